Context: an optimization exercise on an open-source flow, tuned for small area, a short achievable clock period and few clock cycles. The choices shown serve that exercise and are no tape-out recipe.
RTL that was checked went through simulation tests only; none was proved equivalent to the original.
The runs stand in the order in which they began. Some may have run side by side, so a run need not build on the results above it, and the first need not be the original design.
Some runs may be left out. An edit can pass the tests and still lose a function that they never use.
Function not checked in runs 4 to 8, 12 to 16, 18 to 20, 23, 24, 26, 29 and 30: the RTL went through the layout flow alone.

==> flow/design.v <==
module transpose_pingpong #(
  parameter  int VALUE_WIDTH     = 17,
  parameter  int N               = 8,
  localparam int AXIS_DATA_WIDTH = 8 * ((VALUE_WIDTH - 1) / 8 + 1)
) (
  input  logic                       i_clk,
  input  logic                       i_aresetn,
  input  logic                       i_axis_TVALID,
  output logic                       o_axis_TREADY,
  input  logic [AXIS_DATA_WIDTH-1:0] i_axis_TDATA,
  input  logic                       i_axis_TLAST,
  output logic                       o_axis_TVALID,
  input  logic                       i_axis_TREADY,
  output logic [AXIS_DATA_WIDTH-1:0] o_axis_TDATA,
  output logic                       o_axis_TLAST,
  output logic                       o_tlast_err
);
  localparam int DEPTH = N * N;
  localparam int CW    = $clog2(N);
  localparam int AW    = $clog2(DEPTH);
  logic signed [VALUE_WIDTH-1:0] bank [2][DEPTH];
  logic [1:0]    full;
  logic          wr_sel;
  logic          rd_sel;
  logic [CW-1:0] wr_r;
  logic [CW-1:0] wr_c;
  logic [CW-1:0] rd_r;
  logic [CW-1:0] rd_c;
  logic [AW-1:0] wr_addr;
  logic [AW-1:0] rd_addr;
  logic          accept;
  logic          wr_last;
  logic          load;
  logic          rd_last;
  logic          pad_unused;
  logic signed [VALUE_WIDTH-1:0] in_value;
  logic signed [VALUE_WIDTH-1:0] rd_value_p0;
  function automatic logic signed [AXIS_DATA_WIDTH-1:0] sign_extend(
    input logic signed [VALUE_WIDTH-1:0] v
  );
    sign_extend = v;
  endfunction
  assign pad_unused = ^i_axis_TDATA;
  assign in_value   = signed'(i_axis_TDATA[VALUE_WIDTH-1:0]);
  assign o_axis_TREADY = !full[wr_sel];
  assign accept        = i_axis_TVALID && o_axis_TREADY;
  assign wr_last       = (wr_r == CW'(N - 1)) && (wr_c == CW'(N - 1));
  assign wr_addr       = AW'(wr_r) * AW'(N) + AW'(wr_c);
  assign load        = full[rd_sel] && (!o_axis_TVALID || i_axis_TREADY);
  assign rd_last     = (rd_r == CW'(N - 1)) && (rd_c == CW'(N - 1));
  assign rd_addr     = AW'(rd_r) * AW'(N) + AW'(rd_c);
  assign rd_value_p0 = bank[rd_sel][rd_addr];
  always_ff @(posedge i_clk) begin
    if (accept) begin
      bank[wr_sel][wr_addr] <= in_value;
    end
  end
  always_ff @(posedge i_clk or negedge i_aresetn) begin
    if (!i_aresetn) begin
      wr_r        <= '0;
      wr_c        <= '0;
      wr_sel      <= 1'b0;
      o_tlast_err <= 1'b0;
    end else begin
      o_tlast_err <= accept && (i_axis_TLAST != wr_last);
      if (accept) begin
        if (wr_last) begin
          wr_r   <= '0;
          wr_c   <= '0;
          wr_sel <= ~wr_sel;
        end else if (wr_c == CW'(N - 1)) begin
          wr_c <= '0;
          wr_r <= wr_r + 1'b1;
        end else begin
          wr_c <= wr_c + 1'b1;
        end
      end
    end
  end
  always_ff @(posedge i_clk or negedge i_aresetn) begin
    if (!i_aresetn) begin
      full <= '0;
    end else begin
      if (load && rd_last) begin
        full[rd_sel] <= 1'b0;
      end
      if (accept && wr_last) begin
        full[wr_sel] <= 1'b1;
      end
    end
  end
  always_ff @(posedge i_clk or negedge i_aresetn) begin
    if (!i_aresetn) begin
      rd_r          <= '0;
      rd_c          <= '0;
      rd_sel        <= 1'b0;
      o_axis_TVALID <= 1'b0;
      o_axis_TDATA  <= '0;
      o_axis_TLAST  <= 1'b0;
    end else if (load) begin
      o_axis_TVALID <= 1'b1;
      o_axis_TDATA  <= sign_extend(rd_value_p0);
      o_axis_TLAST  <= rd_last;
      if (rd_last) begin
        rd_r   <= '0;
        rd_c   <= '0;
        rd_sel <= ~rd_sel;
      end else if (rd_r == CW'(N - 1)) begin
        rd_r <= '0;
        rd_c <= rd_c + 1'b1;
      end else begin
        rd_r <= rd_r + 1'b1;
      end
    end else if (i_axis_TREADY) begin
      o_axis_TVALID <= 1'b0;
      o_axis_TLAST  <= 1'b0;
    end
  end
endmodule
==> flow/run.sh <==
#!/bin/bash
# synth_recipe.tcl (not shown) runs the flow's synth.tcl, then flattens the netlist and writes it again
# the make line also repeats each setting of config.mk as NAME=value (left out here)
make -C /OpenROAD-flow-scripts/flow DESIGN_CONFIG=/design/flow/config.mk WORK_HOME=/design/flow/orfs CLKGATE_MAP_FILE= SYNTH_SCRIPT=/design/flow/synth_recipe.tcl finish
==> flow/config.mk <==
export PLATFORM = sky130hd
export DESIGN_NAME = transpose_pingpong
export DESIGN_NICKNAME = transpose_pingpong
export VERILOG_FILES = /design/flow/design.v
export SDC_FILE = /design/flow/constraint.sdc
export NUM_CORES = 4
export LEC_CHECK = 0
export CAP_MARGIN = 20
export CORE_MARGIN = 2
export CORE_UTILIZATION = 40
export PLACE_DENSITY = 0.6
export SLEW_MARGIN = 20
==> flow/constraint.sdc <==
create_clock -name core_clock -period 4.0 [get_ports {i_clk}]
set_input_delay 0.8000 -clock core_clock [delete_from_list [all_inputs] [get_ports {i_clk}]]
set_output_delay 0.8000 -clock core_clock [all_outputs]
set_load 0.01 [all_outputs]
==> flow_summary.ini, run 1 <==
[outcome]
status = no timing/DRC/antenna violations

[finish]
final_nets = 4457
fillCellCount = 17600
areaGrowthSynthToFinish_pct = 14.4
final_area_um2 = 98000
final_layout_size_suffix_gt1_frac = 0.267

[hold_path]
hold_path_end = bank[71][1]
hp-start = i_axis_TDATA[1]
hold_class = in2reg
whs_path_depth = 1

[synthesis]
syn_nets = 4096
synth_top_area_cell = edfxtp_1
yosysWarnings = 1
synth-edff-count = 2176
netlist.area_leader.share = 0.763
syn_area_per_cell_um2 = 21.1
synth_flop_cell = edfxtp_1
synthTopCellsByArea = edfxtp_1 (76%), mux4_2 (11%), mux2i_1 (3.9%)
synthCells = 4056
yosysSeqAreaShare = 0.773
async_reset_ff_frac = 0.0163
ys_seq_elements = 2212
syn_area_um2 = 85700
synth.distinct_cells = 45

[sta]
worst_pin_slew_ns = 1.15
timing.fmax_mhz = 275
finClkSkew_ns = 0.0232
finalSetupViolCount = 0
hold_viol_final = 0
post-route-min-period_ns = 3.64
tns_ns = 0
rsz0062_at_grt = false
fin_crit_sh = 0.909
slew_violations = 0
max-slew-margin-rel = 0.232

[global_routing]
grt_pass1_vias = 41600
grt.total_usage = 0.196
antenna_found_initial = 4
grt_remaining_overflow = 0
grt_max_degree = 129
grt_pass1_wl_um = 305000

[die]
die_area_um2 = 218000
die_w_um = 467
ios = 57
coreArea_um2 = 213000
die_h_um = 467
num_rows = 169
start_util = 0.403

[clock_tree]
numCtsBuffers = 218
cts_max_path_buffers = 3
cts.sinks = 2212
htree_levels = 4
clk_pin_slew_ns = 0.06
tritoncts = done
postCtsSetupRepairBufs = 0
worst_skew_pair.late_latency_ns = 0.86
cts-root-buf = clkbuf_16

[setup_path]
slowest_delay_ns = 0.69
crit_fanout = 38
start_kind = register
r2r-start = rd_c[2]
r2r_slack_ns = 0.36
critPathBufInv = 2
r2r_cells = 8
path_delay_family = compound AO/OA/AOI/OAI gates
slowest_stage = dfrtp_4
cp.arrival_ns = 4.37
path_cells = buf_12 -> buf_4 -> mux4_2 -> a22oi_1 -> a21oi_1 -> a211oi_1 -> nor3_1 -> a221o_1
r2r-end = o_axis_TDATA[10]
path_class = reg2reg
critPathCaptureType = register
critical_path_required_ns = 4.73

[routing]
postRouteAntennaNets = 0
wl_per_cell_um = 29.0
drc_errors = 0
vias_per_cell = 5.66
first_pass_iters = 5
routed_wl_um = 215000
vias = 42000
dr.first_iter.drc_count = 4542

[placed_design]
gp_congestion = 0.870
placed_area_um2 = 91400
io_buffers = 49
dp_hpwl_um = 130000

[run]
maxCapViolCount = 0
[kinds of logic (layout without fill, tap and decap cells)]
| family | after synthesis | after routing | share of synthesized area |
|---|---|---|---|
| adders and majority gates | 11 | 11 | 0.00161 |
| buffers and inverters | 241 | 775 | 0.0170 |
| other | 0 | 3 | 0 |
| muxes | 840 | 840 | 0.159 |
| and+or+nand+nor | 365 | 365 | 0.0188 |
| DFF | 2212 | 2212 | 0.773 |
| AOI/OAI and AO/OA | 385 | 385 | 0.0302 |
| xor gates and xnor gates | 2 | 2 | 0.000205 |
[metrics by stage]
stage | util | setup WS (ns) | hold slack [ns] | std cells
final | 0.461 | 0.364 | 0.383 | 7414
after global placement | 0.430 | 0.422 | 0.517 | 7016
after CTS | 0.461 | 0.427 | 0.116 | 7409
after floorplan | - | 1.25 | 0.474 | 4056
after detailed placement | 0.430 | 0.473 | 0.526 | 7016
after global routing | 0.461 | 0.378 | 0.353 | 7412
[layout by cell type, fill, tap and decap left out, drive strengths merged, types with 31 or more instances in the layout]
master	instances
nor3	31
mux4	407
buf	344
clkinv	103
nor2	148
o21ai	51
a21oi	54
o22ai	106
mux2i	337
edfxtp	2176
dfrtp	36
nand2	106
a22oi	70
clkbuf	269
clkdlybuf4s50	31
mux2	96
[repair_timing]
action / 4_1_cts / 5_1_grt
endpoints found under the hold margin: 0 / 36
hold buffers: 0 / 1
resized for setup: 0 / 0
[cell type report]
class / instances / area (um2) / area share
clock inverter: 124 / 873 / 0.00891
timing repair buffer: 376 / 3420 / 0.0349
sequential: 2212 / 66300 / 0.676
tap: 2821 / 3530 / 0.0360
inverter: 6 / 22.5 / 0.000230
clock buffer: 269 / 5720 / 0.0584
multi-input combinational: 1603 / 18200 / 0.186
antenna: 3 / 7.51 / 0.0000766
[cells in the mapped netlist, types with 2 or more instances]
master     count
or4_1         12
nand2b_1       7
buf_2         35
buf_1         17
edfxtp_1    2176
nor3_1        31
a41oi_1        2
a31oi_1        5
a221oi_1      22
nor2_1       148
buf_8          5
buf_6         42
nor2b_1       13
and2_1         3
nand2_1      106
mux2i_1      337
dfrtp_1       36
or3_1          6
o31ai_1       12
buf_4         33
o21ai_0       41
o21ai_1       10
or2_2          3
o221ai_1      29
o2111ai_1     12
a21oi_1       54
clkbuf_1     102
a22oi_1       70
inv_1          5
nand3_1       13
a221o_1        5
a211oi_1      10
ha_1          11
a21o_1         5
nor4_1        22
o22ai_1      106
mux2_2        96
mux4_2       407
[registers in the layout, summed over array words and instances, names as in the netlist, 2 cells and up]
signal	count
rd_c	3
full	2
bank	2176
wr_r	3
wr_c	3
o_axis_TDATA	17
rd_r	3
[worst max-delay path by stage]
stage	cells after the start	to	startpoint	slack [ns]
after floorplan	5	bank[111][0]	i_axis_TVALID	1.25
after global placement	8	o_axis_TDATA[10]	rd_c[2]	0.42
after detailed placement	8	o_axis_TDATA[1]	rd_c[0]	0.47
after CTS	8	o_axis_TDATA[1]	rd_c[2]	0.43
after global routing	8	o_axis_TDATA[1]	rd_c[0]	0.38
final	8	o_axis_TDATA[10]	rd_c[2]	0.36
[layer usage]
| metal | vias up | track usage | wire length (um) |
|---|---|---|---|
| met5 | - | 0 | 8 |
| met4 | 2 | 0.0633 | 6480 |
| li1 | 17700 | - | - |
| met1 | 22400 | 0.274 | 90300 |
| met2 | 1614 | 0.313 | 103000 |
| met3 | 286 | 0.0328 | 15000 |
Testbench counts, summed over its fixed seeds: cycles 16,904.
Power of run 1 is not shown: the default activity estimate is doubtful for this run.
==> run 2, diff against run 1 <==
==> flow/design.v (replaced) <==
module transpose_pingpong #(
  parameter  int VALUE_WIDTH     = 17,
  parameter  int N               = 8,
  localparam int AXIS_DATA_WIDTH = 8 * ((VALUE_WIDTH - 1) / 8 + 1)
) (
  input  logic                       i_clk,
  input  logic                       i_aresetn,
  input  logic                       i_axis_TVALID,
  output logic                       o_axis_TREADY,
  input  logic [AXIS_DATA_WIDTH-1:0] i_axis_TDATA,
  input  logic                       i_axis_TLAST,
  output logic                       o_axis_TVALID,
  input  logic                       i_axis_TREADY,
  output logic [AXIS_DATA_WIDTH-1:0] o_axis_TDATA,
  output logic                       o_axis_TLAST,
  output logic                       o_tlast_err
);
  localparam int DEPTH = N * N;
  localparam int CW    = $clog2(N);
  localparam int AW    = $clog2(DEPTH);
  logic [VALUE_WIDTH-1:0] mem [DEPTH];
  logic          wpar;
  logic [CW-1:0] w_hi, w_lo;
  logic [AW-1:0] w_slot;
  logic [AW-1:0] w_idx;         
  logic          w_last;
  logic          rpar;
  logic [CW-1:0] r_hi, r_lo;
  logic [AW-1:0] r_slot;
  logic [AW-1:0] r_idx;         
  logic [AW-1:0] r_beat;        
  logic          r_last;
  logic [AW:0]   occ;           
  logic          ready_q;
  logic          accept;
  logic          can_read;
  logic          load;
  logic          pad_unused;
  assign pad_unused = ^i_axis_TDATA;
  assign w_slot = {w_hi, w_lo};
  assign w_idx  = wpar ? {w_lo, w_hi} : {w_hi, w_lo};
  assign w_last = (w_hi == CW'(N - 1)) && (w_lo == CW'(N - 1));
  assign r_slot = {r_hi, r_lo};
  assign r_idx  = rpar ? {r_lo, r_hi} : {r_hi, r_lo};
  assign r_beat = rpar ? {r_hi, r_lo} : {r_lo, r_hi};
  assign r_last = (r_hi == CW'(N - 1)) && (r_lo == CW'(N - 1));
  assign o_axis_TREADY = ready_q;
  assign accept        = i_axis_TVALID && ready_q;
  assign can_read = (wpar != rpar) || (r_idx < w_idx);
  assign load     = can_read && (!o_axis_TVALID || i_axis_TREADY);
  always_ff @(posedge i_clk) begin
    if (ready_q) begin
      mem[w_slot] <= i_axis_TDATA[VALUE_WIDTH-1:0];
    end
  end
  always_ff @(posedge i_clk or negedge i_aresetn) begin
    if (!i_aresetn) begin
      wpar        <= 1'b0;
      w_hi        <= '0;
      w_lo        <= '0;
      o_tlast_err <= 1'b0;
    end else begin
      o_tlast_err <= accept && (i_axis_TLAST != w_last);
      if (accept) begin
        if (w_last) begin
          w_hi <= '0;
          w_lo <= '0;
          wpar <= ~wpar;
        end else if (!wpar) begin
          if (w_lo == CW'(N - 1)) begin
            w_lo <= '0;
            w_hi <= w_hi + 1'b1;
          end else begin
            w_lo <= w_lo + 1'b1;
          end
        end else begin
          if (w_hi == CW'(N - 1)) begin
            w_hi <= '0;
            w_lo <= w_lo + 1'b1;
          end else begin
            w_hi <= w_hi + 1'b1;
          end
        end
      end
    end
  end
  always_ff @(posedge i_clk or negedge i_aresetn) begin
    if (!i_aresetn) begin
      occ     <= '0;
      ready_q <= 1'b1;
    end else begin
      if (accept && !load) begin
        occ     <= occ + 1'b1;
        ready_q <= (occ < (AW + 1)'(DEPTH - 1));
      end else if (!accept && load) begin
        occ     <= occ - 1'b1;
        ready_q <= 1'b1;
      end else begin
        ready_q <= (occ < (AW + 1)'(DEPTH));
      end
    end
  end
  always_ff @(posedge i_clk or negedge i_aresetn) begin
    if (!i_aresetn) begin
      rpar <= 1'b0;
      r_hi <= '0;
      r_lo <= '0;
    end else if (load) begin
      if (r_last) begin
        r_hi <= '0;
        r_lo <= '0;
        rpar <= ~rpar;
      end else if (!rpar) begin
        if (r_hi == CW'(N - 1)) begin
          r_hi <= '0;
          r_lo <= r_lo + 1'b1;
        end else begin
          r_hi <= r_hi + 1'b1;
        end
      end else begin
        if (r_lo == CW'(N - 1)) begin
          r_lo <= '0;
          r_hi <= r_hi + 1'b1;
        end else begin
          r_lo <= r_lo + 1'b1;
        end
      end
    end
  end
  logic [VALUE_WIDTH-1:0] o_value;
  always_ff @(posedge i_clk) begin
    if (load) begin
      o_value <= mem[r_slot];
    end
  end
  always_ff @(posedge i_clk or negedge i_aresetn) begin
    if (!i_aresetn) begin
      o_axis_TVALID <= 1'b0;
      o_axis_TLAST  <= 1'b0;
    end else if (load) begin
      o_axis_TVALID <= 1'b1;
      o_axis_TLAST  <= r_last;
    end else if (i_axis_TREADY) begin
      o_axis_TVALID <= 1'b0;
      o_axis_TLAST  <= 1'b0;
    end
  end
  assign o_axis_TDATA = {{(AXIS_DATA_WIDTH - VALUE_WIDTH){o_value[VALUE_WIDTH-1]}}, o_value};
endmodule
==> flow_summary.ini, run 2 <==
[die]
start_util = 0.401
die_h_um = 334
ios = 57
num_rows = 121
die_w_um = 334
die_area_um2 = 111000
coreArea_um2 = 108000

[sta]
worst_pin_slew_ns = 1.12
tns_ns = 0
timing.fmax_mhz = 271
rsz0062_at_grt = false
hold_viol_final = 0
max-slew-margin-rel = 0.252
post-route-min-period_ns = 3.70
finClkSkew_ns = 0.0528
hold_slack_ns = 0.520
finalSetupViolCount = 0
fin_crit_sh = 0.924
slew_violations = 0

[clock_tree]
htree_levels = 3
worst_skew_pair.late_latency_ns = 0.71
cts.sinks = 1130
numCtsBuffers = 108
cts-root-buf = clkbuf_16
cts_resized = 0
postCtsSetupRepairBufs = 0
clk_pin_slew_ns = 0.06
cts_max_path_buffers = 3
cts_hold_buffers = 0
tritoncts = done

[placed_design]
gp_congestion = 0.796
dp_cells = 3461
io_buffers = 49
dp_hpwl_um = 61200

[routing]
vias_per_cell = 5.70
routed_wl_um = 102000
postRouteAntennaNets = 0
dr.first_iter.drc_count = 2578
wl_per_cell_um = 27.9
drc_errors = 0
first_pass_iters = 5
vias = 20900

[finish]
fillCellCount = 8921
mostFrequentLayoutCell = edfxtp_1
largestRegisters = mem: 1088 flops, o_value: 17 flops, occ: 7 flops
largest_register_ffs = 1088
layout_common_cells = edfxtp_1 (1,105), mux4_2 (272), a22oi_1 (136), buf_4 (131), clkbuf_16 (108)
final_nets = 2207
layoutNonFillerInstCount = 3665
final_layout_size_suffix_gt1_frac = 0.280
largest-register = mem
areaGrowthSynthToFinish_pct = 14.4
fin_util = 0.459

[synthesis]
synthTopCellsByArea = edfxtp_1 (76%), mux4_2 (14%), a22oi_1 (2.3%)
netlist.area_leader.share = 0.762
yosysSeqAreaShare = 0.777
syn_area_um2 = 43500
ys_seq_elements = 1130
synthCells = 1986
synth.distinct_cells = 46
syn_area_per_cell_um2 = 21.9
synth_top_area_cell = edfxtp_1
syn_nets = 2036
synth-edff-count = 1105
synth_flop_cell = edfxtp_1
synthTopCellsByCount = edfxtp_1 (1,105), mux4_2 (272), a22oi_1 (136)
yosysWarnings = 1
synth.most_common_cell = edfxtp_1
async_reset_ff_frac = 0.0221

[setup_path]
start_kind = register
crit_fanout = 9
path_class = reg2reg
critical_path_required_ns = 4.53
critPathCaptureType = register
cp.arrival_ns = 4.22

[global_routing]
grt_pass1_wl_um = 148000
grt_remaining_overflow = 0
grt.total_usage = 0.184
antenna_found_initial = 2
grt_max_degree = 136
grt_pass1_vias = 21200

[hold_path]
hold_class = reg2reg

[run]
maxCapViolCount = 0

[outcome]
status = no timing/DRC/antenna violations
-- run 2: cell count changes in the layout (fill, tap and decap cells not counted), sizes merged, moves of 66 or more --
cell and change:
edfxtp -1071, mux2i -331, buf -193, clkbuf -148, mux4 -135, o22ai -106, mux2 -84, nand2 -81
nor2 -73, a22oi +66
-- run 2: routing by layer --
metal,part of all wire,track usage,wire length [um],vias to the layer above
met1,0.41,0.255,42200,11100
met5,0.00016,0,16,-
li1,-,-,-,8749
met3,0.073,0.0319,7450,167
met2,0.48,0.290,48900,852
met4,0.036,0.0716,3660,2
-- run 2: area by class of cell --
type / instances / area (um2) / share of cell area
Sequential cell: 1130 / 33800 / 0.679
Timing Repair Buffer: 183 / 1460 / 0.0294
Clock buffer: 121 / 2750 / 0.0553
Antenna cell: 1 / 2.50 / 0.0000503
Clock inverter: 82 / 753 / 0.0151
Multi-Input combinational cell: 722 / 9180 / 0.184
Inverter: 12 / 45.0 / 0.000905
Tap cell: 1414 / 1770 / 0.0355
-- run 2: through the flow --
step	area, um2	worst slack, ns
floorplan	43500	0.0107
global placement	46300	0.357
detailed placement	46300	0.306
CTS	49800	0.300
global route	49800	0.0434
finish	49800	0.305
-- run 2: worst max-delay path, cell delays in order (launching register included) --
cell      delay [ns]
dfrtp_1         0.50
mux2_2          0.38
ha_1            0.30
and4_1          0.23
nand2_1         0.12
nand3b_4        0.15
a31oi_4         0.21
inv_1           0.08
ha_1            0.27
inv_2           0.16
ha_1            0.25
a21o_1          0.17
a21oi_1         0.22
o21bai_1        0.09
a21oi_1         0.19
xor2_1          0.15
o21ai_0         0.08
-- run 2: logic make-up after synthesis --
kind of cell | count (synthesis) | share of synthesized area
AND/OR/NAND/NOR | 227 | 0.0260
multiplexers | 290 | 0.145
AO/OA/AOI/OAI | 176 | 0.0293
buffers and inverters | 134 | 0.0148
XOR/XNOR | 8 | 0.00161
adder cells (fa/ha/maj) | 21 | 0.00621
flip-flops | 1130 | 0.777
-- run 2: final timing paths --
check / from / end / slack (ns) / depth (start not counted)
min: occ[6] / ready_q / 0.52 / 3
max in group asynchronous: i_aresetn / w_hi[0] / 2.73 / 2
min reg2reg: occ[6] / ready_q / 0.52 / 3
max: rpar / occ[5] / 0.30 / 16
min in group asynchronous: i_aresetn / r_lo[1] / 0.58 / 1
max reg2reg: rpar / occ[5] / 0.30 / 16
Testbench counts for the RTL of run 2, summed over its fixed seeds: cycles 16,792.
Power of run 2 is not shown: the default activity estimate is doubtful for this run.
==> run 3, diff against run 2 <==
==> flow/design.v (replaced) <==
module transpose_pingpong #(
  parameter  int VALUE_WIDTH     = 17,
  parameter  int N               = 8,
  localparam int AXIS_DATA_WIDTH = 8 * ((VALUE_WIDTH - 1) / 8 + 1)
) (
  input  logic                       i_clk,
  input  logic                       i_aresetn,
  input  logic                       i_axis_TVALID,
  output logic                       o_axis_TREADY,
  input  logic [AXIS_DATA_WIDTH-1:0] i_axis_TDATA,
  input  logic                       i_axis_TLAST,
  output logic                       o_axis_TVALID,
  input  logic                       i_axis_TREADY,
  output logic [AXIS_DATA_WIDTH-1:0] o_axis_TDATA,
  output logic                       o_axis_TLAST,
  output logic                       o_tlast_err
);
  localparam int VW    = VALUE_WIDTH;
  localparam int DEPTH = N * N;        
  localparam int AW    = $clog2(DEPTH);
  localparam int D1   = 7;
  localparam int D2   = 14;
  localparam int D3   = 28;
  localparam int TAIL = DEPTH - 3 - D1 - D2 - D3;    
  logic pad_unused;
  assign pad_unused = ^i_axis_TDATA;
  logic [AW-1:0] cnt;         
  logic          fpar;        
  logic [AW-1:0] cnt_n;
  logic          fpar_n;
  logic          s1, s2, s3;  
  logic [AW-1:0] q2, q3;
  assign cnt_n  = cnt + 1'b1;
  assign q2     = cnt - AW'(D1 + 1);
  assign q3     = cnt - AW'(D1 + D2 + 2);
  assign fpar_n = fpar ^ (&cnt);
  logic [VW-1:0] ring_in;
  logic [VW-1:0] p0, p1, p2;
  logic [VW-1:0] b1 [D1];
  logic [VW-1:0] b2 [D2];
  logic [VW-1:0] b3 [D3];
  logic [VW-1:0] tl [TAIL];
  logic [VW-1:0] y1, y2, y3;
  logic [VW-1:0] ring_out;    
  logic [VW-1:0] ring_next;   
  assign y1 = s1 ? p0 : b1[D1-1];
  assign y2 = s2 ? p1 : b2[D2-1];
  assign y3 = s3 ? p2 : b3[D3-1];
  assign ring_out  = tl[TAIL-1];
  assign ring_next = tl[TAIL-2];
  always_ff @(posedge i_clk) begin
    p0    <= ring_in;
    b1[0] <= s1 ? b1[D1-1] : p0;
    for (int i = 1; i < D1; i++) b1[i] <= b1[i-1];
    p1    <= y1;
    b2[0] <= s2 ? b2[D2-1] : p1;
    for (int i = 1; i < D2; i++) b2[i] <= b2[i-1];
    p2    <= y2;
    b3[0] <= s3 ? b3[D3-1] : p2;
    for (int i = 1; i < D3; i++) b3[i] <= b3[i-1];
    tl[0] <= y3;
    for (int i = 1; i < TAIL; i++) tl[i] <= tl[i-1];
  end
  logic [AW-1:0] wp;          
  logic          wpar;        
  logic          have_out;    
  logic [AW-1:0] rp;          
  logic          rpar;        
  logic          ready_q;
  logic          accept;
  logic          load;
  logic          w_last;
  logic          r_last;
  logic [VW-1:0] o_value;
  logic [AW-1:0] wp_n, rp_n;
  logic          wpar_n, rpar_n, have_out_n, ready_n;
  assign o_axis_TREADY = ready_q;
  assign ring_in = ready_q ? i_axis_TDATA[VW-1:0] : ring_out;
  assign accept  = i_axis_TVALID && ready_q;
  assign w_last  = &wp;
  assign r_last  = &rp;
  assign load = ((have_out && (cnt_n == rp) && (fpar_n == rpar)) || (accept && w_last)) &&
                (!o_axis_TVALID || i_axis_TREADY);
  always_comb begin
    wp_n       = wp;
    wpar_n     = wpar;
    rp_n       = rp;
    rpar_n     = rpar;
    have_out_n = have_out;
    if (load) begin
      rp_n = rp + 1'b1;
      if (r_last) have_out_n = 1'b0;
    end
    if (accept) begin
      if (wp == '0) wpar_n = fpar;
      if (w_last) begin
        wp_n       = '0;
        have_out_n = 1'b1;
        rp_n       = AW'(load);
        rpar_n     = ~wpar;
      end else begin
        wp_n = wp + 1'b1;
      end
    end
    ready_n = (cnt_n == wp_n) &&
              ((wp_n == '0) ? (!have_out_n || (fpar_n == rpar_n)) : (fpar_n == wpar_n)) &&
              (!have_out_n || (cnt_n < rp_n));
  end
  always_ff @(posedge i_clk or negedge i_aresetn) begin
    if (!i_aresetn) begin
      cnt         <= '0;
      fpar        <= 1'b0;
      s1          <= 1'b0;
      s2          <= 1'b0;
      s3          <= 1'b0;
      wp          <= '0;
      wpar        <= 1'b0;
      rp          <= '0;
      rpar        <= 1'b0;
      have_out    <= 1'b0;
      ready_q     <= 1'b1;
      o_tlast_err <= 1'b0;
    end else begin
      cnt         <= cnt_n;
      fpar        <= fpar_n;
      s1          <= cnt[3] & ~cnt[0];
      s2          <= q2[4] & ~q2[1];
      s3          <= q3[5] & ~q3[2];
      wp          <= wp_n;
      wpar        <= wpar_n;
      rp          <= rp_n;
      rpar        <= rpar_n;
      have_out    <= have_out_n;
      ready_q     <= ready_n;
      o_tlast_err <= accept && (i_axis_TLAST != w_last);
    end
  end
  always_ff @(posedge i_clk) begin
    if (load) o_value <= ring_next;
  end
  always_ff @(posedge i_clk or negedge i_aresetn) begin
    if (!i_aresetn) begin
      o_axis_TVALID <= 1'b0;
      o_axis_TLAST  <= 1'b0;
    end else if (load) begin
      o_axis_TVALID <= 1'b1;
      o_axis_TLAST  <= r_last;
    end else if (i_axis_TREADY) begin
      o_axis_TVALID <= 1'b0;
      o_axis_TLAST  <= 1'b0;
    end
  end
  assign o_axis_TDATA = {{(AXIS_DATA_WIDTH - VW){o_value[VW-1]}}, o_value};
endmodule
==> flow_summary.ini, run 3 <==
[routing]
postRouteAntennaNets = 0
vias = 9984
wl_per_cell_um = 12.9
first_pass_iters = 4
drc_errors = 0
routed_wl_um = 32500
dr.first_iter.drc_count = 520
vias_per_cell = 3.96

[placed_design]
io_buffers = 49
gp_congestion = 0.739
dp_hpwl_um = 17000

[clock_tree]
htree_levels = 3
tritoncts = done
clk_pin_slew_ns = 0.06
worst_skew_pair.late_latency_ns = 0.65
cts_hold_buffers = 0
cts_resized = 0
numCtsBuffers = 100
cts.sinks = 1134
cts-root-buf = clkbuf_16
postCtsSetupRepairBufs = 0
cts_max_path_buffers = 3

[setup_path]
path_class = reg2reg
crit_fanout = 7
start_kind = register
cp.arrival_ns = 4.21
r2r_slack_ns = 0.33
critical_path_required_ns = 4.54
critPathCaptureType = register

[finish]
final_layout_size_suffix_gt1_frac = 0.190
layout_common_cells = dfxtp_1 (1,088), mux2_2 (120), clkbuf_16 (103), clkdlybuf4s50_1 (49), dfrtp_1 (28)
largest-register = b3
largestRegisters = b3: 476 flops, b2: 238 flops, tl: 204 flops
largest_register_ffs = 476
areaGrowthSynthToFinish_pct = 20.0
antenna_cells = 0
mostFrequentLayoutCell = dfxtp_1
final_nets = 1621

[synthesis]
syn_area_per_cell_um2 = 17.8
synthCells = 1445
synth.most_common_cell = dfxtp_1
synth_flop_cell = dfxtp_1
netlist.area_leader.share = 0.846
synth_top_area_cell = dfxtp_1
yosysWarnings = 5
syn_nets = 1485
ys_seq_elements = 1134
async_reset_ff_frac = 0.0256
synthTopCellsByArea = dfxtp_1 (85%), mux2_2 (5.2%), dfrtp_1 (2.7%)
synthTopCellsByCount = dfxtp_1 (1,088), mux2_2 (120), dfrtp_1 (28)
yosysSeqAreaShare = 0.894
syn_area_um2 = 25700
synth.distinct_cells = 63
synth-edff-count = 17

[die]
ios = 57
num_rows = 93
coreArea_um2 = 64000
die_w_um = 258
die_h_um = 258
start_util = 0.402
die_area_um2 = 66400

[sta]
rsz0062_at_grt = false
worst_pin_slew_ns = 0.948
finClkSkew_ns = 0.0225
slew_violations = 0
timing.fmax_mhz = 273
fin_crit_sh = 0.917
hold_viol_final = 0
finalSetupViolCount = 0
max-slew-margin-rel = 0.368
tns_ns = 0
post-route-min-period_ns = 3.67

[global_routing]
grt_remaining_overflow = 0
grt_pass1_vias = 10300
antenna_found_initial = 1
grt_pass1_wl_um = 53900
grt.total_usage = 0.101
grt_max_degree = 35

[run]
maxCapViolCount = 0

[hold_path]
hold_class = reg2reg

[outcome]
status = no timing/DRC/antenna violations
==> run 3: worst paths after layout <==
path                                     to       from  cells after the start
worst min-delay path              b3[24][3]  b3[23][3]                      0
worst max register to register      ready_q     cnt[0]                     14
max in group asynchronous           ready_q  i_aresetn                      2
worst min register to register    b3[24][3]  b3[23][3]                      0
worst max-delay path                ready_q     cnt[0]                     14
min in group asynchronous       o_tlast_err  i_aresetn                      2
==> run 3: routing by layer <==
layer  track usage  vias up  wire length, um
li1              -     4976                -
met1         0.139     4758            16400
met2         0.144      163            13500
met3        0.0257       87             1400
met4        0.0564        0             1130
met5             0        -                0
==> run 3: critical path: stages (launching register included) <==
cell and delay [ns]:
dfrtp_1 0.47, ha_1 0.29, xnor3_1 0.37, and4_4 0.23, and4_4 0.24, a31oi_4 0.09
buf_4 0.18, nor4b_1 0.36, nor2_1 0.09, ha_1 0.30, a21o_1 0.16, a21oi_1 0.18
nor3b_1 0.21, nand4_1 0.11, a311oi_1 0.30
==> run 3: cell type report <==
class,count,area (um2)
Clock buffer,139,2880
Clock inverter,46,759
Fill cell,5292,33100
Inverter,9,33.8
Multi-Input combinational cell,277,2560
Sequential cell,1134,23000
Tap cell,855,1070
Timing Repair Buffer,59,566
==> run 3: logic make-up (layout without fill, tap and decap cells) <==
kind of cell | count (synthesis) | after routing | synth area share
buf+inv | 34 | 253 | 0.00651
fa+ha+maj | 11 | 11 | 0.00535
simple gates | 81 | 81 | 0.0189
flops | 1134 | 1134 | 0.894
xor+xnor | 18 | 18 | 0.00831
compound gates | 43 | 43 | 0.0124
mux | 124 | 124 | 0.0544
==> run 3: metrics by stage <==
step	instance area, um2	std cells	utilization	worst slack, ns	hold slack, ns
2_1_floorplan	25700	1445	-	0.276	0.310
3_3_place_gp	27200	2334	0.426	0.0618	0.310
3_5_place_dp	27200	2334	0.426	0.0498	0.312
4_1_cts	30900	2519	0.483	0.310	0.296
5_1_grt	30900	2519	0.483	0.0527	0.316
6_report	30900	2519	0.483	0.332	0.304
Testbench counts for the RTL of run 3, summed over its fixed seeds: cycles 16,896.
Power of run 3 is not shown: the default activity estimate is doubtful for this run.
==> run 4, diff against run 3 <==
--- a/flow/design.v
+++ b/flow/design.v
@@ -74,36 +74,32 @@
   logic [VW-1:0] o_value;
-  logic [AW-1:0] wp_n, rp_n;
-  logic          wpar_n, rpar_n, have_out_n, ready_n;
+  logic          cnt_last;    
+  logic          beat_next;   
+  logic          eq_next;     
+  logic          sink_free;
+  logic          a_last;
+  logic [3:0]    rdy_case;    
+  logic          ready_n;
   assign o_axis_TREADY = ready_q;
-  assign ring_in = ready_q ? i_axis_TDATA[VW-1:0] : ring_out;
-  assign accept  = i_axis_TVALID && ready_q;
-  assign w_last  = &wp;
-  assign r_last  = &rp;
-  assign load = ((have_out && (cnt_n == rp) && (fpar_n == rpar)) || (accept && w_last)) &&
-                (!o_axis_TVALID || i_axis_TREADY);
+  assign ring_in   = ready_q ? i_axis_TDATA[VW-1:0] : ring_out;
+  assign accept    = i_axis_TVALID && ready_q;
+  assign w_last    = &wp;
+  assign r_last    = &rp;
+  assign cnt_last  = &cnt;
+  assign sink_free = !o_axis_TVALID || i_axis_TREADY;
+  assign a_last    = accept && w_last;
+  assign beat_next = have_out && (cnt_n == rp) && (fpar_n == rpar);
+  assign load      = (beat_next || a_last) && sink_free;
+  assign eq_next = (wp == cnt_n);
   always_comb begin
-    wp_n       = wp;
-    wpar_n     = wpar;
-    rp_n       = rp;
-    rpar_n     = rpar;
-    have_out_n = have_out;
-    if (load) begin
-      rp_n = rp + 1'b1;
-      if (r_last) have_out_n = 1'b0;
-    end
-    if (accept) begin
-      if (wp == '0) wpar_n = fpar;
-      if (w_last) begin
-        wp_n       = '0;
-        have_out_n = 1'b1;
-        rp_n       = AW'(load);
-        rpar_n     = ~wpar;
-      end else begin
-        wp_n = wp + 1'b1;
-      end
-    end
-    ready_n = (cnt_n == wp_n) &&
-              ((wp_n == '0) ? (!have_out_n || (fpar_n == rpar_n)) : (fpar_n == wpar_n)) &&
-              (!have_out_n || (cnt_n < rp_n));
+    logic par_ok;
+    logic gone;
+    par_ok = (wp == '0) ? (!have_out || (fpar_n == rpar)) : (fpar_n == wpar);
+    gone   = have_out && r_last;
+    rdy_case[0] = eq_next && par_ok && (!have_out || (cnt_n < rp));
+    rdy_case[1] = eq_next && ((wp == '0) ? ((!have_out || gone) || (fpar_n == rpar)) : (fpar_n == wpar)) &&
+                  (!have_out || gone || (cnt_n <= rp));
+    rdy_case[2] = !w_last && (!have_out || (cnt_n < rp));
+    rdy_case[3] = w_last || !have_out || gone || (cnt_n <= rp);
   end
+  assign ready_n = rdy_case[{accept, load}];
   always_ff @(posedge i_clk or negedge i_aresetn) begin
@@ -128,9 +124,16 @@
       s3          <= q3[5] & ~q3[2];
-      wp          <= wp_n;
-      wpar        <= wpar_n;
-      rp          <= rp_n;
-      rpar        <= rpar_n;
-      have_out    <= have_out_n;
       ready_q     <= ready_n;
       o_tlast_err <= accept && (i_axis_TLAST != w_last);
+      if (accept) begin
+        if (wp == '0) wpar <= fpar;
+        wp <= wp + 1'b1;
+      end
+      if (a_last) begin
+        have_out <= 1'b1;
+        rpar     <= ~wpar;
+        rp       <= AW'(load);
+      end else if (load) begin
+        rp <= rp + 1'b1;
+        if (r_last) have_out <= 1'b0;
+      end
     end
--- a/flow/config.mk
+++ b/flow/config.mk
@@ -11,2 +11,3 @@
 export PLACE_DENSITY = 0.6
+export SETUP_SLACK_MARGIN = 2.0
 export SLEW_MARGIN = 20
==> flow_summary.ini, run 4 <==
[setup_path]
slowest_stage = or4_1
r2r-start = cnt[3]
critical_path_required_ns = 4.58
critical_path.startpoint = cnt[3]
path_class = reg2reg
r2r_slack_ns = 1.37
cp.depth = 10
slowest_delay_ns = 0.43
critPathBufInv = 0
critPathCaptureType = register
path_delay_family = simple AND/OR/NAND/NOR gates
r2r_cells = 10
crit_fanout = 7
cp.arrival_ns = 3.22
start_kind = register
crit_path_end = rp[5]
r2r-end = rp[5]
path_cells = ha_4 -> nand4_1 -> xnor2_1 -> ha_1 -> and4_4 -> nand4_1 -> a21oi_2 -> nand3_4 -> or4_1 -> a21oi_1
cpMostUsedCell = nand4_1

[finish]
largest-register = b3
largest_register_ffs = 476
largestRegisters = b3: 476 flops, b2: 238 flops, tl: 204 flops
mostFrequentLayoutCell = dfxtp_1
antenna_cells = 0
fin_util = 0.486
areaGrowthSynthToFinish_pct = 20.4
layout_common_cells = dfxtp_1 (1,088), mux2_2 (120), clkbuf_16 (102), dfrtp_1 (24)
final_layout_size_suffix_gt1_frac = 0.225
final_nets = 1607

[synthesis]
synthCells = 1409
syn_nets = 1450
syn_area_per_cell_um2 = 18.0
async_reset_ff_frac = 0.0256
ys_seq_elements = 1134
synth_flop_cell = dfxtp_1
syn_area_um2 = 25400
synth.most_common_cell = dfxtp_1
yosysSeqAreaShare = 0.907
netlist.area_leader.share = 0.858
synthTopCellsByArea = dfxtp_1 (86%), mux2_2 (5.3%), dfrtp_1 (2.8%)
synth.distinct_cells = 41
synth-edff-count = 17
yosysWarnings = 5
synth_top_area_cell = dfxtp_1
synthTopCellsByCount = dfxtp_1 (1,088), mux2_2 (120), dfrtp_1 (28)

[routing]
wl_per_cell_um = 12.4
dr.first_iter.drc_count = 358
drc_errors = 0
vias = 9751
vias_per_cell = 3.91
routed_wl_um = 30900
first_pass_iters = 4
postRouteAntennaNets = 0

[clock_tree]
cts_hold_buffers = 0
cts_max_path_buffers = 3
clk_pin_slew_ns = 0.07
worst_skew_pair.late_latency_ns = 0.66
cts-root-buf = clkbuf_16
cts.sinks = 1134
tritoncts = done
htree_levels = 3
numCtsBuffers = 99

[die]
die_h_um = 256
die_w_um = 256
start_util = 0.404
num_rows = 92
die_area_um2 = 65500
coreArea_um2 = 62900
ios = 57

[placed_design]
dp_hpwl_um = 15300
io_buffers = 49
gp_congestion = 0.757
dpl_worst_slack_ns = 0.876

[global_routing]
grt_pass1_wl_um = 51700
antenna_found_initial = 1
grt_pass1_vias = 10300
grt.total_usage = 0.0978
grt_max_degree = 35
grt_remaining_overflow = 0

[hold_path]
hold_class = reg2reg
whs_path_depth = 0
hp-start = b3[16][10]

[sta]
tns_ns = 0
timing.fmax_mhz = 380
rsz0062_at_grt = true
fin_crit_sh = 0.658
slew_violations = 0
worst_pin_slew_ns = 0.583
max-slew-margin-rel = 0.611
finClkSkew_ns = 0.0503
hold_viol_final = 0
post-route-min-period_ns = 2.63
setup_slack_ns = 1.37
finalSetupViolCount = 0

[run]
maxCapViolCount = 0

[outcome]
status = no timing/DRC/antenna violations
[run 4: kinds of logic after synthesis]
group | count (synthesis) | synth area share
muxes | 121 | 0.0536
xor gates and xnor gates | 20 | 0.00745
DFF | 1134 | 0.907
buffers and inverters | 41 | 0.00789
and+or+nand+nor | 54 | 0.0114
adders and majority gates | 12 | 0.00592
AOI/OAI and AO/OA | 27 | 0.00656
[run 4: final cells by class]
| cell class | instances | area (um2) |
|---|---|---|
| fillers | 5249 | 32300 |
| flip-flops and latches | 1134 | 23000 |
| clock buffers | 133 | 2850 |
| multi-input cells | 235 | 2260 |
| well taps | 846 | 1060 |
| repair buffers | 79 | 671 |
| clock inverters | 49 | 591 |
| inverters | 15 | 82.6 |
| repair inverters | 2 | 27.5 |
[run 4: worst min path at each step]
stage                 endpoint  slack (ns)
finish              b3[17][10]        0.28
global route          b2[9][0]        0.28
CTS                   b2[9][0]        0.27
detailed placement    b2[1][5]        0.31
global placement     tl[4][13]        0.31
floorplan             b1[1][0]        0.31
[run 4: metrics by stage]
stage,hold slack [ns],cell area (um2),std cells
final,0.283,30600,2493
after detailed placement,0.312,26800,2283
after global routing,0.276,30600,2493
after CTS,0.271,30500,2490
after floorplan,0.310,25400,1409
after global placement,0.310,26800,2283
[run 4: routing by layer]
layer,vias up,GRT usage,part of all wire
met4,2,0.0549,0.031
met5,-,0,0.00042
met3,70,0.0264,0.049
met2,174,0.140,0.42
li1,4843,-,-
met1,4662,0.134,0.50
[run 4: repair_timing]
action                                  in CTS  in global routing
setup buffers                               23                  2
pin swaps                                   11                  6
endpoints found under the setup margin      63                 54
cloned                                       2                  1
endpoints found under the hold margin        0                  0
gates resized for setup                    136                 15
Power of run 4 is not shown: the default activity estimate is doubtful for this run.
==> run 5, diff against run 4 <==
--- a/flow/config.mk
+++ b/flow/config.mk
@@ -9,5 +9,7 @@
 export CORE_MARGIN = 2
-export CORE_UTILIZATION = 40
-export PLACE_DENSITY = 0.6
-export SETUP_SLACK_MARGIN = 2.0
+export CORE_UTILIZATION = 50
+export CTS_BUF_LIST = sky130_fd_sc_hd__clkbuf_8
+export CTS_CLUSTER_SIZE = 30
+export PLACE_DENSITY = 0.65
+export SETUP_SLACK_MARGIN = 2.2
 export SLEW_MARGIN = 20
==> flow_summary.ini, run 5 <==
[routing]
wl_per_cell_um = 12.8
vias_per_cell = 4.16
highest_layer = met4
postRouteAntennaNets = 0
routed_wl_um = 31100
wl_met3_um = 1460
vias = 10100
first_pass_iters = 5
wl_met1_um = 15200
wl_met2_um = 13600
dr.first_iter.drc_count = 432
drc_errors = 0

[finish]
mostFrequentLayoutCell = dfxtp_1
largest-register = b3
final_area_um2 = 30300
areaGrowthSynthToFinish_pct = 19.5
final_nets = 1689
largest_register_ffs = 476
fin_util = 0.604
final_layout_size_suffix_gt1_frac = 0.259
largestRegisters = b3: 476 flops, b2: 238 flops, tl: 204 flops
layout_common_cells = dfxtp_1 (1,088), clkbuf_8 (199), mux2_2 (120), inv_1 (57), buf_4 (37)

[clock_tree]
cts_max_path_buffers = 3
clk_pin_slew_ns = 0.06
tritoncts = done
htree_levels = 4
numCtsBuffers = 157
cts-root-buf = clkbuf_8
worst_skew_pair.late_latency_ns = 0.75
cts.sinks = 1134

[placed_design]
gp_congestion = 0.719
dp_hpwl_um = 14900
io_buffers = 49
placed_area_um2 = 26600

[synthesis]
ys_seq_elements = 1134
synth_flop_cell = dfxtp_1
syn_area_per_cell_um2 = 18.0
synth.most_common_cell = dfxtp_1
async_reset_ff_frac = 0.0256
synthCells = 1409
yosysWarnings = 5
netlist.area_leader.share = 0.858
synthTopCellsByArea = dfxtp_1 (86%), mux2_2 (5.3%), dfrtp_1 (2.8%)
syn_area_um2 = 25400
syn_nets = 1450
yosysSeqAreaShare = 0.907
synth_top_area_cell = dfxtp_1
synth-edff-count = 17
synth.distinct_cells = 41
synthTopCellsByCount = dfxtp_1 (1,088), mux2_2 (120), dfrtp_1 (28)

[sta]
max-slew-margin-rel = 0.630
finClkSkew_ns = 0.0303
finalSetupViolCount = 0
tns_ns = 0
hold_slack_ns = 0.302
timing.fmax_mhz = 380
fin_crit_sh = 0.659
slew_violations = 0
hold_viol_final = 0
rsz0062_at_grt = true
worst_pin_slew_ns = 0.555
post-route-min-period_ns = 2.63

[setup_path]
cpMostUsedCell = nand4_1
critical_path_required_ns = 4.67
start_kind = register
cp.arrival_ns = 3.31
slowest_delay_ns = 0.43
critPathCaptureType = register
crit_fanout = 6
slowest_stage = or4_1
path_cells = ha_4 -> nand4_1 -> xnor2_1 -> ha_1 -> and4_1 -> nand4_1 -> a21oi_2 -> nand3_4 -> or4_1 -> a21oi_1
path_class = reg2reg

[die]
num_rows = 82
die_h_um = 229
ios = 57
die_w_um = 229
die_area_um2 = 52600
start_util = 0.506
coreArea_um2 = 50200

[hold_path]
hold_class = reg2reg

[run]
maxCapViolCount = 0

[global_routing]
grt_pass1_wl_um = 53200
grt.total_usage = 0.128
grt_pass1_vias = 10900
antenna_found_initial = 1
grt_max_degree = 35
grt_remaining_overflow = 0

[outcome]
status = no timing/DRC/antenna violations
==> run 5: final timing paths <==
kind | start | endpoint | slack, ns | cells past startpoint
worst max-delay path | cnt[4] | rp[5] | 1.37 | 10
worst min-delay path | b3[17][9] | b3[18][9] | 0.30 | 0
worst max register to register | cnt[4] | rp[5] | 1.37 | 10
worst min register to register | b3[17][9] | b3[18][9] | 0.30 | 0
max in group asynchronous | i_aresetn | ready_q | 3.25 | 2
min in group asynchronous | i_aresetn | o_tlast_err | 0.45 | 2
==> run 5: metrics by stage <==
stage / setup WS [ns] / std cells
final: 1.37 / 2438
after global routing: 1.26 / 2438
after CTS: 1.48 / 2431
after detailed placement: 0.884 / 2109
after global placement: 0.941 / 2109
after floorplan: 1.67 / 1409
==> run 5: layer usage <==
layer  vias up  global-route usage
li1       5040                   -
met1      4829               0.162
met2       192               0.185
met3        72              0.0479
met4         0              0.0769
met5         -                   0
==> run 5: cell type report <==
cell class                 count  area [um2]
antenna                        1        2.50
tap                          672         841
timing repair buffer         104         905
multi-input combinational    235        2270
fill                        3594       19800
timing repair inverter         1        20.0
inverter                      15        68.8
clock inverter                77         454
sequential                  1134       23000
clock buffer                 199        2740
==> run 5: logic make-up (layout without fill, tap and decap cells) <==
family / Yosys count / count (layout) / synth area share
multiplexers: 121 / 121 / 0.0536
AO/OA/AOI/OAI: 27 / 27 / 0.00656
AND/OR/NAND/NOR: 54 / 55 / 0.0114
flip-flops: 1134 / 1134 / 0.907
other: 0 / 1 / 0
buffers and inverters: 41 / 396 / 0.00789
XOR/XNOR: 20 / 20 / 0.00745
adder cells (fa/ha/maj): 12 / 12 / 0.00592
==> run 5: what timing repair did <==
action / CTS / global route
gates cloned: 2 / 0
gates resized for setup: 150 / 12
endpoints found under the setup margin: 91 / 56
pin swaps: 20 / 4
hold endpoints to repair: 0 / 0
hold buffers: 0 / 0
setup buffers: 44 / 6
==> run 5: worst max-delay path, delay by kind of cell, from the launching register on <==
kind	cells	cell delay (ns)
flops	1	0.41
fa+ha+maj	2	0.47
simple gates	5	1.09
xor+xnor	1	0.17
compound gates	2	0.41
Power of run 5 is not shown: the default activity estimate is doubtful for this run.
==> run 6, diff against run 5 <==
--- a/flow/design.v
+++ b/flow/design.v
@@ -26,12 +26,10 @@
   assign pad_unused = ^i_axis_TDATA;
-  logic [AW-1:0] cnt;         
+  logic [AW-1:0] c1, c2;
   logic          fpar;        
-  logic [AW-1:0] cnt_n;
-  logic          fpar_n;
+  logic          fp1, fp2;    
   logic          s1, s2, s3;  
-  logic [AW-1:0] q2, q3;
-  assign cnt_n  = cnt + 1'b1;
-  assign q2     = cnt - AW'(D1 + 1);
-  assign q3     = cnt - AW'(D1 + D2 + 2);
-  assign fpar_n = fpar ^ (&cnt);
+  logic [AW-1:0] q1, q2, q3;
+  assign q1 = c1 - AW'(1);
+  assign q2 = c1 - AW'(D1 + 2);
+  assign q3 = c1 - AW'(D1 + D2 + 3);
   logic [VW-1:0] ring_in;
@@ -74,4 +72,3 @@
   logic [VW-1:0] o_value;
-  logic          cnt_last;    
-  logic          beat_next;   
+  logic          bn_q;        
   logic          eq_next;     
@@ -79,4 +76,6 @@
   logic          a_last;
+  logic          x_next;
   logic [3:0]    rdy_case;    
   logic          ready_n;
+  logic          bn_n;
   assign o_axis_TREADY = ready_q;
@@ -86,18 +85,21 @@
   assign r_last    = &rp;
-  assign cnt_last  = &cnt;
   assign sink_free = !o_axis_TVALID || i_axis_TREADY;
   assign a_last    = accept && w_last;
-  assign beat_next = have_out && (cnt_n == rp) && (fpar_n == rpar);
-  assign load      = (beat_next || a_last) && sink_free;
-  assign eq_next = (wp == cnt_n);
+  assign load = (bn_q || a_last) && sink_free;
+  assign x_next = have_out && (c2 == rp) && (fp2 == rpar);
+  assign bn_n   = load ? !r_last : (x_next && !a_last);
+  assign eq_next = (wp == c1);
   always_comb begin
-    logic par_ok;
     logic gone;
-    par_ok = (wp == '0) ? (!have_out || (fpar_n == rpar)) : (fpar_n == wpar);
-    gone   = have_out && r_last;
-    rdy_case[0] = eq_next && par_ok && (!have_out || (cnt_n < rp));
-    rdy_case[1] = eq_next && ((wp == '0) ? ((!have_out || gone) || (fpar_n == rpar)) : (fpar_n == wpar)) &&
-                  (!have_out || gone || (cnt_n <= rp));
-    rdy_case[2] = !w_last && (!have_out || (cnt_n < rp));
-    rdy_case[3] = w_last || !have_out || gone || (cnt_n <= rp);
+    logic lt, le, lt1;
+    gone = have_out && r_last;
+    lt   = (wp < rp);         
+    le   = (wp <= rp);        
+    lt1  = (wp + 1'b1 < rp);  
+    rdy_case[0] = eq_next && (!have_out || lt) &&
+                  ((wp == '0) ? (!have_out || (fp1 == rpar)) : (fp1 == wpar));
+    rdy_case[1] = eq_next && (!have_out || gone || le) &&
+                  ((wp == '0) ? (!have_out || gone || (fp1 == rpar)) : (fp1 == wpar));
+    rdy_case[2] = !w_last && (!have_out || lt1);
+    rdy_case[3] = w_last || !have_out || gone || lt;
   end
@@ -106,4 +108,7 @@
     if (!i_aresetn) begin
-      cnt         <= '0;
+      c1          <= AW'(1);
+      c2          <= AW'(2);
       fpar        <= 1'b0;
+      fp1         <= 1'b0;
+      fp2         <= 1'b0;
       s1          <= 1'b0;
@@ -116,2 +121,3 @@
       have_out    <= 1'b0;
+      bn_q        <= 1'b0;
       ready_q     <= 1'b1;
@@ -119,7 +125,11 @@
     end else begin
-      cnt         <= cnt_n;
-      fpar        <= fpar_n;
-      s1          <= cnt[3] & ~cnt[0];
+      c1          <= c2;
+      c2          <= c2 + 1'b1;
+      fpar        <= fp1;
+      fp1         <= fp2;
+      fp2         <= fp2 ^ (&c2);
+      s1          <= q1[3] & ~q1[0];
       s2          <= q2[4] & ~q2[1];
       s3          <= q3[5] & ~q3[2];
+      bn_q        <= bn_n;
       ready_q     <= ready_n;
--- a/flow/config.mk
+++ b/flow/config.mk
@@ -9,7 +9,5 @@
 export CORE_MARGIN = 2
-export CORE_UTILIZATION = 50
-export CTS_BUF_LIST = sky130_fd_sc_hd__clkbuf_8
-export CTS_CLUSTER_SIZE = 30
-export PLACE_DENSITY = 0.65
-export SETUP_SLACK_MARGIN = 2.2
+export CORE_UTILIZATION = 40
+export PLACE_DENSITY = 0.6
+export SETUP_SLACK_MARGIN = 1.9
 export SLEW_MARGIN = 20
==> flow_summary.ini, run 6 <==
[sta]
tns_ns = 0
finClkSkew_ns = 0.0176
finalSetupViolCount = 0
fin_crit_sh = 0.550
rsz0062_at_grt = true
worst_pin_slew_ns = 0.946
post-route-min-period_ns = 2.20
timing.fmax_mhz = 455
hold_viol_final = 0
slew_violations = 0
max-slew-margin-rel = 0.370

[clock_tree]
worst_skew_pair.late_latency_ns = 0.64
cts.sinks = 1143
cts-root-buf = clkbuf_16
cts_max_path_buffers = 3
cts_hold_buffers = 0
clk_pin_slew_ns = 0.06
tritoncts = done
htree_levels = 3
numCtsBuffers = 98

[synthesis]
synth_top_area_cell = dfxtp_1
synthTopCellsByCount = dfxtp_1 (1,088), mux2_2 (121), dfrtp_1 (35)
yosysWarnings = 5
async_reset_ff_frac = 0.0332
synth.distinct_cells = 44
synthCells = 1440
netlist.area_leader.share = 0.843
syn_nets = 1486
synth.most_common_cell = dfxtp_1
syn_area_per_cell_um2 = 17.9
ys_seq_elements = 1143
synthTopCellsByArea = dfxtp_1 (84%), mux2_2 (5.3%), dfrtp_1 (3.4%)
synth_flop_cell = dfxtp_1
synth-edff-count = 17
syn_area_um2 = 25800
yosysSeqAreaShare = 0.900

[routing]
wl_met1_um = 16000
wl_met2_um = 13100
drc_errors = 0
postRouteAntennaNets = 0
highest_layer = met4
routed_wl_um = 31500
vias = 9897
wl_met3_um = 1460
wl_per_cell_um = 12.5
first_pass_iters = 4
dr.first_iter.drc_count = 450
vias_per_cell = 3.94

[finish]
final_area_um2 = 30900
layout_common_cells = dfxtp_1 (1,088), mux2_2 (121), clkbuf_16 (102), dfrtp_1 (30), clkbuf_8 (22)
final_layout_size_suffix_gt1_frac = 0.205
mostFrequentLayoutCell = dfxtp_1
largest_register_ffs = 476
final_nets = 1627
largest-register = b3
areaGrowthSynthToFinish_pct = 19.7
antenna_cells = 0
fin_util = 0.482
fillCellCount = 5272
layoutNonFillerInstCount = 2515
largestRegisters = b3: 476 flops, b2: 238 flops, tl: 204 flops

[placed_design]
gp_congestion = 0.749
placed_area_um2 = 27300
dp_hpwl_um = 15800
dp_cells = 2323
io_buffers = 49

[global_routing]
grt_pass1_wl_um = 52600
grt.total_usage = 0.0985
grt_pass1_vias = 10300
antenna_found_initial = 1
grt_max_degree = 39
grt_remaining_overflow = 0

[setup_path]
critical_path.startpoint = o_value[16]
critPathCaptureType = output pin
cp.arrival_ns = 1.40
crit_fanout = 6
start_kind = register
critical_path_required_ns = 3.20
r2r-start = wp[3]
path_class = reg2out

[die]
start_util = 0.403
die_area_um2 = 66600
num_rows = 93
coreArea_um2 = 64100
die_w_um = 258
ios = 57
die_h_um = 258

[hold_path]
hold_class = reg2reg
hp-start = tl[7][15]

[outcome]
status = no timing/DRC/antenna violations

[run]
maxCapViolCount = 0
## run 6: cell count changes after synthesis, sizes merged, moves of 4 or more
cell / before / now
nor2: 8 / 12
dfrtp: 28 / 35
o21ai: 10 / 4
clkbuf: 9 / 4
ha: 12 / 17
xnor2: 12 / 16
or3: 5 / 1
buf: 17 / 22
xor2: 7 / 19
## run 6: timing repair
action,CTS,global route
setup buffers,5,7
endpoints found under the setup margin,49,25
cloned,1,0
resized for setup,100,9
## run 6: area by class of cell
cell class	count	area (um2)	area share
clock inverters	43	609	0.0197
inverters	12	58.8	0.00190
clock buffers	136	2900	0.0938
flip-flops and latches	1143	23300	0.752
multi-input cells	259	2380	0.0772
well taps	855	1070	0.0346
repair buffers	67	634	0.0205
## run 6: per-stage QoR
step	hold WS (ns)	worst slack, ns
3_3_place_gp	0.309	0.897
5_1_grt	0.321	1.74
4_1_cts	0.305	1.73
3_5_place_dp	0.312	0.879
2_1_floorplan	0.310	2.08
6_report	0.312	1.80
## run 6: kinds of logic (layout without fill, tap and decap cells)
family | count (synthesis) | count (layout) | share of synthesized area
AOI/OAI and AO/OA | 23 | 23 | 0.00606
xor gates and xnor gates | 35 | 35 | 0.0119
buffers and inverters | 38 | 258 | 0.00785
muxes | 121 | 121 | 0.0528
adders and majority gates | 17 | 17 | 0.00824
DFF | 1143 | 1143 | 0.900
and+or+nand+nor | 63 | 63 | 0.0132
## run 6: layer usage
layer | GRT usage | up-vias
met1 | 0.136 | 4740
li1 | - | 4914
met2 | 0.141 | 167
met4 | 0.0548 | 0
met3 | 0.0258 | 76
met5 | 0 | -
## run 6: worst max-delay path, stage by stage (launching register included)
cell and delay, ns:
edfxtp_1 0.40, buf_6 0.16, buf_6 0.11, buf_6 0.11
## run 6: final timing paths
check / cells past startpoint / slack, ns / to
setup / recovery: 3 / 1.80 / o_axis_TDATA[22]
hold / removal: 0 / 0.31 / tl[8][15]
setup reg to reg: 8 / 1.94 / ready_q
hold reg to reg: 0 / 0.31 / tl[8][15]
max in group asynchronous: 2 / 3.03 / ready_q
min in group asynchronous: 2 / 0.59 / wp[4]
Power of run 6 is not shown: the default activity estimate is doubtful for this run.
==> run 7, diff against run 6 <==
--- a/flow/config.mk
+++ b/flow/config.mk
@@ -9,5 +9,5 @@
 export CORE_MARGIN = 2
-export CORE_UTILIZATION = 40
-export PLACE_DENSITY = 0.6
-export SETUP_SLACK_MARGIN = 1.9
+export CORE_UTILIZATION = 60
+export PLACE_DENSITY = 0.75
+export SETUP_SLACK_MARGIN = 2.0
 export SLEW_MARGIN = 20
==> flow_summary.ini, run 7 <==
[outcome]
status = no timing/DRC/antenna violations

[global_routing]
antenna_found_initial = 0
grt_pass1_vias = 10800
grt_pass1_wl_um = 58200
grt_remaining_overflow = 0
grt_max_degree = 39
grt.total_usage = 0.169

[synthesis]
synthCells = 1440
async_reset_ff_frac = 0.0332
synth_top_area_cell = dfxtp_1
synth.distinct_cells = 44
synthTopCellsByArea = dfxtp_1 (84%), mux2_2 (5.3%), dfrtp_1 (3.4%)
yosysSeqAreaShare = 0.900
yosysWarnings = 5
syn_area_per_cell_um2 = 17.9
netlist.area_leader.share = 0.843
ys_seq_elements = 1143
synth_flop_cell = dfxtp_1
syn_nets = 1486
synthTopCellsByCount = dfxtp_1 (1,088), mux2_2 (121), dfrtp_1 (35)
synth.most_common_cell = dfxtp_1
syn_area_um2 = 25800
synth-edff-count = 17

[placed_design]
io_buffers = 49
dp_hpwl_um = 16700
gp_congestion = 0.837

[setup_path]
slowest_delay_ns = 0.57
r2r_cells = 7
path_cells = buf_12 -> buf_6
r2r-end = ready_q
r2r_slack_ns = 2.01
slowest_stage = dfstp_2
path_class = reg2out
crit_fanout = 2
start_kind = register
cp.arrival_ns = 1.40
r2r-start = wp[3]
critical_path_required_ns = 3.20
critPathCaptureType = output pin

[finish]
antenna_cells = 0
fillCellCount = 2454
largest-register = b3
mostFrequentLayoutCell = dfxtp_1
largest_register_ffs = 476
areaGrowthSynthToFinish_pct = 17.6
layout_common_cells = dfxtp_1 (1,088), mux2_2 (121), clkbuf_16 (99), dfrtp_1 (30), clkbuf_8 (24)
largestRegisters = b3: 476 flops, b2: 238 flops, tl: 204 flops
fin_util = 0.710
final_layout_size_suffix_gt1_frac = 0.214
final_nets = 1633

[die]
die_h_um = 211
die_area_um2 = 44700
die_w_um = 211
ios = 57
num_rows = 76
start_util = 0.604
coreArea_um2 = 42800

[sta]
finalSetupViolCount = 0
fin_crit_sh = 0.549
post-route-min-period_ns = 2.20
finClkSkew_ns = 0.0204
slew_violations = 0
timing.fmax_mhz = 455
tns_ns = 0
rsz0062_at_grt = true
worst_pin_slew_ns = 0.600
max-slew-margin-rel = 0.600
hold_viol_final = 0

[routing]
postRouteAntennaNets = 0
vias_per_cell = 4.54
routed_wl_um = 36400
wl_per_cell_um = 16.4
vias = 10100
dr.first_iter.drc_count = 598
drc_errors = 0
first_pass_iters = 5

[clock_tree]
htree_levels = 3
worst_skew_pair.late_latency_ns = 0.64
clk_pin_slew_ns = 0.06
cts_hold_buffers = 0
cts_max_path_buffers = 3
cts-root-buf = clkbuf_16
numCtsBuffers = 98
tritoncts = done
cts.sinks = 1143

[hold_path]
whs_path_depth = 0
hp-start = tl[1][15]
hold_class = reg2reg
hold_path_end = tl[2][15]

[run]
maxCapViolCount = 0
run 7: cell count changes in the layout (fill, tap and decap cells not counted), moves of 5 or more:
cell and change:
buf_2 +13, bufinv_16 -8, clkbuf_1 +6, clkbuf_2 -5
clkdlybuf4s15_1 -8
run 7: how the worst max path moves through the flow:
stage               slack [ns]       endpoint           from
global route              1.77  o_axis_TREADY        ready_q
detailed placement        0.88       have_out  i_axis_TVALID
global placement          0.98       have_out  i_axis_TVALID
finish                    1.80  o_axis_TREADY        ready_q
floorplan                 2.08        ready_q          wp[2]
CTS                       1.80  o_axis_TREADY        ready_q
run 7: per-layer routing:
metal	vias up	wire [um]	GRT usage	share of wire
met4	0	848	0.0714	0.023
li1	4927	-	-	-
met3	66	1420	0.0356	0.039
met5	-	0	0	0
met2	179	17200	0.272	0.47
met1	4887	16900	0.224	0.46
run 7: metrics by stage:
| stage | instance area, um2 | hold WS [ns] | setup slack (ns) | std cells |
|---|---|---|---|---|
| after floorplan | 25800 | 0.310 | 2.08 | 1440 |
| after global placement | 26900 | 0.310 | 0.977 | 2015 |
| after detailed placement | 26900 | 0.312 | 0.877 | 2015 |
| after CTS | 30300 | 0.314 | 1.80 | 2208 |
| after global routing | 30400 | 0.322 | 1.77 | 2217 |
| final | 30400 | 0.309 | 1.80 | 2217 |
run 7: kinds of logic (layout without fill, tap and decap cells):
family,Yosys count,in the layout,synth area share
AND/OR/NAND/NOR,63,63,0.0132
buffers and inverters,38,269,0.00785
adder cells (fa/ha/maj),17,17,0.00824
multiplexers,121,121,0.0528
flip-flops,1143,1143,0.900
AO/OA/AOI/OAI,23,23,0.00606
XOR/XNOR,35,35,0.0119
run 7: final cells by class:
class | count | area (um2) | area share
repair buffers | 72 | 656 | 0.0216
clock buffers | 141 | 2880 | 0.0946
clock inverters | 43 | 412 | 0.0135
inverters | 12 | 58.8 | 0.00194
multi-input cells | 259 | 2440 | 0.0804
flip-flops and latches | 1143 | 23300 | 0.765
well taps | 546 | 683 | 0.0225
repair inverters | 1 | 6.26 | 0.000206
run 7: critical path: cells and delay by family (launching register included):
kind | cells | cell delay (ns)
flip-flops | 1 | 0.57
buffers and inverters | 2 | 0.19
run 7: what timing repair did:
action / in CTS / in global routing
hold endpoints to repair: 0 / 0
resized for setup: 136 / 11
setup endpoints to repair: 50 / 35
setup buffers: 7 / 9
pin swaps: 0 / 2
cloned: 2 / 0
Power of run 7 is not shown: the default activity estimate is doubtful for this run.
==> run 8, diff against run 7 <==
--- a/flow/config.mk
+++ b/flow/config.mk
@@ -10,2 +10,5 @@
 export CORE_UTILIZATION = 60
+export CTS_BUF_LIST = sky130_fd_sc_hd__clkbuf_16 sky130_fd_sc_hd__clkbuf_8
+export CTS_CLUSTER_DIAMETER = 60
+export CTS_CLUSTER_SIZE = 30
 export PLACE_DENSITY = 0.75
==> flow_summary.ini, run 8 <==
[clock_tree]
cts.sinks = 1143
cts-root-buf = clkbuf_16
cts_max_path_buffers = 3
numCtsBuffers = 47
tritoncts = done
htree_levels = 2
worst_skew_pair.late_latency_ns = 0.60
clk_pin_slew_ns = 0.11

[routing]
routed_wl_um = 32000
vias_per_cell = 4.52
vias = 9533
dr.first_iter.drc_count = 492
drc_errors = 0
postRouteAntennaNets = 0
wl_per_cell_um = 15.2
first_pass_iters = 4

[setup_path]
critPathCaptureType = output pin
crit_fanout = 2
r2r_slack_ns = 1.99
cp.arrival_ns = 1.37
start_kind = register
critical_path_required_ns = 3.20
path_class = reg2out

[finish]
largestRegisters = b3: 476 flops, b2: 238 flops, tl: 204 flops
largest_register_ffs = 476
layout_common_cells = dfxtp_1 (1,088), mux2_2 (121), clkbuf_16 (49), dfrtp_1 (30), buf_4 (24)
largest-register = b3
seq_area_um2 = 23300
final_layout_size_suffix_gt1_frac = 0.168
mostFrequentLayoutCell = dfxtp_1
areaGrowthSynthToFinish_pct = 10.7
fillCellCount = 2698
final_nets = 1587
multi_input_comb_area_um2 = 2470
antenna_cells = 0

[global_routing]
grt_pass1_wl_um = 50900
antenna_found_initial = 1
grt_max_degree = 39
grt_pass1_vias = 9705
grt.total_usage = 0.145
grt_remaining_overflow = 0

[synthesis]
synth_top_area_cell = dfxtp_1
yosysWarnings = 5
synth_flop_cell = dfxtp_1
syn_nets = 1486
synth-edff-count = 17
synthTopCellsByCount = dfxtp_1 (1,088), mux2_2 (121), dfrtp_1 (35)
syn_area_um2 = 25800
synthTopCellsByArea = dfxtp_1 (84%), mux2_2 (5.3%), dfrtp_1 (3.4%)
synth.distinct_cells = 44
synthCells = 1440
netlist.area_leader.share = 0.843
syn_area_per_cell_um2 = 17.9
synth.most_common_cell = dfxtp_1
ys_seq_elements = 1143
yosysSeqAreaShare = 0.900
async_reset_ff_frac = 0.0332

[sta]
rsz0062_at_grt = true
max-slew-margin-rel = 0.573
post-route-min-period_ns = 2.17
hold_viol_final = 0
tns_ns = 0
timing.fmax_mhz = 462
slew_violations = 0
worst_pin_slew_ns = 0.640
finClkSkew_ns = 0.0206
finalSetupViolCount = 0
fin_crit_sh = 0.541

[die]
ios = 57
start_util = 0.604
die_w_um = 211
coreArea_um2 = 42800
num_rows = 76
die_h_um = 211
die_area_um2 = 44700

[placed_design]
io_buffers = 49
gp_congestion = 0.837
dp_hpwl_um = 16700

[outcome]
status = no timing/DRC/antenna violations

[run]
maxCapViolCount = 0

[hold_path]
hold_class = reg2reg
## run 8: cells by family (layout without fill, tap and decap cells)
group / Yosys count / after routing / share of synthesized area
AO/OA/AOI/OAI: 23 / 23 / 0.00606
XOR/XNOR: 35 / 35 / 0.0119
adder cells (fa/ha/maj): 17 / 17 / 0.00824
buffers and inverters: 38 / 162 / 0.00785
flip-flops: 1143 / 1143 / 0.900
multiplexers: 121 / 121 / 0.0528
AND/OR/NAND/NOR: 63 / 63 / 0.0132
## run 8: final timing paths
path	cells after the start	from	endpoint
max	2	ready_q	o_axis_TREADY
min	0	b3[9][3]	b3[10][3]
max reg2reg	7	wp[3]	ready_q
min reg2reg	0	b3[9][3]	b3[10][3]
max in group asynchronous	2	i_aresetn	wp[0]
min in group asynchronous	2	i_aresetn	bn_q
## run 8: worst max-delay path, cell delays in order, from the launching register on
cell and delay, ns:
dfstp_2 0.58, buf_12 0.10, buf_6 0.09
## run 8: per-layer routing
layer,global-route usage,wire [um],vias up
li1,-,-,4762
met1,0.202,15500,4563
met2,0.228,14400,146
met3,0.0291,1270,62
met4,0.0539,818,0
met5,0,0,-
## run 8: what timing repair did
| item | CTS | global route |
|---|---|---|
| hold buffers | 0 | 0 |
| gates cloned | 2 | 0 |
| pin swaps | 0 | 2 |
| resized for setup | 136 | 16 |
| endpoints found under the setup margin | 50 | 18 |
| setup buffers | 10 | 11 |
## run 8: cell type report
type / count / share of cell area
clock buffer: 51 / 0.0439
clock inverter: 21 / 0.00731
inverter: 12 / 0.00184
multi-input combinational: 259 / 0.0863
sequential: 1143 / 0.813
tap: 546 / 0.0239
timing repair buffer: 77 / 0.0232
timing repair inverter: 1 / 0.000219
## run 8: stage by stage
stage	area, um2	hold WS (ns)	setup WS [ns]	instances	utilization
floorplan	25800	0.310	2.08	1440	-
global placement	26900	0.310	0.977	2015	0.628
detailed placement	26900	0.312	0.877	2015	0.628
CTS	28400	0.315	1.80	2099	0.664
global route	28600	0.316	1.78	2110	0.668
finish	28600	0.315	1.83	2110	0.668
Power of run 8 is not shown: the default activity estimate is doubtful for this run.
==> run 9, diff against run 8 <==
--- a/flow/design.v
+++ b/flow/design.v
@@ -67,2 +67,3 @@
   logic          ready_q;
+  logic          nready_q;    
   logic          accept;
@@ -80,2 +81,3 @@
   logic          bn_n;
+  assign ready_q       = !nready_q;
   assign o_axis_TREADY = ready_q;
@@ -122,3 +124,3 @@
       bn_q        <= 1'b0;
-      ready_q     <= 1'b1;
+      nready_q    <= 1'b0;
       o_tlast_err <= 1'b0;
@@ -134,3 +136,3 @@
       bn_q        <= bn_n;
-      ready_q     <= ready_n;
+      nready_q    <= !ready_n;
       o_tlast_err <= accept && (i_axis_TLAST != w_last);
==> flow_summary.ini, run 9 <==
[synthesis]
synthCells = 1440
synthTopCellsByCount = dfxtp_1 (1,088), mux2_2 (121), dfrtp_1 (36)
synth_top_area_cell = dfxtp_1
synth_comb_area_leader = multiplexers
synth_flop_cell = dfxtp_1
synth_compound_area_frac = 0.00562
yosysSeqAreaShare = 0.900
syn_area_um2 = 25800
synthXorXnorAreaFrac = 0.0126
synth-edff-count = 17
synth.most_common_cell = dfxtp_1
syn_area_per_cell_um2 = 17.9
syn_nets = 1486
async_reset_ff_frac = 0.0332
yosysWarnings = 5
synth_mux_area_frac = 0.0528
synthSimpleGateAreaFrac = 0.0133
synthTopCellsByArea = dfxtp_1 (84%), mux2_2 (5.3%), dfrtp_1 (3.5%)
ys_seq_elements = 1143
netlist.area_leader.share = 0.844
synth.distinct_cells = 46
synth-adder-area-share = 0.00824

[outcome]
status = no timing/DRC/antenna violations

[global_routing]
grt_max_degree = 39
grt_remaining_overflow = 0
antenna_found_initial = 0
grt_pass1_wl_um = 49500
grt.total_usage = 0.141
grt_pass1_vias = 9709

[finish]
largestRegisters = b3: 476 flops, b2: 238 flops, tl: 204 flops
areaGrowthSynthToFinish_pct = 10.8
final_nets = 1588
largest_register_ffs = 476
antenna_cells = 0
final_layout_size_suffix_gt1_frac = 0.178
seq_area_um2 = 23300
mostFrequentLayoutCell = dfxtp_1
multi_input_comb_area_um2 = 2470
largest-register = b3
fillCellCount = 2786
layout_common_cells = dfxtp_1 (1,088), mux2_2 (121), clkbuf_16 (51), dfrtp_1 (27), buf_4 (26)

[routing]
vias_per_cell = 4.52
dr.first_iter.drc_count = 425
vias = 9546
routed_wl_um = 30900
postRouteAntennaNets = 0
drc_errors = 0
first_pass_iters = 4
wl_per_cell_um = 14.6

[clock_tree]
clk_pin_slew_ns = 0.10
cts-root-buf = clkbuf_16
cts_max_path_buffers = 3
htree_levels = 2
worst_skew_pair.late_latency_ns = 0.61
numCtsBuffers = 48
tritoncts = done
cts.sinks = 1143
cts_hold_buffers = 0

[setup_path]
critPathCaptureType = register
cp.arrival_ns = 2.67
critPathBufInv = 1
r2r_slack_ns = 1.84
path_delay_family = compound AO/OA/AOI/OAI gates
start_kind = register
path_cells = inv_2 -> ha_1 -> nand3_1 -> a21boi_0 -> o31a_1 -> or4b_1 -> a32oi_1
crit_fanout = 6
path_class = reg2reg
slowest_stage = or4b_1
critical_path_required_ns = 4.51
slowest_delay_ns = 0.46

[sta]
slew_violations = 0
finalSetupViolCount = 0
worst_pin_slew_ns = 0.907
post-route-min-period_ns = 2.16
hold_viol_final = 0
tns_ns = 0
rsz0062_at_grt = true
timing.fmax_mhz = 463
finClkSkew_ns = 0.0221
max-slew-margin-rel = 0.395
fin_crit_sh = 0.540

[die]
coreArea_um2 = 42800
num_rows = 76
ios = 57
start_util = 0.603
die_area_um2 = 44700
die_w_um = 211
die_h_um = 211

[placed_design]
gp_congestion = 0.843
io_buffers = 49
dp_hpwl_um = 16400

[hold_path]
hold_class = reg2reg

[run]
maxCapViolCount = 0
==> run 9: cell types whose count changed after synthesis, moves of 3 or more <==
cell      delta
xnor2_1      +3
buf_1        +4
buf_2        -6
clkbuf_1     +5
nand2_1      -3
and3_1       -3
==> run 9: path summary, 6_finish.rpt <==
check	to	start	cells past startpoint
worst max register to register	nready_q	rp[3]	7
worst min-delay path	b3[13][4]	b3[12][4]	0
max in group asynchronous	nready_q	i_aresetn	2
worst max-delay path	nready_q	rp[3]	7
worst min register to register	b3[13][4]	b3[12][4]	0
min in group asynchronous	wp[0]	i_aresetn	2
==> run 9: logic make-up after synthesis <==
| family | after synthesis |
|---|---|
| AOI/OAI and AO/OA | 21 |
| xor gates and xnor gates | 37 |
| adders and majority gates | 17 |
| buffers and inverters | 40 |
| DFF | 1143 |
| muxes | 121 |
| and+or+nand+nor | 61 |
==> run 9: stage by stage <==
stage	hold WS [ns]	util	worst slack (ns)	cells	instance area, um2
final	0.315	0.669	1.84	2111	28600
after global routing	0.317	0.669	1.79	2111	28600
after CTS	0.318	0.667	1.83	2105	28500
after detailed placement	0.312	0.628	0.929	2012	26900
after global placement	0.310	0.628	0.965	2012	26900
after floorplan	0.310	-	2.05	1440	25800
==> run 9: what timing repair did <==
action                     4_1_cts  5_1_grt
setup buffers                   20        6
resized for setup              145        8
pin swaps                        8        6
setup endpoints to repair       55       17
cloned                           0        0
==> run 9: layout make-up <==
class                   instances  area share
repair buffers                 79      0.0220
well taps                     546      0.0239
clock inverters                20     0.00726
flip-flops and latches       1143       0.813
inverters                      13     0.00197
multi-input cells             257      0.0864
clock buffers                  53      0.0456
==> run 9: layer usage <==
metal,routed length (um),part of all wire,global-route usage
met5,0,0,0
met4,728,0.024,0.0471
met3,1160,0.037,0.0322
met2,13600,0.44,0.215
met1,15500,0.50,0.201
Testbench counts for the RTL of run 9, summed over its fixed seeds: cycles 16,896.
Power of run 9 is not shown: the default activity estimate is doubtful for this run.
==> run 10, diff against run 9 <==
--- a/flow/config.mk
+++ b/flow/config.mk
@@ -7,2 +7,3 @@
 export LEC_CHECK = 0
+export ABC_CLOCK_PERIOD_IN_PS = 2000
 export CAP_MARGIN = 20
@@ -11,4 +12,4 @@
 export CTS_BUF_LIST = sky130_fd_sc_hd__clkbuf_16 sky130_fd_sc_hd__clkbuf_8
-export CTS_CLUSTER_DIAMETER = 60
-export CTS_CLUSTER_SIZE = 30
+export CTS_CLUSTER_DIAMETER = 70
+export CTS_CLUSTER_SIZE = 36
 export PLACE_DENSITY = 0.75
==> flow_summary.ini, run 10 <==
[outcome]
status = no timing/DRC/antenna violations

[setup_path]
critPathCaptureType = output pin
critical_path_required_ns = 3.20
cp.arrival_ns = 1.30
path_cells = buf_6 -> buf_6
start_kind = register
slowest_delay_ns = 0.47
cpMostUsedCell = buf_6
path_class = reg2out
crit_fanout = 7
slowest_stage = edfxtp_1

[die]
die_w_um = 211
die_area_um2 = 44700
ios = 57
die_h_um = 211
coreArea_um2 = 42800
num_rows = 76
start_util = 0.603

[finish]
antenna_cells = 0
mostFrequentLayoutCell = dfxtp_1
layout_common_cells = dfxtp_1 (1,088), mux2_2 (121), clkbuf_16 (41), dfrtp_1 (27)
largestRegisters = b3: 476 flops, b2: 238 flops, tl: 204 flops
areaGrowthSynthToFinish_pct = 9.49
seq_area_um2 = 23300
fillCellCount = 2829
largest-register = b3
final_layout_size_suffix_gt1_frac = 0.168
largest_register_ffs = 476
multi_input_comb_area_um2 = 2440
final_nets = 1578

[placed_design]
dp_hpwl_um = 16400
io_buffers = 49
gp_congestion = 0.843

[sta]
tns_ns = 0
finalSetupViolCount = 0
rsz0062_at_grt = true
post-route-min-period_ns = 2.10
timing.fmax_mhz = 475
slew_violations = 0
finClkSkew_ns = 0.0341
max-slew-margin-rel = 0.421
hold_viol_final = 0
worst_pin_slew_ns = 0.868
fin_crit_sh = 0.526

[hold_path]
hold_class = reg2reg

[synthesis]
synthTopCellsByCount = dfxtp_1 (1,088), mux2_2 (121), dfrtp_1 (36)
async_reset_ff_frac = 0.0332
syn_area_per_cell_um2 = 17.9
netlist.area_leader.share = 0.844
yosysSeqAreaShare = 0.900
synth.most_common_cell = dfxtp_1
syn_area_um2 = 25800
yosysWarnings = 5
synthTopCellsByArea = dfxtp_1 (84%), mux2_2 (5.3%), dfrtp_1 (3.5%)
syn_nets = 1486
synth_flop_cell = dfxtp_1
ys_seq_elements = 1143
synth-edff-count = 17
synth.distinct_cells = 46
synth_top_area_cell = dfxtp_1
synthCells = 1440

[global_routing]
grt_pass1_vias = 9552
grt_pass1_wl_um = 48000
grt_remaining_overflow = 0
grt.total_usage = 0.136
antenna_found_initial = 0
grt_max_degree = 39

[routing]
vias = 9420
wl_per_cell_um = 14.2
routed_wl_um = 29800
postRouteAntennaNets = 0
first_pass_iters = 4
vias_per_cell = 4.50
drc_errors = 0
dr.first_iter.drc_count = 495

[clock_tree]
cts_hold_buffers = 0
numCtsBuffers = 41
clk_pin_slew_ns = 0.11
cts_max_path_buffers = 3
tritoncts = done
htree_levels = 2
cts.sinks = 1143
cts-root-buf = clkbuf_16
worst_skew_pair.late_latency_ns = 0.58

[run]
maxCapViolCount = 0
-- run 10: metrics by stage --
step	util	setup WS (ns)	hold slack, ns	area [um2]	std cells
final	0.661	1.90	0.299	28300	2095
after global routing	0.661	1.81	0.289	28300	2095
after CTS	0.658	1.85	0.298	28200	2087
after detailed placement	0.628	0.929	0.312	26900	2012
after global placement	0.628	0.965	0.310	26900	2012
after floorplan	-	2.05	0.310	25800	1440
-- run 10: kinds of logic (layout without fill, tap and decap cells) --
group | after synthesis | count (layout) | synth area share
flops | 1143 | 1143 | 0.900
simple gates | 61 | 61 | 0.0133
compound gates | 21 | 21 | 0.00562
mux | 121 | 121 | 0.0528
xor+xnor | 37 | 37 | 0.0126
buf+inv | 40 | 149 | 0.00727
fa+ha+maj | 17 | 17 | 0.00824
-- run 10: routing by layer --
layer	share of wire	wire, um	up-vias	global-route usage
met5	0	0	-	0
met4	0.024	716	0	0.0532
met3	0.037	1120	54	0.0254
met2	0.43	12700	123	0.204
met1	0.51	15200	4504	0.198
li1	-	-	4739	-
-- run 10: cell type report --
type	instances	share of cell area
flip-flops and latches	1143	0.823
multi-input cells	257	0.0863
clock buffers	42	0.0368
well taps	546	0.0242
repair buffers	76	0.0205
clock inverters	18	0.00690
inverters	13	0.00266
-- run 10: repair_timing --
action,CTS,global route
gates resized for setup,134,9
gates cloned,0,0
pin swaps,2,7
endpoints found under the setup margin,54,12
setup buffers,15,8
-- run 10: worst paths after layout --
| path | from | endpoint | slack (ns) | cells past startpoint |
|---|---|---|---|---|
| max | o_value[16] | o_axis_TDATA[21] | 1.90 | 2 |
| min reg2reg | b3[7][3] | b3[8][3] | 0.30 | 0 |
| min | b3[7][3] | b3[8][3] | 0.30 | 0 |
| max in group asynchronous | i_aresetn | nready_q | 2.97 | 2 |
| min in group asynchronous | i_aresetn | c1[4] | 0.64 | 2 |
| max reg2reg | wp[2] | nready_q | 1.98 | 9 |
-- run 10: worst max-delay path, delay by kind of cell, from the launching register on --
kind                   cells  cell delay (ns)
buffers and inverters      2             0.27
flip-flops                 1             0.47
Power of run 10 is not shown: the default activity estimate is doubtful for this run.
==> run 11, diff against run 10 <==
--- a/flow/config.mk
+++ b/flow/config.mk
@@ -10,8 +10,8 @@
 export CORE_MARGIN = 2
-export CORE_UTILIZATION = 60
+export CORE_UTILIZATION = 70
 export CTS_BUF_LIST = sky130_fd_sc_hd__clkbuf_16 sky130_fd_sc_hd__clkbuf_8
-export CTS_CLUSTER_DIAMETER = 70
-export CTS_CLUSTER_SIZE = 36
-export PLACE_DENSITY = 0.75
-export SETUP_SLACK_MARGIN = 2.0
+export CTS_CLUSTER_DIAMETER = 60
+export CTS_CLUSTER_SIZE = 32
+export PLACE_DENSITY = 0.8
+export SETUP_SLACK_MARGIN = 2.1
 export SLEW_MARGIN = 20
==> flow_summary.ini, run 11 <==
[synthesis]
ys_seq_elements = 1143
synth-adder-area-share = 0.00824
synth_flop_cell = dfxtp_1
synthTopCellsByArea = dfxtp_1 (84%), mux2_2 (5.3%), dfrtp_1 (3.5%)
syn_area_per_cell_um2 = 17.9
synth_mux_area_frac = 0.0528
yosysWarnings = 5
synth.most_common_cell = dfxtp_1
synth-edff-count = 17
synthXorXnorAreaFrac = 0.0126
synthTopCellsByCount = dfxtp_1 (1,088), mux2_2 (121), dfrtp_1 (36)
async_reset_ff_frac = 0.0332
synth.distinct_cells = 46
yosysSeqAreaShare = 0.900
synthSimpleGateAreaFrac = 0.0133
syn_area_um2 = 25800
syn_nets = 1486
netlist.area_leader.share = 0.844
synth_top_area_cell = dfxtp_1
synth_compound_area_frac = 0.00562
synthCells = 1440
synth_comb_area_leader = multiplexers

[finish]
seq_area_um2 = 23300
areaGrowthSynthToFinish_pct = 11.0
mostFrequentLayoutCell = dfxtp_1
multi_input_comb_area_um2 = 2560
final_nets = 1591
fillCellCount = 1855
layout_common_cells = dfxtp_1 (1,088), mux2_2 (121), clkbuf_16 (48), buf_4 (32), dfrtp_1 (28)
largestRegisters = b3: 476 flops, b2: 238 flops, tl: 204 flops
largest-register = b3
largest_register_ffs = 476
final_layout_size_suffix_gt1_frac = 0.186
antenna_cells = 0

[sta]
slew_violations = 0
fin_crit_sh = 0.531
finalSetupViolCount = 0
worst_pin_slew_ns = 0.577
tns_ns = 0
hold_viol_final = 0
timing.fmax_mhz = 471
rsz0062_at_grt = true
finClkSkew_ns = 0.0200
max-slew-margin-rel = 0.615
post-route-min-period_ns = 2.12

[setup_path]
crit_fanout = 6
r2r_cells = 6
r2r_slack_ns = 2.00
slowest_delay_ns = 0.48
r2r-end = nready_q
path_class = reg2out
start_kind = register
cpMostUsedCell = buf_6
cp.arrival_ns = 1.32
r2r-start = wp[4]
path_cells = buf_6 -> buf_6
crit_path_end = o_axis_TDATA[18]
critical_path.startpoint = o_value[16]
critical_path_required_ns = 3.20
slowest_stage = edfxtp_1
critPathCaptureType = output pin

[clock_tree]
cts-root-buf = clkbuf_16
numCtsBuffers = 45
worst_skew_pair.late_latency_ns = 0.59
tritoncts = done
cts.sinks = 1143
clk_pin_slew_ns = 0.11
cts_max_path_buffers = 3
htree_levels = 2

[global_routing]
grt_remaining_overflow = 0
grt_max_degree = 39
antenna_found_initial = 0
grt_pass1_vias = 9916
grt.total_usage = 0.181
grt_pass1_wl_um = 54000

[routing]
first_pass_iters = 4
wl_per_cell_um = 16.9
dr.first_iter.drc_count = 393
drc_errors = 0
vias = 9633
routed_wl_um = 34400
postRouteAntennaNets = 0
vias_per_cell = 4.72

[die]
num_rows = 70
start_util = 0.709
ios = 57
die_area_um2 = 38400
coreArea_um2 = 36400
die_h_um = 196
die_w_um = 196

[placed_design]
gp_congestion = 0.806
dp_hpwl_um = 17300
io_buffers = 49

[hold_path]
hold_class = reg2reg

[run]
maxCapViolCount = 0

[outcome]
status = no timing/DRC/antenna violations
[run 11: routing by layer]
layer / vias up / wire length [um] / track usage
met5: - / 0 / 0
met4: 0 / 779 / 0.0567
met3: 64 / 1070 / 0.0309
met2: 139 / 16300 / 0.299
met1: 4660 / 16300 / 0.251
li1: 4770 / - / -
[run 11: timing repair]
| item | in CTS | in global routing |
|---|---|---|
| resized for setup | 139 | 26 |
| endpoints found under the setup margin | 59 | 31 |
| gates cloned | 0 | 1 |
| setup buffers | 20 | 11 |
| pin swaps | 3 | 13 |
| hold buffers | 0 | 0 |
[run 11: area by class of cell]
type                            instances  area share
Clock buffer                           49      0.0424
Clock inverter                         26      0.0100
Inverter                               13     0.00271
Multi-Input combinational cell        257      0.0893
Sequential cell                      1143       0.812
Tap cell                              468      0.0204
Timing Repair Buffer                   84      0.0230
Timing Repair inverter                  1    0.000306
[run 11: worst min path at each step]
stage | from | end | slack, ns | depth (start not counted)
2_1_floorplan | b1[0][0] | b1[1][0] | 0.31 | 0
4_1_cts | b3[19][8] | b3[20][8] | 0.33 | 0
3_3_place_gp | tl[9][14] | tl[10][14] | 0.31 | 0
6_report | b3[19][8] | b3[20][8] | 0.32 | 0
5_1_grt | b3[5][4] | b3[6][4] | 0.33 | 0
3_5_place_dp | b1[0][2] | b1[1][2] | 0.31 | 0
[run 11: cells by family after synthesis]
kind of cell / Yosys count
DFF: 1143
muxes: 121
and+or+nand+nor: 61
buffers and inverters: 40
xor gates and xnor gates: 37
AOI/OAI and AO/OA: 21
adders and majority gates: 17
[run 11: stage by stage]
step | hold WS, ns | setup WS, ns | utilization | area (um2) | instances
after CTS | 0.326 | 1.85 | 0.780 | 28400 | 2029
after global routing | 0.330 | 1.81 | 0.786 | 28600 | 2041
after floorplan | 0.310 | 2.11 | - | 25800 | 1440
after detailed placement | 0.312 | 0.947 | 0.735 | 26800 | 1934
after global placement | 0.310 | 1.02 | 0.735 | 26800 | 1934
final | 0.321 | 1.88 | 0.786 | 28600 | 2041
[run 11: worst max-delay path: cells and delay by family (launching register included)]
family | cells | cell delay (ns)
flip-flops | 1 | 0.48
buffers and inverters | 2 | 0.27
Power of run 11 is not shown: the default activity estimate is doubtful for this run.
==> run 12, diff against run 11 <==
--- a/flow/design.v
+++ b/flow/design.v
@@ -107,3 +107,13 @@
   end
-  assign ready_n = rdy_case[{accept, load}];
+  logic [3:0] rdy_late;       
+  always_comb begin
+    logic fr0, fr1;           
+    fr0 = !o_axis_TVALID;
+    fr1 = 1'b1;
+    rdy_late[0] = rdy_case[{1'b0, bn_q && fr0}];
+    rdy_late[1] = rdy_case[{1'b0, bn_q && fr1}];
+    rdy_late[2] = rdy_case[{ready_q, (bn_q || (ready_q && w_last)) && fr0}];
+    rdy_late[3] = rdy_case[{ready_q, (bn_q || (ready_q && w_last)) && fr1}];
+  end
+  assign ready_n = rdy_late[{i_axis_TVALID, i_axis_TREADY}];
   always_ff @(posedge i_clk or negedge i_aresetn) begin
@@ -153,3 +163,6 @@
   always_ff @(posedge i_clk) begin
-    if (load) o_value <= ring_next;
+    if (sink_free) begin
+      o_value      <= ring_next;
+      o_axis_TLAST <= r_last;
+    end
   end
@@ -158,9 +171,4 @@
       o_axis_TVALID <= 1'b0;
-      o_axis_TLAST  <= 1'b0;
-    end else if (load) begin
-      o_axis_TVALID <= 1'b1;
-      o_axis_TLAST  <= r_last;
-    end else if (i_axis_TREADY) begin
-      o_axis_TVALID <= 1'b0;
-      o_axis_TLAST  <= 1'b0;
+    end else if (sink_free) begin
+      o_axis_TVALID <= load;
     end
--- a/flow/config.mk
+++ b/flow/config.mk
@@ -10,7 +10,7 @@
 export CORE_MARGIN = 2
-export CORE_UTILIZATION = 70
+export CORE_UTILIZATION = 60
 export CTS_BUF_LIST = sky130_fd_sc_hd__clkbuf_16 sky130_fd_sc_hd__clkbuf_8
-export CTS_CLUSTER_DIAMETER = 60
+export CTS_CLUSTER_DIAMETER = 70
 export CTS_CLUSTER_SIZE = 32
-export PLACE_DENSITY = 0.8
+export PLACE_DENSITY = 0.75
 export SETUP_SLACK_MARGIN = 2.1
==> flow_summary.ini, run 12 <==
[synthesis]
synth_flop_cell = dfxtp_1
synth.most_common_cell = dfxtp_1
synthTopCellsByArea = dfxtp_1 (84%), mux2_2 (5.2%), dfrtp_1 (3.4%)
yosysWarnings = 5
syn_area_per_cell_um2 = 17.9
syn_area_um2 = 25900
ys_seq_elements = 1143
synth_top_area_cell = dfxtp_1
synthTopCellsByCount = dfxtp_1 (1,088), mux2_2 (120), dfrtp_1 (35)
async_reset_ff_frac = 0.0324
synthCells = 1447
netlist.area_leader.share = 0.842
synth-edff-count = 18
syn_nets = 1493
yosysSeqAreaShare = 0.899
synth.distinct_cells = 45

[global_routing]
grt_max_degree = 38
grt.total_usage = 0.140
antenna_found_initial = 0
grt_pass1_vias = 9564
grt_pass1_wl_um = 49300
grt_remaining_overflow = 0

[sta]
hold_slack_ns = 0.304
fin_crit_sh = 0.546
hold_viol_final = 0
max-slew-margin-rel = 0.581
rsz0062_at_grt = true
finClkSkew_ns = 0.0259
timing.fmax_mhz = 458
post-route-min-period_ns = 2.19
worst_pin_slew_ns = 0.628
finalSetupViolCount = 0
slew_violations = 0
tns_ns = 0

[finish]
largest-register = b3
largestRegisters = b3: 476 flops, b2: 238 flops, tl: 204 flops
layout_common_cells = dfxtp_1 (1,088), mux2_2 (120), clkbuf_16 (45), dfrtp_1 (28), xnor2_1 (24)
largest_register_ffs = 476
areaGrowthSynthToFinish_pct = 9.71
final_nets = 1580
antenna_cells = 0
fillCellCount = 2799
final_layout_size_suffix_gt1_frac = 0.161
mostFrequentLayoutCell = dfxtp_1

[routing]
routed_wl_um = 30500
dr.first_iter.drc_count = 365
first_pass_iters = 4
vias_per_cell = 4.52
drc_errors = 0
vias = 9485
wl_per_cell_um = 14.5
postRouteAntennaNets = 0

[setup_path]
slowest_stage = dfrtp_2
crit_fanout = 2
r2r-end = nready_q
r2r-start = wp[1]
r2r_cells = 9
path_delay_family = compound AO/OA/AOI/OAI gates
start_kind = register
critical_path_required_ns = 4.46
path_class = reg2reg
cp.arrival_ns = 2.64
r2r_slack_ns = 1.81
critPathBufInv = 0
path_cells = ha_4 -> nand3_4 -> xnor2_2 -> ha_1 -> a21o_1 -> a221o_1 -> a41o_1 -> a211oi_2 -> a211oi_1
critPathCaptureType = register
slowest_delay_ns = 0.41

[placed_design]
dp_hpwl_um = 16500
io_buffers = 49
gp_congestion = 0.788

[die]
start_util = 0.605
die_w_um = 212
die_area_um2 = 44800
num_rows = 76
ios = 57
die_h_um = 212
coreArea_um2 = 42800

[hold_path]
hold_class = reg2reg
hp-start = b3[16][4]
hold_path_end = b3[17][4]
whs_path_depth = 0

[clock_tree]
cts-root-buf = clkbuf_16
worst_skew_pair.late_latency_ns = 0.58
cts_hold_buffers = 0
clk_pin_slew_ns = 0.11
numCtsBuffers = 43
cts_max_path_buffers = 3
htree_levels = 2
cts.sinks = 1143
tritoncts = done

[outcome]
status = no timing/DRC/antenna violations

[run]
maxCapViolCount = 0
[run 12: cell types whose count changed after synthesis, sizes merged, moves of 2 or more]
cell / previous run / this run
inv: 13 / 15
clkbuf: 9 / 7
xor2: 18 / 11
xnor2: 19 / 25
nand2b: 4 / 1
a211oi: 0 / 4
and3: 1 / 5
a31oi: 0 / 2
nand2: 12 / 9
nor4: 5 / 2
nand4: 3 / 6
buf: 18 / 23
nor3: 2 / 5
[run 12: what timing repair did]
| action | in CTS | in global routing |
|---|---|---|
| pin swaps | 4 | 2 |
| gates resized for setup | 141 | 4 |
| setup buffers | 13 | 4 |
| hold endpoints to repair | 0 | 0 |
| setup endpoints to repair | 54 | 31 |
[run 12: per-stage QoR]
stage	cell area, um2	instances	worst slack (ns)	utilization
after detailed placement	26900	2018	1.17	0.630
after CTS	28300	2094	1.83	0.662
after global routing	28400	2098	1.71	0.663
after global placement	26900	2018	1.24	0.630
final	28400	2098	1.81	0.663
after floorplan	25900	1447	1.83	-
[run 12: final cells by class]
type / count / area (um2) / share of cell area
clock inverters: 15 / 145 / 0.00511
inverters: 15 / 58.8 / 0.00207
repair buffers: 72 / 614 / 0.0216
well taps: 546 / 683 / 0.0241
multi-input cells: 259 / 2460 / 0.0866
flip-flops and latches: 1143 / 23300 / 0.819
clock buffers: 48 / 1170 / 0.0411
[run 12: worst max-delay path by stage]
stage                   from  endpoint  slack, ns  depth (start not counted)
2_1_floorplan          wp[0]  nready_q       1.83                          9
3_3_place_gp   i_axis_TREADY  nready_q       1.24                          7
3_5_place_dp   i_axis_TREADY  nready_q       1.17                          7
4_1_cts                wp[0]  nready_q       1.83                          9
5_1_grt                wp[1]  nready_q       1.71                          9
6_report               wp[1]  nready_q       1.81                          9
[run 12: cells by family (layout without fill, tap and decap cells)]
kind of cell               Yosys count  count (layout)  synth area share
xor gates and xnor gates            36              36            0.0122
muxes                              120             120            0.0522
and+or+nand+nor                     60              60            0.0131
DFF                               1143            1143             0.899
adders and majority gates           17              17           0.00822
AOI/OAI and AO/OA                   26              26           0.00721
buffers and inverters               45             150           0.00856
[run 12: per-layer routing]
layer  track usage  share of wire  up-vias
li1              -              -     4756
met1         0.204           0.51     4566
met2         0.209           0.43      108
met3        0.0307          0.035       55
met4        0.0454          0.024        0
met5             0              0        -
[run 12: worst reg2reg max path, cell delays in order, from the launching register on]
cell and delay [ns]:
dfrtp_2 0.41, ha_4 0.16, nand3_4 0.08, xnor2_2 0.15
ha_1 0.31, a21o_1 0.17, a221o_1 0.31, a41o_1 0.23
a211oi_2 0.18, a211oi_1 0.06
Power of run 12 is not shown: the default activity estimate is doubtful for this run.
==> run 13, diff against run 12 <==
==> flow/flow/run.sh (new file) <==
#!/bin/bash
# Standard layout, but let the resizer change cell footprints (e.g. replace
# the slow delay-cell port buffers) while repairing timing.
set -euo pipefail
bash standard.sh MATCH_CELL_FOOTPRINT=0 finish > standard_flow.log 2>&1
==> flow/standard.sh (new file) <==
#!/bin/bash
# synth_recipe.tcl (not shown) runs the flow's synth.tcl, then flattens the netlist and writes it again
# the make line also repeats each setting of config.mk as NAME=value (left out here)
make -C /OpenROAD-flow-scripts/flow DESIGN_CONFIG=/design/flow/config.mk WORK_HOME=/design/flow/orfs CLKGATE_MAP_FILE= SYNTH_SCRIPT=/design/flow/synth_recipe.tcl "${@:-finish}"
removed: flow/run.sh
==> flow_summary.ini, run 13 <==
[die]
start_util = 0.605
die_area_um2 = 44800
coreArea_um2 = 42800
num_rows = 76
die_h_um = 212
ios = 57
die_w_um = 212

[synthesis]
synth_flop_cell = dfxtp_1
synthCells = 1447
yosysSeqAreaShare = 0.899
synthTopCellsByCount = dfxtp_1 (1,088), mux2_2 (120), dfrtp_1 (35)
yosysWarnings = 5
synth.distinct_cells = 45
synth_top_area_cell = dfxtp_1
synth-edff-count = 18
syn_area_per_cell_um2 = 17.9
synthTopCellsByArea = dfxtp_1 (84%), mux2_2 (5.2%), dfrtp_1 (3.4%)
ys_seq_elements = 1143
async_reset_ff_frac = 0.0324
syn_nets = 1493
netlist.area_leader.share = 0.842
synth.most_common_cell = dfxtp_1
syn_area_um2 = 25900

[sta]
timing.fmax_mhz = 456
fin_crit_sh = 0.548
worst_pin_slew_ns = 0.628
hold_viol_final = 0
finalSetupViolCount = 0
slew_violations = 0
rsz0062_at_grt = true
post-route-min-period_ns = 2.19
finClkSkew_ns = 0.0259
tns_ns = 0
max-slew-margin-rel = 0.581

[setup_path]
cp.arrival_ns = 2.65
critPathCaptureType = register
start_kind = register
path_cells = ha_4 -> nand3_4 -> xnor2_2 -> ha_1 -> a21o_1 -> a221o_1 -> a41o_1 -> a211oi_2 -> a211oi_1
slowest_delay_ns = 0.41
path_class = reg2reg
slowest_stage = dfrtp_2
crit_fanout = 2
critical_path_required_ns = 4.46

[finish]
mostFrequentLayoutCell = dfxtp_1
largest_register_ffs = 476
largest-register = b3
final_nets = 1580
layout_common_cells = dfxtp_1 (1,088), mux2_2 (120), clkbuf_16 (45), dfrtp_1 (28), xnor2_1 (24)
antenna_cells = 0
largestRegisters = b3: 476 flops, b2: 238 flops, tl: 204 flops
areaGrowthSynthToFinish_pct = 9.71
final_layout_size_suffix_gt1_frac = 0.161

[routing]
vias = 9469
wl_met1_um = 15600
wl_per_cell_um = 14.5
vias_per_cell = 4.51
wl_met3_um = 1090
dr.first_iter.drc_count = 358
postRouteAntennaNets = 0
wl_met2_um = 13000
first_pass_iters = 4
routed_wl_um = 30400
drc_errors = 0
highest_layer = met4

[global_routing]
grt_remaining_overflow = 0
grt_max_degree = 38
grt.total_usage = 0.140
grt_pass1_vias = 9564
grt_pass1_wl_um = 49300
antenna_found_initial = 0

[outcome]
status = no timing/DRC/antenna violations

[run]
maxCapViolCount = 0

[placed_design]
gp_congestion = 0.788
io_buffers = 49
dp_hpwl_um = 16500

[clock_tree]
cts.sinks = 1143
worst_skew_pair.late_latency_ns = 0.58
cts_max_path_buffers = 3
htree_levels = 2
cts-root-buf = clkbuf_16
numCtsBuffers = 43
tritoncts = done
cts_hold_buffers = 0
clk_pin_slew_ns = 0.10

[hold_path]
hold_class = reg2reg
[run 13: cell types whose count changed in the layout (fill, tap and decap cells not counted), sizes merged]
| cell | delta |
|---|---|
| buf | -19 |
| clkbuf | +19 |
[run 13: per-stage QoR]
stage	hold slack (ns)	util	cell area [um2]	worst slack, ns	std cells
3_3_place_gp	0.309	0.630	26900	1.24	2018
4_1_cts	0.308	0.662	28300	1.83	2094
2_1_floorplan	0.310	-	25900	1.83	1447
6_report	0.304	0.663	28400	1.81	2098
3_5_place_dp	0.312	0.630	26900	1.17	2018
5_1_grt	0.311	0.663	28400	1.71	2098
[run 13: logic make-up after synthesis]
logic type	Yosys count	synth area share
buf+inv	45	0.00856
xor+xnor	36	0.0122
flops	1143	0.899
mux	120	0.0522
fa+ha+maj	17	0.00822
compound gates	26	0.00721
simple gates	60	0.0131
[run 13: layout make-up]
class / count / area, um2
Inverter: 15 / 58.8
Sequential cell: 1143 / 23300
Clock inverter: 15 / 145
Multi-Input combinational cell: 259 / 2460
Tap cell: 546 / 683
Clock buffer: 48 / 1170
Fill cell: 2799 / 14400
Timing Repair Buffer: 72 / 614
[run 13: layer usage]
| metal | up-vias | GRT usage |
|---|---|---|
| met1 | 4549 | 0.204 |
| met3 | 57 | 0.0307 |
| li1 | 4753 | - |
| met4 | 0 | 0.0454 |
| met2 | 110 | 0.209 |
| met5 | - | 0 |
[run 13: worst paths after layout]
| check | endpoint | start | cells past startpoint | slack (ns) |
|---|---|---|---|---|
| max in group asynchronous | wp[2] | i_aresetn | 2 | 3.00 |
| min in group asynchronous | wp[4] | i_aresetn | 2 | 0.63 |
| max reg2reg | nready_q | wp[1] | 9 | 1.81 |
| min reg2reg | b3[17][4] | b3[16][4] | 0 | 0.30 |
| min | b3[17][4] | b3[16][4] | 0 | 0.30 |
| max | nready_q | wp[1] | 9 | 1.81 |
[run 13: timing repair]
item | 4_1_cts | 5_1_grt
endpoints found under the setup margin | 54 | 31
gates resized for setup | 88 | 10
setup buffers | 13 | 4
pin swaps | 4 | 2
[run 13: worst max-delay path: cells and delay by family (launching register included)]
family / cells / cell delay, ns
AOI/OAI and AO/OA: 5 / 0.96
adders and majority gates: 2 / 0.47
DFF: 1 / 0.41
and+or+nand+nor: 1 / 0.08
xor gates and xnor gates: 1 / 0.15
Power of run 13 is not shown: the default activity estimate is doubtful for this run.
==> run 14, diff against run 13 <==
--- a/flow/design.v
+++ b/flow/design.v
@@ -75,2 +75,3 @@
   logic          eq_next;     
+  logic [AW-1:0] dd;          
   logic          sink_free;
@@ -92,13 +93,11 @@
   assign bn_n   = load ? !r_last : (x_next && !a_last);
-  assign eq_next = (wp == c1);
   always_comb begin
     logic gone;
-    logic lt, le, lt1;
+    logic lt, lt1;
     gone = have_out && r_last;
-    lt   = (wp < rp);         
-    le   = (wp <= rp);        
-    lt1  = (wp + 1'b1 < rp);  
+    lt   = (dd != '0);        
+    lt1  = (dd[AW-1:1] != '0);  
     rdy_case[0] = eq_next && (!have_out || lt) &&
                   ((wp == '0) ? (!have_out || (fp1 == rpar)) : (fp1 == wpar));
-    rdy_case[1] = eq_next && (!have_out || gone || le) &&
+    rdy_case[1] = eq_next &&
                   ((wp == '0) ? (!have_out || gone || (fp1 == rpar)) : (fp1 == wpar));
@@ -134,2 +133,4 @@
       bn_q        <= 1'b0;
+      eq_next     <= 1'b0;
+      dd          <= '0;
       nready_q    <= 1'b0;
@@ -146,2 +147,6 @@
       bn_q        <= bn_n;
+      eq_next     <= !accept && (wp == c2);
+      if (a_last)             dd <= AW'(load);
+      else if (load && !accept) dd <= dd + 1'b1;
+      else if (accept && !load) dd <= dd - 1'b1;
       nready_q    <= !ready_n;
@@ -168,2 +173,6 @@
   end
+  logic o_sign;
+  always_ff @(posedge i_clk) begin
+    o_sign <= sink_free ? ring_next[VW-1] : o_value[VW-1];
+  end
   always_ff @(posedge i_clk or negedge i_aresetn) begin
@@ -175,3 +184,3 @@
   end
-  assign o_axis_TDATA = {{(AXIS_DATA_WIDTH - VW){o_value[VW-1]}}, o_value};
+  assign o_axis_TDATA = {{(AXIS_DATA_WIDTH - VW + 1){o_sign}}, o_value[VW-2:0]};
 endmodule
==> flow/run.sh (new file) <==
#!/bin/bash
# synth_recipe.tcl (not shown) runs the flow's synth.tcl, then flattens the netlist and writes it again
# the make line also repeats each setting of config.mk as NAME=value (left out here)
make -C /OpenROAD-flow-scripts/flow DESIGN_CONFIG=/design/flow/config.mk WORK_HOME=/design/flow/orfs CLKGATE_MAP_FILE= SYNTH_SCRIPT=/design/flow/synth_recipe.tcl finish
--- a/flow/config.mk
+++ b/flow/config.mk
@@ -13,5 +13,5 @@
 export CTS_CLUSTER_DIAMETER = 70
-export CTS_CLUSTER_SIZE = 32
+export CTS_CLUSTER_SIZE = 36
 export PLACE_DENSITY = 0.75
-export SETUP_SLACK_MARGIN = 2.1
+export SETUP_SLACK_MARGIN = 2.0
 export SLEW_MARGIN = 20
removed: flow/flow/run.sh
removed: flow/standard.sh
==> flow_summary.ini, run 14 <==
[setup_path]
cp.arrival_ns = 1.28
cp.depth = 3
crit_fanout = 2
path_cells = buf_12 -> clkinv_4 -> buf_6
slowest_stage = dfrtp_1
path_delay_family = flip-flops
r2r_cells = 10
r2r-start = o_axis_TVALID
critPathBufInv = 3
start_kind = register
r2r-end = dd[5]
critPathCaptureType = output pin
r2r_slack_ns = 1.99
path_class = reg2out
critical_path_required_ns = 3.20
slowest_delay_ns = 0.42

[hold_path]
hold_path_end = b2[7][2]
hp-start = b2[6][2]
hold_class = reg2reg
whs_path_depth = 0

[sta]
worst_pin_slew_ns = 0.978
max-slew-margin-rel = 0.348
post-route-min-period_ns = 2.08
finClkSkew_ns = 0.0272
hold_slack_ns = 0.308
slew_violations = 0
timing.fmax_mhz = 481
hold_viol_final = 0
fin_crit_sh = 0.520
finalSetupViolCount = 0
tns_ns = 0
setup_slack_ns = 1.92
rsz0062_at_grt = true

[die]
die_area_um2 = 45200
die_h_um = 213
die_w_um = 213
start_util = 0.607
coreArea_um2 = 43100
num_rows = 76
ios = 57

[routing]
postRouteAntennaNets = 0
dr.first_iter.drc_count = 556
first_pass_iters = 6
vias = 9607
wl_per_cell_um = 14.3
routed_wl_um = 30800
drc_errors = 0
vias_per_cell = 4.46

[synthesis]
synthSimpleGateAreaFrac = 0.0119
synthXorXnorAreaFrac = 0.0121
netlist.area_leader.share = 0.834
synthTopCellsByCount = dfxtp_1 (1,089), mux2_2 (120), dfrtp_1 (42)
synth_comb_area_leader = multiplexers
syn_area_per_cell_um2 = 17.7
synthTopCellsByArea = dfxtp_1 (83%), mux2_2 (5.2%), dfrtp_1 (4.0%)
synth-adder-area-share = 0.00508
synth_flop_cell = dfxtp_1
yosysSeqAreaShare = 0.897
synth.distinct_cells = 43
synthCells = 1477
yosysWarnings = 5
synth.most_common_cell = dfxtp_1
synth-edff-count = 18
ys_seq_elements = 1151
synth_top_area_cell = dfxtp_1
syn_nets = 1516
syn_area_um2 = 26100
async_reset_ff_frac = 0.0382
synth_mux_area_frac = 0.0517
synth_compound_area_frac = 0.00953

[placed_design]
dpl_worst_slack_ns = 0.929
gp_congestion = 0.780
dp_hpwl_um = 16600
io_buffers = 49

[global_routing]
grt_remaining_overflow = 0
grt.total_usage = 0.141
grt_pass1_vias = 9485
grt_pass1_wl_um = 49700
grt_max_degree = 45
antenna_found_initial = 1

[clock_tree]
htree_levels = 2
tritoncts = done
cts_max_path_buffers = 3
numCtsBuffers = 40
worst_skew_pair.late_latency_ns = 0.61
cts.sinks = 1151
cts-root-buf = clkbuf_16
clk_pin_slew_ns = 0.11

[run]
maxCapViolCount = 0

[finish]
largestRegisters = b3: 476 flops, b2: 238 flops, tl: 204 flops
final_nets = 1587
layout_common_cells = dfxtp_1 (1,088), mux2_2 (120), clkbuf_16 (41), dfrtp_1 (40), buf_2 (26)
final_layout_size_suffix_gt1_frac = 0.160
mostFrequentLayoutCell = dfxtp_1
antenna_cells = 0
largest-register = b3
fin_util = 0.662
areaGrowthSynthToFinish_pct = 9.08
largest_register_ffs = 476

[outcome]
status = no timing/DRC/antenna violations
==> run 14: metal layers <==
metal | GRT usage | vias up | share of wire
met3 | 0.0331 | 52 | 0.039
met4 | 0.0444 | 2 | 0.023
met2 | 0.211 | 142 | 0.43
met1 | 0.206 | 4606 | 0.51
li1 | - | 4805 | -
met5 | 0 | - | 0.00042
==> run 14: per-stage QoR <==
step / instance area, um2 / cells
floorplan: 26200 / 1477
global placement: 27200 / 2072
detailed placement: 27200 / 2072
CTS: 28400 / 2145
global route: 28500 / 2152
finish: 28500 / 2152
==> run 14: area by class of cell <==
class / instances / area, um2
clock buffer: 41 / 1030
fill: 2833 / 14600
sequential: 1151 / 23500
timing repair inverter: 1 / 8.76
inverter: 15 / 77.6
timing repair buffer: 73 / 571
clock inverter: 20 / 184
multi-input combinational: 266 / 2450
tap: 585 / 732
==> run 14: how the worst max path moves through the flow <==
stage,end,slack (ns),startpoint
finish,o_axis_TREADY,1.92,nready_q
global route,o_axis_TREADY,1.87,nready_q
CTS,o_axis_TREADY,1.88,nready_q
detailed placement,dd[5],0.93,i_axis_TREADY
global placement,dd[5],1.02,i_axis_TREADY
floorplan,dd[4],1.69,i_axis_TREADY
==> run 14: timing repair <==
item / CTS / global route
pin swaps: 6 / 10
hold buffers: 0 / 0
setup endpoints to repair: 36 / 24
resized for setup: 132 / 13
setup buffers: 11 / 7
gates cloned: 1 / 0
==> run 14: worst reg2reg max path: cells and delay by family, from the launching register on <==
kind | cells | cell delay [ns]
adders and majority gates | 1 | 0.31
DFF | 1 | 0.39
buffers and inverters | 4 | 0.47
AOI/OAI and AO/OA | 2 | 0.38
xor gates and xnor gates | 1 | 0.09
and+or+nand+nor | 2 | 0.27
==> run 14: cells by family after synthesis <==
| family | Yosys count |
|---|---|
| xor+xnor | 36 |
| compound gates | 39 |
| simple gates | 61 |
| buf+inv | 60 |
| mux | 120 |
| fa+ha+maj | 10 |
| flops | 1151 |
Power of run 14 is not shown: the default activity estimate is doubtful for this run.
==> run 15, diff against run 14 <==
--- a/flow/design.v
+++ b/flow/design.v
@@ -68,2 +68,3 @@
   logic          nready_q;    
+  logic          ready_o;     
   logic          accept;
@@ -83,3 +84,3 @@
   assign ready_q       = !nready_q;
-  assign o_axis_TREADY = ready_q;
+  assign o_axis_TREADY = ready_o;
   assign ring_in   = ready_q ? i_axis_TDATA[VW-1:0] : ring_out;
@@ -117,2 +118,13 @@
   assign ready_n = rdy_late[{i_axis_TVALID, i_axis_TREADY}];
+  logic [AW-1:0] dd_inc, dd_dec, dd_n;
+  assign dd_inc = dd + 1'b1;
+  assign dd_dec = dd - 1'b1;
+  always_comb begin
+    case ({accept, load})
+      2'b01:   dd_n = dd_inc;
+      2'b10:   dd_n = w_last ? '0 : dd_dec;
+      2'b11:   dd_n = w_last ? AW'(1) : dd;
+      default: dd_n = dd;
+    endcase
+  end
   always_ff @(posedge i_clk or negedge i_aresetn) begin
@@ -136,2 +148,3 @@
       nready_q    <= 1'b0;
+      ready_o     <= 1'b1;
       o_tlast_err <= 1'b0;
@@ -148,6 +161,5 @@
       eq_next     <= !accept && (wp == c2);
-      if (a_last)             dd <= AW'(load);
-      else if (load && !accept) dd <= dd + 1'b1;
-      else if (accept && !load) dd <= dd - 1'b1;
+      dd          <= dd_n;
       nready_q    <= !ready_n;
+      ready_o     <= ready_n;
       o_tlast_err <= accept && (i_axis_TLAST != w_last);
==> flow_summary.ini, run 15 <==
[die]
die_area_um2 = 45400
die_w_um = 213
start_util = 0.608
die_h_um = 213
ios = 57
num_rows = 76
coreArea_um2 = 43100

[sta]
fin_crit_sh = 0.508
rsz0062_at_grt = true
tns_ns = 0
timing.fmax_mhz = 492
worst_pin_slew_ns = 0.963
finClkSkew_ns = 0.0278
slew_violations = 0
hold_viol_final = 0
max-slew-margin-rel = 0.358
post-route-min-period_ns = 2.03
finalSetupViolCount = 0

[clock_tree]
clk_pin_slew_ns = 0.12
cts.sinks = 1152
tritoncts = done
cts-root-buf = clkbuf_16
worst_skew_pair.late_latency_ns = 0.60
cts_hold_buffers = 0
numCtsBuffers = 40
htree_levels = 2
cts_max_path_buffers = 3

[synthesis]
yosysSeqAreaShare = 0.896
netlist.area_leader.share = 0.832
syn_area_um2 = 26200
async_reset_ff_frac = 0.0391
synthTopCellsByCount = dfxtp_1 (1,089), mux2_2 (120), dfrtp_1 (42)
synth_top_area_cell = dfxtp_1
synth-edff-count = 18
syn_area_per_cell_um2 = 17.7
synthXorXnorAreaFrac = 0.0107
synth_compound_area_frac = 0.00855
synth.most_common_cell = dfxtp_1
synth_flop_cell = dfxtp_1
synth-adder-area-share = 0.00334
yosysWarnings = 5
synth_mux_area_frac = 0.0516
synth_comb_area_leader = multiplexers
synthSimpleGateAreaFrac = 0.0171
synth.distinct_cells = 50
syn_nets = 1520
ys_seq_elements = 1152
synthTopCellsByArea = dfxtp_1 (83%), mux2_2 (5.2%), dfrtp_1 (4.0%)
synthCells = 1484

[global_routing]
grt.total_usage = 0.142
grt_pass1_wl_um = 50500
grt_max_degree = 46
antenna_found_initial = 0
grt_pass1_vias = 9720
grt_remaining_overflow = 0

[finish]
largestRegisters = b3: 476 flops, b2: 238 flops, tl: 204 flops
final_nets = 1578
largest_register_ffs = 476
areaGrowthSynthToFinish_pct = 8.31
antenna_cells = 0
largest-register = b3
mostFrequentLayoutCell = dfxtp_1
final_layout_size_suffix_gt1_frac = 0.147
layout_common_cells = dfxtp_1 (1,088), mux2_2 (120), dfrtp_1 (41), clkbuf_16 (41), buf_2 (27)
fillCellCount = 2780

[routing]
postRouteAntennaNets = 0
drc_errors = 0
vias = 9579
wl_per_cell_um = 14.6
routed_wl_um = 31200
first_pass_iters = 4
dr.first_iter.drc_count = 576
vias_per_cell = 4.47

[hold_path]
hp-start = b3[20][2]
hold_class = reg2reg

[setup_path]
critPathBufInv = 1
crit_fanout = 1
path_cells = buf_6
critPathCaptureType = output pin
start_kind = register
slowest_delay_ns = 0.55
r2r-start = s3
path_delay_family = flip-flops
slowest_stage = dfstp_2
path_class = reg2out
critical_path_required_ns = 3.20
critical_path.startpoint = ready_o
cp.arrival_ns = 1.23

[outcome]
status = no timing/DRC/antenna violations

[placed_design]
dp_hpwl_um = 16900
gp_congestion = 0.794
io_buffers = 49

[run]
maxCapViolCount = 0
[run 15: path summary, 6_finish.rpt]
path / endpoint / slack, ns / depth (start not counted)
setup / recovery: o_axis_TREADY / 1.97 / 1
min in group asynchronous: o_tlast_err / 0.35 / 1
max in group asynchronous: nready_q / 2.98 / 1
hold reg to reg: b3[21][2] / 0.31 / 0
hold / removal: b3[21][2] / 0.31 / 0
setup reg to reg: tl[0][6] / 2.12 / 2
[run 15: logic make-up (layout without fill, tap and decap cells)]
kind of cell | count (synthesis) | in the layout
compound gates | 34 | 34
xor+xnor | 32 | 32
fa+ha+maj | 7 | 7
buf+inv | 57 | 133
flops | 1152 | 1152
mux | 120 | 120
simple gates | 82 | 82
[run 15: area by class of cell]
cell class | count | area [um2] | share of cell area
timing repair buffer | 61 | 448 | 0.0158
multi-input combinational | 275 | 2410 | 0.0848
clock inverter | 17 | 209 | 0.00736
timing repair inverter | 1 | 6.26 | 0.000220
tap | 585 | 732 | 0.0258
inverter | 11 | 48.8 | 0.00172
clock buffer | 43 | 1050 | 0.0371
sequential | 1152 | 23500 | 0.827
[run 15: timing repair]
action	4_1_cts	5_1_grt
pin swaps	0	1
hold endpoints to repair	0	0
setup endpoints to repair	49	13
gates cloned	1	0
resized for setup	119	4
setup buffers	1	7
[run 15: per-stage QoR]
step	instances	setup WS, ns	cell area (um2)	hold WS [ns]	utilization
2_1_floorplan	1484	2.06	26200	0.310	-
3_3_place_gp	2076	1.22	27200	0.310	0.630
3_5_place_dp	2076	1.16	27200	0.312	0.630
4_1_cts	2138	1.92	28300	0.314	0.657
5_1_grt	2145	1.91	28400	0.313	0.659
6_report	2145	1.97	28400	0.309	0.659
[run 15: routing by layer]
layer	share of wire	track usage	routed length, um
met5	0	0	0
met4	0.026	0.0490	797
met3	0.039	0.0312	1220
met2	0.43	0.215	13400
met1	0.51	0.204	15800
Power of run 15 is not shown: the default activity estimate is doubtful for this run.
==> run 16, diff against run 15 <==
==> flow/config.mk (replaced) <==
export PLATFORM = sky130hd
export DESIGN_NAME = transpose_pingpong
export DESIGN_NICKNAME = transpose_pingpong
export VERILOG_FILES = /design/flow/design.v
export SDC_FILE = /design/flow/constraint.sdc
export NUM_CORES = 4
export LEC_CHECK = 0
export ABC_CLOCK_PERIOD_IN_PS = 1800
export CAP_MARGIN = 20
export CORE_MARGIN = 2
export CORE_UTILIZATION = 55
export CTS_BUF_LIST = sky130_fd_sc_hd__clkbuf_16 sky130_fd_sc_hd__clkbuf_8
export CTS_CLUSTER_DIAMETER = 70
export CTS_CLUSTER_SIZE = 34
export PLACE_DENSITY = 0.7
export SETUP_SLACK_MARGIN = 2.2
export SLEW_MARGIN = 20
==> flow_summary.ini, run 16 <==
[setup_path]
critPathCaptureType = output pin
path_cells = buf_2
crit_fanout = 1
r2r_cells = 6
cp.arrival_ns = 1.23
slowest_stage = edfxtp_1
path_class = reg2out
start_kind = register
r2r-start = rp[1]
r2r-end = ready_o
critical_path_required_ns = 3.20
critPathBufInv = 1
path_delay_family = flip-flops
r2r_slack_ns = 2.28
slowest_delay_ns = 0.46

[synthesis]
synth.most_common_cell = dfxtp_1
synth_top_area_cell = dfxtp_1
syn_area_per_cell_um2 = 17.7
synthTopCellsByArea = dfxtp_1 (83%), mux2_2 (5.2%), dfrtp_1 (4.0%)
syn_nets = 1520
synth-edff-count = 18
syn_area_um2 = 26200
async_reset_ff_frac = 0.0391
netlist.area_leader.share = 0.832
synth.distinct_cells = 50
synthCells = 1484
yosysSeqAreaShare = 0.896
synthTopCellsByCount = dfxtp_1 (1,089), mux2_2 (120), dfrtp_1 (42)
ys_seq_elements = 1152
yosysWarnings = 5
synth_flop_cell = dfxtp_1

[placed_design]
dpl_worst_slack_ns = 1.30
io_buffers = 49
dp_hpwl_um = 16700
gp_congestion = 0.770

[clock_tree]
htree_levels = 2
cts_hold_buffers = 0
cts.sinks = 1152
clk_pin_slew_ns = 0.12
numCtsBuffers = 42
cts-root-buf = clkbuf_16
cts_max_path_buffers = 3
worst_skew_pair.late_latency_ns = 0.60
tritoncts = done

[routing]
wl_per_cell_um = 14.0
drc_errors = 0
postRouteAntennaNets = 0
first_pass_iters = 5
vias_per_cell = 4.43
routed_wl_um = 30500
vias = 9650
dr.first_iter.drc_count = 545

[finish]
largest_register_ffs = 476
final_nets = 1591
areaGrowthSynthToFinish_pct = 9.12
fin_util = 0.612
layout_common_cells = dfxtp_1 (1,088), mux2_2 (120), clkbuf_16 (45), dfrtp_1 (39), buf_4 (23)
antenna_cells = 0
final_layout_size_suffix_gt1_frac = 0.159
mostFrequentLayoutCell = dfxtp_1
largestRegisters = b3: 476 flops, b2: 238 flops, tl: 204 flops
largest-register = b3

[die]
die_area_um2 = 49400
num_rows = 79
coreArea_um2 = 46800
die_h_um = 222
ios = 57
start_util = 0.560
die_w_um = 222

[sta]
timing.fmax_mhz = 493
finClkSkew_ns = 0.0240
worst_pin_slew_ns = 0.588
hold_viol_final = 0
rsz0062_at_grt = true
finalSetupViolCount = 0
slew_violations = 0
tns_ns = 0
fin_crit_sh = 0.507
setup_slack_ns = 1.97
post-route-min-period_ns = 2.03
max-slew-margin-rel = 0.608

[global_routing]
antenna_found_initial = 0
grt_pass1_vias = 9723
grt_remaining_overflow = 0
grt_max_degree = 46
grt.total_usage = 0.127
grt_pass1_wl_um = 50500

[run]
maxCapViolCount = 0

[hold_path]
hold_class = in2async

[outcome]
status = no timing/DRC/antenna violations
## run 16: cell counts after synthesis
Identical to the previous run, type by type.
## run 16: kinds of logic (layout without fill, tap and decap cells)
kind of cell / Yosys count / after routing / synth area share
flops: 1152 / 1152 / 0.896
mux: 120 / 120 / 0.0516
fa+ha+maj: 7 / 7 / 0.00334
compound gates: 34 / 34 / 0.00855
xor+xnor: 32 / 32 / 0.0107
buf+inv: 57 / 144 / 0.0130
simple gates: 82 / 82 / 0.0171
## run 16: layout make-up
cell class                 instances  area (um2)
timing repair buffer              72         583
tap                              607         759
clock buffer                      47        1150
multi-input combinational        275        2430
inverter                          11        48.8
sequential                      1152       23500
timing repair inverter             1        6.26
clock inverter                    13         138
fill                            3321       18200
## run 16: how the worst max path moves through the flow
| stage | startpoint | to | slack [ns] | depth (start not counted) |
|---|---|---|---|---|
| after CTS | o_value[15] | o_axis_TDATA[15] | 1.94 | 1 |
| after global placement | i_axis_TREADY | ready_o | 1.32 | 7 |
| after detailed placement | i_axis_TREADY | ready_o | 1.30 | 7 |
| after floorplan | i_axis_TREADY | ready_o | 2.16 | 6 |
| final | o_value[15] | o_axis_TDATA[15] | 1.97 | 1 |
| after global routing | o_value[15] | o_axis_TDATA[15] | 1.92 | 1 |
## run 16: metal layers
metal	track usage	routed length (um)	vias to the layer above
li1	-	-	4838
met1	0.185	15800	4608
met2	0.189	12800	136
met3	0.0291	1130	68
met4	0.0423	845	0
met5	0	0	-
## run 16: through the flow
stage	cells	hold WS, ns	cell area (um2)
after floorplan	1484	0.310	26200
after global placement	2099	0.310	27200
after detailed placement	2099	0.312	27200
after CTS	2165	0.321	28400
after global routing	2178	0.192	28600
final	2178	0.189	28600
## run 16: timing repair
action | in CTS | in global routing
setup buffers | 5 | 13
setup endpoints to repair | 73 | 37
pin swaps | 0 | 4
gates cloned | 1 | 0
gates resized for setup | 121 | 14
Power of run 16 is not shown: the default activity estimate is doubtful for this run.
==> run 17, diff against run 16 <==
--- a/flow/design.v
+++ b/flow/design.v
@@ -67,4 +67,2 @@
   logic          ready_q;
-  logic          nready_q;    
-  logic          ready_o;     
   logic          accept;
@@ -83,4 +81,3 @@
   logic          bn_n;
-  assign ready_q       = !nready_q;
-  assign o_axis_TREADY = ready_o;
+  assign o_axis_TREADY = ready_q;
   assign ring_in   = ready_q ? i_axis_TDATA[VW-1:0] : ring_out;
@@ -131,5 +128,5 @@
     if (!i_aresetn) begin
-      c1          <= AW'(1);
-      c2          <= AW'(2);
-      fpar        <= 1'b0;
+      c1          <= AW'(0);
+      c2          <= AW'(1);
+      fpar        <= 1'b1;
       fp1         <= 1'b0;
@@ -145,6 +142,5 @@
       bn_q        <= 1'b0;
-      eq_next     <= 1'b0;
+      eq_next     <= 1'b1;
       dd          <= '0;
-      nready_q    <= 1'b0;
-      ready_o     <= 1'b1;
+      ready_q     <= 1'b0;
       o_tlast_err <= 1'b0;
@@ -162,4 +158,3 @@
       dd          <= dd_n;
-      nready_q    <= !ready_n;
-      ready_o     <= ready_n;
+      ready_q     <= ready_n;
       o_tlast_err <= accept && (i_axis_TLAST != w_last);
@@ -185,5 +180,6 @@
   end
-  logic o_sign;
+  logic o_sign_a, o_sign_b;
   always_ff @(posedge i_clk) begin
-    o_sign <= sink_free ? ring_next[VW-1] : o_value[VW-1];
+    o_sign_a <= sink_free ? ring_next[VW-1] : o_value[VW-1];
+    o_sign_b <= sink_free ? ring_next[VW-1] : o_sign_a;
   end
@@ -196,3 +192,3 @@
   end
-  assign o_axis_TDATA = {{(AXIS_DATA_WIDTH - VW + 1){o_sign}}, o_value[VW-2:0]};
+  assign o_axis_TDATA = {{(AXIS_DATA_WIDTH - VW - 3){o_sign_b}}, {4{o_sign_a}}, o_value[VW-2:0]};
 endmodule
==> flow/config.mk (replaced) <==
export PLATFORM = sky130hd
export DESIGN_NAME = transpose_pingpong
export DESIGN_NICKNAME = transpose_pingpong
export VERILOG_FILES = /design/flow/design.v
export SDC_FILE = /design/flow/constraint.sdc
export NUM_CORES = 4
export LEC_CHECK = 0
export ABC_CLOCK_PERIOD_IN_PS = 2000
export CAP_MARGIN = 20
export CORE_MARGIN = 2
export CORE_UTILIZATION = 60
export CTS_BUF_LIST = sky130_fd_sc_hd__clkbuf_16 sky130_fd_sc_hd__clkbuf_8
export CTS_CLUSTER_DIAMETER = 70
export CTS_CLUSTER_SIZE = 36
export PLACE_DENSITY = 0.75
export SETUP_SLACK_MARGIN = 2.3
export SLEW_MARGIN = 20
==> flow_summary.ini, run 17 <==
[outcome]
status = no timing/DRC/antenna violations

[synthesis]
synth_flop_cell = dfxtp_1
yosysSeqAreaShare = 0.896
synthSimpleGateAreaFrac = 0.0157
synth.most_common_cell = dfxtp_1
yosysWarnings = 5
synth-edff-count = 18
async_reset_ff_frac = 0.0382
synth_top_area_cell = dfxtp_1
synthXorXnorAreaFrac = 0.0110
syn_area_per_cell_um2 = 17.6
synthCells = 1488
netlist.area_leader.share = 0.833
synth.distinct_cells = 48
synth_mux_area_frac = 0.0516
synth_compound_area_frac = 0.00989
synth_comb_area_leader = multiplexers
syn_area_um2 = 26200
synth-adder-area-share = 0.00334
synthTopCellsByCount = dfxtp_1 (1,090), mux2_2 (120), dfrtp_1 (41)
syn_nets = 1524
synthTopCellsByArea = dfxtp_1 (83%), mux2_2 (5.2%), dfrtp_1 (3.9%)
ys_seq_elements = 1152

[setup_path]
slowest_stage = dfrtp_2
crit_fanout = 2
cp.depth = 2
r2r-end = dd[5]
slowest_delay_ns = 0.44
r2r_cells = 7
r2r_slack_ns = 2.36
critPathCaptureType = output pin
path_cells = buf_12 -> buf_6
path_delay_family = flip-flops
start_kind = register
crit_path_end = o_axis_TREADY
critical_path_required_ns = 3.20
r2r-start = o_axis_TVALID
path_class = reg2out
critPathBufInv = 2
critical_path.startpoint = ready_q
cp.arrival_ns = 1.25

[routing]
first_pass_iters = 4
routed_wl_um = 30200
wl_per_cell_um = 13.9
vias_per_cell = 4.45
vias = 9649
dr.first_iter.drc_count = 525
postRouteAntennaNets = 0
drc_errors = 0

[placed_design]
io_buffers = 49
gp_congestion = 0.771
dp_hpwl_um = 16500
dp_cells = 2080

[finish]
multi_input_comb_area_um2 = 2520
seq_area_um2 = 23500
areaGrowthSynthToFinish_pct = 9.49
layout_common_cells = dfxtp_1 (1,088), mux2_2 (120), clkbuf_16 (41), dfrtp_1 (31), nand2_1 (29)
antenna_cells = 0
largest_register_ffs = 476
fillCellCount = 2822
mostFrequentLayoutCell = dfxtp_1
final_layout_size_suffix_gt1_frac = 0.169
final_nets = 1600
layoutNonFillerInstCount = 2168
largestRegisters = b3: 476 flops, b2: 238 flops, tl: 204 flops
largest-register = b3

[clock_tree]
cts.sinks = 1152
cts_max_path_buffers = 3
worst_skew_pair.late_latency_ns = 0.59
numCtsBuffers = 40
clk_pin_slew_ns = 0.12
tritoncts = done
htree_levels = 2
cts-root-buf = clkbuf_16

[die]
coreArea_um2 = 43100
ios = 57
num_rows = 76
die_w_um = 213
start_util = 0.608
die_area_um2 = 45400
die_h_um = 213

[sta]
tns_ns = 0
rsz0062_at_grt = true
post-route-min-period_ns = 2.05
finClkSkew_ns = 0.0213
max-slew-margin-rel = 0.619
fin_crit_sh = 0.512
hold_viol_final = 0
timing.fmax_mhz = 488
worst_pin_slew_ns = 0.571
finalSetupViolCount = 0
slew_violations = 0

[hold_path]
hold_class = in2async

[global_routing]
grt_pass1_wl_um = 48600
grt_remaining_overflow = 0
antenna_found_initial = 0
grt_max_degree = 45
grt_pass1_vias = 9514
grt.total_usage = 0.135

[run]
maxCapViolCount = 0
==> run 17: cell types whose count changed after synthesis, moves of 3 or more <==
cell / previous run / this run
buf_2: 10 / 4
o21ai_0: 6 / 12
o21ai_1: 3 / 0
nand3_1: 12 / 9
or3_1: 5 / 1
and2_1: 2 / 5
a31oi_1: 5 / 2
nand2_1: 20 / 31
buf_1: 4 / 9
==> run 17: timing repair <==
| item | in CTS | in global routing |
|---|---|---|
| setup buffers | 10 | 17 |
| pin swaps | 3 | 8 |
| setup endpoints to repair | 95 | 40 |
| hold buffers | 0 | 0 |
| gates resized for setup | 146 | 29 |
==> run 17: kinds of logic after synthesis <==
logic type	Yosys count
fa+ha+maj	7
flops	1152
compound gates	36
xor+xnor	33
buf+inv	58
simple gates	82
mux	120
==> run 17: worst min path at each step <==
| stage | to | slack, ns | cells past startpoint | start |
|---|---|---|---|---|
| final | rp[4] | 0.19 | 1 | i_aresetn |
| after global routing | rp[5] | 0.21 | 1 | i_aresetn |
| after CTS | b3[4][5] | 0.32 | 0 | b3[3][5] |
| after detailed placement | b3[6][3] | 0.31 | 0 | b3[5][3] |
| after global placement | tl[8][5] | 0.31 | 0 | tl[7][5] |
| after floorplan | b1[1][0] | 0.31 | 0 | b1[0][0] |
==> run 17: cell type report <==
type,instances,share of cell area
clock inverter,19,0.00602
inverter,11,0.00161
clock buffer,42,0.0362
tap,585,0.0255
timing repair buffer,81,0.0239
sequential,1152,0.819
multi-input combinational,278,0.0878
==> run 17: stage by stage <==
stage	setup WS (ns)	hold WS [ns]	util	cell area [um2]
global placement	1.18	0.310	0.631	27200
detailed placement	1.05	0.312	0.631	27200
global route	1.91	0.207	0.666	28700
finish	1.95	0.190	0.666	28700
CTS	1.92	0.325	0.660	28400
floorplan	2.09	0.310	-	26200
==> run 17: worst register-to-register path, cell delays in order, from the launching register on <==
cell	delay [ns]
dfrtp_1	0.37
nor2b_4	0.21
inv_6	0.05
buf_12	0.13
a2111oi_4	0.38
nand2_1	0.11
xor2_1	0.17
o22ai_1	0.10
==> run 17: routing by layer <==
metal / up-vias / GRT usage / part of all wire / routed length, um
li1: 4867 / - / - / -
met2: 139 / 0.201 / 0.42 / 12800
met4: 0 / 0.0506 / 0.026 / 776
met5: - / 0 / 0 / 0
met3: 52 / 0.0227 / 0.037 / 1100
met1: 4591 / 0.200 / 0.51 / 15500
Testbench counts for the RTL of run 17, summed over its fixed seeds: cycles 16,904.
Power of run 17 is not shown: the default activity estimate is doubtful for this run.
==> run 18, diff against run 17 <==
--- a/flow/design.v
+++ b/flow/design.v
@@ -29,2 +29,4 @@
   logic          fp1, fp2;    
+  assign c2  = c1 + 1'b1;
+  assign fp2 = fp1 ^ (&c1);
   logic          s1, s2, s3;  
@@ -34,2 +36,7 @@
   assign q3 = c1 - AW'(D1 + D2 + 3);
+  always_ff @(posedge i_clk) begin
+    s1 <= q1[3] & ~q1[0];
+    s2 <= q2[4] & ~q2[1];
+    s3 <= q3[5] & ~q3[2];
+  end
   logic [VW-1:0] ring_in;
@@ -129,9 +136,4 @@
       c1          <= AW'(0);
-      c2          <= AW'(1);
       fpar        <= 1'b1;
       fp1         <= 1'b0;
-      fp2         <= 1'b0;
-      s1          <= 1'b0;
-      s2          <= 1'b0;
-      s3          <= 1'b0;
       wp          <= '0;
@@ -148,9 +150,4 @@
       c1          <= c2;
-      c2          <= c2 + 1'b1;
       fpar        <= fp1;
       fp1         <= fp2;
-      fp2         <= fp2 ^ (&c2);
-      s1          <= q1[3] & ~q1[0];
-      s2          <= q2[4] & ~q2[1];
-      s3          <= q3[5] & ~q3[2];
       bn_q        <= bn_n;
--- a/flow/config.mk
+++ b/flow/config.mk
@@ -13,5 +13,5 @@
 export CTS_CLUSTER_DIAMETER = 70
-export CTS_CLUSTER_SIZE = 36
+export CTS_CLUSTER_SIZE = 34
 export PLACE_DENSITY = 0.75
-export SETUP_SLACK_MARGIN = 2.3
+export SETUP_SLACK_MARGIN = 2.0
 export SLEW_MARGIN = 20
==> flow_summary.ini, run 18 <==
[global_routing]
grt_pass1_wl_um = 49500
grt_remaining_overflow = 0
grt_max_degree = 36
antenna_found_initial = 0
grt.total_usage = 0.140
grt_pass1_vias = 9541

[synthesis]
synth.most_common_cell = dfxtp_1
synthCells = 1494
synthTopCellsByArea = dfxtp_1 (84%), mux2_2 (5.2%), dfrtp_1 (3.1%)
ys_seq_elements = 1145
syn_area_per_cell_um2 = 17.4
netlist.area_leader.share = 0.840
synth_top_area_cell = dfxtp_1
syn_area_um2 = 26000
yosysSeqAreaShare = 0.894
synthXorXnorAreaFrac = 0.0104
synthTopCellsByCount = dfxtp_1 (1,093), mux2_2 (120), dfrtp_1 (32)
synth-edff-count = 18
synth-adder-area-share = 0.00384
async_reset_ff_frac = 0.0297
synth_mux_area_frac = 0.0527
synthSimpleGateAreaFrac = 0.0148
yosysWarnings = 5
synth.distinct_cells = 51
synth_compound_area_frac = 0.0113
synth_flop_cell = dfxtp_1
syn_nets = 1531
synth_comb_area_leader = multiplexers

[finish]
multi_input_comb_area_um2 = 2470
final_nets = 1585
fillCellCount = 2873
largest-register = b3
largestRegisters = b3: 476 flops, b2: 238 flops, tl: 204 flops
layout_common_cells = dfxtp_1 (1,088), mux2_2 (120), clkbuf_16 (43), dfrtp_1 (30), buf_2 (27)
areaGrowthSynthToFinish_pct = 8.39
layoutNonFillerInstCount = 2152
mostFrequentLayoutCell = dfxtp_1
antenna_cells = 0
final_layout_size_suffix_gt1_frac = 0.146
seq_area_um2 = 23300
largest_register_ffs = 476
fin_util = 0.657

[setup_path]
start_kind = register
slowest_stage = dfrtp_4
critPathBufInv = 1
path_delay_family = flip-flops
path_cells = clkdlybuf4s15_1
slowest_delay_ns = 0.49
critical_path_required_ns = 3.20
path_class = reg2out
cp.arrival_ns = 1.30
critPathCaptureType = output pin
crit_fanout = 2

[sta]
rsz0062_at_grt = true
worst_pin_slew_ns = 1.05
fin_crit_sh = 0.526
hold_viol_final = 0
timing.fmax_mhz = 475
max-slew-margin-rel = 0.302
finalSetupViolCount = 0
finClkSkew_ns = 0.0218
slew_violations = 0
post-route-min-period_ns = 2.10
hold_slack_ns = 0.323
tns_ns = 0

[routing]
dr.first_iter.drc_count = 617
postRouteAntennaNets = 0
wl_per_cell_um = 14.1
vias = 9582
vias_per_cell = 4.45
routed_wl_um = 30400
drc_errors = 0
first_pass_iters = 4

[die]
num_rows = 76
die_area_um2 = 45100
coreArea_um2 = 43000
ios = 57
die_h_um = 212
start_util = 0.606
die_w_um = 212

[hold_path]
hold_class = reg2reg

[clock_tree]
cts.sinks = 1145
tritoncts = done
cts_max_path_buffers = 3
cts-root-buf = clkbuf_16
cts_hold_buffers = 0
clk_pin_slew_ns = 0.11
numCtsBuffers = 41
htree_levels = 2
worst_skew_pair.late_latency_ns = 0.61

[placed_design]
dp_hpwl_um = 16600
io_buffers = 49
gp_congestion = 0.777
dp_cells = 2084

[outcome]
status = no timing/DRC/antenna violations

[run]
maxCapViolCount = 0
run 18: cell count changes after synthesis, sizes merged, moves of 3 or more:
cell    before   now
a21oi        6    10
buf         41    34
clkbuf       6    15
dfrtp       41    32
dfxtp     1090  1093
inv         11    15
nand2       31    24
nor2        15    19
xnor2       19    15
run 18: cell families (layout without fill, tap and decap cells):
group	count (synthesis)	in the layout
buf+inv	64	137
xor+xnor	31	31
compound gates	45	45
mux	122	122
flops	1145	1145
simple gates	79	79
fa+ha+maj	8	8
run 18: final timing paths:
check,startpoint,endpoint,slack (ns),cells past startpoint
min in group asynchronous,i_aresetn,c1[1],0.61,2
max in group asynchronous,i_aresetn,fpar,3.03,2
setup / recovery,ready_q,o_axis_TREADY,1.90,1
hold reg to reg,tl[8][1],tl[9][1],0.32,0
hold / removal,tl[8][1],tl[9][1],0.32,0
setup reg to reg,ready_q,bn_q,2.09,6
run 18: per-layer routing:
layer | GRT usage | vias up | wire, um
li1 | - | 4845 | -
met1 | 0.207 | 4539 | 15700
met2 | 0.206 | 147 | 12700
met3 | 0.0323 | 51 | 1280
met4 | 0.0456 | 0 | 671
met5 | 0 | - | 0
run 18: cell type report:
class                      instances  share of cell area
clock buffer                      44              0.0386
sequential                      1145               0.825
clock inverter                    18             0.00505
timing repair buffer              60              0.0155
tap                              585              0.0259
inverter                          15             0.00226
multi-input combinational        285              0.0875
run 18: timing repair:
item,4_1_cts,5_1_grt
pin swaps,0,1
setup endpoints to repair,40,14
gates resized for setup,120,10
setup buffers,1,5
run 18: worst reg2reg max path: cells and delay by family (launching register included):
kind,cells,cell delay [ns]
and+or+nand+nor,3,0.73
DFF,1,0.49
buffers and inverters,2,0.38
AOI/OAI and AO/OA,1,0.22
run 18: metrics by stage:
step | setup slack, ns | cell area [um2]
final | 1.90 | 28200
after global routing | 1.84 | 28200
after CTS | 1.81 | 28100
after detailed placement | 1.06 | 27000
after global placement | 1.13 | 27000
after floorplan | 2.02 | 26000
Power of run 18 is not shown: the default activity estimate is doubtful for this run.
==> run 19, diff against run 18 <==
--- a/flow/config.mk
+++ b/flow/config.mk
@@ -13,3 +13,3 @@
 export CTS_CLUSTER_DIAMETER = 70
-export CTS_CLUSTER_SIZE = 34
+export CTS_CLUSTER_SIZE = 36
 export PLACE_DENSITY = 0.75
==> flow_summary.ini, run 19 <==
[synthesis]
synthCells = 1494
syn_area_um2 = 26000
async_reset_ff_frac = 0.0297
ys_seq_elements = 1145
synth_flop_cell = dfxtp_1
synthTopCellsByArea = dfxtp_1 (84%), mux2_2 (5.2%), dfrtp_1 (3.1%)
yosysSeqAreaShare = 0.894
yosysWarnings = 5
synthTopCellsByCount = dfxtp_1 (1,093), mux2_2 (120), dfrtp_1 (32)
synth.distinct_cells = 51
synth-edff-count = 18
syn_nets = 1531
synth_top_area_cell = dfxtp_1
syn_area_per_cell_um2 = 17.4
synth.most_common_cell = dfxtp_1
netlist.area_leader.share = 0.840

[die]
die_h_um = 212
coreArea_um2 = 43000
start_util = 0.606
die_w_um = 212
num_rows = 76
die_area_um2 = 45100
ios = 57

[sta]
hold_slack_ns = 0.318
post-route-min-period_ns = 2.10
finClkSkew_ns = 0.0202
timing.fmax_mhz = 476
tns_ns = 0
hold_viol_final = 0
finalSetupViolCount = 0
rsz0062_at_grt = true
worst_pin_slew_ns = 1.05
fin_crit_sh = 0.525
max-slew-margin-rel = 0.300
slew_violations = 0

[setup_path]
path_cells = clkdlybuf4s15_1
r2r-end = bn_q
path_delay_family = flip-flops
slowest_delay_ns = 0.48
crit_fanout = 2
path_class = reg2out
critical_path.startpoint = ready_q
start_kind = register
r2r-start = ready_q
critPathCaptureType = output pin
r2r_slack_ns = 2.09
critPathBufInv = 1
critical_path_required_ns = 3.20
slowest_stage = dfrtp_4
r2r_cells = 6
cp.depth = 1
cp.arrival_ns = 1.30
crit_path_end = o_axis_TREADY

[global_routing]
grt_max_degree = 38
grt_remaining_overflow = 0
use_met1 = 0.208
grt_pass1_wl_um = 49600
antenna_found_initial = 0
grt.total_usage = 0.140
grt_util_met2 = 0.206
use_met3 = 0.0316
grt_pass1_vias = 9535
busiest_layer = met1

[finish]
antenna_cells = 0
final_nets = 1586
final_layout_size_suffix_gt1_frac = 0.150
largest_register_ffs = 476
largest-register = b3
mostFrequentLayoutCell = dfxtp_1
layout_common_cells = dfxtp_1 (1,088), mux2_2 (120), clkbuf_16 (41), dfrtp_1 (30), buf_2 (23)
fillCellCount = 2874
largestRegisters = b3: 476 flops, b2: 238 flops, tl: 204 flops
areaGrowthSynthToFinish_pct = 8.33

[routing]
first_pass_iters = 4
wl_per_cell_um = 14.2
dr.first_iter.drc_count = 728
vias_per_cell = 4.44
vias = 9543
postRouteAntennaNets = 0
drc_errors = 0
routed_wl_um = 30500

[clock_tree]
tritoncts = done
cts-root-buf = clkbuf_16
worst_skew_pair.late_latency_ns = 0.60
cts_hold_buffers = 0
clk_pin_slew_ns = 0.12
cts.sinks = 1145
numCtsBuffers = 39
htree_levels = 2
cts_max_path_buffers = 3

[outcome]
status = no timing/DRC/antenna violations

[placed_design]
gp_congestion = 0.777
dp_hpwl_um = 16600
io_buffers = 49

[hold_path]
hold_class = reg2reg
whs_path_depth = 0

[run]
maxCapViolCount = 0
==> run 19: worst min-delay path by stage <==
stage / from / to / slack (ns)
final: b3[13][2] / b3[14][2] / 0.32
after global routing: b3[19][3] / b3[20][3] / 0.32
after CTS: b3[19][3] / b3[20][3] / 0.32
after detailed placement: b3[3][3] / b3[4][3] / 0.31
after global placement: tl[5][12] / tl[6][12] / 0.31
after floorplan: b1[0][0] / b1[1][0] / 0.31
==> run 19: kinds of logic (layout without fill, tap and decap cells) <==
logic type | Yosys count | count (layout) | share of synthesized area
flops | 1145 | 1145 | 0.894
buf+inv | 64 | 136 | 0.0131
fa+ha+maj | 8 | 8 | 0.00384
xor+xnor | 31 | 31 | 0.0104
simple gates | 79 | 79 | 0.0148
compound gates | 45 | 45 | 0.0113
mux | 122 | 122 | 0.0527
==> run 19: metrics by stage <==
step | instance area, um2 | instances | setup WS (ns) | util
2_1_floorplan | 26000 | 1494 | 2.02 | -
3_3_place_gp | 27000 | 2084 | 1.13 | 0.629
3_5_place_dp | 27000 | 2084 | 1.06 | 0.629
4_1_cts | 28100 | 2144 | 1.81 | 0.654
5_1_grt | 28200 | 2151 | 1.84 | 0.656
6_report | 28200 | 2151 | 1.90 | 0.656
==> run 19: per-layer routing <==
layer	share of wire	up-vias
li1	-	4858
met1	0.52	4486
met2	0.42	144
met3	0.038	55
met4	0.021	0
met5	0	-
==> run 19: repair_timing <==
item / 4_1_cts / 5_1_grt
endpoints found under the hold margin: 0 / 0
gates resized for setup: 119 / 16
pin swaps: 0 / 1
setup buffers: 2 / 7
endpoints found under the setup margin: 44 / 17
==> run 19: area by class of cell <==
type,count,area [um2],share of cell area
clock buffer,43,1050,0.0374
multi-input combinational,285,2470,0.0877
timing repair buffer,63,483,0.0171
sequential,1145,23300,0.826
clock inverter,15,114,0.00404
inverter,15,63.8,0.00226
tap,585,732,0.0260
Power of run 19 is not shown: the default activity estimate is doubtful for this run.
==> run 20, diff against run 19 <==
==> flow/flow/run.sh (new file) <==
#!/bin/bash
# The standard layout (standard.sh), with two changes to how it is made:
# the port buffers are plain buf_4 cells, and the resizer may change a cell's
# footprint while repairing (the platform otherwise restricts it to cells of
# the same footprint, which keeps slow delay cells on the ports).
set -euo pipefail
bash standard.sh MATCH_CELL_FOOTPRINT=0 "BUFFER_PORTS_ARGS=-buffer_cell sky130_fd_sc_hd__buf_4" finish > standard_flow.log 2>&1
==> flow/standard.sh (new file) <==
#!/bin/bash
# synth_recipe.tcl (not shown) runs the flow's synth.tcl, then flattens the netlist and writes it again
# the make line also repeats each setting of config.mk as NAME=value (left out here)
make -C /OpenROAD-flow-scripts/flow DESIGN_CONFIG=/design/flow/config.mk WORK_HOME=/design/flow/orfs CLKGATE_MAP_FILE= SYNTH_SCRIPT=/design/flow/synth_recipe.tcl "${@:-finish}"
--- a/flow/config.mk
+++ b/flow/config.mk
@@ -13,3 +13,3 @@
 export CTS_CLUSTER_DIAMETER = 70
-export CTS_CLUSTER_SIZE = 36
+export CTS_CLUSTER_SIZE = 34
 export PLACE_DENSITY = 0.75
removed: flow/run.sh
==> flow_summary.ini, run 20 <==
[finish]
layoutNonFillerInstCount = 2149
largest_register_ffs = 476
mostFrequentLayoutCell = dfxtp_1
largestRegisters = b3: 476 flops, b2: 238 flops, tl: 204 flops
final_nets = 1582
largest-register = b3
layout_common_cells = dfxtp_1 (1,090), mux2_2 (120), buf_4 (50), clkbuf_16 (45), dfrtp_1 (30)
fillCellCount = 2877
areaGrowthSynthToFinish_pct = 8.60
final_layout_size_suffix_gt1_frac = 0.159

[setup_path]
cp.arrival_ns = 1.34
critPathCaptureType = output pin
r2r_cells = 6
crit_fanout = 3
path_class = reg2out
start_kind = register
critical_path_required_ns = 3.20
r2r_slack_ns = 2.10

[synthesis]
synth.distinct_cells = 51
syn_nets = 1531
yosysSeqAreaShare = 0.894
synth-adder-area-share = 0.00384
netlist.area_leader.share = 0.840
synthCells = 1494
synth-edff-count = 18
synth_top_area_cell = dfxtp_1
synth.most_common_cell = dfxtp_1
synthSimpleGateAreaFrac = 0.0148
synthXorXnorAreaFrac = 0.0104
async_reset_ff_frac = 0.0297
synthTopCellsByArea = dfxtp_1 (84%), mux2_2 (5.2%), dfrtp_1 (3.1%)
synth_mux_area_frac = 0.0527
synth_compound_area_frac = 0.0113
synth_comb_area_leader = multiplexers
synthTopCellsByCount = dfxtp_1 (1,093), mux2_2 (120), dfrtp_1 (32)
synth_flop_cell = dfxtp_1
syn_area_per_cell_um2 = 17.4
syn_area_um2 = 26000
yosysWarnings = 5
ys_seq_elements = 1145

[sta]
hold_slack_ns = 0.141
setup_slack_ns = 1.86
post-route-min-period_ns = 2.14
worst_pin_slew_ns = 1.09
rsz0062_at_grt = true
fin_crit_sh = 0.534
finalSetupViolCount = 0
finClkSkew_ns = 0.0278
slew_violations = 0
hold_viol_final = 0
tns_ns = 0
max-slew-margin-rel = 0.276
timing.fmax_mhz = 468

[die]
ios = 57
die_w_um = 212
die_area_um2 = 45100
die_h_um = 212
start_util = 0.606
coreArea_um2 = 43000
num_rows = 76

[clock_tree]
cts_hold_buffers = 0
cts_max_path_buffers = 3
tritoncts = done
worst_skew_pair.late_latency_ns = 0.60
clk_pin_slew_ns = 0.11
htree_levels = 2
cts.sinks = 1145
cts-root-buf = clkbuf_16
numCtsBuffers = 42

[routing]
vias = 9618
first_pass_iters = 4
vias_per_cell = 4.48
wl_per_cell_um = 14.1
postRouteAntennaNets = 0
drc_errors = 0
dr.first_iter.drc_count = 743
routed_wl_um = 30400

[global_routing]
grt_max_degree = 36
grt_remaining_overflow = 0
grt.total_usage = 0.140
antenna_found_initial = 1
grt_pass1_wl_um = 49900
grt_pass1_vias = 9659

[outcome]
status = no timing/DRC/antenna violations

[hold_path]
hold_class = in2async

[placed_design]
dpl_worst_slack_ns = 1.06
io_buffers = 49
gp_congestion = 0.785
dp_hpwl_um = 16700
dp_cells = 2081

[run]
maxCapViolCount = 0
[run 20: logic make-up after synthesis]
group	count (synthesis)
AND/OR/NAND/NOR	79
flip-flops	1145
XOR/XNOR	31
AO/OA/AOI/OAI	45
adder cells (fa/ha/maj)	8
multiplexers	122
buffers and inverters	64
[run 20: path summary, 6_finish.rpt]
kind                                 endpoint  startpoint
worst max-delay path            o_axis_TREADY     ready_q
worst min-delay path                    rp[2]   i_aresetn
worst max register to register           bn_q       c1[0]
worst min register to register      b3[5][13]   b3[4][13]
max in group asynchronous             ready_q   i_aresetn
min in group core_clock             b3[5][13]   b3[4][13]
[run 20: metal layers]
metal / global-route usage / vias to the layer above / part of all wire
met2: 0.211 / 152 / 0.43
met3: 0.0276 / 38 / 0.039
met1: 0.206 / 4586 / 0.51
li1: - / 4842 / -
met4: 0.0482 / 0 / 0.021
met5: 0 / - / 0
[run 20: timing repair]
action,in CTS,in global routing
resized for setup,14,10
setup endpoints to repair,26,17
setup buffers,5,0
[run 20: cell type report]
cell class	count	area [um2]	share of cell area
Clock buffer	45	1130	0.0398
Clock inverter	17	160	0.00566
Inverter	15	58.8	0.00208
Multi-Input combinational cell	285	2460	0.0870
Timing Repair Buffer	56	452	0.0160
Sequential cell	1145	23300	0.823
Tap cell	585	732	0.0259
Antenna cell	1	2.50	0.0000885
[run 20: critical path, cell delays in order (launching register included)]
cell and delay [ns]:
dfrtp_4 0.51, buf_12 0.14, buf_6 0.11
[run 20: through the flow]
stage          area (um2)  utilization
2_1_floorplan       26000            -
6_report            28300        0.658
3_5_place_dp        26900        0.625
5_1_grt             28300        0.658
4_1_cts             28200        0.657
3_3_place_gp        26900        0.625
Power of run 20 is not shown: the default activity estimate is doubtful for this run.
==> run 21, diff against run 20 <==
--- a/flow/design.v
+++ b/flow/design.v
@@ -29,4 +29,2 @@
   logic          fp1, fp2;    
-  assign c2  = c1 + 1'b1;
-  assign fp2 = fp1 ^ (&c1);
   logic          s1, s2, s3;  
@@ -36,7 +34,2 @@
   assign q3 = c1 - AW'(D1 + D2 + 3);
-  always_ff @(posedge i_clk) begin
-    s1 <= q1[3] & ~q1[0];
-    s2 <= q2[4] & ~q2[1];
-    s3 <= q3[5] & ~q3[2];
-  end
   logic [VW-1:0] ring_in;
@@ -136,4 +129,9 @@
       c1          <= AW'(0);
+      c2          <= AW'(1);
       fpar        <= 1'b1;
       fp1         <= 1'b0;
+      fp2         <= 1'b0;
+      s1          <= 1'b0;
+      s2          <= 1'b0;
+      s3          <= 1'b0;
       wp          <= '0;
@@ -150,4 +148,9 @@
       c1          <= c2;
+      c2          <= c2 + 1'b1;
       fpar        <= fp1;
       fp1         <= fp2;
+      fp2         <= fp2 ^ (&c2);
+      s1          <= q1[3] & ~q1[0];
+      s2          <= q2[4] & ~q2[1];
+      s3          <= q3[5] & ~q3[2];
       bn_q        <= bn_n;
==> flow/run.sh (new file) <==
#!/bin/bash
# synth_recipe.tcl (not shown) runs the flow's synth.tcl, then flattens the netlist and writes it again
# the make line also repeats each setting of config.mk as NAME=value (left out here)
make -C /OpenROAD-flow-scripts/flow DESIGN_CONFIG=/design/flow/config.mk WORK_HOME=/design/flow/orfs CLKGATE_MAP_FILE= SYNTH_SCRIPT=/design/flow/synth_recipe.tcl finish
--- a/flow/config.mk
+++ b/flow/config.mk
@@ -13,3 +13,3 @@
 export CTS_CLUSTER_DIAMETER = 70
-export CTS_CLUSTER_SIZE = 34
+export CTS_CLUSTER_SIZE = 36
 export PLACE_DENSITY = 0.75
removed: flow/flow/run.sh
removed: flow/standard.sh
==> flow_summary.ini, run 21 <==
[global_routing]
grt_remaining_overflow = 0
grt_max_degree = 45
grt_pass1_wl_um = 49500
grt_pass1_vias = 9500
grt.total_usage = 0.140
antenna_found_initial = 0

[setup_path]
cp.arrival_ns = 1.22
r2r-start = ready_q
critPathBufInv = 1
path_class = reg2out
r2r-end = dd[1]
crit_fanout = 2
critPathCaptureType = output pin
critical_path_required_ns = 3.20
slowest_stage = dfrtp_4
cp.depth = 1
r2r_slack_ns = 2.13
path_cells = clkbuf_2
slowest_delay_ns = 0.50
path_delay_family = flip-flops
r2r_cells = 6
start_kind = register

[outcome]
status = no timing/DRC/antenna violations

[sta]
setup_slack_ns = 1.98
max-slew-margin-rel = 0.421
worst_pin_slew_ns = 0.869
rsz0062_at_grt = true
post-route-min-period_ns = 2.02
finalSetupViolCount = 0
slew_violations = 0
timing.fmax_mhz = 495
finClkSkew_ns = 0.0359
tns_ns = 0
fin_crit_sh = 0.505
hold_viol_final = 0

[die]
num_rows = 76
die_area_um2 = 45400
die_h_um = 213
start_util = 0.608
ios = 57
coreArea_um2 = 43100
die_w_um = 213

[clock_tree]
cts.sinks = 1152
clk_pin_slew_ns = 0.12
tritoncts = done
numCtsBuffers = 40
cts_max_path_buffers = 3
cts-root-buf = clkbuf_16
worst_skew_pair.late_latency_ns = 0.59
cts_hold_buffers = 0
htree_levels = 2

[synthesis]
synth.distinct_cells = 48
syn_area_um2 = 26200
yosysSeqAreaShare = 0.896
yosysWarnings = 5
synthTopCellsByCount = dfxtp_1 (1,090), mux2_2 (120), dfrtp_1 (41)
async_reset_ff_frac = 0.0382
synthTopCellsByArea = dfxtp_1 (83%), mux2_2 (5.2%), dfrtp_1 (3.9%)
synthCells = 1488
synth-edff-count = 18
ys_seq_elements = 1152
synth_flop_cell = dfxtp_1
synth_top_area_cell = dfxtp_1
synth.most_common_cell = dfxtp_1
syn_area_per_cell_um2 = 17.6
netlist.area_leader.share = 0.833
syn_nets = 1524

[hold_path]
hold_class = in2async

[routing]
routed_wl_um = 30700
vias_per_cell = 4.46
wl_per_cell_um = 14.3
drc_errors = 0
dr.first_iter.drc_count = 607
vias = 9552
postRouteAntennaNets = 0
first_pass_iters = 4

[placed_design]
gp_congestion = 0.808
dp_cells = 2080
io_buffers = 49
dp_hpwl_um = 16700
dpl_worst_slack_ns = 1.26

[finish]
mostFrequentLayoutCell = dfxtp_1
largestRegisters = b3: 476 flops, b2: 238 flops, tl: 204 flops
final_nets = 1576
antenna_cells = 0
layoutNonFillerInstCount = 2142
areaGrowthSynthToFinish_pct = 8.07
final_layout_size_suffix_gt1_frac = 0.145
layout_common_cells = dfxtp_1 (1,088), mux2_2 (120), clkbuf_16 (41), dfrtp_1 (40), nand2_1 (30)
largest-register = b3
largest_register_ffs = 476

[run]
maxCapViolCount = 0
==> run 21: changes by cell type in the layout (fill, tap and decap cells not counted), sizes merged, moves of 6 or more <==
cell / delta
inv: -6
buf: -20
dfrtp: +9
nand2: +7
clkdlybuf4s50: +20
==> run 21: logic make-up (layout without fill, tap and decap cells) <==
kind of cell               after synthesis  in the layout  synth area share
and+or+nand+nor                         82             82            0.0157
AOI/OAI and AO/OA                       36             36           0.00989
buffers and inverters                   58            127            0.0128
muxes                                  120            120            0.0516
adders and majority gates                7              7           0.00334
DFF                                   1152           1152             0.896
xor gates and xnor gates                33             33            0.0110
==> run 21: how the worst max path moves through the flow <==
stage             startpoint             to
4_1_cts              ready_q  o_axis_TREADY
3_5_place_dp   i_axis_TREADY          dd[5]
6_report             ready_q  o_axis_TREADY
2_1_floorplan  i_axis_TREADY          dd[5]
5_1_grt              ready_q  o_axis_TREADY
3_3_place_gp   i_axis_TREADY          dd[5]
==> run 21: layer usage <==
| layer | wire (um) | global-route usage | vias to the layer above |
|---|---|---|---|
| li1 | - | - | 4815 |
| met1 | 15700 | 0.207 | 4572 |
| met2 | 13100 | 0.208 | 118 |
| met3 | 1180 | 0.0296 | 47 |
| met4 | 671 | 0.0436 | 0 |
| met5 | 0 | 0 | - |
==> run 21: stage by stage <==
stage / cell area, um2 / utilization / hold slack [ns]
2_1_floorplan: 26200 / - / 0.310
3_3_place_gp: 27200 / 0.631 / 0.310
3_5_place_dp: 27200 / 0.631 / 0.312
4_1_cts: 28300 / 0.657 / 0.297
5_1_grt: 28300 / 0.657 / 0.201
6_report: 28300 / 0.657 / 0.186
==> run 21: area by class of cell <==
class,instances,area (um2)
clock buffer,44,1070
clock inverter,15,148
timing repair buffer,57,437
sequential,1152,23500
tap,585,732
inverter,11,41.3
multi-input combinational,278,2410
fill,2883,14800
==> run 21: what timing repair did <==
item / 4_1_cts / 5_1_grt
hold endpoints to repair: 0 / 0
setup buffers: 3 / 0
resized for setup: 115 / 13
pin swaps: 0 / 1
endpoints found under the setup margin: 42 / 19
Testbench counts for the RTL of run 21, summed over its fixed seeds: cycles 16,904.
Power of run 21 is not shown: the default activity estimate is doubtful for this run.
==> run 22, diff against run 21 <==
--- a/flow/design.v
+++ b/flow/design.v
@@ -29,2 +29,4 @@
   logic          fp1, fp2;    
+  assign c2  = c1 + 1'b1;
+  assign fp2 = fp1 ^ (&c1);
   logic          s1, s2, s3;  
@@ -34,2 +36,7 @@
   assign q3 = c1 - AW'(D1 + D2 + 3);
+  always_ff @(posedge i_clk) begin
+    s1 <= q1[3] & ~q1[0];
+    s2 <= q2[4] & ~q2[1];
+    s3 <= q3[5] & ~q3[2];
+  end
   logic [VW-1:0] ring_in;
@@ -81,3 +88,7 @@
   logic          bn_n;
-  assign o_axis_TREADY = ready_q;
+  logic ready_port;
+  always_ff @(posedge i_clk) begin
+    ready_port <= ready_n && i_aresetn;
+  end
+  assign o_axis_TREADY = ready_port;
   assign ring_in   = ready_q ? i_axis_TDATA[VW-1:0] : ring_out;
@@ -129,9 +140,4 @@
       c1          <= AW'(0);
-      c2          <= AW'(1);
       fpar        <= 1'b1;
       fp1         <= 1'b0;
-      fp2         <= 1'b0;
-      s1          <= 1'b0;
-      s2          <= 1'b0;
-      s3          <= 1'b0;
       wp          <= '0;
@@ -148,9 +154,4 @@
       c1          <= c2;
-      c2          <= c2 + 1'b1;
       fpar        <= fp1;
       fp1         <= fp2;
-      fp2         <= fp2 ^ (&c2);
-      s1          <= q1[3] & ~q1[0];
-      s2          <= q2[4] & ~q2[1];
-      s3          <= q3[5] & ~q3[2];
       bn_q        <= bn_n;
--- a/flow/config.mk
+++ b/flow/config.mk
@@ -13,3 +13,3 @@
 export CTS_CLUSTER_DIAMETER = 70
-export CTS_CLUSTER_SIZE = 36
+export CTS_CLUSTER_SIZE = 34
 export PLACE_DENSITY = 0.75
==> flow_summary.ini, run 22 <==
[sta]
worst_pin_slew_ns = 0.901
max-slew-margin-rel = 0.398
tns_ns = 0
slew_violations = 0
finalSetupViolCount = 0
finClkSkew_ns = 0.0253
hold_viol_final = 0
rsz0062_at_grt = true
timing.fmax_mhz = 503
fin_crit_sh = 0.497
post-route-min-period_ns = 1.99

[placed_design]
dp_hpwl_um = 17000
gp_congestion = 0.783
placed_area_um2 = 27000
dp_cells = 2080
io_buffers = 49

[run]
maxCapViolCount = 0

[synthesis]
ys_seq_elements = 1146
syn_area_per_cell_um2 = 17.5
synthTopCellsByArea = dfxtp_1 (84%), mux2_2 (5.2%), dfrtp_1 (3.1%)
syn_nets = 1522
yosysWarnings = 5
synth-edff-count = 18
synth.most_common_cell = dfxtp_1
synthCells = 1485
syn_area_um2 = 26000
yosysSeqAreaShare = 0.895
synthTopCellsByCount = dfxtp_1 (1,094), mux2_2 (120), dfrtp_1 (32)
synth.distinct_cells = 45
netlist.area_leader.share = 0.841
async_reset_ff_frac = 0.0297
synth_top_area_cell = dfxtp_1
synth_flop_cell = dfxtp_1

[routing]
dr.first_iter.drc_count = 548
drc_errors = 0
first_pass_iters = 4
vias = 9607
vias_per_cell = 4.48
routed_wl_um = 30200
postRouteAntennaNets = 0
wl_per_cell_um = 14.1

[clock_tree]
cts.sinks = 1146
htree_levels = 2
numCtsBuffers = 41
worst_skew_pair.late_latency_ns = 0.60
tritoncts = done
cts_hold_buffers = 0
clk_pin_slew_ns = 0.12
cts-root-buf = clkbuf_16
cts_max_path_buffers = 3

[setup_path]
start_kind = register
path_delay_family = flip-flops
r2r_slack_ns = 2.11
slowest_delay_ns = 0.36
path_cells = clkdlybuf4s15_1
cp.arrival_ns = 1.19
critical_path_required_ns = 3.20
r2r_cells = 5
critPathBufInv = 1
critPathCaptureType = output pin
path_class = reg2out
slowest_stage = dfxtp_2
r2r-start = c1[0]
crit_fanout = 5
r2r-end = eq_next

[finish]
final_nets = 1579
areaGrowthSynthToFinish_pct = 8.34
largest_register_ffs = 476
largestRegisters = b3: 476 flops, b2: 238 flops, tl: 204 flops
final_area_um2 = 28200
mostFrequentLayoutCell = dfxtp_1
layout_common_cells = dfxtp_1 (1,090), mux2_2 (120), clkbuf_16 (43), dfrtp_1 (30)
largest-register = b3
layoutNonFillerInstCount = 2146
final_layout_size_suffix_gt1_frac = 0.145
antenna_cells = 0
fillCellCount = 2918
fin_util = 0.656

[outcome]
status = no timing/DRC/antenna violations

[die]
coreArea_um2 = 43000
ios = 57
die_h_um = 212
die_w_um = 212
start_util = 0.606
num_rows = 76
die_area_um2 = 45100

[global_routing]
antenna_found_initial = 0
grt_pass1_wl_um = 49200
grt.total_usage = 0.138
grt_pass1_vias = 9667
grt_remaining_overflow = 0
grt_max_degree = 36

[hold_path]
whs_path_depth = 0
hold_class = reg2reg
hp-start = b1[1][9]
hold_path_end = b1[2][9]
run 22: cell count changes after synthesis, sizes merged, moves of 2 or more:
cell | previous run | this run
o221ai | 3 | 1
o211ai | 0 | 2
nand2 | 31 | 26
buf | 41 | 33
o41ai | 0 | 2
and4 | 0 | 2
xnor2 | 19 | 16
dfxtp | 1090 | 1094
xor2 | 14 | 19
dfrtp | 41 | 32
clkbuf | 6 | 12
a31oi | 2 | 4
run 22: worst max path at each step:
| stage | startpoint | end | slack, ns | cells after the start |
|---|---|---|---|---|
| detailed placement | i_axis_TREADY | ready_port | 1.30 | 6 |
| finish | o_sign_a | o_axis_TDATA[19] | 2.01 | 1 |
| floorplan | i_axis_TREADY | dd[3] | 2.05 | 5 |
| global placement | i_axis_TREADY | ready_port | 1.30 | 6 |
| global route | o_sign_a | o_axis_TDATA[19] | 1.94 | 1 |
| CTS | o_sign_a | o_axis_TDATA[19] | 1.94 | 1 |
run 22: metrics by stage:
step / setup WS (ns) / hold WS (ns)
global route: 1.94 / 0.335
floorplan: 2.05 / 0.310
finish: 2.01 / 0.325
detailed placement: 1.30 / 0.312
CTS: 1.94 / 0.331
global placement: 1.30 / 0.310
run 22: cell type report:
| class | instances | area, um2 | share of cell area |
|---|---|---|---|
| multi-input combinational | 283 | 2440 | 0.0866 |
| clock buffer | 45 | 1100 | 0.0391 |
| clock inverter | 17 | 139 | 0.00492 |
| inverter | 11 | 46.3 | 0.00164 |
| timing repair buffer | 59 | 438 | 0.0155 |
| sequential | 1146 | 23300 | 0.826 |
| tap | 585 | 732 | 0.0260 |
run 22: kinds of logic (layout without fill, tap and decap cells):
logic type	after synthesis	in the layout	synth area share
buf+inv	56	132	0.0123
flops	1146	1146	0.895
compound gates	38	38	0.00932
fa+ha+maj	8	8	0.00385
simple gates	82	82	0.0160
mux	120	120	0.0519
xor+xnor	35	35	0.0118
run 22: routing by layer:
layer  track usage  part of all wire  vias up
met5             0                 0        -
met4        0.0422             0.022        0
met3        0.0319             0.038       54
met2         0.209              0.43      129
met1         0.200              0.51     4608
li1              -                 -     4816
run 22: timing repair:
action / 4_1_cts / 5_1_grt
resized for setup: 107 / 10
endpoints found under the setup margin: 32 / 16
setup buffers: 0 / 4
Testbench counts for the RTL of run 22, summed over its fixed seeds: cycles 16,904.
Power of run 22 is not shown: the default activity estimate is doubtful for this run.
==> run 23, diff against run 22 <==
--- a/flow/design.v
+++ b/flow/design.v
@@ -36,2 +36,3 @@
   assign q3 = c1 - AW'(D1 + D2 + 3);
+  logic t1, t2, t3;
   always_ff @(posedge i_clk) begin
@@ -40,2 +41,5 @@
     s3 <= q3[5] & ~q3[2];
+    t1 <= ~(q1[3] & ~q1[0]);
+    t2 <= ~(q2[4] & ~q2[1]);
+    t3 <= ~(q3[5] & ~q3[2]);
   end
@@ -57,9 +61,9 @@
     p0    <= ring_in;
-    b1[0] <= s1 ? b1[D1-1] : p0;
+    b1[0] <= t1 ? p0 : b1[D1-1];
     for (int i = 1; i < D1; i++) b1[i] <= b1[i-1];
     p1    <= y1;
-    b2[0] <= s2 ? b2[D2-1] : p1;
+    b2[0] <= t2 ? p1 : b2[D2-1];
     for (int i = 1; i < D2; i++) b2[i] <= b2[i-1];
     p2    <= y2;
-    b3[0] <= s3 ? b3[D3-1] : p2;
+    b3[0] <= t3 ? p2 : b3[D3-1];
     for (int i = 1; i < D3; i++) b3[i] <= b3[i-1];
==> flow/flow/run.sh (new file) <==
#!/bin/bash
# The standard layout (standard.sh), with two changes to how it is made:
# the port buffers are plain buf_4 cells, and the resizer may change a cell's
# footprint while repairing (the platform otherwise restricts it to cells of
# the same footprint, which keeps slow delay cells on the ports).
set -euo pipefail
bash standard.sh MATCH_CELL_FOOTPRINT=0 "BUFFER_PORTS_ARGS=-buffer_cell sky130_fd_sc_hd__buf_4" finish > standard_flow.log 2>&1
==> flow/standard.sh (new file) <==
#!/bin/bash
# synth_recipe.tcl (not shown) runs the flow's synth.tcl, then flattens the netlist and writes it again
# the make line also repeats each setting of config.mk as NAME=value (left out here)
make -C /OpenROAD-flow-scripts/flow DESIGN_CONFIG=/design/flow/config.mk WORK_HOME=/design/flow/orfs CLKGATE_MAP_FILE= SYNTH_SCRIPT=/design/flow/synth_recipe.tcl "${@:-finish}"
--- a/flow/config.mk
+++ b/flow/config.mk
@@ -15,3 +15,3 @@
 export PLACE_DENSITY = 0.75
-export SETUP_SLACK_MARGIN = 2.0
+export SETUP_SLACK_MARGIN = 2.2
 export SLEW_MARGIN = 20
removed: flow/run.sh
==> flow_summary.ini, run 23 <==
[outcome]
status = no timing/DRC/antenna violations

[hold_path]
hold_class = in2async

[finish]
fillCellCount = 2764
seq_area_um2 = 23400
fin_util = 0.662
multi_input_comb_area_um2 = 2510
layout_common_cells = dfxtp_1 (1,094), mux2_2 (120), clkbuf_16 (43), buf_4 (36)
mostFrequentLayoutCell = dfxtp_1
largestRegisters = b3: 476 flops, b2: 238 flops, tl: 204 flops
final_area_um2 = 28500
final_layout_size_suffix_gt1_frac = 0.166
largest_register_ffs = 476
antenna_cells = 0
areaGrowthSynthToFinish_pct = 8.88
final_nets = 1602
largest-register = b3

[synthesis]
synthTopCellsByCount = dfxtp_1 (1,097), mux2_2 (120), dfrtp_1 (32)
netlist.area_leader.share = 0.838
synth_compound_area_frac = 0.0112
ys_seq_elements = 1149
synthXorXnorAreaFrac = 0.0107
synthSimpleGateAreaFrac = 0.0169
synth.distinct_cells = 48
synth.most_common_cell = dfxtp_1
syn_area_um2 = 26200
synth_top_area_cell = dfxtp_1
syn_nets = 1541
yosysWarnings = 5
synth_flop_cell = dfxtp_1
synth_mux_area_frac = 0.0516
async_reset_ff_frac = 0.0296
synthCells = 1504
syn_area_per_cell_um2 = 17.4
synth-adder-area-share = 0.00382
synth_comb_area_leader = multiplexers
synth-edff-count = 18
synthTopCellsByArea = dfxtp_1 (84%), mux2_2 (5.2%), dfrtp_1 (3.1%)
yosysSeqAreaShare = 0.892

[placed_design]
dp_hpwl_um = 18300
gp_congestion = 0.774
placed_area_um2 = 27100
io_buffers = 49

[sta]
tns_ns = 0
slew_violations = 0
max-slew-margin-rel = 0.579
finClkSkew_ns = 0.0223
timing.fmax_mhz = 509
fin_crit_sh = 0.491
post-route-min-period_ns = 1.96
hold_viol_final = 0
worst_pin_slew_ns = 0.630
finalSetupViolCount = 0
rsz0062_at_grt = true

[run]
maxCapViolCount = 0

[routing]
first_pass_iters = 4
vias = 9696
postRouteAntennaNets = 0
dr.first_iter.drc_count = 444
drc_errors = 0
vias_per_cell = 4.48
wl_per_cell_um = 15.0
routed_wl_um = 32500

[setup_path]
path_class = reg2out
critPathCaptureType = output pin
crit_fanout = 1
critical_path_required_ns = 3.20
cp.arrival_ns = 1.16
slowest_stage = edfxtp_1
start_kind = register
critPathBufInv = 1
path_delay_family = flip-flops
slowest_delay_ns = 0.43
path_cells = buf_6

[global_routing]
grt_remaining_overflow = 0
grt_pass1_vias = 9575
grt.total_usage = 0.145
antenna_found_initial = 2
grt_pass1_wl_um = 50500
grt_max_degree = 36

[die]
coreArea_um2 = 43100
ios = 57
die_area_um2 = 45300
die_h_um = 213
start_util = 0.608
die_w_um = 213
num_rows = 76

[clock_tree]
clk_pin_slew_ns = 0.12
cts_max_path_buffers = 3
htree_levels = 2
tritoncts = done
cts-root-buf = clkbuf_16
cts_hold_buffers = 0
worst_skew_pair.late_latency_ns = 0.60
cts.sinks = 1149
numCtsBuffers = 41
run 23: cell count changes in the layout (fill, tap and decap cells not counted), sizes merged, moves of 3 or more:
cell           previous run  this run
a31oi                     4         1
dfxtp                  1094      1097
buf                      35        66
inv                      24        28
xnor2                    16        11
clkbuf                   46        43
clkdlybuf4s50            21         0
o22ai                     2         5
run 23: final timing paths:
| path | from | end | slack (ns) | depth (start not counted) |
|---|---|---|---|---|
| worst max-delay path | o_value[15] | o_axis_TDATA[15] | 2.04 | 1 |
| worst min-delay path | i_aresetn | wp[5] | 0.14 | 1 |
| worst max register to register | wp[0] | ready_port | 2.27 | 6 |
| worst min register to register | b3[3][13] | b3[4][13] | 0.32 | 0 |
| max in group asynchronous | i_aresetn | dd[0] | 3.49 | 1 |
| min in group core_clock | b3[3][13] | b3[4][13] | 0.32 | 0 |
run 23: area by class of cell:
cell class / instances / area share
tap: 585 / 0.0257
timing repair buffer: 66 / 0.0216
sequential: 1149 / 0.819
clock buffer: 43 / 0.0377
inverter: 16 / 0.00254
clock inverter: 15 / 0.00456
timing repair inverter: 1 / 0.000307
multi-input combinational: 290 / 0.0882
run 23: timing repair:
action / in CTS / in global routing
cloned: 0 / 1
setup endpoints to repair: 31 / 32
pin swaps: 0 / 0
gates resized for setup: 25 / 20
setup buffers: 1 / 9
run 23: cell families (layout without fill, tap and decap cells):
logic type,after synthesis,in the layout
xor+xnor,32,32
buf+inv,65,141
compound gates,44,44
flops,1149,1149
mux,120,120
simple gates,86,86
fa+ha+maj,8,8
run 23: per-stage QoR:
stage	hold WS, ns	setup slack (ns)	cells
floorplan	0.310	2.14	1504
global placement	0.310	1.63	2096
detailed placement	0.312	1.60	2096
finish	0.136	2.04	2165
CTS	0.125	2.00	2155
global route	0.143	1.98	2165
run 23: per-layer routing:
layer | wire [um] | vias up | track usage
met5 | 13 | - | 0
met3 | 1180 | 48 | 0.0319
met4 | 621 | 2 | 0.0417
met2 | 14100 | 131 | 0.220
li1 | - | 4895 | -
met1 | 16500 | 4620 | 0.211
Power of run 23 is not shown: the default activity estimate is doubtful for this run.
==> run 24, diff against run 23 <==
--- a/flow/config.mk
+++ b/flow/config.mk
@@ -15,3 +15,3 @@
 export PLACE_DENSITY = 0.75
-export SETUP_SLACK_MARGIN = 2.2
+export SETUP_SLACK_MARGIN = 2.0
 export SLEW_MARGIN = 20
==> flow_summary.ini, run 24 <==
[finish]
largestRegisters = b3: 476 flops, b2: 238 flops, tl: 204 flops
layout_common_cells = dfxtp_1 (1,096), mux2_2 (120), buf_4 (56), clkbuf_16 (45), dfrtp_1 (32)
largest-register = b3
final_nets = 1593
final_area_um2 = 28400
largest_register_ffs = 476
final_layout_size_suffix_gt1_frac = 0.156
areaGrowthSynthToFinish_pct = 8.25
mostFrequentLayoutCell = dfxtp_1

[clock_tree]
clk_pin_slew_ns = 0.11
worst_skew_pair.late_latency_ns = 0.59
postCtsSetupRepairBufs = 0
cts_hold_buffers = 0
numCtsBuffers = 42
tritoncts = done
cts.sinks = 1149
htree_levels = 2
cts-root-buf = clkbuf_16
cts_max_path_buffers = 3

[synthesis]
netlist.area_leader.share = 0.838
syn_area_per_cell_um2 = 17.4
yosysSeqAreaShare = 0.892
synth.distinct_cells = 48
yosysWarnings = 5
synthTopCellsByArea = dfxtp_1 (84%), mux2_2 (5.2%), dfrtp_1 (3.1%)
synth-edff-count = 18
syn_nets = 1541
synth_flop_cell = dfxtp_1
synthCells = 1504
synth.most_common_cell = dfxtp_1
syn_area_um2 = 26200
ys_seq_elements = 1149
synth_top_area_cell = dfxtp_1
async_reset_ff_frac = 0.0296
synthTopCellsByCount = dfxtp_1 (1,097), mux2_2 (120), dfrtp_1 (32)

[global_routing]
grt_pass1_vias = 9740
grt_pass1_wl_um = 50500
grt_remaining_overflow = 0
grt_max_degree = 36
grt.total_usage = 0.144
antenna_found_initial = 1

[sta]
post-route-min-period_ns = 1.94
finClkSkew_ns = 0.0152
finalSetupViolCount = 0
slew_violations = 0
timing.fmax_mhz = 516
hold_viol_final = 0
worst_pin_slew_ns = 0.718
rsz0062_at_grt = true
fin_crit_sh = 0.484
max-slew-margin-rel = 0.521
tns_ns = 0

[outcome]
status = no timing/DRC/antenna violations

[routing]
drc_errors = 0
postRouteAntennaNets = 0
dr.first_iter.drc_count = 554
first_pass_iters = 4
vias = 9606
routed_wl_um = 32100
wl_per_cell_um = 14.9
vias_per_cell = 4.45

[setup_path]
r2r_cells = 7
critical_path_required_ns = 3.20
cp.arrival_ns = 1.14
r2r-end = rp[5]
r2r-start = o_axis_TVALID
path_class = reg2out
slowest_delay_ns = 0.39
path_cells = buf_4
critPathBufInv = 1
crit_fanout = 1
slowest_stage = edfxtp_1
start_kind = register
path_delay_family = flip-flops
critPathCaptureType = output pin
r2r_slack_ns = 2.09

[die]
die_w_um = 213
die_h_um = 213
num_rows = 76
ios = 57
coreArea_um2 = 43100
start_util = 0.608
die_area_um2 = 45300

[placed_design]
io_buffers = 49
placed_area_um2 = 27100
gp_congestion = 0.777
dp_hpwl_um = 18600

[hold_path]
hold_class = in2async

[run]
maxCapViolCount = 0
## run 24: worst max path at each step
| stage | slack, ns | start | end | depth (start not counted) |
|---|---|---|---|---|
| after floorplan | 2.01 | i_axis_TREADY | rp[5] | 7 |
| after global placement | 1.49 | i_axis_TREADY | dd[3] | 8 |
| after detailed placement | 1.45 | i_axis_TREADY | dd[3] | 8 |
| after CTS | 2.01 | o_sign_a | o_axis_TDATA[19] | 1 |
| after global routing | 1.98 | o_axis_TVALID | rp[5] | 7 |
| final | 2.06 | o_value[8] | o_axis_TDATA[8] | 1 |
## run 24: area by class of cell
cell class                      count  area (um2)
Antenna cell                        1        2.50
Multi-Input combinational cell    290        2470
Sequential cell                  1149       23400
Clock buffer                       46        1140
Timing Repair Buffer               57         435
Fill cell                        2845       14700
Tap cell                          585         732
Inverter                           16        67.6
Clock inverter                     14         149
## run 24: routing by layer
layer | global-route usage | vias up | wire length [um]
met5 | 0 | - | 0
met2 | 0.226 | 118 | 14100
li1 | - | 4869 | -
met1 | 0.207 | 4581 | 16300
met3 | 0.0234 | 38 | 995
met4 | 0.0506 | 0 | 651
## run 24: what timing repair did
action / in CTS / in global routing
endpoints found under the setup margin: 6 / 8
pin swaps: 0 / 0
gates resized for setup: 2 / 3
## run 24: cell families after synthesis
logic type,synth area share
AOI/OAI and AO/OA,0.0112
xor gates and xnor gates,0.0107
adders and majority gates,0.00382
buffers and inverters,0.0141
DFF,0.892
muxes,0.0516
and+or+nand+nor,0.0169
## run 24: stage by stage
stage | hold slack [ns] | std cells | setup slack, ns | util
floorplan | 0.310 | 1504 | 2.01 | -
global placement | 0.310 | 2096 | 1.49 | 0.628
detailed placement | 0.312 | 2097 | 1.45 | 0.628
CTS | 0.122 | 2157 | 2.01 | 0.658
global route | 0.158 | 2157 | 1.98 | 0.658
finish | 0.144 | 2158 | 2.06 | 0.658
Power of run 24 is not shown: the default activity estimate is doubtful for this run.
==> run 25, diff against run 24 <==
--- a/flow/design.v
+++ b/flow/design.v
@@ -36,3 +36,2 @@
   assign q3 = c1 - AW'(D1 + D2 + 3);
-  logic t1, t2, t3;
   always_ff @(posedge i_clk) begin
@@ -41,5 +40,2 @@
     s3 <= q3[5] & ~q3[2];
-    t1 <= ~(q1[3] & ~q1[0]);
-    t2 <= ~(q2[4] & ~q2[1]);
-    t3 <= ~(q3[5] & ~q3[2]);
   end
@@ -61,9 +57,9 @@
     p0    <= ring_in;
-    b1[0] <= t1 ? p0 : b1[D1-1];
+    b1[0] <= s1 ? b1[D1-1] : p0;
     for (int i = 1; i < D1; i++) b1[i] <= b1[i-1];
     p1    <= y1;
-    b2[0] <= t2 ? p1 : b2[D2-1];
+    b2[0] <= s2 ? b2[D2-1] : p1;
     for (int i = 1; i < D2; i++) b2[i] <= b2[i-1];
     p2    <= y2;
-    b3[0] <= t3 ? p2 : b3[D3-1];
+    b3[0] <= s3 ? b3[D3-1] : p2;
     for (int i = 1; i < D3; i++) b3[i] <= b3[i-1];
==> flow_summary.ini, run 25 <==
[outcome]
status = no timing/DRC/antenna violations

[sta]
finalSetupViolCount = 0
finClkSkew_ns = 0.0224
rsz0062_at_grt = true
setup_slack_ns = 2.05
worst_pin_slew_ns = 0.905
tns_ns = 0
hold_viol_final = 0
fin_crit_sh = 0.487
max-slew-margin-rel = 0.396
post-route-min-period_ns = 1.95
slew_violations = 0
timing.fmax_mhz = 514

[finish]
areaGrowthSynthToFinish_pct = 7.93
seq_area_um2 = 23300
multi_input_comb_area_um2 = 2430
final_layout_size_suffix_gt1_frac = 0.154
largest-register = b3
antenna_cells = 0
mostFrequentLayoutCell = dfxtp_1
largestRegisters = b3: 476 flops, b2: 238 flops, tl: 204 flops
final_nets = 1574
largest_register_ffs = 476
fillCellCount = 2934
layout_common_cells = dfxtp_1 (1,092), mux2_2 (120), buf_4 (53), clkbuf_16 (41), dfrtp_1 (30)
fin_util = 0.654

[clock_tree]
cts-root-buf = clkbuf_16
tritoncts = done
cts_max_path_buffers = 3
htree_levels = 2
worst_skew_pair.late_latency_ns = 0.60
cts.sinks = 1146
numCtsBuffers = 41
clk_pin_slew_ns = 0.10
postCtsSetupRepairBufs = 0

[die]
ios = 57
die_area_um2 = 45100
num_rows = 76
start_util = 0.606
die_h_um = 212
die_w_um = 212
coreArea_um2 = 43000

[placed_design]
io_buffers = 49
dp_hpwl_um = 16700
gp_congestion = 0.779
dpl_worst_slack_ns = 1.67

[setup_path]
crit_fanout = 1
slowest_stage = edfxtp_1
critical_path_required_ns = 3.20
path_cells = buf_4
start_kind = register
critPathBufInv = 1
critPathCaptureType = output pin
path_class = reg2out
path_delay_family = flip-flops
cp.arrival_ns = 1.15
slowest_delay_ns = 0.39

[routing]
highest_layer = met4
postRouteAntennaNets = 0
drc_errors = 0
wl_met2_um = 12700
vias_per_cell = 4.46
wl_met3_um = 1080
wl_met1_um = 15300
dr.first_iter.drc_count = 464
vias = 9521
first_pass_iters = 4
routed_wl_um = 29800
wl_per_cell_um = 13.9

[synthesis]
synthTopCellsByCount = dfxtp_1 (1,094), mux2_2 (120), dfrtp_1 (32)
synth_top_area_cell = dfxtp_1
ys_seq_elements = 1146
synth_flop_cell = dfxtp_1
synthCells = 1485
yosysWarnings = 5
syn_area_um2 = 26000
netlist.area_leader.share = 0.841
syn_nets = 1522
synth.distinct_cells = 45
synth-edff-count = 18
syn_area_per_cell_um2 = 17.5
synthTopCellsByArea = dfxtp_1 (84%), mux2_2 (5.2%), dfrtp_1 (3.1%)
synth.most_common_cell = dfxtp_1
yosysSeqAreaShare = 0.895
async_reset_ff_frac = 0.0297

[global_routing]
grt_pass1_wl_um = 48300
grt.total_usage = 0.137
antenna_found_initial = 0
grt_remaining_overflow = 0
grt_pass1_vias = 9478
grt_max_degree = 36

[hold_path]
hold_class = in2async

[run]
maxCapViolCount = 0
-- run 25: cell count changes after synthesis, moves of 3 or more --
cell,previous run,this run
nor2b_1,4,1
xnor2_1,11,16
a31oi_1,1,4
clkbuf_1,8,12
dfxtp_1,1097,1094
nand4_1,6,9
buf_2,11,3
inv_1,15,10
-- run 25: path summary, 6_finish.rpt --
kind,from,to,slack (ns),cells after the start
max,o_value[12],o_axis_TDATA[12],2.05,1
min,i_aresetn,rp[5],0.14,1
max reg2reg,o_axis_TVALID,ready_port,2.10,5
min reg2reg,b3[15][15],b3[16][15],0.32,0
max in group asynchronous,i_aresetn,fpar,3.51,1
min in group core_clock,b3[15][15],b3[16][15],0.32,0
-- run 25: routing by layer --
| layer | global-route usage | vias to the layer above |
|---|---|---|
| met2 | 0.208 | 91 |
| li1 | - | 4802 |
| met1 | 0.198 | 4577 |
| met5 | 0 | - |
| met3 | 0.0301 | 51 |
| met4 | 0.0415 | 0 |
-- run 25: cells by family after synthesis --
| logic type | count (synthesis) | synth area share |
|---|---|---|
| AOI/OAI and AO/OA | 38 | 0.00932 |
| xor gates and xnor gates | 35 | 0.0118 |
| adders and majority gates | 8 | 0.00385 |
| buffers and inverters | 56 | 0.0123 |
| DFF | 1146 | 0.895 |
| muxes | 120 | 0.0519 |
| and+or+nand+nor | 82 | 0.0160 |
-- run 25: area by class of cell --
type                    instances  area share
multi-input cells             283      0.0865
well taps                     585      0.0261
flip-flops and latches       1146       0.829
repair buffers                 54      0.0146
inverters                      11     0.00156
clock inverters                16     0.00499
clock buffers                  42      0.0370
-- run 25: timing repair --
item | CTS | global route
cloned | 0 | 0
resized for setup | 1 | 5
endpoints found under the setup margin | 3 | 12
hold buffers | 0 | 0
-- run 25: per-stage QoR --
step / area [um2] / hold slack (ns) / std cells
floorplan: 26000 / 0.310 / 1485
global placement: 26900 / 0.310 / 2079
detailed placement: 26900 / 0.312 / 2079
CTS: 28100 / 0.112 / 2137
global route: 28100 / 0.139 / 2137
finish: 28100 / 0.138 / 2137
Testbench counts for the RTL of run 25, summed over its fixed seeds: cycles 16,904.
Power of run 25 is not shown: the default activity estimate is doubtful for this run.
==> run 26, diff against run 25 <==
--- a/flow/design.v
+++ b/flow/design.v
@@ -175,2 +175,3 @@
   end
+  logic o_last;
   always_ff @(posedge i_clk) begin
@@ -178,9 +179,11 @@
       o_value      <= ring_next;
-      o_axis_TLAST <= r_last;
+      o_last       <= r_last;
     end
   end
-  logic o_sign_a, o_sign_b;
+  logic [VW-1:0] o_data;
+  logic          o_sign_b;
   always_ff @(posedge i_clk) begin
-    o_sign_a <= sink_free ? ring_next[VW-1] : o_value[VW-1];
-    o_sign_b <= sink_free ? ring_next[VW-1] : o_sign_a;
+    o_data       <= sink_free ? ring_next : o_value;
+    o_axis_TLAST <= sink_free ? r_last : o_last;
+    o_sign_b <= sink_free ? ring_next[VW-1] : o_data[VW-1];
   end
@@ -193,3 +196,3 @@
   end
-  assign o_axis_TDATA = {{(AXIS_DATA_WIDTH - VW - 3){o_sign_b}}, {4{o_sign_a}}, o_value[VW-2:0]};
+  assign o_axis_TDATA = {{(AXIS_DATA_WIDTH - VW - 3){o_sign_b}}, {4{o_data[VW-1]}}, o_data[VW-2:0]};
 endmodule
==> flow_summary.ini, run 26 <==
[synthesis]
ys_seq_elements = 1145
synthCells = 1482
syn_nets = 1519
async_reset_ff_frac = 0.0297
syn_area_per_cell_um2 = 17.6
synth_flop_cell = dfxtp_1
yosysSeqAreaShare = 0.894
syn_area_um2 = 26000
synth.distinct_cells = 56
yosysWarnings = 5
synth_top_area_cell = dfxtp_1
synth-edff-count = 18
synthTopCellsByArea = dfxtp_1 (84%), mux2_2 (5.2%), dfrtp_1 (3.1%)
synthTopCellsByCount = dfxtp_1 (1,093), mux2_2 (120), dfrtp_1 (32)
netlist.area_leader.share = 0.840
synth.most_common_cell = dfxtp_1

[placed_design]
gp_congestion = 0.828
dp_hpwl_um = 17100
io_buffers = 49

[setup_path]
start_kind = register
critPathBufInv = 1
path_cells = buf_4
r2r_cells = 5
slowest_stage = edfxtp_1
cp.depth = 1
path_delay_family = flip-flops
critical_path_required_ns = 3.20
critPathCaptureType = output pin
cp.arrival_ns = 1.22
slowest_delay_ns = 0.46
crit_fanout = 5
path_class = reg2out

[finish]
mostFrequentLayoutCell = dfxtp_1
largest-register = b3
final_nets = 1584
largestRegisters = b3: 476 flops, b2: 238 flops, tl: 204 flops
antenna_cells = 0
largest_register_ffs = 476
areaGrowthSynthToFinish_pct = 8.51
layout_common_cells = dfxtp_1 (1,090), mux2_2 (120), buf_4 (50), clkbuf_16 (43), dfrtp_1 (31)
final_layout_size_suffix_gt1_frac = 0.162
fillCellCount = 2889

[clock_tree]
clk_pin_slew_ns = 0.11
htree_levels = 2
cts_max_path_buffers = 3
cts-root-buf = clkbuf_16
tritoncts = done
cts.sinks = 1145
worst_skew_pair.late_latency_ns = 0.60
numCtsBuffers = 41

[routing]
vias = 9691
first_pass_iters = 4
vias_per_cell = 4.51
drc_errors = 0
routed_wl_um = 30300
postRouteAntennaNets = 0
dr.first_iter.drc_count = 566
wl_per_cell_um = 14.1

[sta]
slew_violations = 0
rsz0062_at_grt = true
max-slew-margin-rel = 0.423
tns_ns = 0
fin_crit_sh = 0.506
timing.fmax_mhz = 494
post-route-min-period_ns = 2.02
worst_pin_slew_ns = 0.865
finClkSkew_ns = 0.0166
hold_viol_final = 0
finalSetupViolCount = 0

[outcome]
status = no timing/DRC/antenna violations

[die]
die_w_um = 212
start_util = 0.606
die_area_um2 = 45100
ios = 57
num_rows = 76
die_h_um = 212
coreArea_um2 = 43000

[global_routing]
grt_pass1_wl_um = 49600
grt_remaining_overflow = 0
grt_max_degree = 36
antenna_found_initial = 1
grt.total_usage = 0.140
grt_pass1_vias = 9730

[hold_path]
hold_class = in2async

[run]
maxCapViolCount = 0
## run 26: changes by cell type in the layout (fill, tap and decap cells not counted), moves of 4 or more
cell | before | now
o21ai_1 | 0 | 5
nand2_1 | 26 | 18
a31oi_1 | 4 | 0
nor2_1 | 14 | 23
o21ai_0 | 12 | 8
a21oi_1 | 7 | 16
xor2_1 | 18 | 14
inv_1 | 16 | 20
## run 26: worst paths after layout
kind                        startpoint               end  slack (ns)
setup / recovery           o_value[16]  o_axis_TDATA[17]        1.98
hold / removal               i_aresetn             c1[1]        0.14
setup reg to reg               ready_q        ready_port        2.13
hold reg to reg              tl[3][10]         tl[4][10]        0.32
max in group asynchronous    i_aresetn           eq_next        3.52
min in group core_clock      tl[3][10]         tl[4][10]        0.32
## run 26: stage by stage
step	util	hold slack [ns]	instance area, um2	setup slack, ns	cells
after floorplan	-	0.310	26000	2.08	1482
after global placement	0.628	0.310	27000	1.56	2088
after detailed placement	0.628	0.312	27000	1.47	2088
after CTS	0.657	0.112	28200	1.93	2150
after global routing	0.658	0.135	28300	1.89	2151
final	0.658	0.141	28300	1.98	2151
## run 26: what timing repair did
| item | CTS | global route |
|---|---|---|
| hold buffers | 0 | 0 |
| setup endpoints to repair | 8 | 35 |
| gates resized for setup | 4 | 8 |
| setup buffers | 0 | 1 |
## run 26: final cells by class
type / instances / area, um2 / area share
tap: 585 / 732 / 0.0259
timing repair buffer: 54 / 420 / 0.0149
inverter: 12 / 52.6 / 0.00186
clock inverter: 19 / 164 / 0.00580
clock buffer: 43 / 1080 / 0.0381
sequential: 1145 / 23300 / 0.824
multi-input combinational: 293 / 2540 / 0.0899
## run 26: routing by layer
metal  up-vias  track usage  part of all wire
li1       4838            -                 -
met4         2       0.0444             0.023
met3        62       0.0309             0.037
met1      4642        0.204              0.51
met5         -            0           0.00046
met2       147        0.212              0.43
## run 26: logic make-up after synthesis
logic type	after synthesis	synth area share
adder cells (fa/ha/maj)	8	0.00384
AND/OR/NAND/NOR	88	0.0188
XOR/XNOR	31	0.0113
AO/OA/AOI/OAI	46	0.0113
multiplexers	120	0.0519
buffers and inverters	44	0.00927
flip-flops	1145	0.894
## run 26: worst register-to-register path: stages (launching register included)
cell,delay [ns]
dfrtp_1,0.35
buf_6,0.26
and2_4,0.31
o21ai_2,0.16
or4_1,0.50
and4_1,0.20
Power of run 26 is not shown: the default activity estimate is doubtful for this run.
==> run 27, diff against run 26 <==
--- a/flow/design.v
+++ b/flow/design.v
@@ -175,3 +175,2 @@
   end
-  logic o_last;
   always_ff @(posedge i_clk) begin
@@ -179,11 +178,9 @@
       o_value      <= ring_next;
-      o_last       <= r_last;
+      o_axis_TLAST <= r_last;
     end
   end
-  logic [VW-1:0] o_data;
-  logic          o_sign_b;
+  logic o_sign_a, o_sign_b;
   always_ff @(posedge i_clk) begin
-    o_data       <= sink_free ? ring_next : o_value;
-    o_axis_TLAST <= sink_free ? r_last : o_last;
-    o_sign_b <= sink_free ? ring_next[VW-1] : o_data[VW-1];
+    o_sign_a <= sink_free ? ring_next[VW-1] : o_value[VW-1];
+    o_sign_b <= sink_free ? ring_next[VW-1] : o_sign_a;
   end
@@ -196,3 +193,3 @@
   end
-  assign o_axis_TDATA = {{(AXIS_DATA_WIDTH - VW - 3){o_sign_b}}, {4{o_data[VW-1]}}, o_data[VW-2:0]};
+  assign o_axis_TDATA = {{(AXIS_DATA_WIDTH - VW - 3){o_sign_b}}, {4{o_sign_a}}, o_value[VW-2:0]};
 endmodule
--- a/flow/config.mk
+++ b/flow/config.mk
@@ -15,3 +15,3 @@
 export PLACE_DENSITY = 0.75
-export SETUP_SLACK_MARGIN = 2.0
+export SETUP_SLACK_MARGIN = 1.9
 export SLEW_MARGIN = 20
==> flow_summary.ini, run 27 <==
[setup_path]
path_class = reg2reg
start_kind = register
r2r_slack_ns = 2.04
r2r_cells = 2
r2r-end = b2[0][3]
crit_fanout = 18
critical_path_required_ns = 4.48
cp.arrival_ns = 2.45
r2r-start = s2
critPathCaptureType = register

[finish]
largest-register = b3
final_nets = 1573
largest_register_ffs = 476
antenna_cells = 0
areaGrowthSynthToFinish_pct = 7.72
mostFrequentLayoutCell = dfxtp_1
largestRegisters = b3: 476 flops, b2: 238 flops, tl: 204 flops
layout_common_cells = dfxtp_1 (1,094), mux2_2 (120), buf_4 (54), clkbuf_16 (41), dfrtp_1 (31)
final_layout_size_suffix_gt1_frac = 0.148

[global_routing]
grt_remaining_overflow = 0
grt_max_degree = 36
grt.total_usage = 0.137
grt_pass1_vias = 9458
grt_pass1_wl_um = 48500
antenna_found_initial = 0

[outcome]
status = no timing/DRC/antenna violations

[clock_tree]
postCtsSetupRepairBufs = 0
numCtsBuffers = 40
clk_pin_slew_ns = 0.11
tritoncts = done
cts_max_path_buffers = 3
cts-root-buf = clkbuf_16
cts_hold_buffers = 0
cts.sinks = 1146
worst_skew_pair.late_latency_ns = 0.60
htree_levels = 2

[synthesis]
syn_area_per_cell_um2 = 17.5
synthTopCellsByArea = dfxtp_1 (84%), mux2_2 (5.2%), dfrtp_1 (3.1%)
async_reset_ff_frac = 0.0297
ys_seq_elements = 1146
yosysWarnings = 5
synthTopCellsByCount = dfxtp_1 (1,094), mux2_2 (120), dfrtp_1 (32)
synth.most_common_cell = dfxtp_1
synth_flop_cell = dfxtp_1
netlist.area_leader.share = 0.841
synth.distinct_cells = 45
synth-edff-count = 18
syn_area_um2 = 26000
synth_top_area_cell = dfxtp_1
syn_nets = 1522
yosysSeqAreaShare = 0.895
synthCells = 1485

[sta]
fin_crit_sh = 0.491
rsz0062_at_grt = false
timing.fmax_mhz = 509
finClkSkew_ns = 0.0174
finalSetupViolCount = 0
tns_ns = 0
worst_pin_slew_ns = 0.987
slew_violations = 0
hold_viol_final = 0
post-route-min-period_ns = 1.96
max-slew-margin-rel = 0.341

[placed_design]
io_buffers = 49
dp_hpwl_um = 16400
gp_congestion = 0.779

[die]
die_area_um2 = 45100
coreArea_um2 = 43000
die_w_um = 212
num_rows = 76
die_h_um = 212
ios = 57
start_util = 0.606

[routing]
postRouteAntennaNets = 0
vias = 9466
vias_per_cell = 4.43
routed_wl_um = 29700
drc_errors = 0
first_pass_iters = 4
dr.first_iter.drc_count = 469
wl_per_cell_um = 13.9

[hold_path]
hold_class = in2async

[run]
maxCapViolCount = 0
[run 27: changes by cell type in the layout (fill, tap and decap cells not counted), moves of 3 or more]
cell,delta
a21oi_1,-9
nand2_1,+8
dfxtp_1,+4
nor2_1,-9
buf_4,+4
xor2_1,+5
a31oi_1,+4
o21ai_1,-5
buf_6,-4
dfxtp_2,-3
o21ai_0,+4
nand2_2,-3
[run 27: worst max-delay path, stage by stage, from the launching register on]
cell and delay, ns:
dfxtp_1 0.99, buf_4 0.45, mux2_2 0.40
[run 27: repair_timing]
item | in CTS | in global routing
endpoints found under the setup margin | 1 | 3
endpoints found under the hold margin | 0 | 0
gates cloned | 0 | 0
gates resized for setup | 0 | 4
[run 27: how the worst max path moves through the flow]
stage	slack [ns]	endpoint	startpoint
after floorplan	1.91	dd[3]	i_axis_TREADY
after global placement	1.41	dd[3]	i_axis_TREADY
after detailed placement	1.44	dd[3]	i_axis_TREADY
after CTS	1.88	ready_port	o_axis_TVALID
after global routing	1.91	eq_next	c1[0]
final	2.04	b2[0][3]	s2
[run 27: routing by layer]
| metal | global-route usage | part of all wire |
|---|---|---|
| met2 | 0.201 | 0.42 |
| met1 | 0.202 | 0.52 |
| met4 | 0.0439 | 0.023 |
| met3 | 0.0313 | 0.035 |
| met5 | 0 | 0 |
[run 27: layout make-up]
class                   count  area, um2
flip-flops and latches   1146      23300
fillers                  2967      14900
multi-input cells         283       2420
clock buffers              42       1040
well taps                 585        732
repair buffers             54        405
clock inverters            16        106
inverters                  11       43.8
[run 27: cell families (layout without fill, tap and decap cells)]
| kind of cell | after synthesis | after routing | synth area share |
|---|---|---|---|
| buffers and inverters | 56 | 123 | 0.0123 |
| and+or+nand+nor | 82 | 82 | 0.0160 |
| DFF | 1146 | 1146 | 0.895 |
| adders and majority gates | 8 | 8 | 0.00385 |
| xor gates and xnor gates | 35 | 35 | 0.0118 |
| AOI/OAI and AO/OA | 38 | 38 | 0.00932 |
| muxes | 120 | 120 | 0.0519 |
[run 27: metrics by stage]
stage                      util  setup slack (ns)  hold WS (ns)  cell area [um2]  cells
after CTS                 0.652              1.88         0.119            28000   2137
after global routing      0.652              1.91         0.136            28000   2137
after global placement    0.626              1.41         0.310            26900   2079
final                     0.652              2.04         0.140            28000   2137
after floorplan               -              1.91         0.310            26000   1485
after detailed placement  0.626              1.44         0.312            26900   2079
Testbench counts for the RTL of run 27, summed over its fixed seeds: cycles 16,904.
Power of run 27 is not shown: the default activity estimate is doubtful for this run.
==> run 28, diff against run 27 <==
--- a/flow/config.mk
+++ b/flow/config.mk
@@ -10,3 +10,3 @@
 export CORE_MARGIN = 2
-export CORE_UTILIZATION = 60
+export CORE_UTILIZATION = 50
 export CTS_BUF_LIST = sky130_fd_sc_hd__clkbuf_16 sky130_fd_sc_hd__clkbuf_8
@@ -14,4 +14,4 @@
 export CTS_CLUSTER_SIZE = 34
-export PLACE_DENSITY = 0.75
-export SETUP_SLACK_MARGIN = 1.9
+export PLACE_DENSITY = 0.7
+export SETUP_SLACK_MARGIN = 2.0
 export SLEW_MARGIN = 20
==> flow_summary.ini, run 28 <==
[outcome]
status = no timing/DRC/antenna violations

[clock_tree]
cts_max_path_buffers = 3
cts-root-buf = clkbuf_16
worst_skew_pair.late_latency_ns = 0.59
numCtsBuffers = 42
tritoncts = done
postCtsSetupRepairBufs = 0
htree_levels = 2
clk_pin_slew_ns = 0.11
cts.sinks = 1146

[setup_path]
critPathCaptureType = output pin
path_cells = buf_6
start_kind = register
crit_fanout = 1
r2r-start = s3
slowest_delay_ns = 0.42
slowest_stage = edfxtp_1
cp.arrival_ns = 1.15
critical_path.startpoint = o_value[11]
critPathBufInv = 1
critical_path_required_ns = 3.20
path_delay_family = flip-flops
path_class = reg2out

[synthesis]
synthCells = 1485
syn_area_per_cell_um2 = 17.5
ys_seq_elements = 1146
async_reset_ff_frac = 0.0297
synth-edff-count = 18
syn_area_um2 = 26000
synth_top_area_cell = dfxtp_1
yosysWarnings = 5
yosysSeqAreaShare = 0.895
synth.distinct_cells = 45
synth_flop_cell = dfxtp_1
synthTopCellsByArea = dfxtp_1 (84%), mux2_2 (5.2%), dfrtp_1 (3.1%)
netlist.area_leader.share = 0.841
syn_nets = 1522
synthTopCellsByCount = dfxtp_1 (1,094), mux2_2 (120), dfrtp_1 (32)
synth.most_common_cell = dfxtp_1

[finish]
layout_common_cells = dfxtp_1 (1,092), mux2_2 (120), buf_4 (51), clkbuf_16 (43), dfrtp_1 (30)
areaGrowthSynthToFinish_pct = 8.89
final_layout_size_suffix_gt1_frac = 0.157
largestRegisters = b3: 476 flops, b2: 238 flops, tl: 204 flops
largest-register = b3
mostFrequentLayoutCell = dfxtp_1
largest_register_ffs = 476
antenna_cells = 0
final_nets = 1575

[run]
maxCapViolCount = 0

[sta]
max-slew-margin-rel = 0.356
worst_pin_slew_ns = 0.965
rsz0062_at_grt = true
tns_ns = 0
slew_violations = 0
fin_crit_sh = 0.487
hold_viol_final = 0
post-route-min-period_ns = 1.95
setup_slack_ns = 2.05
finalSetupViolCount = 0
finClkSkew_ns = 0.0337
timing.fmax_mhz = 514

[routing]
wl_per_cell_um = 12.9
postRouteAntennaNets = 0
vias = 9558
first_pass_iters = 4
vias_per_cell = 4.28
routed_wl_um = 28900
drc_errors = 0
dr.first_iter.drc_count = 435

[placed_design]
gp_congestion = 0.756
dpl_worst_slack_ns = 1.64
dp_hpwl_um = 16300
io_buffers = 49

[die]
coreArea_um2 = 51400
ios = 57
die_h_um = 232
num_rows = 83
die_area_um2 = 53900
start_util = 0.506
die_w_um = 232

[global_routing]
antenna_found_initial = 0
grt_pass1_vias = 9441
grt_max_degree = 36
grt.total_usage = 0.110
grt_remaining_overflow = 0
grt_pass1_wl_um = 47800

[hold_path]
hold_class = in2async
[run 28: changes by cell type in the layout (fill, tap and decap cells not counted), moves of 2 or more]
cell	before	now
buf_4	54	51
buf_6	0	3
clkbuf_16	41	43
clkinv_16	0	2
clkinv_2	0	2
dfxtp_1	1094	1092
dfxtp_2	0	2
inv_1	21	17
o41ai_1	2	0
o41ai_2	0	2
[run 28: what timing repair did]
| action | CTS | global route |
|---|---|---|
| resized for setup | 1 | 11 |
| hold buffers | 0 | 0 |
| setup endpoints to repair | 4 | 14 |
[run 28: stage by stage]
step                      utilization  hold WS (ns)  area (um2)  instances
after floorplan                     -         0.310       26000       1485
after global placement          0.526         0.310       27000       2174
after detailed placement        0.526         0.312       27000       2174
after CTS                       0.550         0.112       28300       2235
after global routing            0.551         0.138       28300       2235
final                           0.551         0.136       28300       2235
[run 28: final cells by class]
| cell class | instances | area (um2) |
|---|---|---|
| inverters | 11 | 43.8 |
| well taps | 680 | 851 |
| multi-input cells | 283 | 2460 |
| fillers | 3944 | 23100 |
| clock buffers | 43 | 1080 |
| repair buffers | 54 | 417 |
| flip-flops and latches | 1146 | 23300 |
| clock inverters | 18 | 194 |
[run 28: per-layer routing]
metal	global-route usage	wire length, um	up-vias
met4	0.0341	673	0
li1	-	-	4796
met2	0.161	11900	107
met1	0.162	15200	4598
met5	0	0	-
met3	0.0253	1080	57
[run 28: logic make-up after synthesis]
family,after synthesis,synth area share
XOR/XNOR,35,0.0118
AO/OA/AOI/OAI,38,0.00932
adder cells (fa/ha/maj),8,0.00385
multiplexers,120,0.0519
buffers and inverters,56,0.0123
flip-flops,1146,0.895
AND/OR/NAND/NOR,82,0.0160
[run 28: worst paths after layout]
kind,to,slack [ns],cells after the start
worst max register to register,tl[0][4],2.11,2
worst max-delay path,o_axis_TDATA[11],2.05,1
min in group core_clock,b3[20][2],0.29,0
max in group asynchronous,fpar,3.51,1
worst min register to register,b3[20][2],0.29,0
worst min-delay path,rp[2],0.14,1
Power of run 28 is not shown: the default activity estimate is doubtful for this run.
==> run 29, diff against run 28 <==
--- a/flow/design.v
+++ b/flow/design.v
@@ -20,2 +20,3 @@
   localparam int AW    = $clog2(DEPTH);
+  localparam int CW    = $clog2(N);
   localparam int D1   = 7;
@@ -24,2 +25,3 @@
   localparam int TAIL = DEPTH - 3 - D1 - D2 - D3;    
+  localparam int TAP  = TAIL - 1;                     
   logic pad_unused;
@@ -31,2 +33,4 @@
   assign fp2 = fp1 ^ (&c1);
+  logic [AW-1:0] ctp;
+  logic          ftp;
   logic          s1, s2, s3;  
@@ -49,3 +53,3 @@
   logic [VW-1:0] ring_out;    
-  logic [VW-1:0] ring_next;   
+  logic [VW-1:0] ring_tap;    
   assign y1 = s1 ? p0 : b1[D1-1];
@@ -54,3 +58,3 @@
   assign ring_out  = tl[TAIL-1];
-  assign ring_next = tl[TAIL-2];
+  assign ring_tap  = tl[0];
   always_ff @(posedge i_clk) begin
@@ -70,2 +74,4 @@
   logic          wpar;        
+  logic          rd_act;      
+  logic          rd_cmp;      
   logic          have_out;    
@@ -73,2 +79,7 @@
   logic          rpar;        
+  logic          e_rpar;      
+  logic          e_val;       
+  logic          avail;       
+  logic          lc;          
+  logic [AW-1:0] rp_swap;     
   logic          ready_q;
@@ -79,3 +90,2 @@
   logic [VW-1:0] o_value;
-  logic          bn_q;        
   logic          eq_next;     
@@ -84,6 +94,4 @@
   logic          a_last;
-  logic          x_next;
   logic [3:0]    rdy_case;    
   logic          ready_n;
-  logic          bn_n;
   logic ready_port;
@@ -99,5 +107,9 @@
   assign a_last    = accept && w_last;
-  assign load = (bn_q || a_last) && sink_free;
-  assign x_next = have_out && (c2 == rp) && (fp2 == rpar);
-  assign bn_n   = load ? !r_last : (x_next && !a_last);
+  assign have_out = rd_act && rd_cmp;
+  assign e_val    = rd_act || (wp != '0);
+  assign e_rpar   = rd_act ? rpar : ~wpar;
+  assign rp_swap  = {rp[CW-1:0], rp[AW-1:CW]};
+  assign avail    = have_out || (rp_swap < wp);
+  assign lc       = e_val && (ctp == rp) && (ftp == e_rpar) && avail;
+  assign load     = lc && sink_free;
   always_comb begin
@@ -112,3 +124,3 @@
                   ((wp == '0) ? (!have_out || gone || (fp1 == rpar)) : (fp1 == wpar));
-    rdy_case[2] = !w_last && (!have_out || lt1);
+    rdy_case[2] = w_last ? (rp != '0) : (!have_out || lt1);
     rdy_case[3] = w_last || !have_out || gone || lt;
@@ -120,11 +132,12 @@
     fr1 = 1'b1;
-    rdy_late[0] = rdy_case[{1'b0, bn_q && fr0}];
-    rdy_late[1] = rdy_case[{1'b0, bn_q && fr1}];
-    rdy_late[2] = rdy_case[{ready_q, (bn_q || (ready_q && w_last)) && fr0}];
-    rdy_late[3] = rdy_case[{ready_q, (bn_q || (ready_q && w_last)) && fr1}];
+    rdy_late[0] = rdy_case[{1'b0, lc && fr0}];
+    rdy_late[1] = rdy_case[{1'b0, lc && fr1}];
+    rdy_late[2] = rdy_case[{ready_q, lc && fr0}];
+    rdy_late[3] = rdy_case[{ready_q, lc && fr1}];
   end
   assign ready_n = rdy_late[{i_axis_TVALID, i_axis_TREADY}];
-  logic [AW-1:0] dd_inc, dd_dec, dd_n;
+  logic [AW-1:0] dd_inc, dd_dec, dd_n, rp_inc;
   assign dd_inc = dd + 1'b1;
   assign dd_dec = dd - 1'b1;
+  assign rp_inc = rp + 1'b1;
   always_comb begin
@@ -132,4 +145,4 @@
       2'b01:   dd_n = dd_inc;
-      2'b10:   dd_n = w_last ? '0 : dd_dec;
-      2'b11:   dd_n = w_last ? AW'(1) : dd;
+      2'b10:   dd_n = w_last ? rp : dd_dec;
+      2'b11:   dd_n = w_last ? rp_inc : dd;
       default: dd_n = dd;
@@ -144,6 +157,8 @@
       wpar        <= 1'b0;
+      ctp         <= AW'(TAP - 1);
+      ftp         <= 1'b0;
       rp          <= '0;
       rpar        <= 1'b0;
-      have_out    <= 1'b0;
-      bn_q        <= 1'b0;
+      rd_act      <= 1'b0;
+      rd_cmp      <= 1'b0;
       eq_next     <= 1'b1;
@@ -156,3 +171,4 @@
       fp1         <= fp2;
-      bn_q        <= bn_n;
+      ctp         <= ctp + 1'b1;
+      ftp         <= ftp ^ (&ctp);
       eq_next     <= !accept && (wp == c2);
@@ -165,9 +181,12 @@
       end
+      if (load) begin
+        rp     <= rp_inc;
+        rpar   <= e_rpar;
+        rd_act <= !r_last;
+        rd_cmp <= !r_last && have_out;
+      end
       if (a_last) begin
-        have_out <= 1'b1;
-        rpar     <= ~wpar;
-        rp       <= AW'(load);
-      end else if (load) begin
-        rp <= rp + 1'b1;
-        if (r_last) have_out <= 1'b0;
+        rd_act <= 1'b1;
+        rd_cmp <= 1'b1;
+        rpar   <= ~wpar;
       end
@@ -177,3 +196,3 @@
     if (sink_free) begin
-      o_value      <= ring_next;
+      o_value      <= ring_tap;
       o_axis_TLAST <= r_last;
@@ -183,4 +202,4 @@
   always_ff @(posedge i_clk) begin
-    o_sign_a <= sink_free ? ring_next[VW-1] : o_value[VW-1];
-    o_sign_b <= sink_free ? ring_next[VW-1] : o_sign_a;
+    o_sign_a <= sink_free ? ring_tap[VW-1] : o_value[VW-1];
+    o_sign_b <= sink_free ? ring_tap[VW-1] : o_sign_a;
   end
--- a/flow/config.mk
+++ b/flow/config.mk
@@ -10,3 +10,3 @@
 export CORE_MARGIN = 2
-export CORE_UTILIZATION = 50
+export CORE_UTILIZATION = 60
 export CTS_BUF_LIST = sky130_fd_sc_hd__clkbuf_16 sky130_fd_sc_hd__clkbuf_8
@@ -14,3 +14,3 @@
 export CTS_CLUSTER_SIZE = 34
-export PLACE_DENSITY = 0.7
+export PLACE_DENSITY = 0.75
 export SETUP_SLACK_MARGIN = 2.0
==> flow_summary.ini, run 29 <==
[hold_path]
hold_class = in2async

[die]
die_h_um = 215
coreArea_um2 = 44000
ios = 57
num_rows = 77
die_w_um = 215
start_util = 0.606
die_area_um2 = 46200

[finish]
largest_register_ffs = 476
layoutNonFillerInstCount = 2251
mostFrequentLayoutCell = dfxtp_1
largestRegisters = b3: 476 flops, b2: 238 flops, tl: 204 flops
largest-register = b3
final_layout_size_suffix_gt1_frac = 0.197
areaGrowthSynthToFinish_pct = 10.6
layout_common_cells = dfxtp_1 (1,093), mux2_2 (120), buf_4 (69), clkbuf_16 (45), dfrtp_1 (27)
final_nets = 1679

[setup_path]
r2r-start = wp[0]
r2r-end = ready_port
r2r_slack_ns = 1.84
start_kind = register
crit_path_end = ready_port
path_class = reg2reg
r2r_cells = 9
cp.arrival_ns = 2.67
critPathCaptureType = register
critical_path.startpoint = wp[0]
crit_fanout = 6
critical_path_required_ns = 4.50

[global_routing]
grt_pass1_vias = 10400
grt_pass1_wl_um = 54500
grt_max_degree = 43
grt_remaining_overflow = 0
use_met3 = 0.0241
use_met1 = 0.216
antenna_found_initial = 0
busiest_layer = met2
grt.total_usage = 0.149
grt_util_met2 = 0.225

[run]
maxCapViolCount = 0

[synthesis]
synthCells = 1549
synth.most_common_cell = dfxtp_1
yosysWarnings = 5
synthTopCellsByArea = dfxtp_1 (82%), mux2_2 (5.1%), dfrtp_1 (3.5%)
ys_seq_elements = 1153
synth.distinct_cells = 51
syn_nets = 1593
async_reset_ff_frac = 0.0356
synth_flop_cell = dfxtp_1
synth_top_area_cell = dfxtp_1
synthTopCellsByCount = dfxtp_1 (1,094), mux2_2 (121), dfrtp_1 (37)
netlist.area_leader.share = 0.821
yosysSeqAreaShare = 0.880
syn_area_um2 = 26700
synth-edff-count = 18
syn_area_per_cell_um2 = 17.2

[routing]
vias_per_cell = 4.50
dr.first_iter.drc_count = 535
drc_errors = 0
postRouteAntennaNets = 0
routed_wl_um = 33600
wl_per_cell_um = 14.9
first_pass_iters = 4
vias = 10100

[clock_tree]
numCtsBuffers = 43
tritoncts = done
clk_pin_slew_ns = 0.11
cts.sinks = 1153
cts_max_path_buffers = 3
cts_hold_buffers = 0
cts-root-buf = clkbuf_16
htree_levels = 2
worst_skew_pair.late_latency_ns = 0.59

[placed_design]
io_buffers = 49
gp_congestion = 0.789
dp_hpwl_um = 18500
dp_cells = 2143

[sta]
finClkSkew_ns = 0.0373
fin_crit_sh = 0.541
post-route-min-period_ns = 2.16
max-slew-margin-rel = 0.343
timing.fmax_mhz = 462
hold_viol_final = 0
rsz0062_at_grt = true
slew_violations = 0
finalSetupViolCount = 0
tns_ns = 0
worst_pin_slew_ns = 0.986

[outcome]
status = no timing/DRC/antenna violations
-- run 29: cell count changes after synthesis, moves of 4 or more --
cell      delta
a211oi_1     +4
dfrtp_1      +5
ha_1         +7
inv_1        +8
nand3b_1     +4
nand4_1      -4
nor3_1       +8
xnor2_1     +13
-- run 29: cells by family (layout without fill, tap and decap cells) --
kind of cell	after synthesis	in the layout	synth area share
buffers and inverters	69	176	0.0142
muxes	125	125	0.0528
other	0	2	0
AOI/OAI and AO/OA	39	39	0.0106
xor gates and xnor gates	46	46	0.0151
adders and majority gates	15	15	0.00704
DFF	1153	1153	0.880
and+or+nand+nor	102	103	0.0202
-- run 29: how the worst min path moves through the flow --
stage / endpoint / depth (start not counted) / start / slack [ns]
finish: rp[4] / 1 / i_aresetn / 0.16
global route: c1[0] / 1 / i_aresetn / 0.18
CTS: wpar / 1 / i_aresetn / 0.16
detailed placement: b2[7][4] / 0 / b2[6][4] / 0.31
floorplan: b1[1][0] / 0 / b1[0][0] / 0.31
global placement: tl[8][11] / 0 / tl[7][11] / 0.31
-- run 29: critical path: stages (launching register included) --
cell,delay [ns]
dfrtp_2,0.44
inv_2,0.07
ha_2,0.17
nor3b_4,0.15
a211oi_2,0.25
o32ai_4,0.16
nor3_4,0.22
buf_12,0.15
mux2_4,0.30
and2_1,0.15
-- run 29: metal layers --
layer	vias to the layer above	routed length [um]
met1	4840	16900
li1	5101	-
met5	-	0
met2	120	14600
met3	76	959
met4	0	1050
-- run 29: area by class of cell --
type,count,area (um2)
fillers,2839,14500
clock inverters,21,228
inverters,18,67.6
well taps,592,741
flip-flops and latches,1153,23500
clock buffers,46,1140
repair buffers,91,783
diodes,2,5.00
multi-input cells,328,3050
-- run 29: timing repair --
| item | CTS | global route |
|---|---|---|
| gates cloned | 1 | 0 |
| resized for setup | 36 | 30 |
| endpoints found under the setup margin | 24 | 28 |
| pin swaps | 6 | 7 |
| hold endpoints to repair | 0 | 0 |
| setup buffers | 35 | 3 |
-- run 29: stage by stage --
stage	instance area, um2	utilization	worst slack [ns]	hold slack [ns]
5_1_grt	29500	0.670	1.74	0.176
6_report	29500	0.670	1.84	0.162
2_1_floorplan	26700	-	1.96	0.310
4_1_cts	29300	0.666	1.85	0.158
3_5_place_dp	27500	0.625	1.28	0.312
3_3_place_gp	27500	0.625	1.31	0.310
Power of run 29 is not shown: the default activity estimate is doubtful for this run.
==> run 30, diff against run 29 <==
--- a/flow/config.mk
+++ b/flow/config.mk
@@ -10,3 +10,3 @@
 export CORE_MARGIN = 2
-export CORE_UTILIZATION = 60
+export CORE_UTILIZATION = 50
 export CTS_BUF_LIST = sky130_fd_sc_hd__clkbuf_16 sky130_fd_sc_hd__clkbuf_8
@@ -14,3 +14,3 @@
 export CTS_CLUSTER_SIZE = 34
-export PLACE_DENSITY = 0.75
+export PLACE_DENSITY = 0.7
 export SETUP_SLACK_MARGIN = 2.0
==> flow_summary.ini, run 30 <==
[outcome]
status = no timing/DRC/antenna violations

[global_routing]
grt_pass1_vias = 10200
grt_max_degree = 43
grt_remaining_overflow = 0
grt.total_usage = 0.118
grt_pass1_wl_um = 52900
antenna_found_initial = 0

[setup_path]
r2r_slack_ns = 1.87
slowest_stage = dfrtp_2
critPathBufInv = 3
path_cells = inv_2 -> ha_4 -> nor3b_4 -> a211oi_2 -> o32ai_4 -> nor3_4 -> buf_12 -> buf_4 -> mux2i_1 -> nand3_1
start_kind = register
cp.arrival_ns = 2.63
slowest_delay_ns = 0.44
r2r-start = wp[0]
path_delay_family = compound AO/OA/AOI/OAI gates
critical_path.startpoint = wp[0]
path_class = reg2reg
crit_fanout = 6
critPathCaptureType = register
critical_path_required_ns = 4.49

[sta]
max-slew-margin-rel = 0.310
finalSetupViolCount = 0
post-route-min-period_ns = 2.13
slew_violations = 0
setup_slack_ns = 1.87
fin_crit_sh = 0.533
finClkSkew_ns = 0.0352
timing.fmax_mhz = 469
hold_viol_final = 0
rsz0062_at_grt = true
tns_ns = 0
worst_pin_slew_ns = 1.03

[routing]
vias = 10000
dr.first_iter.drc_count = 493
vias_per_cell = 4.29
wl_per_cell_um = 14.0
drc_errors = 0
routed_wl_um = 32700
postRouteAntennaNets = 0
first_pass_iters = 4

[synthesis]
synth.distinct_cells = 51
synthTopCellsByCount = dfxtp_1 (1,094), mux2_2 (121), dfrtp_1 (37)
syn_area_um2 = 26700
yosysWarnings = 5
synthTopCellsByArea = dfxtp_1 (82%), mux2_2 (5.1%), dfrtp_1 (3.5%)
synth_flop_cell = dfxtp_1
synth.most_common_cell = dfxtp_1
synthCells = 1549
synth_top_area_cell = dfxtp_1
syn_nets = 1593
ys_seq_elements = 1153
syn_area_per_cell_um2 = 17.2
yosysSeqAreaShare = 0.880
synth-edff-count = 18
netlist.area_leader.share = 0.821
async_reset_ff_frac = 0.0356

[die]
die_area_um2 = 55200
coreArea_um2 = 52700
die_w_um = 235
ios = 57
num_rows = 84
start_util = 0.507
die_h_um = 235

[clock_tree]
cts_max_path_buffers = 3
worst_skew_pair.late_latency_ns = 0.62
cts_hold_buffers = 0
cts.sinks = 1153
numCtsBuffers = 43
htree_levels = 2
clk_pin_slew_ns = 0.11
cts-root-buf = clkbuf_16
tritoncts = done

[finish]
antenna_cells = 0
final_layout_size_suffix_gt1_frac = 0.189
mostFrequentLayoutCell = dfxtp_1
largest-register = b3
fillCellCount = 3971
layout_common_cells = dfxtp_1 (1,091), mux2_2 (120), buf_4 (63), clkbuf_16 (43), dfrtp_1 (28)
areaGrowthSynthToFinish_pct = 10.4
layoutNonFillerInstCount = 2334
largestRegisters = b3: 476 flops, b2: 238 flops, tl: 204 flops
largest_register_ffs = 476
final_nets = 1667

[placed_design]
dpl_worst_slack_ns = 1.24
gp_congestion = 0.779
dp_hpwl_um = 18300
io_buffers = 49
dp_cells = 2238

[hold_path]
hold_class = in2async

[run]
maxCapViolCount = 0
-- run 30: cell count changes in the layout (fill, tap and decap cells not counted), sizes merged --
cell	previous run	this run
buf	91	79
bufinv	1	2
clkbuf	46	43
clkinv	8	2
diode	2	0
inv	29	38
-- run 30: layer usage --
metal	vias to the layer above	global-route usage	routed length, um
met5	-	0	0
met4	0	0.0380	785
met3	49	0.0246	1050
met2	95	0.174	13800
met1	4805	0.176	17000
li1	5071	-	-
-- run 30: repair_timing --
item	4_1_cts	5_1_grt
pin swaps	14	11
endpoints found under the setup margin	30	53
setup buffers	17	10
resized for setup	35	27
gates cloned	1	0
-- run 30: stage by stage --
stage | instance area [um2] | util | hold WS, ns
floorplan | 26700 | - | 0.310
global placement | 27600 | 0.525 | 0.310
detailed placement | 27600 | 0.525 | 0.312
CTS | 29300 | 0.556 | 0.140
global route | 29500 | 0.559 | 0.179
finish | 29500 | 0.559 | 0.159
-- run 30: cells by family (layout without fill, tap and decap cells) --
family                   after synthesis  count (layout)  share of synthesized area
flip-flops                          1153            1153                      0.880
multiplexers                         125             125                     0.0528
AND/OR/NAND/NOR                      102             103                     0.0202
buffers and inverters                 69             165                     0.0142
XOR/XNOR                              46              46                     0.0151
AO/OA/AOI/OAI                         39              39                     0.0106
adder cells (fa/ha/maj)               15              15                    0.00704
-- run 30: final cells by class --
class,instances,area [um2],area share
clock buffers,43,1080,0.0365
clock inverters,25,277,0.00939
inverters,18,71.3,0.00242
multi-input cells,328,3010,0.102
flip-flops and latches,1153,23500,0.797
well taps,688,861,0.0292
repair buffers,79,674,0.0229
-- run 30: path summary, 6_finish.rpt --
check	to	depth (start not counted)
worst max-delay path	dd[5]	10
worst min-delay path	dd[5]	1
worst max register to register	dd[5]	10
worst min register to register	b1[5][15]	0
max in group asynchronous	rp[5]	1
min in group core_clock	b1[5][15]	0
Power of run 30 is not shown: the default activity estimate is doubtful for this run.
==> run 31, diff against run 30 <==
==> flow/design.v: back to that of run 22 <==
--- a/flow/config.mk
+++ b/flow/config.mk
@@ -10,7 +10,7 @@
 export CORE_MARGIN = 2
-export CORE_UTILIZATION = 50
+export CORE_UTILIZATION = 60
 export CTS_BUF_LIST = sky130_fd_sc_hd__clkbuf_16 sky130_fd_sc_hd__clkbuf_8
-export CTS_CLUSTER_DIAMETER = 70
-export CTS_CLUSTER_SIZE = 34
-export PLACE_DENSITY = 0.7
+export CTS_CLUSTER_DIAMETER = 60
+export CTS_CLUSTER_SIZE = 28
+export PLACE_DENSITY = 0.75
 export SETUP_SLACK_MARGIN = 2.0
==> flow_summary.ini, run 31 <==
[setup_path]
r2r-start = o_axis_TVALID
slowest_delay_ns = 0.41
critical_path_required_ns = 3.20
start_kind = register
path_class = reg2out
critPathBufInv = 1
r2r_slack_ns = 2.11
cp.arrival_ns = 1.15
critPathCaptureType = output pin
crit_fanout = 1
slowest_stage = edfxtp_1
r2r-end = ready_port
r2r_cells = 5
path_cells = buf_6
path_delay_family = flip-flops

[die]
ios = 57
coreArea_um2 = 43000
start_util = 0.606
die_area_um2 = 45100
die_h_um = 212
die_w_um = 212
num_rows = 76

[synthesis]
synth.distinct_cells = 45
netlist.area_leader.share = 0.841
yosysSeqAreaShare = 0.895
synth-edff-count = 18
async_reset_ff_frac = 0.0297
synthTopCellsByCount = dfxtp_1 (1,094), mux2_2 (120), dfrtp_1 (32)
synth_flop_cell = dfxtp_1
synth_top_area_cell = dfxtp_1
synth.most_common_cell = dfxtp_1
syn_area_um2 = 26000
ys_seq_elements = 1146
syn_area_per_cell_um2 = 17.5
synthCells = 1485
synthTopCellsByArea = dfxtp_1 (84%), mux2_2 (5.2%), dfrtp_1 (3.1%)
syn_nets = 1522
yosysWarnings = 5

[clock_tree]
postCtsSetupRepairBufs = 0
cts_max_path_buffers = 3
cts-root-buf = clkbuf_16
clk_pin_slew_ns = 0.10
tritoncts = done
htree_levels = 2
cts_hold_buffers = 0
cts.sinks = 1146
worst_skew_pair.late_latency_ns = 0.61
numCtsBuffers = 50

[global_routing]
busiest_layer = met2
grt_pass1_vias = 9581
grt_max_degree = 36
antenna_found_initial = 0
grt_pass1_wl_um = 49300
grt_util_met2 = 0.211
grt.total_usage = 0.140
use_met3 = 0.0329
grt_remaining_overflow = 0
use_met1 = 0.202

[placed_design]
gp_congestion = 0.779
dp_hpwl_um = 16700
io_buffers = 49

[sta]
max-slew-margin-rel = 0.382
worst_pin_slew_ns = 0.926
hold_viol_final = 0
fin_crit_sh = 0.487
slew_violations = 0
rsz0062_at_grt = true
post-route-min-period_ns = 1.95
finalSetupViolCount = 0
timing.fmax_mhz = 513
tns_ns = 0
finClkSkew_ns = 0.0278

[finish]
largestRegisters = b3: 476 flops, b2: 238 flops, tl: 204 flops
antenna_cells = 0
fillCellCount = 2846
final_layout_size_suffix_gt1_frac = 0.161
areaGrowthSynthToFinish_pct = 9.48
final_nets = 1583
largest-register = b3
layout_common_cells = dfxtp_1 (1,092), mux2_2 (120), clkbuf_16 (53), buf_4 (50), dfrtp_1 (30)
largest_register_ffs = 476
seq_area_um2 = 23300
mostFrequentLayoutCell = dfxtp_1
multi_input_comb_area_um2 = 2430

[routing]
first_pass_iters = 4
postRouteAntennaNets = 0
dr.first_iter.drc_count = 470
routed_wl_um = 30500
vias_per_cell = 4.44
vias = 9566
drc_errors = 0
wl_per_cell_um = 14.2

[hold_path]
hold_class = in2async

[outcome]
status = no timing/DRC/antenna violations

[run]
maxCapViolCount = 0
## run 31: cell count changes in the layout (fill, tap and decap cells not counted), sizes merged, moves of 4 or more
cell and change:
nand3b -4, xnor2 -13, clkbuf +10, nand4 +4, inv -12, ha -7
dfrtp -5, buf -25, nor3 -10, a211oi -4
## run 31: final cells by class
cell class                 instances  share of cell area
sequential                      1146               0.818
multi-input combinational        283              0.0853
clock buffer                      53              0.0465
tap                              585              0.0257
timing repair buffer              54              0.0148
clock inverter                    21             0.00861
inverter                          11             0.00154
## run 31: metal layers
metal  routed length, um  vias to the layer above  part of all wire
met2               13100                      102              0.43
met5                   0                        -                 0
met4                 589                        0             0.019
met3                1080                       49             0.035
li1                    -                     4851                 -
met1               15800                     4564              0.52
## run 31: worst max-delay path by stage
stage	from	end	slack, ns	cells past startpoint
final	o_value[13]	o_axis_TDATA[13]	2.05	1
after CTS	o_value[13]	o_axis_TDATA[13]	2.00	1
after floorplan	i_axis_TREADY	dd[3]	2.05	5
after detailed placement	i_axis_TREADY	dd[5]	1.67	7
after global routing	o_value[0]	o_axis_TDATA[0]	1.98	1
after global placement	i_axis_TREADY	ready_port	1.69	6
## run 31: cell families (layout without fill, tap and decap cells)
logic type | count (synthesis) | after routing | share of synthesized area
AND/OR/NAND/NOR | 82 | 82 | 0.0160
buffers and inverters | 56 | 139 | 0.0123
adder cells (fa/ha/maj) | 8 | 8 | 0.00385
flip-flops | 1146 | 1146 | 0.895
multiplexers | 120 | 120 | 0.0519
AO/OA/AOI/OAI | 38 | 38 | 0.00932
XOR/XNOR | 35 | 35 | 0.0118
## run 31: repair_timing
action / 4_1_cts / 5_1_grt
gates resized for setup: 2 / 7
setup endpoints to repair: 4 / 15
hold endpoints to repair: 0 / 0
## run 31: metrics by stage
stage | area (um2) | cells | setup slack (ns) | hold slack [ns] | utilization
after floorplan | 26000 | 1485 | 2.05 | 0.310 | -
after global placement | 26900 | 2079 | 1.69 | 0.310 | 0.626
after detailed placement | 26900 | 2079 | 1.67 | 0.312 | 0.626
after CTS | 28500 | 2153 | 2.00 | 0.109 | 0.663
after global routing | 28500 | 2153 | 1.98 | 0.128 | 0.663
final | 28500 | 2153 | 2.05 | 0.129 | 0.663
Testbench counts for the RTL of run 31, summed over its fixed seeds: cycles 16,904.
Power of run 31 is not shown: the default activity estimate is doubtful for this run.
==> run 32, diff against run 31 <==
==> flow/flow/run.sh (replaced) <==
#!/bin/bash
# The standard layout (standard.sh), with two changes to how it is made:
# the port buffers are plain buf_2 cells, and the resizer may change a cell's
# footprint while repairing (the platform otherwise restricts it to cells of
# the same footprint, which keeps slow delay cells on the ports).
set -euo pipefail
bash standard.sh MATCH_CELL_FOOTPRINT=0 "BUFFER_PORTS_ARGS=-buffer_cell sky130_fd_sc_hd__buf_2" finish > standard_flow.log 2>&1
--- a/flow/config.mk
+++ b/flow/config.mk
@@ -12,4 +12,4 @@
 export CTS_BUF_LIST = sky130_fd_sc_hd__clkbuf_16 sky130_fd_sc_hd__clkbuf_8
-export CTS_CLUSTER_DIAMETER = 60
-export CTS_CLUSTER_SIZE = 28
+export CTS_CLUSTER_DIAMETER = 70
+export CTS_CLUSTER_SIZE = 34
 export PLACE_DENSITY = 0.75
==> flow_summary.ini, run 32 <==
[setup_path]
start_kind = register
path_cells = buf_2
critical_path_required_ns = 3.20
path_class = reg2out
crit_fanout = 1
cp.arrival_ns = 1.14
critPathCaptureType = output pin
slowest_stage = edfxtp_1
slowest_delay_ns = 0.40
critPathBufInv = 1
path_delay_family = flip-flops

[placed_design]
dp_cells = 2079
gp_congestion = 0.779
dp_hpwl_um = 17200
io_buffers = 49

[die]
die_area_um2 = 45100
ios = 57
die_h_um = 212
num_rows = 76
coreArea_um2 = 43000
die_w_um = 212
start_util = 0.606

[sta]
slew_violations = 0
hold_slack_ns = 0.279
tns_ns = 0
post-route-min-period_ns = 1.94
worst_pin_slew_ns = 0.915
max-slew-margin-rel = 0.389
fin_crit_sh = 0.486
rsz0062_at_grt = true
finalSetupViolCount = 0
finClkSkew_ns = 0.0173
timing.fmax_mhz = 514
hold_viol_final = 0

[finish]
fillCellCount = 2908
multi_input_comb_area_um2 = 2430
final_nets = 1573
mostFrequentLayoutCell = dfxtp_1
largestRegisters = b3: 476 flops, b2: 238 flops, tl: 204 flops
layout_common_cells = dfxtp_1 (1,093), mux2_2 (120), buf_2 (49), clkbuf_16 (41), dfrtp_1 (30)
final_layout_size_suffix_gt1_frac = 0.150
largest_register_ffs = 476
layoutNonFillerInstCount = 2134
antenna_cells = 0
largest-register = b3
seq_area_um2 = 23300
areaGrowthSynthToFinish_pct = 7.21

[clock_tree]
tritoncts = done
cts_max_path_buffers = 3
worst_skew_pair.late_latency_ns = 0.59
clk_pin_slew_ns = 0.12
cts_hold_buffers = 0
htree_levels = 2
cts.sinks = 1146
numCtsBuffers = 40
cts-root-buf = clkbuf_16

[synthesis]
synthTopCellsByCount = dfxtp_1 (1,094), mux2_2 (120), dfrtp_1 (32)
ys_seq_elements = 1146
async_reset_ff_frac = 0.0297
synthTopCellsByArea = dfxtp_1 (84%), mux2_2 (5.2%), dfrtp_1 (3.1%)
syn_area_um2 = 26000
synth_flop_cell = dfxtp_1
syn_nets = 1522
netlist.area_leader.share = 0.841
yosysSeqAreaShare = 0.895
yosysWarnings = 5
synth_top_area_cell = dfxtp_1
synth.distinct_cells = 45
synth.most_common_cell = dfxtp_1
synth-edff-count = 18
synthCells = 1485
syn_area_per_cell_um2 = 17.5

[run]
maxCapViolCount = 0

[global_routing]
antenna_found_initial = 0
grt_pass1_wl_um = 48500
grt.total_usage = 0.138
grt_pass1_vias = 9426
grt_remaining_overflow = 0
grt_max_degree = 36

[routing]
routed_wl_um = 30200
first_pass_iters = 4
postRouteAntennaNets = 0
vias_per_cell = 4.45
dr.first_iter.drc_count = 454
drc_errors = 0
wl_per_cell_um = 14.2
vias = 9500

[hold_path]
hold_class = in2async

[outcome]
status = no timing/DRC/antenna violations
-- run 32: cell types whose count changed in the layout (fill, tap and decap cells not counted), sizes merged --
cell      delta
clkbuf      -11
inv          -3
clkinvlp     -2
bufinv       -3
-- run 32: cells by family (layout without fill, tap and decap cells) --
| family | count (synthesis) | count (layout) | share of synthesized area |
|---|---|---|---|
| flip-flops | 1146 | 1146 | 0.895 |
| multiplexers | 120 | 120 | 0.0519 |
| AND/OR/NAND/NOR | 82 | 82 | 0.0160 |
| buffers and inverters | 56 | 120 | 0.0123 |
| AO/OA/AOI/OAI | 38 | 38 | 0.00932 |
| XOR/XNOR | 35 | 35 | 0.0118 |
| adder cells (fa/ha/maj) | 8 | 8 | 0.00385 |
-- run 32: layer usage --
metal,up-vias,global-route usage,share of wire
met2,107,0.212,0.43
met5,-,0,0
met4,0,0.0408,0.020
met3,44,0.0310,0.038
met1,4542,0.197,0.51
li1,4807,-,-
-- run 32: per-stage QoR --
step	cell area (um2)	utilization	setup slack, ns
floorplan	26000	-	2.05
global placement	26800	0.623	1.70
detailed placement	26800	0.623	1.69
CTS	27900	0.649	2.00
global route	27900	0.649	1.96
finish	27900	0.649	2.06
-- run 32: cell type report --
class | count | area share
Clock buffer | 42 | 0.0373
Clock inverter | 13 | 0.00282
Inverter | 11 | 0.00157
Multi-Input combinational cell | 283 | 0.0871
Sequential cell | 1146 | 0.835
Tap cell | 585 | 0.0262
Timing Repair Buffer | 54 | 0.0101
-- run 32: worst paths after layout --
check	start	cells past startpoint	end	slack, ns
max reg2reg	c1[0]	5	eq_next	2.09
min reg2reg	tl[8][3]	0	tl[9][3]	0.33
min in group core_clock	tl[8][3]	0	tl[9][3]	0.33
min	i_aresetn	1	c1[2]	0.28
max	o_value[13]	1	o_axis_TDATA[13]	2.06
max in group asynchronous	i_aresetn	1	ready_q	3.16
-- run 32: repair_timing --
item | CTS | global route
setup endpoints to repair | 1 | 7
gates resized for setup | 1 | 3
hold endpoints to repair | 0 | 0
setup buffers | 0 | 0
Power of run 32 is not shown: the default activity estimate is doubtful for this run.
==> run 33, diff against run 32 <==
==> flow/flow/run.sh (replaced) <==
#!/bin/bash
# The standard layout (standard.sh), with two changes to how it is made:
# the port buffers are plain buf_1 cells, and the resizer may change a cell's
# footprint while repairing (the platform otherwise restricts it to cells of
# the same footprint, which keeps slow delay cells on the ports).
set -euo pipefail
bash standard.sh MATCH_CELL_FOOTPRINT=0 "BUFFER_PORTS_ARGS=-buffer_cell sky130_fd_sc_hd__buf_1" finish > standard_flow.log 2>&1
==> flow_summary.ini, run 33 <==
[die]
die_h_um = 212
die_w_um = 212
start_util = 0.606
ios = 57
coreArea_um2 = 43000
die_area_um2 = 45100
num_rows = 76

[clock_tree]
cts_resized = 2
postCtsSetupRepairBufs = 0
cts_max_path_buffers = 3
tritoncts = done
numCtsBuffers = 42
worst_skew_pair.late_latency_ns = 0.60
cts_hold_buffers = 0
cts-root-buf = clkbuf_16
clk_pin_slew_ns = 0.12
cts.sinks = 1146
htree_levels = 2

[sta]
finalSetupViolCount = 0
tns_ns = 0
slew_violations = 0
timing.fmax_mhz = 517
post-route-min-period_ns = 1.93
hold_slack_ns = 0.286
max-slew-margin-rel = 0.387
finClkSkew_ns = 0.0370
fin_crit_sh = 0.484
rsz0062_at_grt = true
worst_pin_slew_ns = 0.918
hold_viol_final = 0

[finish]
layoutNonFillerInstCount = 2143
largest-register = b3
largest_register_ffs = 476
antenna_cells = 0
final_layout_size_suffix_gt1_frac = 0.126
fillCellCount = 2894
areaGrowthSynthToFinish_pct = 7.68
seq_area_um2 = 23300
layout_common_cells = dfxtp_1 (1,092), mux2_2 (120), buf_1 (45), clkbuf_16 (43), dfrtp_1 (30)
multi_input_comb_area_um2 = 2440
largestRegisters = b3: 476 flops, b2: 238 flops, tl: 204 flops
final_area_um2 = 28000
final_nets = 1575
mostFrequentLayoutCell = dfxtp_1

[routing]
dr.first_iter.drc_count = 514
routed_wl_um = 30200
postRouteAntennaNets = 0
vias_per_cell = 4.41
first_pass_iters = 4
drc_errors = 0
wl_per_cell_um = 14.1
vias = 9441

[setup_path]
path_delay_family = flip-flops
cp.arrival_ns = 1.13
critPathCaptureType = output pin
slowest_delay_ns = 0.40
path_cells = clkbuf_2
slowest_stage = edfxtp_1
crit_fanout = 1
path_class = reg2out
start_kind = register
critPathBufInv = 1
r2r_slack_ns = 2.10
critical_path_required_ns = 3.20

[run]
maxCapViolCount = 0

[synthesis]
syn_nets = 1522
yosysWarnings = 5
synthCells = 1485
syn_area_per_cell_um2 = 17.5
syn_area_um2 = 26000
synth_flop_cell = dfxtp_1
synthTopCellsByCount = dfxtp_1 (1,094), mux2_2 (120), dfrtp_1 (32)
yosysSeqAreaShare = 0.895
synth-edff-count = 18
ys_seq_elements = 1146
netlist.area_leader.share = 0.841
synth.distinct_cells = 45
synthTopCellsByArea = dfxtp_1 (84%), mux2_2 (5.2%), dfrtp_1 (3.1%)
synth.most_common_cell = dfxtp_1
async_reset_ff_frac = 0.0297
synth_top_area_cell = dfxtp_1

[hold_path]
hold_class = reg2reg

[placed_design]
dp_hpwl_um = 16800
gp_congestion = 0.767
io_buffers = 49
placed_area_um2 = 26700
dp_cells = 2079

[global_routing]
grt_pass1_vias = 9550
grt_remaining_overflow = 0
antenna_found_initial = 0
grt_max_degree = 36
grt.total_usage = 0.139
grt_pass1_wl_um = 49400

[outcome]
status = no timing/DRC/antenna violations
## run 33: cell counts after synthesis
Identical to the previous run, type by type.
## run 33: path summary, 6_finish.rpt
check	from	endpoint	depth (start not counted)
max in group asynchronous	i_aresetn	ready_q	1
hold reg to reg	b3[8][4]	b3[9][4]	0
min in group asynchronous	i_aresetn	rp[2]	1
setup / recovery	o_value[3]	o_axis_TDATA[3]	1
setup reg to reg	c1[0]	eq_next	5
hold / removal	b3[8][4]	b3[9][4]	0
## run 33: per-stage QoR
step	setup slack (ns)	utilization
global placement	1.65	0.622
CTS	2.01	0.652
finish	2.07	0.652
floorplan	2.05	-
detailed placement	1.65	0.622
global route	1.99	0.652
## run 33: per-layer routing
| metal | part of all wire | global-route usage | vias up | wire (um) |
|---|---|---|---|---|
| li1 | - | - | 4809 | - |
| met1 | 0.52 | 0.204 | 4475 | 15700 |
| met2 | 0.43 | 0.209 | 101 | 12900 |
| met3 | 0.030 | 0.0233 | 56 | 904 |
| met4 | 0.025 | 0.0511 | 0 | 743 |
| met5 | 0 | 0 | - | 0 |
## run 33: cell families (layout without fill, tap and decap cells)
logic type,Yosys count,count (layout),share of synthesized area
xor+xnor,35,35,0.0118
buf+inv,56,129,0.0123
mux,120,120,0.0519
fa+ha+maj,8,8,0.00385
compound gates,38,38,0.00932
simple gates,82,82,0.0160
flops,1146,1146,0.895
## run 33: worst register-to-register path: cells and delay by family (launching register included)
family	cells	cell delay (ns)
simple gates	2	0.77
flops	1	0.44
fa+ha+maj	1	0.37
xor+xnor	1	0.16
buf+inv	1	0.07
## run 33: area by class of cell
class | instances | area share
clock buffers | 44 | 0.0389
clock inverters | 20 | 0.00692
inverters | 11 | 0.00156
flip-flops and latches | 1146 | 0.831
multi-input cells | 283 | 0.0872
repair buffers | 54 | 0.00808
well taps | 585 | 0.0261
Power of run 33 is not shown: the default activity estimate is doubtful for this run.
==> run 34, diff against run 33 <==
==> flow/flow/run.sh (replaced) <==
#!/bin/bash
# The standard layout (standard.sh), with two changes to how it is made:
# the port buffers are plain buf_2 cells, and the resizer may change a cell's
# footprint while repairing (the platform otherwise restricts it to cells of
# the same footprint, which keeps slow delay cells on the ports).
set -euo pipefail
bash standard.sh MATCH_CELL_FOOTPRINT=0 "BUFFER_PORTS_ARGS=-buffer_cell sky130_fd_sc_hd__buf_2" finish > standard_flow.log 2>&1
--- a/flow/config.mk
+++ b/flow/config.mk
@@ -8,3 +8,3 @@
 export ABC_CLOCK_PERIOD_IN_PS = 2000
-export CAP_MARGIN = 20
+export CAP_MARGIN = 10
 export CORE_MARGIN = 2
@@ -16,2 +16,2 @@
 export SETUP_SLACK_MARGIN = 2.0
-export SLEW_MARGIN = 20
+export SLEW_MARGIN = 10
==> flow_summary.ini, run 34 <==
[clock_tree]
postCtsSetupRepairBufs = 0
tritoncts = done
clk_pin_slew_ns = 0.12
cts-root-buf = clkbuf_16
htree_levels = 2
numCtsBuffers = 40
cts_resized = 1
cts.sinks = 1146
cts_max_path_buffers = 3
cts_hold_buffers = 0
worst_skew_pair.late_latency_ns = 0.59

[setup_path]
r2r-start = c1[0]
start_kind = register
crit_fanout = 1
cp.arrival_ns = 1.14
critPathCaptureType = output pin
slowest_delay_ns = 0.40
critical_path.startpoint = o_value[13]
path_class = reg2out
r2r-end = eq_next
slowest_stage = edfxtp_1
r2r_slack_ns = 2.09
path_delay_family = flip-flops
critical_path_required_ns = 3.20
critPathBufInv = 1
r2r_cells = 5
path_cells = buf_2

[routing]
first_pass_iters = 4
wl_per_cell_um = 14.2
dr.first_iter.drc_count = 454
vias_per_cell = 4.45
vias = 9500
drc_errors = 0
routed_wl_um = 30200
postRouteAntennaNets = 0

[placed_design]
gp_congestion = 0.779
dp_cells = 2079
dp_hpwl_um = 17200
io_buffers = 49

[synthesis]
yosysSeqAreaShare = 0.895
syn_area_per_cell_um2 = 17.5
ys_seq_elements = 1146
synth-edff-count = 18
yosysWarnings = 5
synth.distinct_cells = 45
synthTopCellsByArea = dfxtp_1 (84%), mux2_2 (5.2%), dfrtp_1 (3.1%)
synth_flop_cell = dfxtp_1
netlist.area_leader.share = 0.841
syn_area_um2 = 26000
syn_nets = 1522
synth.most_common_cell = dfxtp_1
synthCells = 1485
synthTopCellsByCount = dfxtp_1 (1,094), mux2_2 (120), dfrtp_1 (32)
synth_top_area_cell = dfxtp_1
async_reset_ff_frac = 0.0297

[finish]
layout_common_cells = dfxtp_1 (1,093), mux2_2 (120), buf_2 (49), clkbuf_16 (41), dfrtp_1 (30)
antenna_cells = 0
mostFrequentLayoutCell = dfxtp_1
largestRegisters = b3: 476 flops, b2: 238 flops, tl: 204 flops
final_layout_size_suffix_gt1_frac = 0.150
largest-register = b3
areaGrowthSynthToFinish_pct = 7.21
layoutNonFillerInstCount = 2134
final_nets = 1573
largest_register_ffs = 476

[run]
maxCapViolCount = 0

[hold_path]
hold_class = in2async

[sta]
finalSetupViolCount = 0
post-route-min-period_ns = 1.94
fin_crit_sh = 0.486
max-slew-margin-rel = 0.389
hold_viol_final = 0
worst_pin_slew_ns = 0.915
tns_ns = 0
timing.fmax_mhz = 514
rsz0062_at_grt = true
slew_violations = 0
finClkSkew_ns = 0.0173

[die]
ios = 57
coreArea_um2 = 43000
die_area_um2 = 45100
die_h_um = 212
start_util = 0.606
num_rows = 76
die_w_um = 212

[global_routing]
grt_pass1_wl_um = 48500
grt_max_degree = 36
antenna_found_initial = 0
grt.total_usage = 0.138
grt_pass1_vias = 9426
grt_remaining_overflow = 0

[outcome]
status = no timing/DRC/antenna violations
[run 34: per-stage QoR]
step	hold WS, ns	cell area (um2)	util	setup WS, ns
2_1_floorplan	0.310	26000	-	2.05
3_3_place_gp	0.310	26800	0.623	1.70
3_5_place_dp	0.312	26800	0.623	1.69
4_1_cts	0.264	27900	0.649	2.00
5_1_grt	0.300	27900	0.649	1.96
6_report	0.279	27900	0.649	2.06
[run 34: final cells by class]
type	count	area (um2)
Sequential cell	1146	23300
Fill cell	2908	15100
Multi-Input combinational cell	283	2430
Clock buffer	42	1040
Tap cell	585	732
Timing Repair Buffer	54	283
Clock inverter	13	78.8
Inverter	11	43.8
[run 34: cell families (layout without fill, tap and decap cells)]
| family | count (synthesis) | in the layout | share of synthesized area |
|---|---|---|---|
| DFF | 1146 | 1146 | 0.895 |
| muxes | 120 | 120 | 0.0519 |
| and+or+nand+nor | 82 | 82 | 0.0160 |
| buffers and inverters | 56 | 120 | 0.0123 |
| AOI/OAI and AO/OA | 38 | 38 | 0.00932 |
| xor gates and xnor gates | 35 | 35 | 0.0118 |
| adders and majority gates | 8 | 8 | 0.00385 |
[run 34: worst max-delay path by stage]
stage,to,slack [ns],cells past startpoint
after floorplan,dd[3],2.05,5
after global placement,dd[3],1.70,6
after detailed placement,dd[3],1.69,6
after CTS,o_axis_TDATA[4],2.00,1
after global routing,eq_next,1.96,5
final,o_axis_TDATA[13],2.06,1
[run 34: routing by layer]
layer	GRT usage	part of all wire
met1	0.197	0.51
met2	0.212	0.43
met3	0.0310	0.038
met4	0.0408	0.020
met5	0	0
Power of run 34 is not shown: the default activity estimate is doubtful for this run.
==> run 35, diff against run 34 <==
--- a/flow/config.mk
+++ b/flow/config.mk
@@ -8,5 +8,5 @@
 export ABC_CLOCK_PERIOD_IN_PS = 2000
-export CAP_MARGIN = 10
+export CAP_MARGIN = 20
 export CORE_MARGIN = 2
-export CORE_UTILIZATION = 60
+export CORE_UTILIZATION = 66
 export CTS_BUF_LIST = sky130_fd_sc_hd__clkbuf_16 sky130_fd_sc_hd__clkbuf_8
@@ -14,4 +14,4 @@
 export CTS_CLUSTER_SIZE = 34
-export PLACE_DENSITY = 0.75
+export PLACE_DENSITY = 0.8
 export SETUP_SLACK_MARGIN = 2.0
-export SLEW_MARGIN = 10
+export SLEW_MARGIN = 20
==> flow_summary.ini, run 35 <==
[clock_tree]
cts_hold_buffers = 0
cts_max_path_buffers = 3
htree_levels = 2
worst_skew_pair.late_latency_ns = 0.58
clk_pin_slew_ns = 0.12
cts.sinks = 1146
postCtsSetupRepairBufs = 0
numCtsBuffers = 40
cts_resized = 2
cts-root-buf = clkbuf_16
tritoncts = done

[routing]
wl_per_cell_um = 15.6
postRouteAntennaNets = 0
dr.first_iter.drc_count = 419
first_pass_iters = 5
vias_per_cell = 4.68
drc_errors = 0
vias = 9672
routed_wl_um = 32300

[setup_path]
critical_path_required_ns = 3.20
crit_fanout = 1
cp.depth = 1
path_delay_family = flip-flops
slowest_delay_ns = 0.42
cp.arrival_ns = 1.14
slowest_stage = edfxtp_1
critPathBufInv = 1
path_cells = buf_2
critPathCaptureType = output pin
path_class = reg2out
start_kind = register
r2r_cells = 5

[finish]
largest-register = b3
areaGrowthSynthToFinish_pct = 7.03
fin_util = 0.718
mostFrequentLayoutCell = dfxtp_1
layout_common_cells = dfxtp_1 (1,092), mux2_2 (120), buf_2 (49), clkbuf_16 (41), dfrtp_1 (30)
antenna_cells = 0
final_nets = 1573
layoutNonFillerInstCount = 2066
largest_register_ffs = 476
final_layout_size_suffix_gt1_frac = 0.152
largestRegisters = b3: 476 flops, b2: 238 flops, tl: 204 flops

[synthesis]
yosysWarnings = 5
netlist.area_leader.share = 0.841
synth_flop_cell = dfxtp_1
synth_comb_area_leader = multiplexers
synthTopCellsByCount = dfxtp_1 (1,094), mux2_2 (120), dfrtp_1 (32)
synthTopCellsByArea = dfxtp_1 (84%), mux2_2 (5.2%), dfrtp_1 (3.1%)
synth_mux_area_frac = 0.0519
synth_compound_area_frac = 0.00932
synth_top_area_cell = dfxtp_1
synthXorXnorAreaFrac = 0.0118
synth.distinct_cells = 45
yosysSeqAreaShare = 0.895
synth-adder-area-share = 0.00385
synthCells = 1485
syn_area_per_cell_um2 = 17.5
syn_area_um2 = 26000
async_reset_ff_frac = 0.0297
synth-edff-count = 18
synth.most_common_cell = dfxtp_1
synthSimpleGateAreaFrac = 0.0160
syn_nets = 1522
ys_seq_elements = 1146

[sta]
timing.fmax_mhz = 516
worst_pin_slew_ns = 0.775
tns_ns = 0
fin_crit_sh = 0.485
hold_slack_ns = 0.297
slew_violations = 0
hold_viol_final = 0
max-slew-margin-rel = 0.484
finClkSkew_ns = 0.0182
rsz0062_at_grt = true
post-route-min-period_ns = 1.94
finalSetupViolCount = 0

[global_routing]
use_met1 = 0.230
grt_pass1_vias = 9996
grt_util_met2 = 0.261
grt_remaining_overflow = 0
grt_max_degree = 36
busiest_layer = met2
antenna_found_initial = 0
use_met3 = 0.0286
grt.total_usage = 0.162
grt_pass1_wl_um = 52500

[run]
maxCapViolCount = 0

[placed_design]
dp_hpwl_um = 17700
io_buffers = 49
dp_cells = 2012
gp_congestion = 0.794

[die]
die_h_um = 203
coreArea_um2 = 38800
num_rows = 72
die_w_um = 203
start_util = 0.670
die_area_um2 = 41000
ios = 57

[outcome]
status = no timing/DRC/antenna violations

[hold_path]
hold_class = in2async
[run 35: cell counts after synthesis]
No cell type changed its count.
[run 35: metal layers]
layer  up-vias  wire length, um
met1      4654            15800
met4         0              643
met2       150            14700
met5         -                0
li1       4815                -
met3        53             1180
[run 35: cell families after synthesis]
family / Yosys count
multiplexers: 120
XOR/XNOR: 35
adder cells (fa/ha/maj): 8
flip-flops: 1146
buffers and inverters: 56
AND/OR/NAND/NOR: 82
AO/OA/AOI/OAI: 38
[run 35: stage by stage]
step                      setup WS [ns]  instance area (um2)
after floorplan                    2.05                26000
after global placement             1.72                26700
after detailed placement           1.64                26700
after CTS                          2.00                27800
after global routing               1.97                27900
final                              2.06                27900
[run 35: layout make-up]
type | count | area (um2)
tap | 518 | 648
clock buffer | 42 | 1040
timing repair buffer | 54 | 283
sequential | 1146 | 23300
fill | 2191 | 11000
inverter | 11 | 46.3
clock inverter | 12 | 103
multi-input combinational | 283 | 2440
[run 35: path summary, 6_finish.rpt]
| path | from | to | slack, ns |
|---|---|---|---|
| worst max-delay path | o_value[13] | o_axis_TDATA[13] | 2.06 |
| worst min-delay path | i_aresetn | c1[2] | 0.30 |
| worst max register to register | c1[0] | eq_next | 2.09 |
| worst min register to register | b3[11][16] | b3[12][16] | 0.33 |
| max in group asynchronous | i_aresetn | ready_q | 3.16 |
| min in group core_clock | b3[11][16] | b3[12][16] | 0.33 |
Power of run 35 is not shown: the default activity estimate is doubtful for this run.
==> run 36, diff against run 35 <==
--- a/flow/config.mk
+++ b/flow/config.mk
@@ -7,2 +7,3 @@
 export LEC_CHECK = 0
+export ABC_AREA = 1
 export ABC_CLOCK_PERIOD_IN_PS = 2000
@@ -10,3 +11,3 @@
 export CORE_MARGIN = 2
-export CORE_UTILIZATION = 66
+export CORE_UTILIZATION = 60
 export CTS_BUF_LIST = sky130_fd_sc_hd__clkbuf_16 sky130_fd_sc_hd__clkbuf_8
@@ -14,3 +15,3 @@
 export CTS_CLUSTER_SIZE = 34
-export PLACE_DENSITY = 0.8
+export PLACE_DENSITY = 0.75
 export SETUP_SLACK_MARGIN = 2.0
==> flow_summary.ini, run 36 <==
[placed_design]
io_buffers = 49
dp_cells = 2308
gp_congestion = 0.791
dp_hpwl_um = 18800

[synthesis]
async_reset_ff_frac = 0.0297
synthCells = 1721
syn_area_per_cell_um2 = 15.2
syn_nets = 1758
synth.distinct_cells = 35
synth_flop_cell = dfxtp_1
syn_area_um2 = 26200
synth_top_area_cell = dfxtp_1
netlist.area_leader.share = 0.837
ys_seq_elements = 1146
synthTopCellsByCount = dfxtp_1 (1,094), nand2_1 (124), inv_1 (96)
yosysWarnings = 5
synth.most_common_cell = dfxtp_1
synthTopCellsByArea = dfxtp_1 (84%), dfrtp_1 (3.1%), edfxtp_1 (2.1%)
synth-edff-count = 18
yosysSeqAreaShare = 0.890

[setup_path]
start_kind = register
path_class = reg2out
path_delay_family = flip-flops
crit_fanout = 1
cp.depth = 1
path_cells = buf_2
r2r_cells = 7
critPathCaptureType = output pin
critical_path_required_ns = 3.20
slowest_stage = edfxtp_1
slowest_delay_ns = 0.44
critPathBufInv = 1
cp.arrival_ns = 1.19

[clock_tree]
numCtsBuffers = 41
cts_max_path_buffers = 3
worst_skew_pair.late_latency_ns = 0.59
cts-root-buf = clkbuf_16
cts.sinks = 1146
tritoncts = done
clk_pin_slew_ns = 0.11
htree_levels = 2
postCtsSetupRepairBufs = 0
cts_hold_buffers = 0

[die]
die_h_um = 213
start_util = 0.608
coreArea_um2 = 43100
die_area_um2 = 45300
ios = 57
num_rows = 76
die_w_um = 213

[routing]
vias = 10400
first_pass_iters = 4
routed_wl_um = 32100
dr.first_iter.drc_count = 637
drc_errors = 0
wl_per_cell_um = 13.6
vias_per_cell = 4.42
postRouteAntennaNets = 0

[finish]
antenna_cells = 0
mostFrequentLayoutCell = dfxtp_1
largest-register = b3
largest_register_ffs = 476
layoutNonFillerInstCount = 2364
largestRegisters = b3: 476 flops, b2: 238 flops, tl: 204 flops
layout_common_cells = dfxtp_1 (1,091), nand2_1 (124), inv_1 (103), nor2_1 (81), o21ai_0 (62)
final_layout_size_suffix_gt1_frac = 0.0809
final_nets = 1803
areaGrowthSynthToFinish_pct = 7.33
fillCellCount = 2916
fin_util = 0.652

[global_routing]
use_met3 = 0.0272
grt.total_usage = 0.144
grt_util_met2 = 0.219
grt_remaining_overflow = 0
grt_pass1_vias = 10200
use_met1 = 0.214
busiest_layer = met2
antenna_found_initial = 2
grt_pass1_wl_um = 51100
grt_max_degree = 57

[sta]
finalSetupViolCount = 0
fin_crit_sh = 0.496
timing.fmax_mhz = 504
max-slew-margin-rel = 0.463
tns_ns = 0
hold_slack_ns = 0.298
finClkSkew_ns = 0.0248
hold_viol_final = 0
rsz0062_at_grt = true
worst_pin_slew_ns = 0.805
slew_violations = 0
post-route-min-period_ns = 1.99

[run]
maxCapViolCount = 0

[hold_path]
hold_class = in2async

[outcome]
status = no timing/DRC/antenna violations
[run 36: changes by cell type after synthesis, moves of 4 or more]
cell,delta
nor2_1,+67
o21ai_2,+4
inv_1,+86
nand2_2,+5
nand2_1,+98
mux2_2,-102
o21ai_0,+50
nand4_1,-7
a21oi_1,+51
xnor2_1,-13
and3_1,-5
nand3_1,+17
[run 36: routing by layer]
| layer | part of all wire | wire [um] |
|---|---|---|
| met1 | 0.52 | 16700 |
| met2 | 0.43 | 13700 |
| met3 | 0.036 | 1140 |
| met4 | 0.017 | 546 |
| met5 | 0 | 0 |
[run 36: final timing paths]
| check | slack, ns | startpoint | endpoint |
|---|---|---|---|
| max | 2.01 | o_value[14] | o_axis_TDATA[14] |
| min | 0.30 | i_aresetn | o_tlast_err |
| max reg2reg | 2.19 | ready_q | dd[0] |
| min reg2reg | 0.31 | b2[1][12] | b2[2][12] |
| max in group asynchronous | 3.15 | i_aresetn | ready_q |
| min in group core_clock | 0.31 | b2[1][12] | b2[2][12] |
[run 36: repair_timing]
action                                  in CTS  in global routing
resized for setup                            1                  0
endpoints found under the hold margin        0                  0
pin swaps                                    0                  0
gates cloned                                 0                  0
endpoints found under the setup margin      14                  1
[run 36: final cells by class]
| class | instances | area [um2] | area share |
|---|---|---|---|
| timing repair buffer | 52 | 268 | 0.00953 |
| sequential | 1146 | 23300 | 0.829 |
| multi-input combinational | 427 | 2210 | 0.0787 |
| inverter | 98 | 370 | 0.0132 |
| clock buffer | 44 | 1100 | 0.0392 |
| tap | 585 | 732 | 0.0260 |
| clock inverter | 12 | 118 | 0.00419 |
[run 36: metrics by stage]
step,setup slack (ns),area [um2]
after floorplan,2.16,26200
after global placement,1.69,26900
after detailed placement,1.62,26900
after CTS,1.96,28100
after global routing,1.95,28100
final,2.01,28100
[run 36: logic make-up after synthesis]
logic type	count (synthesis)	share of synthesized area
compound gates	130	0.0257
mux	18	0.00774
fa+ha+maj	8	0.00382
flops	1146	0.890
buf+inv	148	0.0258
simple gates	251	0.0400
xor+xnor	20	0.00722
Power of run 36 is not shown: the default activity estimate is doubtful for this run.
==> run 37, diff against run 36 <==
--- a/flow/config.mk
+++ b/flow/config.mk
@@ -7,3 +7,2 @@
 export LEC_CHECK = 0
-export ABC_AREA = 1
 export ABC_CLOCK_PERIOD_IN_PS = 2000
@@ -16,3 +15,3 @@
 export PLACE_DENSITY = 0.75
-export SETUP_SLACK_MARGIN = 2.0
+export SETUP_SLACK_MARGIN = 2.1
 export SLEW_MARGIN = 20
==> flow_summary.ini, run 37 <==
[outcome]
status = no timing/DRC/antenna violations

[setup_path]
r2r_slack_ns = 2.11
critPathBufInv = 1
cp.arrival_ns = 1.14
path_delay_family = flip-flops
critical_path.startpoint = o_value[6]
critPathCaptureType = output pin
path_class = reg2out
path_cells = buf_2
crit_fanout = 1
r2r_cells = 5
r2r-end = dd[4]
start_kind = register
cp.depth = 1
critical_path_required_ns = 3.20
r2r-start = ready_q
crit_path_end = o_axis_TDATA[6]
slowest_delay_ns = 0.40
slowest_stage = edfxtp_1

[finish]
final_nets = 1576
largest_register_ffs = 476
final_layout_size_suffix_gt1_frac = 0.156
largest-register = b3
fillCellCount = 2850
largestRegisters = b3: 476 flops, b2: 238 flops, tl: 204 flops
final_area_um2 = 28000
areaGrowthSynthToFinish_pct = 7.72
layout_common_cells = dfxtp_1 (1,090), mux2_2 (120), clkbuf_16 (41), buf_2 (41), dfrtp_1 (28)
antenna_cells = 0
mostFrequentLayoutCell = dfxtp_1

[clock_tree]
tritoncts = done
cts-root-buf = clkbuf_16
clk_pin_slew_ns = 0.11
cts.sinks = 1146
numCtsBuffers = 40
htree_levels = 2
cts_max_path_buffers = 3
worst_skew_pair.late_latency_ns = 0.58

[run]
maxCapViolCount = 0

[synthesis]
synth.most_common_cell = dfxtp_1
synth.distinct_cells = 45
synth-edff-count = 18
async_reset_ff_frac = 0.0297
syn_area_um2 = 26000
yosysWarnings = 5
synth_top_area_cell = dfxtp_1
synthTopCellsByArea = dfxtp_1 (84%), mux2_2 (5.2%), dfrtp_1 (3.1%)
syn_nets = 1522
ys_seq_elements = 1146
synthCells = 1485
netlist.area_leader.share = 0.841
synth_flop_cell = dfxtp_1
yosysSeqAreaShare = 0.895
synthTopCellsByCount = dfxtp_1 (1,094), mux2_2 (120), dfrtp_1 (32)
syn_area_per_cell_um2 = 17.5

[routing]
wl_per_cell_um = 14.4
vias_per_cell = 4.48
first_pass_iters = 5
drc_errors = 0
vias = 9565
dr.first_iter.drc_count = 567
postRouteAntennaNets = 0
routed_wl_um = 30700

[sta]
hold_viol_final = 0
worst_pin_slew_ns = 0.774
timing.fmax_mhz = 516
slew_violations = 0
rsz0062_at_grt = true
max-slew-margin-rel = 0.484
tns_ns = 0
finClkSkew_ns = 0.0216
finalSetupViolCount = 0
fin_crit_sh = 0.485
post-route-min-period_ns = 1.94

[placed_design]
gp_congestion = 0.811
dp_hpwl_um = 17200
placed_area_um2 = 26800
io_buffers = 49

[global_routing]
grt_remaining_overflow = 0
grt_max_degree = 36
antenna_found_initial = 0
grt_pass1_wl_um = 49100
grt_pass1_vias = 9479
grt.total_usage = 0.139

[die]
start_util = 0.606
coreArea_um2 = 43000
die_w_um = 212
die_area_um2 = 45100
die_h_um = 212
ios = 57
num_rows = 76

[hold_path]
hold_class = in2async
==> run 37: routing by layer <==
metal	vias up	track usage	wire, um
met1	4535	0.203	15700
met3	60	0.0295	1090
met5	-	0	0
met4	0	0.0417	740
met2	160	0.209	13200
li1	4810	-	-
==> run 37: worst min-delay path by stage <==
stage / end / cells past startpoint / slack (ns) / startpoint
2_1_floorplan: b1[1][0] / 0 / 0.31 / b1[0][0]
3_3_place_gp: tl[8][11] / 0 / 0.31 / tl[7][11]
3_5_place_dp: b1[1][16] / 0 / 0.31 / b1[0][16]
4_1_cts: dd[0] / 1 / 0.27 / i_aresetn
5_1_grt: wpar / 1 / 0.31 / i_aresetn
6_report: dd[2] / 1 / 0.28 / i_aresetn
==> run 37: what timing repair did <==
action	4_1_cts	5_1_grt
pin swaps	0	1
hold endpoints to repair	0	0
gates resized for setup	11	13
hold buffers	0	0
endpoints found under the setup margin	54	32
setup buffers	0	3
==> run 37: area by class of cell <==
| cell class | count | area [um2] | share of cell area |
|---|---|---|---|
| multi-input combinational | 283 | 2470 | 0.0880 |
| tap | 585 | 732 | 0.0261 |
| inverter | 11 | 48.8 | 0.00174 |
| clock buffer | 42 | 1040 | 0.0371 |
| clock inverter | 12 | 87.6 | 0.00312 |
| timing repair buffer | 57 | 355 | 0.0127 |
| sequential | 1146 | 23300 | 0.831 |
==> run 37: through the flow <==
stage	utilization	instances	worst slack [ns]	hold WS, ns
final	0.652	2136	2.06	0.277
after global routing	0.652	2136	2.00	0.313
after CTS	0.650	2133	2.00	0.270
after detailed placement	0.623	2079	1.55	0.312
after global placement	0.623	2079	1.65	0.310
after floorplan	-	1485	2.07	0.310
==> run 37: cell families after synthesis <==
logic type | synth area share
XOR/XNOR | 0.0118
AO/OA/AOI/OAI | 0.00932
multiplexers | 0.0519
adder cells (fa/ha/maj) | 0.00385
buffers and inverters | 0.0123
AND/OR/NAND/NOR | 0.0160
flip-flops | 0.895
Power of run 37 is not shown: the default activity estimate is doubtful for this run.

[afterwards: timing with drivers on the ports]
In the flow no input, the clock included, has a driving cell. The finished layouts below were timed again as built, in two steps.
Step 1 assumes that a clkbuf_16 drives the clock port and a buf_2 every other input.
Step 2 adds t to the input delays and takes it off the output delays; t is the mean of the earliest and latest rising clock arrival at the registers after step 1. Input paths then give back, and output paths get back, about the clock's delay inside the block.
a / b / c = ideal ports / drivers / drivers and shift; a / b = the first two.
run | t, ns | setup WS [ns] | worst setup path after step 2 | worst slew at a driven data input, ns
run 1 | 0.946 | 0.364 / 0.364 / 0.364 | register to register | 0.10
run 2 | 0.750 | 0.305 / 0.305 / 0.305 | register to register | 0.11
run 3 | 0.696 | 0.332 / 0.332 / 0.066 | input to register | 0.05
run 4 | 0.700 | 1.367 / 1.367 / 0.917 | input to register | 0.10
run 5 | 0.793 | 1.365 / 1.365 / 0.921 | input to register | 0.04
run 6 | 0.683 | 1.800 / 1.743 / 1.347 | input to register | 0.04
run 7 | 0.686 | 1.804 / 1.748 / 1.402 | input to register | 0.07
run 8 | 0.645 | 1.835 / 1.779 / 1.457 | input to register | 0.06
run 9 | 0.655 | 1.841 / 1.812 / 1.309 | input to register | 0.04
run 10 | 0.626 | 1.897 / 1.842 / 1.387 | input to register | 0.04
run 11 | 0.637 | 1.878 / 1.821 / 1.444 | input to register | 0.06
run 12 | 0.632 | 1.814 / 1.814 / 1.408 | input to register | 0.04
run 13 | 0.632 | 1.808 / 1.808 / 1.401 | input to register | 0.04
run 14 | 0.639 | 1.922 / 1.865 / 1.415 | input to register | 0.04
run 15 | 0.637 | 1.969 / 1.916 / 1.461 | input to register | 0.04
run 16 | 0.640 | 1.972 / 1.916 / 1.638 | input to register | 0.04
run 17 | 0.635 | 1.951 / 1.897 / 1.675 | input to register | 0.04
run 18 | 0.649 | 1.896 / 1.840 / 1.448 | input to register | 0.04
run 19 | 0.643 | 1.900 / 1.844 / 1.441 | input to register | 0.04
run 20 | 0.639 | 1.863 / 1.810 / 1.631 | input to register | 0.04
run 21 | 0.631 | 1.980 / 1.926 / 1.511 | input to register | 0.04
run 22 | 0.637 | 2.014 / 1.961 / 1.414 | input to register | 0.04
run 23 | 0.643 | 2.037 / 1.984 / 1.834 | input to register | 0.04
run 24 | 0.635 | 2.064 / 2.014 / 1.683 | input to register | 0.04
run 25 | 0.645 | 2.053 / 1.998 / 1.665 | input to register | 0.07
run 26 | 0.643 | 1.977 / 1.924 / 1.659 | input to register | 0.04
run 27 | 0.643 | 2.035 / 1.990 / 1.625 | input to register | 0.03
run 28 | 0.633 | 2.054 / 1.996 / 1.642 | input to register | 0.04
run 29 | 0.637 | 1.837 / 1.837 / 1.837 | register to register | 0.04
run 30 | 0.650 | 1.869 / 1.850 / 1.685 | input to register | 0.07
run 31 | 0.653 | 2.050 / 1.996 / 1.652 | input to register | 0.06
run 32 | 0.638 | 2.056 / 2.000 / 1.681 | input to register | 0.06
run 33 | 0.633 | 2.066 / 2.014 / 1.646 | input to register | 0.06
run 34 | 0.638 | 2.056 / 2.000 / 1.681 | input to register | 0.06
run 35 | 0.625 | 2.062 / 2.006 / 1.673 | input to register | 0.04
run 36 | 0.636 | 2.014 / 1.956 / 1.696 | input to register | 0.04
run 37 | 0.627 | 2.061 / 2.008 / 1.711 | input to register | 0.05
After both steps setup and hold are still met in every run listed. The setup slack of run 22, which loses most, moves by -0.053 ns with the drivers and by -0.600 ns with both steps.
